This design comes from an exercise in tuning for small area on the open sky130 flow, not from production work. RTL that was checked went through simulation tests only; none was proved equivalent to the original. The runs stand in the order in which they began. Some may have run side by side, so a run need not build on the results above it, and the first need not be the original design. Some runs may be left out. An edit can pass the tests and still lose a function that they never use. The RTL of runs 5 and 6 was laid out without a check of its function. No activity file was given, so power comes from the tool's default toggle rates.

<file path="flow/config.mk">
export PLATFORM = sky130hd
export DESIGN_NAME = decode_stage_hz
export DESIGN_NICKNAME = decode_stage_hz
export VERILOG_FILES = /design/flow/design.v
export SDC_FILE = /design/flow/constraint.sdc
export NUM_CORES = 4
export LEC_CHECK = 0
export CAP_MARGIN = 20
export CORE_MARGIN = 2
export CORE_UTILIZATION = 40
export SLEW_MARGIN = 20
</file>
<file path="flow/constraint.sdc">
create_clock -name core_clock -period 5.0 [get_ports {clk}]
set_input_delay 1.0000 -clock core_clock [delete_from_list [all_inputs] [get_ports {clk}]]
set_output_delay 1.0000 -clock core_clock [all_outputs]
set_load 0.01 [all_outputs]
</file>
<file path="flow/design.v">
module decode_stage_hz #(
  parameter int unsigned XLEN  = 32,
  parameter int unsigned NREGS = 32
) (
  input  logic            clk,
  input  logic            rst_n,
  input  logic            ifidValid,
  input  logic [31:0]     ifidInst,
  input  logic [31:0]     ifidPc,
  input  logic            flush,
  input  logic            regWriteEnable,
  input  logic [4:0]      writeReg,
  input  logic [XLEN-1:0] writeData,
  output logic            stall,
  output logic            idexValid,
  output logic [31:0]     idexPc,
  output logic [XLEN-1:0] idexData1,
  output logic [XLEN-1:0] idexData2,
  output logic [4:0]      idexRs1,
  output logic [4:0]      idexRs2,
  output logic [4:0]      idexRd,
  output logic [6:0]      idexFunc7,
  output logic [2:0]      idexFunc3,
  output logic [XLEN-1:0] idexImm,
  output logic [2:0]      idexExCtrl,
  output logic [2:0]      idexMemCtrl,
  output logic [1:0]      idexWbCtrl
);
  localparam int unsigned IdxW = $clog2(NREGS);
  localparam logic [6:0] OpR     = 7'b0110011;
  localparam logic [6:0] OpIAlu  = 7'b0010011;
  localparam logic [6:0] OpLoad  = 7'b0000011;
  localparam logic [6:0] OpStore = 7'b0100011;
  localparam logic [6:0] OpBr    = 7'b1100011;
  localparam logic [6:0] OpJal   = 7'b1101111;
  localparam logic [6:0] OpJalr  = 7'b1100111;
  localparam logic [6:0] OpLui   = 7'b0110111;
  localparam logic [6:0] OpAuipc = 7'b0010111;
  typedef struct packed {
    logic            valid;
    logic [31:0]     pc;
    logic [XLEN-1:0] data1;
    logic [XLEN-1:0] data2;
    logic [4:0]      rs1;
    logic [4:0]      rs2;
    logic [4:0]      rd;
    logic [6:0]      func7;
    logic [2:0]      func3;
    logic [XLEN-1:0] imm;
    logic [2:0]      ex_ctrl;
    logic [2:0]      mem_ctrl;
    logic [1:0]      wb_ctrl;
  } idex_t;
  logic [6:0] opcode;
  logic [4:0] rs1, rs2, rd;
  assign opcode = ifidInst[6:0];
  assign rs1    = ifidInst[19:15];
  assign rs2    = ifidInst[24:20];
  assign rd     = ifidInst[11:7];
  logic [NREGS-1:0][XLEN-1:0] rf_q;
  logic rf_we;
  assign rf_we = regWriteEnable && (writeReg != 5'd0) && ({27'd0, writeReg} < NREGS);
  for (genvar g = 0; g < NREGS; g++) begin : g_rf
    always_ff @(posedge clk or negedge rst_n) begin
      if (!rst_n) begin
        rf_q[g] <= '0;
      end else if (rf_we && (writeReg[IdxW-1:0] == g)) begin
        rf_q[g] <= writeData;
      end
    end
  end
  logic [XLEN-1:0] rd_data1, rd_data2;
  always_comb begin
    rd_data1 = '0;
    rd_data2 = '0;
    if ((rs1 != 5'd0) && ({27'd0, rs1} < NREGS)) begin
      if (regWriteEnable && (writeReg == rs1)) rd_data1 = writeData;
      else                                     rd_data1 = rf_q[rs1[IdxW-1:0]];
    end
    if ((rs2 != 5'd0) && ({27'd0, rs2} < NREGS)) begin
      if (regWriteEnable && (writeReg == rs2)) rd_data2 = writeData;
      else                                     rd_data2 = rf_q[rs2[IdxW-1:0]];
    end
  end
  logic [11:0] imm_i12, imm_s12;
  logic [12:0] imm_b13;
  logic [20:0] imm_j21;
  logic [31:0] imm_u32;
  assign imm_i12 = ifidInst[31:20];
  assign imm_s12 = {ifidInst[31:25], ifidInst[11:7]};
  assign imm_b13 = {ifidInst[31], ifidInst[7], ifidInst[30:25], ifidInst[11:8], 1'b0};
  assign imm_j21 = {ifidInst[31], ifidInst[19:12], ifidInst[20], ifidInst[30:21], 1'b0};
  assign imm_u32 = {ifidInst[31:12], 12'b0};
  logic [2:0]      dec_ex, dec_mem;
  logic [1:0]      dec_wb;
  logic [XLEN-1:0] dec_imm;
  always_comb begin
    dec_ex  = 3'b000;
    dec_mem = 3'b000;
    dec_wb  = 2'b00;
    dec_imm = '0;
    case (opcode)
      OpR: begin
        dec_ex = 3'b010; dec_wb = 2'b10;
      end
      OpIAlu: begin
        dec_ex = 3'b110; dec_wb = 2'b10; dec_imm = $signed(imm_i12);
      end
      OpLoad: begin
        dec_ex = 3'b100; dec_mem = 3'b010; dec_wb = 2'b11;
        dec_imm = $signed(imm_i12);
      end
      OpStore: begin
        dec_ex = 3'b100; dec_mem = 3'b001; dec_imm = $signed(imm_s12);
      end
      OpBr: begin
        dec_ex = 3'b001; dec_mem = 3'b100; dec_imm = $signed(imm_b13);
      end
      OpJal: begin
        dec_ex = 3'b111; dec_mem = 3'b100; dec_wb = 2'b10;
        dec_imm = $signed(imm_j21);
      end
      OpJalr: begin
        dec_ex = 3'b111; dec_mem = 3'b100; dec_wb = 2'b10;
        dec_imm = $signed(imm_i12);
      end
      OpLui, OpAuipc: begin
        dec_ex = 3'b111; dec_wb = 2'b10; dec_imm = $signed(imm_u32);
      end
      default: ;
    endcase
  end
  idex_t idex_q, idex_d;
  logic uses_rs2, load_use;
  assign uses_rs2 = (opcode == OpR) || (opcode == OpStore) || (opcode == OpBr);
  assign load_use = ifidValid && idex_q.valid && idex_q.mem_ctrl[1] &&
                    (idex_q.rd != 5'd0) &&
                    ((idex_q.rd == rs1) || ((idex_q.rd == rs2) && uses_rs2));
  assign stall = load_use && !flush;
  always_comb begin
    idex_d = '0;
    if (!flush && !stall) begin
      idex_d.valid = ifidValid;
      idex_d.pc    = ifidPc;
      idex_d.data1 = rd_data1;
      idex_d.data2 = rd_data2;
      idex_d.rs1   = rs1;
      idex_d.rs2   = rs2;
      idex_d.rd    = rd;
      idex_d.func7 = ifidInst[31:25];
      idex_d.func3 = ifidInst[14:12];
      idex_d.imm   = dec_imm;
      if (ifidValid) begin
        idex_d.ex_ctrl  = dec_ex;
        idex_d.mem_ctrl = dec_mem;
        idex_d.wb_ctrl  = dec_wb;
      end
    end
  end
  always_ff @(posedge clk or negedge rst_n) begin
    if (!rst_n) begin
      idex_q <= '0;
    end else begin
      idex_q <= idex_d;
    end
  end
  assign idexValid   = idex_q.valid;
  assign idexPc      = idex_q.pc;
  assign idexData1   = idex_q.data1;
  assign idexData2   = idex_q.data2;
  assign idexRs1     = idex_q.rs1;
  assign idexRs2     = idex_q.rs2;
  assign idexRd      = idex_q.rd;
  assign idexFunc7   = idex_q.func7;
  assign idexFunc3   = idex_q.func3;
  assign idexImm     = idex_q.imm;
  assign idexExCtrl  = idex_q.ex_ctrl;
  assign idexMemCtrl = idex_q.mem_ctrl;
  assign idexWbCtrl  = idex_q.wb_ctrl;
endmodule
</file>
<file path="flow/run.sh">
#!/bin/bash
# synth_recipe.tcl (not shown) runs the flow's synth.tcl, then flattens the netlist and writes it again
# the make line also repeats each setting of config.mk as NAME=value (left out here)
make -C /OpenROAD-flow-scripts/flow DESIGN_CONFIG=/design/flow/config.mk WORK_HOME=/design/flow/orfs CLKGATE_MAP_FILE= SYNTH_SCRIPT=/design/flow/synth_recipe.tcl finish
</file>
==> summary.md, run 1 <==
| Metric | Value |
|---|---|
| Setup Buffers After CTS | `0` |
| Filler Cells Inserted | `13200` |
| Static leakage | `29.3 nW` |
| Cell Rows | `142` |
| Setup TNS | `0 ns` |
| Combinational power share | `18.7%` |
| Footprint of the multi-input gates | `28900 µm²` |
| Max H-tree Level | `4` |
| Post-synth EDFFs | `0` |
| Pins Over Slew Limit | `0` |
| Internal power | `20.0 mW` |
| Crit-path max FO | `8` |
| CTS Buffer Depth | `3` |
| Top FF cell, synth | `dfrtp_1` |
| Hold-fix buffers, CTS | `0` |
| Nets@finish | `4406` |
| Max cap viols | `0` |
| Per-cell routed wire length | `29.3 µm` |
| Die Y-Extent | `393 µm` |
| Crit Path Category | `in -> out` |
| Core Area | `150000 µm²` |
| Startpoint Class | `primary input` |
| Worst hold slack | `0.193 ns` |
| Arrival time worst endpoint | `3.41 ns` |
| Sw frac | `26.7%` |
| Synth warn | `1` |
| GP Congestion | `0.814` |
| Most common cell after layout, fill and taps aside | `dfrtp_1` |
| Unrepaired setup endpoints after global routing | `false` |
| Yosys reg bits | `1185` |
| Synthesized area per cell | `14.3 µm²` |
| Flop pwr share | `45.6%` |
| Die ar. | `154000 µm²` |
| Die width | `393 µm` |
| P_sw | `7.27 mW` |
| Largest net degree at the start of global routing | `162` |
| Post-route ant nets | `0` |
| Worst Hold Class | `in -> async` |
| DR pass1 iterations | `5` |
| Final setup fails | `0` |
| FMAX | `227 MHz` |
| Peak VDD IR | `0.384 mV` |
| Port-buffer cells | `268` |
| Root Buffer | `clkbuf_16` |
| Worst Skew | `0.0274 ns` |
| Final Cycle Share | `88.3%` |
| Initial DRC Count | `3058` |
| Vias | `39000` |
| Post-synth cell types | `53` |
| Residual DRC count | `0` |
| Status | `timing/DRC/antenna clean` |
| CTS Buf Count | `132` |
| Final wirelength | `188000 µm` |
| DR vias/cell | `6.07` |
| Gr ovfl total | `0` |
| Reg area | `29700 µm²` |
| Power share of the clock group | `35.7%` |
| Number of global-route vias before repair | `40000` |
| Area growth syn-to-layout | `15.5%` |
| Pwr Density | `390 nW/µm²` |
| Async SR Flop Fraction | `100%` |
| DPL Wire Length | `115000 µm` |
| Dpl ws | `0.590 ns` |
| Worst Tran Pin Value | `0.971 ns` |
| Most frequent cells in the layout | `1185 x dfrtp_1, 987 x mux2_2, 450 x mux4_2` |
| Initial antenna violation count | `8` |
| Mapped Area | `60500 µm²` |
| Util after Layout | `46.6%` |
| First-pass GRT wire length | `280000 µm` |
| Final hold vios | `0` |
| Total Routing Usage GR | `24.7%` |
| Endpoint class of the critical path | `output port` |
| Starting Density | `40.3%` |
| Skew-Pair Late Insertion Delay | `0.78 ns` |
| Rel. slew slack | `35.3%` |
| Seq/Total Area, Yosys | `49.0%` |
| WP data required | `4.00 ns` |
| Final worst slack | `0.587 ns` |
| Clock Pin Slew Worst Setup and Hold Paths | `0.06 ns` |
| Syn nets | `4322` |
| Clock tree sinks | `1185` |
| CTS tree | `built` |
| Share of layout cells above drive strength 1 | `43.1%` |
| Minimum clock period | `4.41 ns` |
| Syn Inst Count | `4216` |
| IO Count | `269` |
| Post-CTS sizing | `0` |
==> layer usage <==
metal | track usage, % | vias up | wire (µm)
li1 | - | 16300 | -
met1 | 34.6 | 21100 | 81900
met2 | 38.9 | 1206 | 89500
met3 | 4.80 | 297 | 11600
met4 | 7.24 | 10 | 5000
met5 | 0 | - | 68
==> synthesized netlist by cell type, types with 3 or more instances <==
cell	number	area share (%)
buf_1	42	0.26
nor4b_1	9	0.13
a22oi_1	68	0.84
o41ai_1	64	0.93
nand2_1	22	0.14
nor3_1	76	0.63
buf_2	174	1.4
and3_1	4	0.041
xor2_1	13	0.19
nand4_1	4	0.041
nand2b_1	9	0.093
nor4_1	94	0.97
dfrtp_1	1185	49
a211oi_1	126	1.6
inv_1	6	0.037
nor2b_1	132	1.4
or4_1	4	0.050
buf_4	15	0.19
clkbuf_1	264	1.6
nor3b_1	56	0.70
a21oi_1	27	0.22
o22ai_1	62	0.64
o2111ai_1	3	0.043
mux2i_1	128	2.1
mux4_2	450	17
mux2_1	5	0.093
xnor2_1	7	0.10
nor2_1	142	0.88
nand3_1	5	0.041
and2_1	6	0.062
mux2_2	987	18
==> state kept, by name, indices dropped and copies added (netlist names) <==
signal and flops:
rf_q 1024, idex_q 161
==> worst paths after layout <==
| kind | from | to | slack (ns) | cells after the start |
|---|---|---|---|---|
| setup / recovery | ifidInst[2] | stall | 0.59 | 7 |
| hold / removal | rst_n | idex_q[135]$_DFF_PN0_ | 0.19 | 1 |
| setup reg to reg | idex_q[53]$_DFF_PN0_ | idex_q[77]$_DFF_PN0_ | 2.32 | 6 |
| hold reg to reg | rf_q[25]$_DFFE_PN0P_ | rf_q[25]$_DFFE_PN0P_ | 0.39 | 0 |
| max in group asynchronous | rst_n | rf_q[3]$_DFFE_PN0P_ | 3.33 | 2 |
| min in group core_clock | rf_q[25]$_DFFE_PN0P_ | rf_q[25]$_DFFE_PN0P_ | 0.39 | 0 |
==> power by group through the flow <==
| stage | combinational (mW) | sequential [mW] | clock [mW] |
|---|---|---|---|
| finish | 5.09 | 12.4 | 9.74 |
| global route | 5.48 | 12.7 | 10.3 |
| CTS | 5.14 | 12.4 | 9.95 |
| detailed placement | 5.12 | 12.6 | 0 |
| global placement | 5.03 | 12.5 | 0 |
| floorplan | 3.75 | 12.2 | 0 |
==> layout make-up <==
cell class | instances | area share [%]
diodes | 3 | 0.0107
clock buffers | 189 | 5.56
repair buffers | 446 | 6.42
flip-flops and latches | 1185 | 42.5
inverters | 6 | 0.0322
multi-input cells | 2529 | 41.3
well taps | 2016 | 3.61
clock inverters | 42 | 0.614
==> kinds of logic (layout without fill, tap and decap cells) <==
| logic type | count (synthesis) | count (layout) | synth area share, % |
|---|---|---|---|
| xor+xnor | 20 | 20 | 0.290 |
| buf+inv | 502 | 683 | 3.58 |
| other cells | 0 | 3 | 0 |
| simple gates | 574 | 574 | 5.29 |
| flops | 1185 | 1185 | 49.0 |
| compound gates | 365 | 365 | 4.44 |
| mux | 1570 | 1570 | 37.4 |
==> worst max-delay path, cell delays in order <==
cell and delay [ns]:
clkdlybuf4s50_1 0.54, nor2_1 0.26, nand2_1 0.10, or4_1 0.58, a21oi_4 0.21, and2_1 0.17
clkdlybuf4s50_1 0.56
==> metrics by stage <==
step	total power, mW	instance area, µm²	cells
after CTS	27.5	69900	6413
after detailed placement	17.7	65600	6182
final	27.3	69900	6416
after global routing	28.5	69800	6414
after floorplan	15.9	60500	4216
after global placement	17.5	65600	6182
==> inputs of run 2 (changes only) <==
==> flow/design.v (replaced) <==
module decode_stage_hz #(
  parameter int unsigned XLEN  = 32,
  parameter int unsigned NREGS = 32
) (
  input  logic            clk,
  input  logic            rst_n,
  input  logic            ifidValid,
  input  logic [31:0]     ifidInst,
  input  logic [31:0]     ifidPc,
  input  logic            flush,
  input  logic            regWriteEnable,
  input  logic [4:0]      writeReg,
  input  logic [XLEN-1:0] writeData,
  output logic            stall,
  output logic            idexValid,
  output logic [31:0]     idexPc,
  output logic [XLEN-1:0] idexData1,
  output logic [XLEN-1:0] idexData2,
  output logic [4:0]      idexRs1,
  output logic [4:0]      idexRs2,
  output logic [4:0]      idexRd,
  output logic [6:0]      idexFunc7,
  output logic [2:0]      idexFunc3,
  output logic [XLEN-1:0] idexImm,
  output logic [2:0]      idexExCtrl,
  output logic [2:0]      idexMemCtrl,
  output logic [1:0]      idexWbCtrl
);
  localparam logic [6:0] OpR     = 7'b0110011;
  localparam logic [6:0] OpIAlu  = 7'b0010011;
  localparam logic [6:0] OpLoad  = 7'b0000011;
  localparam logic [6:0] OpStore = 7'b0100011;
  localparam logic [6:0] OpBr    = 7'b1100011;
  localparam logic [6:0] OpJal   = 7'b1101111;
  localparam logic [6:0] OpJalr  = 7'b1100111;
  localparam logic [6:0] OpLui   = 7'b0110111;
  localparam logic [6:0] OpAuipc = 7'b0010111;
  localparam logic [3:0] ClNone  = 4'd0;
  localparam logic [3:0] ClR     = 4'd1;
  localparam logic [3:0] ClIAlu  = 4'd2;
  localparam logic [3:0] ClLoad  = 4'd3;
  localparam logic [3:0] ClStore = 4'd4;
  localparam logic [3:0] ClBr    = 4'd5;
  localparam logic [3:0] ClJal   = 4'd6;
  localparam logic [3:0] ClJalr  = 4'd7;
  localparam logic [3:0] ClU     = 4'd8;
  logic [6:0] opcode;
  logic [4:0] rs1, rs2;
  assign opcode = ifidInst[6:0];
  assign rs1    = ifidInst[19:15];
  assign rs2    = ifidInst[24:20];
  logic        v_q;
  logic [31:0] pc_q;
  logic [24:0] ins_q;    
  logic [3:0]  cl_q;
  logic [31:1] sel1_q, sel2_q;   
  logic [31:1][XLEN-1:0] rf_q;
  logic [31:1]           wr_q;
  logic [31:1]           we;
  for (genvar g = 1; g < 32; g++) begin : g_rf
    assign we[g] = regWriteEnable && (writeReg == g);
    always_ff @(posedge clk) begin
      if (we[g]) rf_q[g] <= writeData;
    end
    always_ff @(posedge clk or negedge rst_n) begin
      if (!rst_n)     wr_q[g] <= 1'b0;
      else if (we[g]) wr_q[g] <= 1'b1;
    end
  end
  always_comb begin
    idexData1 = '0;
    idexData2 = '0;
    for (int i = 1; i < 32; i++) begin
      idexData1 = idexData1 | ({XLEN{sel1_q[i] & wr_q[i]}} & rf_q[i]);
      idexData2 = idexData2 | ({XLEN{sel2_q[i] & wr_q[i]}} & rf_q[i]);
    end
  end
  logic [3:0] cl_d;
  always_comb begin
    case (opcode)
      OpR:            cl_d = ClR;
      OpIAlu:         cl_d = ClIAlu;
      OpLoad:         cl_d = ClLoad;
      OpStore:        cl_d = ClStore;
      OpBr:           cl_d = ClBr;
      OpJal:          cl_d = ClJal;
      OpJalr:         cl_d = ClJalr;
      OpLui, OpAuipc: cl_d = ClU;
      default:        cl_d = ClNone;
    endcase
  end
  logic uses_rs2, load_use;
  assign uses_rs2 = (opcode == OpR) || (opcode == OpStore) || (opcode == OpBr);
  assign load_use = ifidValid && v_q && (cl_q == ClLoad) &&
                    (ins_q[4:0] != 5'd0) &&
                    ((ins_q[4:0] == rs1) || ((ins_q[4:0] == rs2) && uses_rs2));
  assign stall = load_use && !flush;
  logic take;
  assign take = !flush && !load_use;
  always_ff @(posedge clk or negedge rst_n) begin
    if (!rst_n) begin
      v_q    <= 1'b0;
      pc_q   <= '0;
      ins_q  <= '0;
      cl_q   <= ClNone;
      sel1_q <= '0;
      sel2_q <= '0;
    end else begin
      v_q    <= take && ifidValid;
      pc_q   <= take ? ifidPc : 32'd0;
      ins_q  <= take ? ifidInst[31:7] : 25'd0;
      cl_q   <= take ? cl_d : ClNone;
      for (int i = 1; i < 32; i++) begin
        sel1_q[i] <= take && (rs1 == i);
        sel2_q[i] <= take && (rs2 == i);
      end
    end
  end
  logic [31:0] inst;
  assign inst = {ins_q, 7'd0};
  logic s;
  assign s = inst[31];
  always_comb begin
    idexExCtrl  = 3'b000;
    idexMemCtrl = 3'b000;
    idexWbCtrl  = 2'b00;
    idexImm     = '0;
    case (cl_q)
      ClR: begin
        idexExCtrl = 3'b010; idexWbCtrl = 2'b10;
      end
      ClIAlu: begin
        idexExCtrl = 3'b110; idexWbCtrl = 2'b10;
        idexImm = {{20{s}}, inst[31:20]};
      end
      ClLoad: begin
        idexExCtrl = 3'b100; idexMemCtrl = 3'b010; idexWbCtrl = 2'b11;
        idexImm = {{20{s}}, inst[31:20]};
      end
      ClStore: begin
        idexExCtrl = 3'b100; idexMemCtrl = 3'b001;
        idexImm = {{20{s}}, inst[31:25], inst[11:7]};
      end
      ClBr: begin
        idexExCtrl = 3'b001; idexMemCtrl = 3'b100;
        idexImm = {{19{s}}, s, inst[7], inst[30:25], inst[11:8], 1'b0};
      end
      ClJal: begin
        idexExCtrl = 3'b111; idexMemCtrl = 3'b100; idexWbCtrl = 2'b10;
        idexImm = {{11{s}}, s, inst[19:12], inst[20], inst[30:21], 1'b0};
      end
      ClJalr: begin
        idexExCtrl = 3'b111; idexMemCtrl = 3'b100; idexWbCtrl = 2'b10;
        idexImm = {{20{s}}, inst[31:20]};
      end
      ClU: begin
        idexExCtrl = 3'b111; idexWbCtrl = 2'b10;
        idexImm = {inst[31:12], 12'b0};
      end
      default: ;
    endcase
    if (!v_q) begin
      idexExCtrl  = 3'b000;
      idexMemCtrl = 3'b000;
      idexWbCtrl  = 2'b00;
    end
  end
  assign idexValid = v_q;
  assign idexPc    = pc_q;
  assign idexFunc7 = ins_q[24:18];
  assign idexRs2   = ins_q[17:13];
  assign idexRs1   = ins_q[12:8];
  assign idexFunc3 = ins_q[7:5];
  assign idexRd    = ins_q[4:0];
endmodule
==> summary.md, run 2 <==
| Metric | Value |
|---|---|
| Status | `timing/DRC/antenna clean (unchanged)` |
| Initial DRC Count | `9771 (was 3058)` |
| Arrival time worst endpoint | `3.83 ns (was 3.41 ns)` |
| Post-synth cell types | `42 (was 53)` |
| Crit-path max FO | `19 (was 8)` |
| Initial antenna violation count | `14 (was 8)` |
| Dpl ws | `0.651 ns (was 0.590 ns)` |
| P_sw | `4.70 mW (was 7.27 mW)` |
| Area growth syn-to-layout | `19.5% (was 15.5%)` |
| Synth top area cells | `edfxtp_1 64%, dfrtp_1 8.3%, a22oi_1 7.6%, a221oi_1 4.0%, a22o_1 4.0% (was dfrtp_1 49%, mux2_2 18%, mux4_2 17%, mux2i_1 2.1%, clkbuf_1 1.6%)` |
| DR pass1 iterations | `10 (was 5)` |
| CTS Buf Count | `117 (was 132)` |
| Worst hold slack | `0.355 ns (was 0.193 ns)` |
| Max H-tree Level | `3 (was 4)` |
| Hold-fix buffers, CTS | `0 (unchanged)` |
| Gr ovfl total | `0 (unchanged)` |
| Number of global-route vias before repair | `35700 (was 40000)` |
| Post-synth top cells | `992 x edfxtp_1, 473 x a22oi_1, 235 x clkbuf_1 (was 1185 x dfrtp_1, 987 x mux2_2, 450 x mux4_2)` |
| Vias | `37700 (was 39000)` |
| Starting Density | `40.3% (about the same)` |
| DPL Wire Length | `123000 µm (was 115000 µm)` |
| CP max-delay cell | `and2_2 (was or4_1)` |
| Final hold vios | `0 (unchanged)` |
| Synth warn | `1 (unchanged)` |
| Worst Hold Class | `in -> async (unchanged)` |
| Pins Over Slew Limit | `0 (unchanged)` |
| Power share of the clock group | `43.0% (was 35.7%)` |
| Startpoint Class | `register (was primary input)` |
| Util after Layout | `48.1% (was 46.6%)` |
| Mapped Area | `46800 µm² (was 60500 µm²)` |
| Unrepaired setup endpoints after global routing | `false (unchanged)` |
| GP Congestion | `0.952 (was 0.814)` |
| Post-route cell area | `55900 µm² (was 69900 µm²)` |
| Final wirelength | `216000 µm (was 188000 µm)` |
| Total Routing Usage GR | `35.0% (was 24.7%)` |
| Endpoint class of the critical path | `output port (unchanged)` |
| Largest net degree at the start of global routing | `98 (was 162)` |
| Clock Pin Slew Worst Setup and Hold Paths | `0.06 ns (about the same)` |
| FMAX | `207 MHz (was 227 MHz)` |
| Combinational power share | `5.1% (was 18.7%)` |
| Crit Path Category | `reg -> out (was in -> out)` |
| DR vias/cell | `7.51 (was 6.07)` |
| Pwr Density | `369 nW/µm² (was 390 nW/µm²)` |
| IO Count | `269 (unchanged)` |
| Sw frac | `22.7% (was 26.7%)` |
| First-pass GRT wire length | `291000 µm (was 280000 µm)` |
| Seq/Total Area, Yosys | `71.9% (was 49.0%)` |
| Top FF cell, synth | `edfxtp_1 (was dfrtp_1)` |
| Internal power | `16.0 mW (was 20.0 mW)` |
| Yosys reg bits | `1147 (was 1185)` |
| Largest register by flop count | `rf_q (unchanged)` |
| Final setup fails | `0 (unchanged)` |
| Worst R2R Start | `ins_q[0]$_DFF_PN0_ (was idex_q[53]$_DFF_PN0_)` |
| Syn nets | `3230 (was 4322)` |
| Die width | `346 µm (was 393 µm)` |
| Setup TNS | `0 ns (unchanged)` |
| Top Registers | `rf_q: 992 flops, pc_q: 32 flops (was rf_q: 1024 flops, idex_q: 161 flops)` |
| CTS Buffer Depth | `3 (unchanged)` |
| Static leakage | `18.7 nW (was 29.3 nW)` |
| Worst Skew | `0.0172 ns (was 0.0274 ns)` |
| Placement-stage cell area | `52100 µm² (was 65600 µm²)` |
| Most common cell in the synthesized netlist | `edfxtp_1 (was dfrtp_1)` |
| Setup Buffers After CTS | `0 (unchanged)` |
| Post-synth top area share | `63.6% (was 49.0%)` |
| Root Buffer | `clkbuf_16 (unchanged)` |
| Die Y-Extent | `346 µm (was 393 µm)` |
| Clock tree sinks | `1147 (was 1185)` |
| Post-route ant nets | `0 (unchanged)` |
| Most frequent cells in the layout | `992 x edfxtp_1, 473 x a22oi_1, 265 x clkdlybuf4s50_1 (was 1185 x dfrtp_1, 987 x mux2_2, 450 x mux4_2)` |
| Core Area | `116000 µm² (was 150000 µm²)` |
| Residual DRC count | `0 (unchanged)` |
| R2R depth | `7 (was 6)` |
| CTS tree | `built (unchanged)` |
| Async SR Flop Fraction | `13.5% (was 100%)` |
| Rel. slew slack | `12.3% (was 35.3%)` |
| Die ar. | `120000 µm² (was 154000 µm²)` |
| Port-buffer cells | `268 (unchanged)` |
| Skew-Pair Late Insertion Delay | `0.71 ns (was 0.78 ns)` |
| Nets@finish | `3496 (was 4406)` |
| Syn Inst Count | `3124 (was 4216)` |
| Peak VDD IR | `0.298 mV (was 0.384 mV)` |
| Leading area contributor after synthesis | `edfxtp_1 (was dfrtp_1)` |
| Reg2reg setup slack | `1.96 ns (was 2.32 ns)` |
| Minimum clock period | `4.83 ns (was 4.41 ns)` |
| Final Cycle Share | `96.7% (was 88.3%)` |
| Critical Path Max Stage Delay | `0.57 ns (was 0.58 ns)` |
| Cell-by-cell trace of the critical path | `and2_2 -> buf_12 -> a22o_1 -> a221oi_1 -> nand4_1 -> or3_1 -> clkdlybuf4s50_1 (was clkdlybuf4s50_1 -> nor2_1 -> nand2_1 -> or4_1 -> a21oi_4 -> and2_1 -> clkdlybuf4s50_1)` |
| Most common cell after layout, fill and taps aside | `edfxtp_1 (was dfrtp_1)` |
| Number of flip-flops in the largest register | `992 (was 1024)` |
| RR Endpoint | `sel2_q[28]$_DFF_PN0_ (was idex_q[77]$_DFF_PN0_)` |
| Per-cell routed wire length | `43.1 µm (was 29.3 µm)` |
| Max cap viols | `0 (unchanged)` |
| WP data required | `4.00 ns (about the same)` |
| Final worst slack | `0.167 ns (was 0.587 ns)` |
| Post-synth EDFFs | `992 (was 0)` |
| Share of layout cells above drive strength 1 | `13.4% (was 43.1%)` |
| Worst Tran Pin Value | `1.32 ns (was 0.971 ns)` |
| Cell Rows | `125 (was 142)` |
| Synthesized area per cell | `15.0 µm² (was 14.3 µm²)` |
| Post-CTS sizing | `0 (unchanged)` |
| Flop pwr share | `51.9% (was 45.6%)` |
==> run 2: worst max-delay path by stage <==
stage,end,depth (start not counted),from,slack (ns)
2_1_floorplan,stall,6,ifidInst[21],1.48
3_3_place_gp,stall,7,ifidInst[20],0.66
3_5_place_dp,stall,7,ifidInst[20],0.65
4_1_cts,idexData2[17],7,wr_q[15]$_DFFE_PN0P_,0.31
5_1_grt,idexData2[17],7,wr_q[15]$_DFFE_PN0P_,0.20
6_report,idexData2[1],7,wr_q[5]$_DFFE_PN0P_,0.17
==> run 2: cell type report <==
class	count	area (µm²)
multi-input cells	1687	12300
repair buffers	433	4140
fillers	9896	60300
diodes	11	27.5
well taps	1524	1910
inverters	4	15.0
clock buffers	149	3070
clock inverters	71	785
flip-flops and latches	1147	33700
==> run 2: power by group through the flow <==
stage	sequential [mW]	clock (mW)	combinational, mW
2_1_floorplan	10.9	0	0.349
3_3_place_gp	10.9	0	1.01
3_5_place_dp	10.9	0	1.02
4_1_cts	10.7	8.86	1.02
5_1_grt	10.7	9.23	1.09
6_report	10.7	8.89	1.05
==> run 2: stage by stage <==
| step | instances | total power [mW] |
|---|---|---|
| floorplan | 3124 | 11.2 |
| global placement | 4795 | 11.9 |
| finish | 5026 | 20.7 |
| global route | 5019 | 21.0 |
| CTS | 5015 | 20.6 |
| detailed placement | 4795 | 11.9 |
==> run 2: kinds of logic (layout without fill, tap and decap cells) <==
kind of cell | count (synthesis) | count (layout) | synth area share [%]
other | 0 | 11 | 0
flip-flops | 1147 | 1147 | 71.9
AND/OR/NAND/NOR | 688 | 688 | 8.10
AO/OA/AOI/OAI | 988 | 988 | 17.3
buffers and inverters | 290 | 657 | 2.47
XOR/XNOR | 11 | 11 | 0.206
==> run 2: worst max-delay path: cells and delay by family (launching register included) <==
kind,cells,cell delay (ns)
compound gates,2,0.49
buf+inv,2,0.92
simple gates,3,1.26
flops,1,0.38
==> run 2: layer usage <==
| metal | GRT usage, % | vias to the layer above | routed length [µm] |
|---|---|---|---|
| met2 | 50.6 | 4692 | 90900 |
| met3 | 13.5 | 1082 | 38100 |
| met5 | 0.680 | - | 225 |
| met1 | 45.0 | 18300 | 72500 |
| li1 | - | 13600 | - |
| met4 | 19.2 | 14 | 14700 |
==> inputs of run 3 (changes only) <==
--- a/flow/design.v
+++ b/flow/design.v
@@ -53,7 +53,6 @@
   logic [31:0] pc_q;
   logic [24:0] ins_q;    
   logic [3:0]  cl_q;
-  logic [31:1] sel1_q, sel2_q;   
   logic [31:1][XLEN-1:0] rf_q;
   logic [31:1]           wr_q;
   logic [31:1]           we;
@@ -67,14 +66,33 @@
       else if (we[g]) wr_q[g] <= 1'b1;
     end
   end
+  logic [31:1] sel1, sel2;
   always_comb begin
-    idexData1 = '0;
-    idexData2 = '0;
     for (int i = 1; i < 32; i++) begin
-      idexData1 = idexData1 | ({XLEN{sel1_q[i] & wr_q[i]}} & rf_q[i]);
-      idexData2 = idexData2 | ({XLEN{sel2_q[i] & wr_q[i]}} & rf_q[i]);
+      sel1[i] = (ins_q[12:8] == i);
+      sel2[i] = (ins_q[17:13] == i);
     end
   end
+  logic [31:1] en1, en2;
+  assign en1 = sel1 & wr_q;
+  assign en2 = sel2 & wr_q;
+  logic [10:0][XLEN-1:0] g1, g2;
+  always_comb begin
+    for (int k = 0; k < 10; k++) begin
+      g1[k] = ~(({XLEN{en1[3*k+1]}} & rf_q[3*k+1]) |
+                ({XLEN{en1[3*k+2]}} & rf_q[3*k+2]) |
+                ({XLEN{en1[3*k+3]}} & rf_q[3*k+3]));
+      g2[k] = ~(({XLEN{en2[3*k+1]}} & rf_q[3*k+1]) |
+                ({XLEN{en2[3*k+2]}} & rf_q[3*k+2]) |
+                ({XLEN{en2[3*k+3]}} & rf_q[3*k+3]));
+    end
+    g1[10] = ~({XLEN{en1[31]}} & rf_q[31]);
+    g2[10] = ~({XLEN{en2[31]}} & rf_q[31]);
+  end
+  assign idexData1 = ~(g1[0] & g1[1] & g1[2] & g1[3]) | ~(g1[4] & g1[5] & g1[6] & g1[7]) |
+                     ~(g1[8] & g1[9] & g1[10]);
+  assign idexData2 = ~(g2[0] & g2[1] & g2[2] & g2[3]) | ~(g2[4] & g2[5] & g2[6] & g2[7]) |
+                     ~(g2[8] & g2[9] & g2[10]);
   logic [3:0] cl_d;
   always_comb begin
     case (opcode)
@@ -103,17 +121,11 @@
       pc_q   <= '0;
       ins_q  <= '0;
       cl_q   <= ClNone;
-      sel1_q <= '0;
-      sel2_q <= '0;
     end else begin
       v_q    <= take && ifidValid;
       pc_q   <= take ? ifidPc : 32'd0;
       ins_q  <= take ? ifidInst[31:7] : 25'd0;
       cl_q   <= take ? cl_d : ClNone;
-      for (int i = 1; i < 32; i++) begin
-        sel1_q[i] <= take && (rs1 == i);
-        sel2_q[i] <= take && (rs2 == i);
-      end
     end
   end
   logic [31:0] inst;
==> flow/flow/run.sh (new file) <==
#!/bin/bash
# Own flow: the standard layout (standard.sh), except that synthesis maps
# the logic with an area-oriented ABC script, port buffers use the smallest
# buffer, the clock tree uses small buffers without dummy loads.
set -euo pipefail
W=$(pwd)
export MY_WORK=$W
export MY_ABC_SCRIPT=$W/flow/area.abc
sed "s#SYNTH_SCRIPT=[^ ]*#SYNTH_SCRIPT=$W/flow/my_synth.tcl#" standard.sh > my_standard.sh
grep -q "SYNTH_SCRIPT=$W/flow/my_synth.tcl" my_standard.sh
export BUFFER_PORTS_ARGS="-buffer_cell sky130_fd_sc_hd__buf_1"
export CTS_ARGS="-sink_clustering_enable -repair_clock_nets -dont_use_dummy_load -buf_list {sky130_fd_sc_hd__clkbuf_4 sky130_fd_sc_hd__clkbuf_8} -sink_clustering_size 18 -sink_clustering_max_diameter 45"
bash my_standard.sh synth > synth.log 2>&1
bash my_standard.sh finish > layout.log 2>&1
==> flow/flow/area.abc (new file) <==
&get -n
&st
&nf -a -R 1000
&put
==> flow/flow/my_synth.tcl (new file) <==
# The standard synthesis (synth_recipe.tcl), with ABC's cell mapping run
# with an area-oriented script instead of ORFS's delay-oriented one.
proc abc {args} {
  set i [lsearch -exact $args -script]
  if { $i >= 0 } { lset args [expr {$i + 1}] $::env(MY_ABC_SCRIPT) }
  set i [lsearch -exact $args -D]
  if { $i >= 0 } { set args [lreplace $args $i [expr {$i + 1}]] }
  yosys abc {*}$args
}
source $::env(MY_WORK)/synth_recipe.tcl
==> flow/standard.sh (new file) <==
#!/bin/bash
# synth_recipe.tcl (not shown) runs the flow's synth.tcl, then flattens the netlist and writes it again
# the make line also repeats each setting of config.mk as NAME=value (left out here)
make -C /OpenROAD-flow-scripts/flow DESIGN_CONFIG=/design/flow/config.mk WORK_HOME=/design/flow/orfs CLKGATE_MAP_FILE= SYNTH_SCRIPT=/design/flow/synth_recipe.tcl "${@:-finish}"
--- a/flow/config.mk
+++ b/flow/config.mk
@@ -8,4 +8,5 @@
 export CAP_MARGIN = 20
 export CORE_MARGIN = 2
 export CORE_UTILIZATION = 40
+export SETUP_SLACK_MARGIN = 0.15
 export SLEW_MARGIN = 20
removed: flow/run.sh
==> summary.md, run 3 <==
| Metric | Value |
|---|---|
| Status | `timing/DRC/antenna clean (unchanged)` |
| Post-synth top cells | `992 x edfxtp_1, 640 x a222oi_1, 194 x nand4_1 (was 992 x edfxtp_1, 473 x a22oi_1, 235 x clkbuf_1)` |
| DPL Wire Length | `101000 µm (was 123000 µm)` |
| Area growth syn-to-layout | `14.5% (was 19.5%)` |
| Core Area | `106000 µm² (was 116000 µm²)` |
| Peak VDD IR | `0.222 mV (was 0.298 mV)` |
| RR Endpoint | `cl_q[0]$_DFF_PN0_ (was sel2_q[28]$_DFF_PN0_)` |
| CP dominant cell by count | `nand4_1` |
| Unrepaired setup endpoints after global routing | `true (was false)` |
| WP data required | `4.00 ns (about the same)` |
| Cell-by-cell trace of the critical path | `nor2b_2 -> nor2b_1 -> and3_2 -> buf_4 -> a222oi_1 -> nand4_1 -> nor2_1 -> nand4_1 -> buf_1 (was and2_2 -> buf_12 -> a22o_1 -> a221oi_1 -> nand4_1 -> or3_1 -> clkdlybuf4s50_1)` |
| Top Registers | `rf_q: 992 flops, pc_q: 32 flops, wr_q: 31 flops (was rf_q: 992 flops, pc_q: 32 flops)` |
| IO Count | `269 (unchanged)` |
| Yosys reg bits | `1085 (was 1147)` |
| Post-synth EDFFs | `992 (unchanged)` |
| Crit-path max FO | `12 (was 19)` |
| Pwr Total | `16.3 mW (was 20.7 mW)` |
| Starting Density | `40.5% (was 40.3%)` |
| Arrival time worst endpoint | `3.77 ns (was 3.83 ns)` |
| Worst Skew | `0.0758 ns (was 0.0172 ns)` |
| Total Routing Usage GR | `30.1% (was 35.0%)` |
| Non-Filler Instances | `4380 (was 5026)` |
| DR pass1 iterations | `14 (was 10)` |
| Worst hold slack | `0.389 ns (was 0.355 ns)` |
| Share of layout cells above drive strength 1 | `12.6% (was 13.4%)` |
| Number of global-route vias before repair | `33100 (was 35700)` |
| Most common cell after layout, fill and taps aside | `edfxtp_1 (unchanged)` |
| Endpoint class of the critical path | `output port (unchanged)` |
| R2R depth | `7 (unchanged)` |
| Crit Path Category | `reg -> out (unchanged)` |
| Root Buffer | `clkbuf_8 (was clkbuf_16)` |
| Critical Path Max Stage Delay | `0.62 ns (was 0.57 ns)` |
| Synth warn | `1 (unchanged)` |
| Mapped Area | `42700 µm² (was 46800 µm²)` |
| Max H-tree Level | `3 (unchanged)` |
| Leading area contributor after synthesis | `edfxtp_1 (unchanged)` |
| Worst R2R Start | `ins_q[0]$_DFF_PN0_ (unchanged)` |
| Setup TNS | `0 ns (unchanged)` |
| Syn nets | `2540 (was 3230)` |
| Max cap viols | `0 (unchanged)` |
| Crit. Startpoint | `ins_q[15]$_DFF_PN0_ (was wr_q[5]$_DFFE_PN0P_)` |
| Async SR Flop Fraction | `8.57% (was 13.5%)` |
| Util after Layout | `46.3% (was 48.1%)` |
| Static leakage | `15.2 nW (was 18.7 nW)` |
| Seq/Total Area, Yosys | `75.2% (was 71.9%)` |
| Final hold vios | `0 (unchanged)` |
| Largest net degree at the start of global routing | `64 (was 98)` |
| Initial DRC Count | `8903 (was 9771)` |
| Placed insts | `4247 (was 4795)` |
| Reg2reg setup slack | `2.52 ns (was 1.96 ns)` |
| CTS tree | `built (unchanged)` |
| Filler Cells Inserted | `8994 (was 9896)` |
| Placement-stage cell area | `47100 µm² (was 52100 µm²)` |
| Clock Pin Slew Worst Setup and Hold Paths | `0.07 ns (was 0.06 ns)` |
| Post-route ant nets | `0 (unchanged)` |
| Final setup fails | `0 (unchanged)` |
| Port-buffer cells | `268 (unchanged)` |
| Die width | `331 µm (was 346 µm)` |
| Minimum clock period | `4.77 ns (was 4.83 ns)` |
| Largest register by flop count | `rf_q (unchanged)` |
| Initial antenna violation count | `11 (was 14)` |
| Synthesized area per cell | `17.5 µm² (was 15.0 µm²)` |
| Number of flip-flops in the largest register | `992 (unchanged)` |
| Most common cell in the synthesized netlist | `edfxtp_1 (unchanged)` |
| Final wirelength | `169000 µm (was 216000 µm)` |
| Per-cell routed wire length | `38.5 µm (was 43.1 µm)` |
| DR vias/cell | `7.56 (was 7.51)` |
| Clock tree sinks | `1085 (was 1147)` |
| Cell Rows | `119 (was 125)` |
| Synth top area cells | `edfxtp_1 70%, a222oi_1 15%, dfrtp_1 5.4%, nand4_1 2.8%, and2_0 0.92% (was edfxtp_1 64%, dfrtp_1 8.3%, a22oi_1 7.6%, a221oi_1 4.0%, a22o_1 4.0%)` |
| Post-route cell area | `48900 µm² (was 55900 µm²)` |
| GP Congestion | `0.919 (was 0.952)` |
| Post-synth top area share | `69.8% (was 63.6%)` |
| Worst Tran Pin Value | `1.08 ns (was 1.32 ns)` |
| Dpl ws | `0.716 ns (was 0.651 ns)` |
| FMAX | `210 MHz (was 207 MHz)` |
| CTS Buf Count | `118 (was 117)` |
| Final worst slack | `0.232 ns (was 0.167 ns)` |
| Gr ovfl total | `0 (unchanged)` |
| Die ar. | `109000 µm² (was 120000 µm²)` |
| CTS Buffer Depth | `3 (unchanged)` |
| Startpoint Class | `register (unchanged)` |
| Residual DRC count | `0 (unchanged)` |
| First-pass GRT wire length | `234000 µm (was 291000 µm)` |
| Most frequent cells in the layout | `992 x edfxtp_1, 640 x a222oi_1, 246 x buf_1 (was 992 x edfxtp_1, 473 x a22oi_1, 265 x clkdlybuf4s50_1)` |
| Final Cycle Share | `95.4% (was 96.7%)` |
| Post-synth cell types | `41 (was 42)` |
| Skew-Pair Late Insertion Delay | `0.80 ns (was 0.71 ns)` |
| Worst Hold Class | `in -> async (unchanged)` |
| Die Y-Extent | `331 µm (was 346 µm)` |
| Syn Inst Count | `2434 (was 3124)` |
| Rel. slew slack | `27.9% (was 12.3%)` |
| Pwr Density | `333 nW/µm² (was 369 nW/µm²)` |
| Nets@finish | `3091 (was 3496)` |
| Vias | `33100 (was 37700)` |
| Top FF cell, synth | `edfxtp_1 (unchanged)` |
| Pins Over Slew Limit | `0 (unchanged)` |
| CP max-delay cell | `a222oi_1 (was and2_2)` |
-- run 3: cell types whose count changed after synthesis, sizes merged, moves of 49 or more --
cell,change
a221oi,-213
a22o,-213
a22oi,-469
or3,-62
dfrtp,-62
nor3b,-59
clkbuf,-235
buf,-49
a222oi,+576
-- run 3: area by class of cell --
type	instances	area, µm²	share of cell area [%]
multi-input combinational	1342	10900	22.3
tap	1391	1740	3.56
timing repair buffer	433	2460	5.03
clock buffer	118	1620	3.32
sequential	1085	32100	65.7
antenna	6	15.0	0.0307
inverter	5	18.8	0.0384
-- run 3: how the worst max path moves through the flow --
stage                               end  slack, ns
after floorplan            idexData2[0]       0.28
after CTS                  idexData1[0]       0.18
after detailed placement  idexData1[15]       0.72
after global routing      idexData1[15]       0.12
after global placement    idexData1[15]       0.77
final                     idexData2[12]       0.23
-- run 3: cells by family after synthesis --
| logic type | count (synthesis) | synth area share [%] |
|---|---|---|
| DFF | 1085 | 75.2 |
| and+or+nand+nor | 608 | 8.28 |
| xor gates and xnor gates | 10 | 0.205 |
| AOI/OAI and AO/OA | 724 | 16.2 |
| buffers and inverters | 7 | 0.0791 |
-- run 3: routing by layer --
layer / up-vias / share of wire [%] / track usage [%]
li1: 12700 / - / -
met1: 16300 / 33 / 38.0
met2: 3495 / 44 / 46.0
met3: 549 / 17 / 10.7
met4: 6 / 5.1 / 14.8
met5: - / 0.023 / 0
-- run 3: report_power, final --
part           switching, mW  internal, mW
clock                   2.93          2.07
sequential             0.129          10.1
combinational          0.763         0.316
-- run 3: critical path: cells and delay by family, from the launching register on --
family,cells,cell delay [ns]
buf+inv,2,0.44
compound gates,1,0.62
flops,1,0.51
simple gates,6,1.43
-- run 3: what timing repair did --
action / in CTS / in global routing
cloned: 0 / 0
pin swaps: 4 / 5
setup buffers: 5 / 2
resized for setup: 7 / 16
hold buffers: 0 / 0
endpoints found under the setup margin: 32 / 47
==> inputs of run 4 (changes only) <==
--- a/flow/config.mk
+++ b/flow/config.mk
@@ -7,6 +7,6 @@
 export LEC_CHECK = 0
 export CAP_MARGIN = 20
 export CORE_MARGIN = 2
-export CORE_UTILIZATION = 40
+export CORE_UTILIZATION = 60
 export SETUP_SLACK_MARGIN = 0.15
 export SLEW_MARGIN = 20
==> summary.md, run 4 <==
| Metric | Value |
|---|---|
| Yosys reg bits | `1085 (unchanged)` |
| CTS Buf Count | `113 (was 118)` |
| Gr ovfl total | `0 (unchanged)` |
| Total Routing Usage GR | `40.2% (was 30.1%)` |
| DR vias/cell | `8.27 (was 7.56)` |
| Syn Inst Count | `2434 (unchanged)` |
| CTS Buffer Depth | `3 (unchanged)` |
| Vias | `32300 (was 33100)` |
| Starting Density | `60.8% (was 40.5%)` |
| Placement-stage cell area | `46300 µm² (was 47100 µm²)` |
| Residual DRC count | `0 (unchanged)` |
| Core Area | `70300 µm² (was 106000 µm²)` |
| Pins Over Slew Limit | `0 (unchanged)` |
| Worst Hold Class | `in -> async (unchanged)` |
| Static leakage | `15.0 nW (was 15.2 nW)` |
| Die width | `271 µm (was 331 µm)` |
| Die Y-Extent | `271 µm (was 331 µm)` |
| Crit. Startpoint | `ins_q[16]$_DFF_PN0_ (was ins_q[15]$_DFF_PN0_)` |
| Most common cell in the synthesized netlist | `edfxtp_1 (unchanged)` |
| Post-route cell area | `48000 µm² (was 48900 µm²)` |
| Endpoint class of the critical path | `output port (unchanged)` |
| Post-route ant nets | `0 (unchanged)` |
| Arrival time worst endpoint | `3.85 ns (was 3.77 ns)` |
| Post-synth top area share | `69.8% (unchanged)` |
| Final hold vios | `0 (unchanged)` |
| Worst Tran Pin Value | `1.20 ns (was 1.08 ns)` |
| GP Congestion | `0.892 (was 0.919)` |
| DPL Wire Length | `88600 µm (was 101000 µm)` |
| Final Cycle Share | `96.9% (was 95.4%)` |
| Share of layout cells above drive strength 1 | `11.2% (was 12.6%)` |
| Worst R2R Start | `ins_q[0]$_DFF_PN0_ (unchanged)` |
| Post-synth cell types | `41 (unchanged)` |
| Port-buffer cells | `268 (unchanged)` |
| IO Count | `269 (unchanged)` |
| Max H-tree Level | `3 (unchanged)` |
| Most frequent cells in the layout | `992 x edfxtp_1, 640 x a222oi_1, 255 x buf_1 (was 992 x edfxtp_1, 640 x a222oi_1, 246 x buf_1)` |
| Startpoint Class | `register (unchanged)` |
| Initial DRC Count | `8714 (was 8903)` |
| Syn nets | `2540 (unchanged)` |
| Crit-path max FO | `24 (was 12)` |
| First-pass GRT wire length | `213000 µm (was 234000 µm)` |
| Synthesized area per cell | `17.5 µm² (unchanged)` |
| Leading area contributor after synthesis | `edfxtp_1 (unchanged)` |
| Nets@finish | `3062 (was 3091)` |
| Seq/Total Area, Yosys | `75.2% (unchanged)` |
| Setup TNS | `0 ns (unchanged)` |
| Pwr Density | `336 nW/µm² (was 333 nW/µm²)` |
| Synth top area cells | `edfxtp_1 70%, a222oi_1 15%, dfrtp_1 5.4%, nand4_1 2.8%, and2_0 0.92% (unchanged)` |
| Worst Skew | `0.0707 ns (was 0.0758 ns)` |
| Number of global-route vias before repair | `31500 (was 33100)` |
| Peak VDD IR | `0.286 mV (was 0.222 mV)` |
| Clock Pin Slew Worst Setup and Hold Paths | `0.10 ns (was 0.07 ns)` |
| Top Registers | `rf_q: 992 flops, pc_q: 32 flops, wr_q: 31 flops (unchanged)` |
| CTS tree | `built (unchanged)` |
| Status | `timing/DRC/antenna clean (unchanged)` |
| Cell Rows | `97 (was 119)` |
| Post-synth top cells | `992 x edfxtp_1, 640 x a222oi_1, 194 x nand4_1 (unchanged)` |
| Most common cell after layout, fill and taps aside | `edfxtp_1 (unchanged)` |
| Number of flip-flops in the largest register | `992 (unchanged)` |
| RR Endpoint | `ins_q[7]$_DFF_PN0_ (was cl_q[0]$_DFF_PN0_)` |
| Final setup fails | `0 (unchanged)` |
| Minimum clock period | `4.85 ns (was 4.77 ns)` |
| R2R depth | `8 (was 7)` |
| Clock tree sinks | `1085 (unchanged)` |
| Reg2reg setup slack | `2.46 ns (was 2.52 ns)` |
| Final wirelength | `151000 µm (was 169000 µm)` |
| DR pass1 iterations | `14 (unchanged)` |
| FMAX | `206 MHz (was 210 MHz)` |
| Root Buffer | `clkbuf_8 (unchanged)` |
| Synth warn | `1 (unchanged)` |
| Largest register by flop count | `rf_q (unchanged)` |
| Util after Layout | `68.3% (was 46.3%)` |
| Crit Path Category | `reg -> out (unchanged)` |
| Die ar. | `73300 µm² (was 109000 µm²)` |
| Area growth syn-to-layout | `12.3% (was 14.5%)` |
| Hold-fix buffers, CTS | `0 (unchanged)` |
| Mapped Area | `42700 µm² (unchanged)` |
| Skew-Pair Late Insertion Delay | `0.74 ns (was 0.80 ns)` |
| Pwr Total | `16.1 mW (was 16.3 mW)` |
| Top FF cell, synth | `edfxtp_1 (unchanged)` |
| Post-synth EDFFs | `992 (unchanged)` |
| Per-cell routed wire length | `38.7 µm (was 38.5 µm)` |
| Max cap viols | `0 (unchanged)` |
| Async SR Flop Fraction | `8.57% (unchanged)` |
| CP Capture Point | `idexData2[24] (was idexData2[12])` |
| WP data required | `4.00 ns (about the same)` |
| Initial antenna violation count | `13 (was 11)` |
| Largest net degree at the start of global routing | `64 (unchanged)` |
| Unrepaired setup endpoints after global routing | `true (unchanged)` |
| Rel. slew slack | `19.8% (was 27.9%)` |
run 4: critical path, stage by stage, from the launching register on:
cell and delay, ns:
dfrtp_1 0.51, nor2b_1 0.20, buf_4 0.17, and4b_1 0.19, buf_4 0.27, buf_4 0.26
a222oi_1 0.41, nand4_1 0.44, nor2_2 0.36, nand4_1 0.16, buf_1 0.16
run 4: worst min-delay path by stage:
stage	start	to	slack [ns]	cells after the start
floorplan	wr_q[11]$_DFFE_PN0P_	wr_q[11]$_DFFE_PN0P_	0.45	1
global placement	wr_q[28]$_DFFE_PN0P_	wr_q[28]$_DFFE_PN0P_	0.47	1
detailed placement	wr_q[16]$_DFFE_PN0P_	wr_q[16]$_DFFE_PN0P_	0.47	1
CTS	rst_n	wr_q[13]$_DFFE_PN0P_	0.42	1
global route	ifidPc[3]	pc_q[3]$_DFF_PN0_	0.48	2
finish	rst_n	wr_q[13]$_DFFE_PN0P_	0.43	1
run 4: layout make-up:
class	instances	area, µm²
Tap cell	940	1180
Multi-Input combinational cell	1342	10900
Clock buffer	113	1560
Sequential cell	1085	32100
Fill cell	4797	22300
Antenna cell	8	20.0
Inverter	5	18.8
Timing Repair Buffer	409	2200
run 4: cell families after synthesis:
group / count (synthesis) / synth area share, %
flip-flops: 1085 / 75.2
XOR/XNOR: 10 / 0.205
AO/OA/AOI/OAI: 724 / 16.2
AND/OR/NAND/NOR: 608 / 8.28
buffers and inverters: 7 / 0.0791
run 4: power breakdown:
group | leakage (nW) | switching, mW | internal, mW
Sequential | 10.1 | 0.119 | 10.1
Combinational | 4.07 | 0.801 | 0.313
Clock | 0.813 | 2.81 | 1.99
run 4: per-stage QoR:
step / std cells / worst slack [ns] / hold WS (ns)
global placement: 3779 / 0.901 / 0.469
global route: 3895 / 0.0830 / 0.478
detailed placement: 3779 / 0.840 / 0.474
CTS: 3892 / 0.186 / 0.417
floorplan: 2434 / 0.283 / 0.450
finish: 3902 / 0.153 / 0.425
run 4: what timing repair did:
item,CTS,global route
pin swaps,0,5
setup buffers,0,1
gates resized for setup,2,12
setup endpoints to repair,4,29
cloned,0,0
run 4: routing by layer:
layer | track usage (%) | up-vias | wire length [µm]
met4 | 17.5 | 10 | 6390
met3 | 13.9 | 461 | 25700
met1 | 53.7 | 16000 | 51500
met5 | 0 | - | 69
met2 | 60.5 | 3134 | 67400
li1 | - | 12700 | -
==> inputs of run 5 (changes only) <==
--- a/flow/design.v
+++ b/flow/design.v
@@ -66,16 +66,25 @@
       else if (we[g]) wr_q[g] <= 1'b1;
     end
   end
-  logic [31:1] sel1, sel2;
+  logic [3:0] lo1, lo2;
+  logic [7:0] hi1, hi2;
   always_comb begin
-    for (int i = 1; i < 32; i++) begin
-      sel1[i] = (ins_q[12:8] == i);
-      sel2[i] = (ins_q[17:13] == i);
+    for (int j = 0; j < 4; j++) begin
+      lo1[j] = (ins_q[9:8] == j);
+      lo2[j] = (ins_q[14:13] == j);
+    end
+    for (int j = 0; j < 8; j++) begin
+      hi1[j] = (ins_q[12:10] == j);
+      hi2[j] = (ins_q[17:15] == j);
     end
   end
   logic [31:1] en1, en2;
-  assign en1 = sel1 & wr_q;
-  assign en2 = sel2 & wr_q;
+  always_comb begin
+    for (int i = 1; i < 32; i++) begin
+      en1[i] = lo1[i % 4] & hi1[i / 4] & wr_q[i];
+      en2[i] = lo2[i % 4] & hi2[i / 4] & wr_q[i];
+    end
+  end
   logic [10:0][XLEN-1:0] g1, g2;
   always_comb begin
     for (int k = 0; k < 10; k++) begin
--- a/flow/flow/run.sh
+++ b/flow/flow/run.sh
@@ -9,6 +9,6 @@
 sed "s#SYNTH_SCRIPT=[^ ]*#SYNTH_SCRIPT=$W/flow/my_synth.tcl#" standard.sh > my_standard.sh
 grep -q "SYNTH_SCRIPT=$W/flow/my_synth.tcl" my_standard.sh
 export BUFFER_PORTS_ARGS="-buffer_cell sky130_fd_sc_hd__buf_1"
-export CTS_ARGS="-sink_clustering_enable -repair_clock_nets -dont_use_dummy_load -buf_list {sky130_fd_sc_hd__clkbuf_4 sky130_fd_sc_hd__clkbuf_8} -sink_clustering_size 18 -sink_clustering_max_diameter 45"
+export CTS_ARGS="-sink_clustering_enable -repair_clock_nets -dont_use_dummy_load -buf_list {sky130_fd_sc_hd__clkbuf_8 sky130_fd_sc_hd__clkbuf_16} -sink_clustering_size 18 -sink_clustering_max_diameter 50"
 bash my_standard.sh synth > synth.log 2>&1
 bash my_standard.sh finish > layout.log 2>&1
--- a/flow/config.mk
+++ b/flow/config.mk
@@ -5,8 +5,8 @@
 export SDC_FILE = /design/flow/constraint.sdc
 export NUM_CORES = 4
 export LEC_CHECK = 0
-export CAP_MARGIN = 20
+export CAP_MARGIN = 10
 export CORE_MARGIN = 2
 export CORE_UTILIZATION = 60
-export SETUP_SLACK_MARGIN = 0.15
-export SLEW_MARGIN = 20
+export SETUP_SLACK_MARGIN = 0.1
+export SLEW_MARGIN = 10
==> summary.md, run 5 <==
| Metric | Value |
|---|---|
| Status | `timing/DRC/antenna clean (unchanged)` |
| Antenna diodes | `0 (was 8)` |
| Nets@finish | `3001 (was 3062)` |
| Vias | `32000 (was 32300)` |
| Async SR Flop Fraction | `8.57% (unchanged)` |
| Syn nets | `2526 (was 2540)` |
| Endpoint class of the critical path | `output port (unchanged)` |
| DR pass1 iterations | `13 (was 14)` |
| Die Y-Extent | `270 µm (was 271 µm)` |
| Compound-Gate Fraction of Synth Area | `16.3% (was 16.2%)` |
| Pins Over Slew Limit | `0 (unchanged)` |
| Clock Pin Slew Worst Setup and Hold Paths | `0.07 ns (was 0.10 ns)` |
| Arrival time worst endpoint | `3.87 ns (was 3.85 ns)` |
| Max H-tree Level | `3 (unchanged)` |
| Minimum clock period | `4.87 ns (was 4.85 ns)` |
| Syn Inst Count | `2420 (was 2434)` |
| Post-synth cell types | `40 (was 41)` |
| Post-synth top area share | `70.0% (was 69.8%)` |
| Worst Tran Pin Value | `1.32 ns (was 1.20 ns)` |
| Number of global-route vias before repair | `31600 (was 31500)` |
| Cell Rows | `97 (unchanged)` |
| Hold-fix buffers, CTS | `0 (unchanged)` |
| DR vias/cell | `8.35 (was 8.27)` |
| Final Cycle Share | `97.4% (was 96.9%)` |
| Pwr Density | `368 nW/µm² (was 336 nW/µm²)` |
| Largest register by flop count | `rf_q (unchanged)` |
| Crit Path Category | `reg -> out (unchanged)` |
| Port-buffer cells | `268 (unchanged)` |
| Clock tree sinks | `1085 (unchanged)` |
| Xor and xnor area share after synthesis | `0.206% (was 0.205%)` |
| Reg2reg setup slack | `2.36 ns (was 2.46 ns)` |
| Simple-gate share of the synthesized area | `8.01% (was 8.28%)` |
| Initial DRC Count | `8558 (was 8714)` |
| Top Registers | `rf_q: 992 flops, pc_q: 32 flops, wr_q: 31 flops (unchanged)` |
| IO Count | `269 (unchanged)` |
| Yosys reg bits | `1085 (unchanged)` |
| Most common cell after layout, fill and taps aside | `edfxtp_1 (unchanged)` |
| Post-CTS sizing | `0 (was 2)` |
| DPL Wire Length | `87000 µm (was 88600 µm)` |
| Synth top area cells | `edfxtp_1 70%, a222oi_1 15%, dfrtp_1 5.5%, nand4_1 2.9%, and3_1 0.97% (was edfxtp_1 70%, a222oi_1 15%, dfrtp_1 5.4%, nand4_1 2.8%, and2_0 0.92%)` |
| Dpl ws | `0.968 ns (was 0.840 ns)` |
| WP data required | `4.00 ns (about the same)` |
| First-pass GRT wire length | `216000 µm (was 213000 µm)` |
| Starting Density | `60.7% (was 60.8%)` |
| Startpoint Class | `register (unchanged)` |
| Total Routing Usage GR | `41.4% (was 40.2%)` |
| Final wirelength | `154000 µm (was 151000 µm)` |
| Initial antenna violation count | `1 (was 13)` |
| Number of flip-flops in the largest register | `992 (unchanged)` |
| Per-cell routed wire length | `40.2 µm (was 38.7 µm)` |
| Final setup fails | `0 (unchanged)` |
| RR Endpoint | `ins_q[13]$_DFF_PN0_ (was ins_q[7]$_DFF_PN0_)` |
| Top FF cell, synth | `edfxtp_1 (unchanged)` |
| Crit. Startpoint | `ins_q[8]$_DFF_PN0_ (was ins_q[16]$_DFF_PN0_)` |
| Final worst slack | `0.129 ns (was 0.153 ns)` |
| Post-synth top cells | `992 x edfxtp_1, 640 x a222oi_1, 194 x nand4_1 (unchanged)` |
| Largest net degree at the start of global routing | `61 (was 64)` |
| Die ar. | `73100 µm² (was 73300 µm²)` |
| Worst Hold Class | `in -> async (unchanged)` |
| Max cap viols | `0 (unchanged)` |
| Synthesized area per cell | `17.6 µm² (was 17.5 µm²)` |
| Mapped Area | `42600 µm² (was 42700 µm²)` |
| Area growth syn-to-layout | `13.3% (was 12.3%)` |
| Leading area contributor after synthesis | `edfxtp_1 (unchanged)` |
| Setup TNS | `0 ns (unchanged)` |
| Die width | `270 µm (was 271 µm)` |
| Post-synth EDFFs | `992 (unchanged)` |
| Worst Skew | `0.0499 ns (was 0.0707 ns)` |
| CTS tree | `built (unchanged)` |
| Rel. slew slack | `11.7% (was 19.8%)` |
| CTS Buf Count | `99 (was 113)` |
| Residual DRC count | `0 (unchanged)` |
| Unrepaired setup endpoints after global routing | `false (was true)` |
| Skew-Pair Late Insertion Delay | `0.68 ns (was 0.74 ns)` |
| Largest family of logic cells by synthesized area | `compound AO/OA/AOI/OAI gates (unchanged)` |
| GP Congestion | `0.951 (was 0.892)` |
| Synth warn | `1 (unchanged)` |
| Core Area | `70100 µm² (was 70300 µm²)` |
| Share of layout cells above drive strength 1 | `9.23% (was 11.2%)` |
| Most common cell in the synthesized netlist | `edfxtp_1 (unchanged)` |
| R2R depth | `6 (was 8)` |
| Setup Buffers After CTS | `0 (unchanged)` |
| Peak VDD IR | `0.272 mV (was 0.286 mV)` |
| Post-synthesis mux area share | `0% (unchanged)` |
| Post-route ant nets | `0 (unchanged)` |
| Seq/Total Area, Yosys | `75.4% (was 75.2%)` |
| Final hold vios | `0 (unchanged)` |
| Root Buffer | `clkbuf_16 (was clkbuf_8)` |
| Gr ovfl total | `0 (unchanged)` |
| Most frequent cells in the layout | `992 x edfxtp_1, 640 x a222oi_1, 256 x buf_1 (was 992 x edfxtp_1, 640 x a222oi_1, 255 x buf_1)` |
| FMAX | `205 MHz (was 206 MHz)` |
| Static leakage | `15.2 nW (was 15.0 nW)` |
| Worst R2R Start | `ins_q[3]$_DFF_PN0_ (was ins_q[0]$_DFF_PN0_)` |
| Crit-path max FO | `10 (was 24)` |
| CTS Buffer Depth | `3 (unchanged)` |
| Adder-cell share of the synthesized area | `0% (unchanged)` |
[run 5: changes by cell type in the layout (fill, tap and decap cells not counted), moves of 7 or more]
cell / delta
clkbuf_8: -114
clkbuf_16: +99
buf_4: -33
and3_1: +28
nor4b_4: -14
and3_2: +13
nor2_1: -11
and4_1: -9
diode_2: -8
and4b_1: -7
[run 5: how the worst max path moves through the flow]
stage | slack, ns | endpoint | cells past startpoint
4_1_cts | 0.40 | idexData1[6] | 8
3_5_place_dp | 0.97 | stall | 10
3_3_place_gp | 0.99 | stall | 10
6_report | 0.13 | idexData1[6] | 8
2_1_floorplan | 0.31 | idexImm[12] | 4
5_1_grt | 0.16 | idexData1[6] | 8
[run 5: layer usage]
metal,GRT usage [%],part of all wire (%),up-vias
met4,28.8,7.9,2
met1,52.8,31,15500
met5,0,0.0071,-
met2,61.7,44,3403
met3,11.7,17,569
li1,-,-,12500
[run 5: cell families (layout without fill, tap and decap cells)]
group / count (synthesis) / after routing
AOI/OAI and AO/OA: 724 / 724
xor gates and xnor gates: 10 / 10
buffers and inverters: 6 / 479
DFF: 1085 / 1085
and+or+nand+nor: 595 / 595
[run 5: layout make-up]
cell class | instances | area, µm²
tap | 940 | 1180
fill | 4821 | 21900
clock buffer | 99 | 2480
multi-input combinational | 1329 | 10500
sequential | 1085 | 32100
inverter | 4 | 15.0
timing repair buffer | 376 | 1950
[run 5: per-stage QoR]
step / instance area, µm² / hold WS [ns] / instances / util, % / total power [mW]
after detailed placement: 45700 / 0.474 / 3734 / 65.2 / 11.4
after global routing: 48200 / 0.462 / 3833 / 68.8 / 18.1
after floorplan: 42600 / 0.449 / 2420 / - / 10.8
after global placement: 45700 / 0.464 / 3734 / 65.2 / 11.4
final: 48200 / 0.433 / 3833 / 68.8 / 17.7
after CTS: 48200 / 0.430 / 3833 / 68.7 / 17.7
[run 5: worst max-delay path, stage by stage (launching register included)]
cell and delay [ns]:
dfrtp_1 0.44, and2_0 0.42, and3_1 0.50, buf_4 0.30, a222oi_1 0.30, nand4_1 0.56, nor2_1 0.30, nand4_1 0.21
buf_1 0.19
[run 5: where the power goes]
part           internal (mW)  total [mW]  switching (mW)
clock                   3.46        6.47            3.02
combinational          0.282        1.07           0.784
sequential              10.1        10.2           0.115
==> inputs of run 6 (changes only) <==
--- a/flow/flow/run.sh
+++ b/flow/flow/run.sh
@@ -9,6 +9,6 @@
 sed "s#SYNTH_SCRIPT=[^ ]*#SYNTH_SCRIPT=$W/flow/my_synth.tcl#" standard.sh > my_standard.sh
 grep -q "SYNTH_SCRIPT=$W/flow/my_synth.tcl" my_standard.sh
 export BUFFER_PORTS_ARGS="-buffer_cell sky130_fd_sc_hd__buf_1"
-export CTS_ARGS="-sink_clustering_enable -repair_clock_nets -dont_use_dummy_load -buf_list {sky130_fd_sc_hd__clkbuf_8 sky130_fd_sc_hd__clkbuf_16} -sink_clustering_size 18 -sink_clustering_max_diameter 50"
+export CTS_ARGS="-sink_clustering_enable -repair_clock_nets -dont_use_dummy_load -buf_list {sky130_fd_sc_hd__clkbuf_8} -sink_clustering_size 20 -sink_clustering_max_diameter 40"
 bash my_standard.sh synth > synth.log 2>&1
 bash my_standard.sh finish > layout.log 2>&1
==> summary.md, run 6 <==
| Metric | Value |
|---|---|
| Initial DRC Count | `8683 (was 8558)` |
| Synth warn | `1 (unchanged)` |
| Post-synth EDFFs | `992 (unchanged)` |
| Placed insts | `3734 (unchanged)` |
| Clock Pin Slew Worst Setup and Hold Paths | `0.08 ns (was 0.07 ns)` |
| Leading area contributor after synthesis | `edfxtp_1 (unchanged)` |
| Die width | `270 µm (unchanged)` |
| Setup TNS | `0 ns (unchanged)` |
| Pins Over Slew Limit | `0 (unchanged)` |
| Pwr Density | `350 nW/µm² (was 368 nW/µm²)` |
| Per-cell routed wire length | `39.9 µm (was 40.2 µm)` |
| Worst Tran Pin Value | `1.29 ns (was 1.32 ns)` |
| Crit Path Category | `reg -> out (unchanged)` |
| Top Registers | `rf_q: 992 flops, pc_q: 32 flops, wr_q: 31 flops (unchanged)` |
| WP data required | `4.00 ns (about the same)` |
| IO Count | `269 (unchanged)` |
| Post-synth top area share | `70.0% (unchanged)` |
| Largest register by flop count | `rf_q (unchanged)` |
| DR vias/cell | `8.28 (was 8.35)` |
| Static leakage | `15.0 nW (was 15.2 nW)` |
| Final setup fails | `0 (unchanged)` |
| Yosys reg bits | `1085 (unchanged)` |
| Minimum clock period | `4.85 ns (was 4.87 ns)` |
| Clock tree sinks | `1085 (unchanged)` |
| Most common cell in the synthesized netlist | `edfxtp_1 (unchanged)` |
| Port-buffer cells | `268 (unchanged)` |
| Async SR Flop Fraction | `8.57% (unchanged)` |
| DR pass1 iterations | `14 (was 13)` |
| Max H-tree Level | `4 (was 3)` |
| Pwr Total | `16.7 mW (was 17.7 mW)` |
| Util after Layout | `68.0% (was 68.8%)` |
| Arrival time worst endpoint | `3.85 ns (was 3.87 ns)` |
| CTS Buf Count | `141 (was 99)` |
| Share of layout cells above drive strength 1 | `10.6% (was 9.23%)` |
| Setup Buffers After CTS | `0 (unchanged)` |
| Seq/Total Area, Yosys | `75.4% (unchanged)` |
| Worst Hold Class | `in -> async (unchanged)` |
| CTS tree | `built (unchanged)` |
| Rel. slew slack | `14.3% (was 11.7%)` |
| Most common cell after layout, fill and taps aside | `edfxtp_1 (unchanged)` |
| Residual DRC count | `0 (unchanged)` |
| FMAX | `206 MHz (was 205 MHz)` |
| Cell Rows | `97 (unchanged)` |
| Final Cycle Share | `96.9% (was 97.4%)` |
| Mapped Area | `42600 µm² (unchanged)` |
| Final hold vios | `0 (unchanged)` |
| Core Area | `70100 µm² (unchanged)` |
| Nets@finish | `3043 (was 3001)` |
| Number of flip-flops in the largest register | `992 (unchanged)` |
| Vias | `32100 (was 32000)` |
| Status | `timing/DRC/antenna clean (unchanged)` |
| Hold-fix buffers, CTS | `0 (unchanged)` |
| Total Routing Usage GR | `41.6% (was 41.4%)` |
| Top FF cell, synth | `edfxtp_1 (unchanged)` |
| Unrepaired setup endpoints after global routing | `false (unchanged)` |
| Largest net degree at the start of global routing | `61 (unchanged)` |
| Startpoint Class | `register (unchanged)` |
| GP Congestion | `0.951 (unchanged)` |
| Peak VDD IR | `0.216 mV (was 0.272 mV)` |
| Initial antenna violation count | `2 (was 1)` |
| Post-synth top cells | `992 x edfxtp_1, 640 x a222oi_1, 194 x nand4_1 (unchanged)` |
| Post-route ant nets | `0 (unchanged)` |
| Most frequent cells in the layout | `992 x edfxtp_1, 640 x a222oi_1, 256 x buf_1 (unchanged)` |
| Non-Filler Instances | `3877 (was 3833)` |
| Gr ovfl total | `0 (unchanged)` |
| Max cap viols | `0 (unchanged)` |
| Starting Density | `60.7% (unchanged)` |
| Synth top area cells | `edfxtp_1 70%, a222oi_1 15%, dfrtp_1 5.5%, nand4_1 2.9%, and3_1 0.97% (unchanged)` |
| Skew-Pair Late Insertion Delay | `0.81 ns (was 0.68 ns)` |
| Synthesized area per cell | `17.6 µm² (unchanged)` |
| Final wirelength | `155000 µm (was 154000 µm)` |
| Worst Skew | `0.0568 ns (was 0.0499 ns)` |
| Die Y-Extent | `270 µm (unchanged)` |
| Syn Inst Count | `2420 (unchanged)` |
| Post-synth cell types | `40 (unchanged)` |
| Die ar. | `73100 µm² (unchanged)` |
| Area growth syn-to-layout | `12.1% (was 13.3%)` |
| Root Buffer | `clkbuf_8 (was clkbuf_16)` |
| Crit-path max FO | `17 (was 10)` |
| First-pass GRT wire length | `217000 µm (was 216000 µm)` |
| Endpoint class of the critical path | `output port (unchanged)` |
| Worst hold slack | `0.290 ns (was 0.433 ns)` |
| DPL Wire Length | `87000 µm (unchanged)` |
| CTS Buffer Depth | `3 (unchanged)` |
| Syn nets | `2526 (unchanged)` |
| Number of global-route vias before repair | `31900 (was 31600)` |
[run 6: cell counts after synthesis]
No cell type changed its count.
[run 6: final timing paths]
path                                           start                   end  slack [ns]  cells past startpoint
max in group asynchronous                      rst_n  wr_q[18]$_DFFE_PN0P_        3.57                      2
worst min register to register  wr_q[10]$_DFFE_PN0P_  wr_q[10]$_DFFE_PN0P_        0.49                      1
min in group core_clock                 ifidInst[14]    ins_q[7]$_DFF_PN0_        0.38                      2
worst min-delay path                           rst_n    pc_q[23]$_DFF_PN0_        0.29                      1
worst max register to register    ins_q[3]$_DFF_PN0_   ins_q[11]$_DFF_PN0_        2.30                      6
worst max-delay path              ins_q[9]$_DFF_PN0_         idexData1[19]        0.15                      6
[run 6: logic make-up after synthesis]
group	synth area share (%)
AND/OR/NAND/NOR	8.01
AO/OA/AOI/OAI	16.3
XOR/XNOR	0.206
flip-flops	75.4
buffers and inverters	0.0705
[run 6: worst max-delay path, cell delays in order, from the launching register on]
cell      delay (ns)
dfrtp_1         0.43
and2_0          0.56
and3_1          0.98
buf_4           0.44
a222oi_1        0.17
nand4_1         0.16
buf_1           0.32
[run 6: area by class of cell]
class                   count  area (µm²)
diodes                      2        5.00
repair buffers            376        1950
clock buffers             141        1940
fillers                  4875       22400
well taps                 940        1180
flip-flops and latches   1085       32100
multi-input cells        1329       10500
inverters                   4        15.0
[run 6: stage by stage]
step                cell area [µm²]  setup slack, ns
finish                        47700            0.153
global placement              45700            0.989
global route                  47700            0.155
detailed placement            45700            0.968
CTS                           47700            0.267
floorplan                     42600            0.306
[run 6: timing repair]
item,CTS,global route
resized for setup,0,1
endpoints found under the hold margin,0,0
setup endpoints to repair,0,1
[run 6: metal layers]
layer  GRT usage [%]  share of wire [%]
met4            29.6                7.9
met3            12.0                 16
met1            53.6                 32
met5               0             0.0084
met2            61.1                 44
[run 6: power by group]
part,leakage [nW],switching [mW],internal [mW],total (mW)
clock network,1.01,2.94,2.49,5.43
logic,3.90,0.783,0.282,1.06
registers,10.1,0.115,10.1,10.2
total,15.0,3.84,12.9,16.7
==> inputs of run 7 (changes only) <==
--- a/flow/design.v
+++ b/flow/design.v
@@ -49,10 +49,16 @@
   assign opcode = ifidInst[6:0];
   assign rs1    = ifidInst[19:15];
   assign rs2    = ifidInst[24:20];
-  logic        v_q;
+  logic        v_q, keep_q;
+  logic [31:0] pc_r;
+  logic [24:0] ins_r;    
+  logic [3:0]  cl_r;
   logic [31:0] pc_q;
-  logic [24:0] ins_q;    
+  logic [24:0] ins_q;
   logic [3:0]  cl_q;
+  assign pc_q  = pc_r & {32{keep_q}};
+  assign ins_q = ins_r & {25{keep_q}};
+  assign cl_q  = cl_r;
   logic [31:1][XLEN-1:0] rf_q;
   logic [31:1]           wr_q;
   logic [31:1]           we;
@@ -127,15 +133,16 @@
   always_ff @(posedge clk or negedge rst_n) begin
     if (!rst_n) begin
       v_q    <= 1'b0;
-      pc_q   <= '0;
-      ins_q  <= '0;
-      cl_q   <= ClNone;
+      keep_q <= 1'b0;
     end else begin
       v_q    <= take && ifidValid;
-      pc_q   <= take ? ifidPc : 32'd0;
-      ins_q  <= take ? ifidInst[31:7] : 25'd0;
-      cl_q   <= take ? cl_d : ClNone;
-    end
+      keep_q <= take;
+    end
+  end
+  always_ff @(posedge clk) begin
+    pc_r  <= ifidPc;
+    ins_r <= ifidInst[31:7];
+    cl_r  <= cl_d;
   end
   logic [31:0] inst;
   assign inst = {ins_q, 7'd0};
--- a/flow/flow/run.sh
+++ b/flow/flow/run.sh
@@ -9,6 +9,6 @@
 sed "s#SYNTH_SCRIPT=[^ ]*#SYNTH_SCRIPT=$W/flow/my_synth.tcl#" standard.sh > my_standard.sh
 grep -q "SYNTH_SCRIPT=$W/flow/my_synth.tcl" my_standard.sh
 export BUFFER_PORTS_ARGS="-buffer_cell sky130_fd_sc_hd__buf_1"
-export CTS_ARGS="-sink_clustering_enable -repair_clock_nets -dont_use_dummy_load -buf_list {sky130_fd_sc_hd__clkbuf_8} -sink_clustering_size 20 -sink_clustering_max_diameter 40"
+export CTS_ARGS="-sink_clustering_enable -repair_clock_nets -dont_use_dummy_load -buf_list {sky130_fd_sc_hd__clkbuf_8} -sink_clustering_size 18 -sink_clustering_max_diameter 60"
 bash my_standard.sh synth > synth.log 2>&1
 bash my_standard.sh finish > layout.log 2>&1
==> summary.md, run 7 <==
| Metric | Value |
|---|---|
| Mapped Area | `42300 µm² (was 42600 µm²)` |
| Initial antenna violation count | `8 (was 2)` |
| Cell-by-cell trace of the critical path | `clkbuf_2 -> nand2_1 -> inv_2 -> nor2_1 -> buf_4 -> and3_1 -> buf_6 -> a222oi_1 -> nand4_1 -> nor2_2 -> nand4_1 -> buf_1 (was and2_0 -> and3_1 -> buf_4 -> a222oi_1 -> nand4_1 -> buf_1)` |
| Final hold vios | `0 (unchanged)` |
| IO Count | `269 (unchanged)` |
| Residual DRC count | `0 (unchanged)` |
| GP Congestion | `0.920 (was 0.951)` |
| Most frequent cells in the layout | `992 x edfxtp_1, 640 x a222oi_1, 258 x buf_1 (was 992 x edfxtp_1, 640 x a222oi_1, 256 x buf_1)` |
| Cell Rows | `97 (unchanged)` |
| Leading area contributor after synthesis | `edfxtp_1 (unchanged)` |
| Combinational power share | `7.3% (was 6.4%)` |
| Synthesized area per cell | `17.4 µm² (was 17.6 µm²)` |
| Placed insts | `3772 (was 3734)` |
| Die Y-Extent | `269 µm (was 270 µm)` |
| Seq/Total Area, Yosys | `75.3% (was 75.4%)` |
| Total Routing Usage GR | `41.2% (was 41.6%)` |
| Die ar. | `72600 µm² (was 73100 µm²)` |
| Flop pwr share | `66.4% (was 61.1%)` |
| Hold-fix buffers, CTS | `0 (unchanged)` |
| Worst Hold Class | `in -> reg (was in -> async)` |
| Syn Inst Count | `2435 (was 2420)` |
| CTS Buf Count | `75 (was 141)` |
| FMAX | `203 MHz (was 206 MHz)` |
| Static leakage | `14.4 nW (was 15.0 nW)` |
| Post-synth top area share | `70.5% (was 70.0%)` |
| P_sw | `3.60 mW (was 3.84 mW)` |
| Area growth syn-to-layout | `10.8% (was 12.1%)` |
| Top Registers | `rf_q: 992 flops, pc_r: 32 flops, wr_q: 31 flops (was rf_q: 992 flops, pc_q: 32 flops, wr_q: 31 flops)` |
| Die width | `269 µm (was 270 µm)` |
| Worst R2R Start | `keep_q$_DFF_PN0_ (was ins_q[3]$_DFF_PN0_)` |
| R2R depth | `9 (was 6)` |
| DR vias/cell | `8.37 (was 8.28)` |
| First-pass GRT wire length | `214000 µm (was 217000 µm)` |
| CP delay by family, top | `simple AND/OR/NAND/NOR gates (unchanged)` |
| Pwr Density | `327 nW/µm² (was 350 nW/µm²)` |
| Yosys reg bits | `1086 (was 1085)` |
| Vias | `32300 (was 32100)` |
| Core Area | `69900 µm² (was 70100 µm²)` |
| Skew-Pair Late Insertion Delay | `0.73 ns (was 0.81 ns)` |
| Status | `timing/DRC/antenna clean (unchanged)` |
| Share of layout cells above drive strength 1 | `10.3% (was 10.6%)` |
| CTS tree | `built (unchanged)` |
| Syn nets | `2541 (was 2526)` |
| Crit Path Category | `reg -> out (unchanged)` |
| Root Buffer | `clkbuf_8 (unchanged)` |
| RR Endpoint | `v_q$_DFF_PN0_ (was ins_q[11]$_DFF_PN0_)` |
| Synth top area cells | `edfxtp_1 70%, a222oi_1 15%, dfxtp_1 2.9%, nand4_1 2.8%, dfrtp_1 2.0% (was edfxtp_1 70%, a222oi_1 15%, dfrtp_1 5.5%, nand4_1 2.9%, and3_1 0.97%)` |
| Max cap viols | `0 (unchanged)` |
| Startpoint Class | `register (unchanged)` |
| Most common cell in the synthesized netlist | `edfxtp_1 (unchanged)` |
| CP max-delay cell | `dfrtp_2 (was and3_1)` |
| Starting Density | `60.5% (was 60.7%)` |
| Post-synth cell types | `42 (was 40)` |
| Non-Filler Instances | `3861 (was 3877)` |
| Clock Pin Slew Worst Setup and Hold Paths | `0.11 ns (was 0.08 ns)` |
| Worst Hold Path Cells | `1` |
| Initial DRC Count | `9915 (was 8683)` |
| Crit-path max FO | `32 (was 17)` |
| Minimum clock period | `4.93 ns (was 4.85 ns)` |
| Gr ovfl total | `0 (unchanged)` |
| Power share of the clock group | `26.3% (was 32.5%)` |
| Number of flip-flops in the largest register | `992 (unchanged)` |
| Peak VDD IR | `0.230 mV (was 0.216 mV)` |
| CP Buf/Inv Count | `5 (was 2)` |
| DR pass1 iterations | `15 (was 14)` |
| Hold Path End | `ins_r[7]$_DFF_P_` |
| Final Cycle Share | `98.6% (was 96.9%)` |
| Post-synth EDFFs | `992 (unchanged)` |
| Post-route ant nets | `0 (unchanged)` |
| Pins Over Slew Limit | `0 (unchanged)` |
| Max H-tree Level | `3 (was 4)` |
| Number of global-route vias before repair | `31200 (was 31900)` |
| Synth warn | `1 (unchanged)` |
| Nets@finish | `3019 (was 3043)` |
| Endpoint class of the critical path | `output port (unchanged)` |
| WP data required | `4.00 ns (about the same)` |
| Critical Path Max Stage Delay | `0.46 ns (was 0.98 ns)` |
| Largest net degree at the start of global routing | `48 (was 61)` |
| Rel. slew slack | `15.0% (was 14.3%)` |
| Setup TNS | `0 ns (unchanged)` |
| Critical hold path startpoint | `ifidInst[14]` |
| Worst Skew | `0.0510 ns (was 0.0568 ns)` |
| DPL Wire Length | `87900 µm (was 87000 µm)` |
| Sw frac | `23.5% (was 23.0%)` |
| Largest register by flop count | `rf_q (unchanged)` |
| Arrival time worst endpoint | `3.93 ns (was 3.85 ns)` |
| Clock tree sinks | `1086 (was 1085)` |
| Worst Tran Pin Value | `1.28 ns (was 1.29 ns)` |
| Internal power | `11.7 mW (was 12.9 mW)` |
| Final wirelength | `154000 µm (was 155000 µm)` |
| Per-cell routed wire length | `40.0 µm (was 39.9 µm)` |
| Port-buffer cells | `268 (unchanged)` |
| Post-synth top cells | `992 x edfxtp_1, 640 x a222oi_1, 192 x nand4_1 (was 992 x edfxtp_1, 640 x a222oi_1, 194 x nand4_1)` |
| Async SR Flop Fraction | `3.04% (was 8.57%)` |
| CTS Buffer Depth | `3 (unchanged)` |
| CP dominant cell by count | `nand4_1` |
| Top FF cell, synth | `edfxtp_1 (unchanged)` |
| Final setup fails | `0 (unchanged)` |
| Unrepaired setup endpoints after global routing | `true (was false)` |
| Reg2reg setup slack | `2.33 ns (was 2.30 ns)` |
| Most common cell after layout, fill and taps aside | `edfxtp_1 (unchanged)` |
## run 7: cell types whose count changed after synthesis, sizes merged, moves of 6 or more
cell | before | now
a21oi | 33 | 39
and2 | 65 | 52
clkinv | 4 | 14
dfrtp | 93 | 33
dfxtp | 0 | 61
nand2 | 80 | 90
nor3 | 9 | 24
nor3b | 7 | 1
o211ai | 7 | 1
o41ai | 0 | 6
xnor2 | 2 | 8
xor2 | 8 | 2
## run 7: worst max path at each step
| stage | from | to | cells past startpoint |
|---|---|---|---|
| final | keep_q$_DFF_PN0_ | idexData2[1] | 12 |
| after global routing | keep_q$_DFF_PN0_ | idexData1[3] | 11 |
| after CTS | keep_q$_DFF_PN0_ | idexData2[2] | 10 |
| after detailed placement | keep_q$_DFF_PN0_ | idexData1[3] | 9 |
| after floorplan | cl_r[1]$_DFF_P_ | idexImm[12] | 3 |
| after global placement | keep_q$_DFF_PN0_ | idexData1[3] | 9 |
## run 7: routing by layer
layer,global-route usage [%],share of wire [%],vias to the layer above
li1,-,-,12500
met1,55.5,33,15800
met2,60.8,44,3359
met3,14.1,18,574
met4,19.7,5.1,4
met5,0,0.016,-
## run 7: kinds of logic after synthesis
family,synth area share [%]
buf+inv,0.169
simple gates,7.97
compound gates,16.4
flops,75.3
xor+xnor,0.207
## run 7: what timing repair did
| item | 4_1_cts | 5_1_grt |
|---|---|---|
| setup buffers | 0 | 4 |
| pin swaps | 1 | 15 |
| resized for setup | 3 | 48 |
| setup endpoints to repair | 7 | 64 |
## run 7: final cells by class
cell class	instances	area (µm²)
Tap cell	940	1180
Antenna cell	10	25.0
Inverter	14	63.8
Sequential cell	1086	31800
Multi-Input combinational cell	1332	10500
Timing Repair Buffer	404	2200
Fill cell	4936	23100
Clock buffer	75	1030
## run 7: metrics by stage
step                area [µm²]  hold slack [ns]  utilization, %  power [mW]  setup WS, ns
CTS                      46600            0.310            66.7        15.2         0.108
global route             46800            0.312            67.0        15.7        0.0595
floorplan                42300            0.449               -        10.8         0.289
finish                   46900            0.346            67.0        15.3        0.0718
global placement         45600            0.464            65.2        11.4         0.813
detailed placement       45600            0.469            65.2        11.4         0.728
## run 7: power groups by stage
stage          registers [mW]  clock network, mW  logic, mW
2_1_floorplan            10.3                  0      0.442
3_3_place_gp             10.4                  0       1.02
3_5_place_dp             10.4                  0       1.04
4_1_cts                  10.2               4.02       1.04
5_1_grt                  10.2               4.34       1.15
6_report                 10.2               4.04       1.12
==> inputs of run 8 (changes only) <==
--- a/flow/flow/run.sh
+++ b/flow/flow/run.sh
@@ -9,6 +9,6 @@
 sed "s#SYNTH_SCRIPT=[^ ]*#SYNTH_SCRIPT=$W/flow/my_synth.tcl#" standard.sh > my_standard.sh
 grep -q "SYNTH_SCRIPT=$W/flow/my_synth.tcl" my_standard.sh
 export BUFFER_PORTS_ARGS="-buffer_cell sky130_fd_sc_hd__buf_1"
-export CTS_ARGS="-sink_clustering_enable -repair_clock_nets -dont_use_dummy_load -buf_list {sky130_fd_sc_hd__clkbuf_8} -sink_clustering_size 18 -sink_clustering_max_diameter 60"
+export CTS_ARGS="-sink_clustering_enable -repair_clock_nets -dont_use_dummy_load -buf_list {sky130_fd_sc_hd__clkbuf_8} -sink_clustering_size 16 -sink_clustering_max_diameter 60"
 bash my_standard.sh synth > synth.log 2>&1
 bash my_standard.sh finish > layout.log 2>&1
--- a/flow/config.mk
+++ b/flow/config.mk
@@ -8,5 +8,5 @@
 export CAP_MARGIN = 10
 export CORE_MARGIN = 2
 export CORE_UTILIZATION = 60
-export SETUP_SLACK_MARGIN = 0.1
+export SETUP_SLACK_MARGIN = 0.25
 export SLEW_MARGIN = 10
==> summary.md, run 8 <==
| Metric | Value |
|---|---|
| Total Routing Usage GR | `41.3% (was 41.2%)` |
| Most frequent cells in the layout | `992 x edfxtp_1, 640 x a222oi_1, 257 x buf_1 (was 992 x edfxtp_1, 640 x a222oi_1, 258 x buf_1)` |
| Post-route cell area | `47300 µm² (was 46900 µm²)` |
| Max cap viols | `0 (unchanged)` |
| Placement-stage cell area | `45600 µm² (unchanged)` |
| Largest register by flop count | `rf_q (unchanged)` |
| Die width | `269 µm (unchanged)` |
| Yosys reg bits | `1086 (unchanged)` |
| Largest net degree at the start of global routing | `48 (unchanged)` |
| Syn Inst Count | `2435 (unchanged)` |
| Critical hold path startpoint | `ifidPc[25] (was ifidInst[14])` |
| DR vias/cell | `8.39 (was 8.37)` |
| Hold Path End | `pc_r[25]$_DFF_P_ (was ins_r[7]$_DFF_P_)` |
| Final Cycle Share | `95.8% (was 98.6%)` |
| Initial antenna violation count | `8 (unchanged)` |
| Final hold vios | `0 (unchanged)` |
| IO Count | `269 (unchanged)` |
| R2R depth | `9 (unchanged)` |
| Status | `timing/DRC/antenna clean (unchanged)` |
| Core Area | `69900 µm² (unchanged)` |
| Number of global-route vias before repair | `31400 (was 31200)` |
| Clock tree sinks | `1086 (unchanged)` |
| Post-synth top area share | `70.5% (unchanged)` |
| Skew-Pair Late Insertion Delay | `0.72 ns (was 0.73 ns)` |
| Setup TNS | `0 ns (unchanged)` |
| FMAX | `209 MHz (was 203 MHz)` |
| WP data required | `4.00 ns (about the same)` |
| Unrepaired setup endpoints after global routing | `true (unchanged)` |
| Peak VDD IR | `0.227 mV (was 0.230 mV)` |
| Reg2reg setup slack | `2.43 ns (was 2.33 ns)` |
| Seq/Total Area, Yosys | `75.3% (unchanged)` |
| GP Congestion | `0.920 (unchanged)` |
| Pins Over Slew Limit | `0 (unchanged)` |
| Worst R2R Start | `keep_q$_DFF_PN0_ (unchanged)` |
| Final setup fails | `0 (unchanged)` |
| Share of layout cells above drive strength 1 | `11.4% (was 10.3%)` |
| Pwr Density | `328 nW/µm² (was 327 nW/µm²)` |
| Starting Density | `60.5% (unchanged)` |
| Async SR Flop Fraction | `3.04% (unchanged)` |
| Top FF cell, synth | `edfxtp_1 (unchanged)` |
| Number of flip-flops in the largest register | `992 (unchanged)` |
| Area growth syn-to-layout | `11.9% (was 10.8%)` |
| Vias | `32500 (was 32300)` |
| Minimum clock period | `4.79 ns (was 4.93 ns)` |
| DR pass1 iterations | `15 (unchanged)` |
| Top Registers | `rf_q: 992 flops, pc_r: 32 flops, wr_q: 31 flops (unchanged)` |
| Die Y-Extent | `269 µm (unchanged)` |
| Post-route ant nets | `0 (unchanged)` |
| Static leakage | `14.6 nW (was 14.4 nW)` |
| Pwr Total | `15.5 mW (was 15.3 mW)` |
| DPL Wire Length | `87900 µm (unchanged)` |
| Residual DRC count | `0 (unchanged)` |
| Per-cell routed wire length | `40.2 µm (was 40.0 µm)` |
| First-pass GRT wire length | `215000 µm (was 214000 µm)` |
| RR Endpoint | `v_q$_DFF_PN0_ (unchanged)` |
| Worst Skew | `0.0303 ns (was 0.0510 ns)` |
| Leading area contributor after synthesis | `edfxtp_1 (unchanged)` |
| Die ar. | `72600 µm² (unchanged)` |
| Gr ovfl total | `0 (unchanged)` |
| Nets@finish | `3038 (was 3019)` |
| Worst Hold Path Cells | `1 (unchanged)` |
| Synth top area cells | `edfxtp_1 70%, a222oi_1 15%, dfxtp_1 2.9%, nand4_1 2.8%, dfrtp_1 2.0% (unchanged)` |
| Root Buffer | `clkbuf_8 (unchanged)` |
| Max H-tree Level | `3 (unchanged)` |
| Startpoint Class | `register (unchanged)` |
| Rel. slew slack | `15.8% (was 15.0%)` |
| Final wirelength | `156000 µm (was 154000 µm)` |
| Worst Hold Class | `in -> reg (unchanged)` |
| Most common cell in the synthesized netlist | `edfxtp_1 (unchanged)` |
| Synthesized area per cell | `17.4 µm² (unchanged)` |
| Post-synth EDFFs | `992 (unchanged)` |
| CTS Buf Count | `82 (was 75)` |
| Post-synth cell types | `42 (unchanged)` |
| Crit Path Category | `reg -> out (unchanged)` |
| Port-buffer cells | `268 (unchanged)` |
| Worst Tran Pin Value | `1.26 ns (was 1.28 ns)` |
| Initial DRC Count | `9350 (was 9915)` |
| Cell Rows | `97 (unchanged)` |
| Syn nets | `2541 (unchanged)` |
| Most common cell after layout, fill and taps aside | `edfxtp_1 (unchanged)` |
| Hold-fix buffers, CTS | `0 (unchanged)` |
| Crit. Startpoint | `keep_q$_DFF_PN0_ (unchanged)` |
| Synth warn | `1 (unchanged)` |
| Crit-path max FO | `22 (was 32)` |
| Arrival time worst endpoint | `3.79 ns (was 3.93 ns)` |
| Endpoint class of the critical path | `output port (unchanged)` |
| CTS Buffer Depth | `3 (unchanged)` |
| Post-synth top cells | `992 x edfxtp_1, 640 x a222oi_1, 192 x nand4_1 (unchanged)` |
| Clock Pin Slew Worst Setup and Hold Paths | `0.09 ns (was 0.11 ns)` |
| Mapped Area | `42300 µm² (unchanged)` |
| CTS tree | `built (unchanged)` |
## run 8: critical path, stage by stage, from the launching register on
cell      delay, ns
dfrtp_2        0.45
buf_4          0.15
nand2_4        0.07
nor3_1         0.59
and3_2         0.87
buf_4          0.35
a222oi_1       0.14
nand4_1        0.26
buf_1          0.19
## run 8: where the power goes
group	total (mW)	switching, mW	internal [mW]	leakage (nW)
sequential	10.2	0.0968	10.1	9.83
clock	4.19	2.71	1.47	0.590
combinational	1.14	0.829	0.316	4.16
## run 8: logic make-up after synthesis
| group | synth area share (%) |
|---|---|
| simple gates | 7.97 |
| buf+inv | 0.169 |
| xor+xnor | 0.207 |
| flops | 75.3 |
| compound gates | 16.4 |
## run 8: how the worst max path moves through the flow
stage | end | slack [ns]
final | idexData1[10] | 0.21
after global routing | idexData1[3] | 0.17
after detailed placement | idexData1[3] | 0.73
after floorplan | idexImm[12] | 0.29
after CTS | idexData1[3] | 0.23
after global placement | idexData1[3] | 0.81
## run 8: what timing repair did
action	in CTS	in global routing
setup buffers	0	13
setup endpoints to repair	63	64
pin swaps	2	13
resized for setup	19	99
gates cloned	0	3
## run 8: final cells by class
type,instances,area (µm²)
Antenna cell,8,20.0
Clock buffer,82,1130
Fill cell,4873,22600
Inverter,14,77.6
Multi-Input combinational cell,1332,10600
Sequential cell,1086,31800
Tap cell,940,1180
Timing Repair Buffer,416,2440
## run 8: layer usage
layer	vias to the layer above	global-route usage, %	routed length [µm]
met5	-	0	13
met4	2	18.3	8240
met3	583	13.9	27600
met2	3367	61.5	68400
met1	16000	55.8	51600
li1	12600	-	-
## run 8: stage by stage
stage / util [%] / worst slack (ns) / hold WS (ns) / std cells
detailed placement: 65.2 / 0.728 / 0.469 / 3772
global route: 67.6 / 0.166 / 0.341 / 3874
global placement: 65.2 / 0.813 / 0.464 / 3772
floorplan: - / 0.289 / 0.449 / 2435
finish: 67.7 / 0.210 / 0.361 / 3878
CTS: 66.9 / 0.234 / 0.320 / 3854
==> inputs of run 9 (changes only) <==
--- a/flow/flow/run.sh
+++ b/flow/flow/run.sh
@@ -9,6 +9,6 @@
 sed "s#SYNTH_SCRIPT=[^ ]*#SYNTH_SCRIPT=$W/flow/my_synth.tcl#" standard.sh > my_standard.sh
 grep -q "SYNTH_SCRIPT=$W/flow/my_synth.tcl" my_standard.sh
 export BUFFER_PORTS_ARGS="-buffer_cell sky130_fd_sc_hd__buf_1"
-export CTS_ARGS="-sink_clustering_enable -repair_clock_nets -dont_use_dummy_load -buf_list {sky130_fd_sc_hd__clkbuf_8} -sink_clustering_size 16 -sink_clustering_max_diameter 60"
+export CTS_ARGS="-sink_clustering_enable -repair_clock_nets -dont_use_dummy_load -buf_list {sky130_fd_sc_hd__clkbuf_8} -sink_clustering_size 18 -sink_clustering_max_diameter 60"
 bash my_standard.sh synth > synth.log 2>&1
 bash my_standard.sh finish > layout.log 2>&1
--- a/flow/config.mk
+++ b/flow/config.mk
@@ -7,6 +7,6 @@
 export LEC_CHECK = 0
 export CAP_MARGIN = 10
 export CORE_MARGIN = 2
-export CORE_UTILIZATION = 60
-export SETUP_SLACK_MARGIN = 0.25
+export CORE_UTILIZATION = 68
+export SETUP_SLACK_MARGIN = 0.1
 export SLEW_MARGIN = 10
==> summary.md, run 9 <==
| Metric | Value |
|---|---|
| Top FF cell, synth | `edfxtp_1 (unchanged)` |
| Synth warn | `1 (unchanged)` |
| Post-synthesis mux area share | `0% (unchanged)` |
| Worst Tran Pin Value | `1.28 ns (was 1.26 ns)` |
| Clock tree sinks | `1086 (unchanged)` |
| Minimum clock period | `4.91 ns (was 4.79 ns)` |
| Initial antenna violation count | `16 (was 8)` |
| Sw frac | `23.4% (was 23.5%)` |
| R2R depth | `8 (was 9)` |
| Post-synth top cells | `992 x edfxtp_1, 640 x a222oi_1, 192 x nand4_1 (unchanged)` |
| Final Cycle Share | `98.3% (was 95.8%)` |
| Setup TNS | `0 ns (unchanged)` |
| CTS Buf Count | `73 (was 82)` |
| Core Area | `61600 µm² (was 69900 µm²)` |
| Die width | `253 µm (was 269 µm)` |
| Simple-gate share of the synthesized area | `7.97% (unchanged)` |
| DPL Wire Length | `93000 µm (was 87900 µm)` |
| Worst Hold Class | `in -> reg (unchanged)` |
| Post-synth top area share | `70.5% (unchanged)` |
| Most common cell in the synthesized netlist | `edfxtp_1 (unchanged)` |
| Total Routing Usage GR | `48.6% (was 41.3%)` |
| CTS Buffer Depth | `3 (unchanged)` |
| Post-synth cell types | `42 (unchanged)` |
| Combinational power share | `7.4% (about the same)` |
| First-pass GRT wire length | `218000 µm (was 215000 µm)` |
| Root Buffer | `clkbuf_8 (unchanged)` |
| CP dominant cell by count | `nand4_1 (was buf_4)` |
| Xor and xnor area share after synthesis | `0.207% (unchanged)` |
| Crit Path Category | `reg -> out (unchanged)` |
| CP max-delay cell | `a222oi_1 (was and3_2)` |
| Most common cell after layout, fill and taps aside | `edfxtp_1 (unchanged)` |
| Synth top area cells | `edfxtp_1 70%, a222oi_1 15%, dfxtp_1 2.9%, nand4_1 2.8%, dfrtp_1 2.0% (unchanged)` |
| Skew-Pair Late Insertion Delay | `0.69 ns (was 0.72 ns)` |
| Reg2reg setup slack | `2.83 ns (was 2.43 ns)` |
| Leading area contributor after synthesis | `edfxtp_1 (unchanged)` |
| Nets@finish | `3032 (was 3038)` |
| Number of global-route vias before repair | `31500 (was 31400)` |
| WP data required | `4.00 ns (about the same)` |
| Arrival time worst endpoint | `3.91 ns (was 3.79 ns)` |
| Placement-stage cell area | `45900 µm² (was 45600 µm²)` |
| Syn Inst Count | `2435 (unchanged)` |
| Largest family of logic cells by synthesized area | `compound AO/OA/AOI/OAI gates (unchanged)` |
| Clock Pin Slew Worst Setup and Hold Paths | `0.10 ns (was 0.09 ns)` |
| Yosys reg bits | `1086 (unchanged)` |
| Number of flip-flops in the largest register | `992 (unchanged)` |
| Max cap viols | `0 (unchanged)` |
| Crit-path max FO | `32 (was 22)` |
| DR pass1 iterations | `17 (was 15)` |
| Initial DRC Count | `10700 (was 9350)` |
| Async SR Flop Fraction | `3.04% (unchanged)` |
| Syn nets | `2541 (unchanged)` |
| Port-buffer cells | `268 (unchanged)` |
| Pins Over Slew Limit | `0 (unchanged)` |
| Critical Path Max Stage Delay | `0.63 ns (was 0.87 ns)` |
| Area growth syn-to-layout | `11.2% (was 11.9%)` |
| Largest register by flop count | `rf_q (unchanged)` |
| Static leakage | `14.5 nW (was 14.6 nW)` |
| Post-synth EDFFs | `992 (unchanged)` |
| Endpoint class of the critical path | `output port (unchanged)` |
| CTS tree | `built (unchanged)` |
| Per-cell routed wire length | `41.7 µm (was 40.2 µm)` |
| Post-route ant nets | `0 (unchanged)` |
| FMAX | `204 MHz (was 209 MHz)` |
| Compound-Gate Fraction of Synth Area | `16.4% (unchanged)` |
| Die Y-Extent | `253 µm (was 269 µm)` |
| Worst Skew | `0.0470 ns (was 0.0303 ns)` |
| Non-Filler Instances | `3770 (was 3878)` |
| Most frequent cells in the layout | `992 x edfxtp_1, 640 x a222oi_1, 255 x buf_1 (was 992 x edfxtp_1, 640 x a222oi_1, 257 x buf_1)` |
| Worst Hold Path Cells | `1 (unchanged)` |
| Rel. slew slack | `14.6% (was 15.8%)` |
| Worst R2R Start | `keep_q$_DFF_PN0_ (unchanged)` |
| GP Congestion | `1.04 (was 0.920)` |
| Startpoint Class | `register (unchanged)` |
| Final setup fails | `0 (unchanged)` |
| Flop pwr share | `66.6% (was 65.6%)` |
| Filler Cells Inserted | `3650 (was 4873)` |
| Gr ovfl total | `0 (unchanged)` |
| Cell-by-cell trace of the critical path | `nand2_1 -> clkinv_1 -> nor3_1 -> buf_4 -> and3_1 -> buf_12 -> a222oi_1 -> nand4_1 -> nor2_1 -> nand4_1 -> buf_1 (was buf_4 -> nand2_4 -> nor3_1 -> and3_2 -> buf_4 -> a222oi_1 -> nand4_1 -> buf_1)` |
| Status | `timing/DRC/antenna clean (unchanged)` |
| IO Count | `269 (unchanged)` |
| RR Endpoint | `v_q$_DFF_PN0_ (unchanged)` |
| Pwr Density | `325 nW/µm² (was 328 nW/µm²)` |
| Peak VDD IR | `0.336 mV (was 0.227 mV)` |
| Final hold vios | `0 (unchanged)` |
| DR vias/cell | `8.73 (was 8.39)` |
| Hold Path End | `pc_r[4]$_DFF_P_ (was pc_r[25]$_DFF_P_)` |
| Vias | `32900 (was 32500)` |
| Final wirelength | `157000 µm (was 156000 µm)` |
| Unrepaired setup endpoints after global routing | `true (unchanged)` |
| Util after Layout | `76.3% (was 67.7%)` |
| Die ar. | `64200 µm² (was 72600 µm²)` |
| Power share of the clock group | `26.0% (was 27.0%)` |
| Adder-cell share of the synthesized area | `0% (unchanged)` |
| Post-route cell area | `47000 µm² (was 47300 µm²)` |
| Largest net degree at the start of global routing | `43 (was 48)` |
| Starting Density | `68.6% (was 60.5%)` |
| Placed insts | `3687 (was 3772)` |
| Mapped Area | `42300 µm² (unchanged)` |
| Top Registers | `rf_q: 992 flops, pc_r: 32 flops, wr_q: 31 flops (unchanged)` |
| P_sw | `3.57 mW (was 3.64 mW)` |
| Share of layout cells above drive strength 1 | `9.92% (was 11.4%)` |
| Seq/Total Area, Yosys | `75.3% (unchanged)` |
| Residual DRC count | `0 (unchanged)` |
| Synthesized area per cell | `17.4 µm² (unchanged)` |
| Critical hold path startpoint | `ifidPc[4] (was ifidPc[25])` |
| Max H-tree Level | `3 (unchanged)` |
| Internal power | `11.7 mW (was 11.9 mW)` |
| Cell Rows | `91 (was 97)` |
[run 9: cell families (layout without fill, tap and decap cells)]
family	Yosys count	in the layout
other cells	0	9
simple gates	598	598
buf+inv	17	506
compound gates	724	724
flops	1086	1086
xor+xnor	10	10
[run 9: routing by layer]
layer  wire length [µm]  global-route usage [%]
met5                215                    1.78
met4              11600                    29.9
met3              32200                    24.1
met2              65500                    67.4
met1              47500                    61.3
[run 9: what timing repair did]
action / 4_1_cts / 5_1_grt
resized for setup: 4 / 17
gates cloned: 0 / 0
pin swaps: 0 / 9
setup buffers: 0 / 1
hold buffers: 0 / 0
endpoints found under the hold margin: 0 / 0
endpoints found under the setup margin: 31 / 47
[run 9: how the worst max path moves through the flow]
stage          cells past startpoint             start            end
6_report                          11  keep_q$_DFF_PN0_  idexData2[13]
5_1_grt                           11  keep_q$_DFF_PN0_  idexData2[10]
4_1_cts                            9  keep_q$_DFF_PN0_  idexData1[26]
3_5_place_dp                       9  keep_q$_DFF_PN0_  idexData1[26]
3_3_place_gp                       9  keep_q$_DFF_PN0_  idexData1[26]
2_1_floorplan                      3   cl_r[1]$_DFF_P_    idexImm[12]
[run 9: power groups by stage]
| stage | clock, mW | sequential (mW) | combinational (mW) |
|---|---|---|---|
| global route | 4.20 | 10.2 | 1.16 |
| detailed placement | 0 | 10.4 | 1.05 |
| CTS | 3.91 | 10.2 | 1.06 |
| floorplan | 0 | 10.3 | 0.442 |
| finish | 3.97 | 10.2 | 1.13 |
| global placement | 0 | 10.4 | 1.03 |
[run 9: critical path, delay by kind of cell (launching register included)]
family / cells / cell delay, ns
buffers and inverters: 4 / 0.74
AOI/OAI and AO/OA: 1 / 0.63
DFF: 1 / 0.50
and+or+nand+nor: 6 / 1.42
[run 9: final cells by class]
| class | count | area, µm² | area share [%] |
|---|---|---|---|
| Multi-Input combinational cell | 1332 | 10500 | 22.3 |
| Antenna cell | 9 | 22.5 | 0.0479 |
| Inverter | 14 | 52.6 | 0.112 |
| Timing Repair Buffer | 419 | 2560 | 5.44 |
| Tap cell | 837 | 1050 | 2.23 |
| Sequential cell | 1086 | 31800 | 67.7 |
| Clock buffer | 73 | 1000 | 2.14 |
[run 9: stage by stage]
stage	total power, mW	hold WS, ns	setup slack [ns]
3_5_place_dp	11.4	0.473	0.601
2_1_floorplan	10.8	0.449	0.289
6_report	15.3	0.391	0.0866
5_1_grt	15.6	0.385	0.0374
4_1_cts	15.1	0.365	0.109
3_3_place_gp	11.4	0.466	0.763
==> inputs of run 10 (changes only) <==
--- a/flow/config.mk
+++ b/flow/config.mk
@@ -7,6 +7,7 @@
 export LEC_CHECK = 0
 export CAP_MARGIN = 10
 export CORE_MARGIN = 2
-export CORE_UTILIZATION = 68
+export CORE_UTILIZATION = 60
+export GPL_TIMING_DRIVEN = 0
 export SETUP_SLACK_MARGIN = 0.1
 export SLEW_MARGIN = 10
==> summary.md, run 10 <==
| Metric | Value |
|---|---|
| Rel. slew slack | `26.8% (was 14.6%)` |
| Largest net degree at the start of global routing | `34 (was 43)` |
| Reg2reg setup slack | `2.81 ns (was 2.83 ns)` |
| Largest register by flop count | `rf_q (unchanged)` |
| Dpl ws | `0.171 ns (was 0.601 ns)` |
| Final hold vios | `0 (unchanged)` |
| Worst Skew | `0.0223 ns (was 0.0470 ns)` |
| CTS Buf Count | `75 (was 73)` |
| Final worst slack | `0.0778 ns (was 0.0866 ns)` |
| Simple-gate share of the synthesized area | `7.97% (unchanged)` |
| CP dominant cell by count | `nand4_1 (unchanged)` |
| Startpoint Class | `register (unchanged)` |
| Area growth syn-to-layout | `13.8% (was 11.2%)` |
| Largest family of logic cells by synthesized area | `compound AO/OA/AOI/OAI gates (unchanged)` |
| Vias | `32100 (was 32900)` |
| Per-cell routed wire length | `39.7 µm (was 41.7 µm)` |
| Yosys reg bits | `1086 (unchanged)` |
| Static leakage | `14.6 nW (was 14.5 nW)` |
| FMAX | `203 MHz (was 204 MHz)` |
| Pwr Total | `15.4 mW (was 15.3 mW)` |
| Most common cell after layout, fill and taps aside | `edfxtp_1 (unchanged)` |
| Die width | `269 µm (was 253 µm)` |
| Async SR Flop Fraction | `3.04% (unchanged)` |
| Max H-tree Level | `3 (unchanged)` |
| Post-synth top cells | `992 x edfxtp_1, 640 x a222oi_1, 192 x nand4_1 (unchanged)` |
| Filler Cells Inserted | `4670 (was 3650)` |
| Share of layout cells above drive strength 1 | `12.0% (was 9.92%)` |
| Synth top area cells | `edfxtp_1 70%, a222oi_1 15%, dfxtp_1 2.9%, nand4_1 2.8%, dfrtp_1 2.0% (unchanged)` |
| Xor and xnor area share after synthesis | `0.207% (unchanged)` |
| Worst Hold Class | `in -> async (was in -> reg)` |
| Clock Pin Slew Worst Setup and Hold Paths | `0.11 ns (was 0.10 ns)` |
| Root Buffer | `clkbuf_8 (unchanged)` |
| Die ar. | `72600 µm² (was 64200 µm²)` |
| Final wirelength | `152000 µm (was 157000 µm)` |
| Worst Tran Pin Value | `1.10 ns (was 1.28 ns)` |
| Nets@finish | `2996 (was 3032)` |
| Crit-path max FO | `26 (was 32)` |
| Seq/Total Area, Yosys | `75.3% (unchanged)` |
| Critical Path Stages | `10 (was 11)` |
| CP Buf/Inv Count | `3 (was 4)` |
| CP Capture Point | `idexData2[22] (was idexData2[13])` |
| DR pass1 iterations | `14 (was 17)` |
| Number of global-route vias before repair | `31400 (was 31500)` |
| Worst R2R Start | `keep_q$_DFF_PN0_ (unchanged)` |
| Pins Over Slew Limit | `0 (unchanged)` |
| Most common cell in the synthesized netlist | `edfxtp_1 (unchanged)` |
| DPL Wire Length | `96300 µm (was 93000 µm)` |
| Skew-Pair Late Insertion Delay | `0.73 ns (was 0.69 ns)` |
| Starting Density | `60.5% (was 68.6%)` |
| Cell-by-cell trace of the critical path | `nand2_1 -> clkinv_1 -> nor2_4 -> and3_2 -> buf_12 -> a222oi_1 -> nand4_1 -> nor2_1 -> nand4_1 -> buf_1 (was nand2_1 -> clkinv_1 -> nor3_1 -> buf_4 -> and3_1 -> buf_12 -> a222oi_1 -> nand4_1 -> nor2_1 -> nand4_1 -> buf_1)` |
| Unrepaired setup endpoints after global routing | `true (unchanged)` |
| Residual DRC count | `0 (unchanged)` |
| Crit Path Category | `reg -> out (unchanged)` |
| GP Congestion | `0.898 (was 1.04)` |
| Compound-Gate Fraction of Synth Area | `16.4% (unchanged)` |
| Top Registers | `rf_q: 992 flops, pc_r: 32 flops, wr_q: 31 flops (unchanged)` |
| Total Routing Usage GR | `40.9% (was 48.6%)` |
| First-pass GRT wire length | `213000 µm (was 218000 µm)` |
| Post-synth EDFFs | `992 (unchanged)` |
| Top FF cell, synth | `edfxtp_1 (unchanged)` |
| Crit. Startpoint | `keep_q$_DFF_PN0_ (unchanged)` |
| Final Cycle Share | `98.4% (was 98.3%)` |
| Synth warn | `1 (unchanged)` |
| Post-route ant nets | `0 (unchanged)` |
| Post-synth cell types | `42 (unchanged)` |
| RR Endpoint | `v_q$_DFF_PN0_ (unchanged)` |
| Syn nets | `2541 (unchanged)` |
| DR vias/cell | `8.38 (was 8.73)` |
| Hold-fix buffers, CTS | `0 (unchanged)` |
| Number of flip-flops in the largest register | `992 (unchanged)` |
| Most frequent cells in the layout | `992 x edfxtp_1, 640 x a222oi_1, 238 x buf_1 (was 992 x edfxtp_1, 640 x a222oi_1, 255 x buf_1)` |
| CTS Buffer Depth | `3 (unchanged)` |
| IO Count | `269 (unchanged)` |
| Status | `timing/DRC/antenna clean (unchanged)` |
| CP delay by family, top | `simple AND/OR/NAND/NOR gates (unchanged)` |
| Cell Rows | `97 (was 91)` |
| Syn Inst Count | `2435 (unchanged)` |
| Pwr Density | `320 nW/µm² (was 325 nW/µm²)` |
| CP max-delay cell | `dfrtp_4 (was a222oi_1)` |
| Mapped Area | `42300 µm² (unchanged)` |
| R2R depth | `8 (unchanged)` |
| Minimum clock period | `4.92 ns (was 4.91 ns)` |
| Core Area | `69900 µm² (was 61600 µm²)` |
| Arrival time worst endpoint | `3.92 ns (was 3.91 ns)` |
| Port-buffer cells | `268 (unchanged)` |
| Endpoint class of the critical path | `output port (unchanged)` |
| CTS tree | `built (unchanged)` |
| Initial antenna violation count | `8 (was 16)` |
| Leading area contributor after synthesis | `edfxtp_1 (unchanged)` |
| WP data required | `4.00 ns (about the same)` |
| Post-synth top area share | `70.5% (unchanged)` |
| Final setup fails | `0 (unchanged)` |
| Critical Path Max Stage Delay | `0.56 ns (was 0.63 ns)` |
| Peak VDD IR | `0.294 mV (was 0.336 mV)` |
| Synthesized area per cell | `17.4 µm² (unchanged)` |
| Initial DRC Count | `9473 (was 10700)` |
| Clock tree sinks | `1086 (unchanged)` |
| Post-synthesis mux area share | `0% (unchanged)` |
| Gr ovfl total | `0 (unchanged)` |
| Max cap viols | `0 (unchanged)` |
| Die Y-Extent | `269 µm (was 253 µm)` |
| Adder-cell share of the synthesized area | `0% (unchanged)` |
[run 10: cell type report]
class / instances / area [µm²] / area share (%)
Sequential cell: 1086 / 31800 / 66.2
Tap cell: 940 / 1180 / 2.44
Clock buffer: 75 / 1030 / 2.15
Multi-Input combinational cell: 1332 / 10700 / 22.3
Inverter: 14 / 70.1 / 0.146
Antenna cell: 6 / 15.0 / 0.0312
Timing Repair Buffer: 378 / 3250 / 6.75
Buffer: 3 / 18.8 / 0.0390
[run 10: cell families after synthesis]
| family | after synthesis |
|---|---|
| buffers and inverters | 17 |
| and+or+nand+nor | 598 |
| AOI/OAI and AO/OA | 724 |
| xor gates and xnor gates | 10 |
| DFF | 1086 |
[run 10: report_power, final]
part	total, mW	internal, mW	switching [mW]
combinational	1.16	0.321	0.837
clock	4.04	1.35	2.68
sequential	10.2	10.1	0.105
[run 10: worst min path at each step]
stage	start	end	slack (ns)	depth (start not counted)
final	rst_n	wr_q[27]$_DFFE_PN0P_	0.34	1
after global routing	ifidPc[20]	pc_r[20]$_DFF_P_	0.35	1
after CTS	ifidInst[9]	ins_r[2]$_DFF_P_	0.33	1
after detailed placement	wr_q[16]$_DFFE_PN0P_	wr_q[16]$_DFFE_PN0P_	0.48	1
after global placement	wr_q[31]$_DFFE_PN0P_	wr_q[31]$_DFFE_PN0P_	0.47	1
after floorplan	wr_q[10]$_DFFE_PN0P_	wr_q[10]$_DFFE_PN0P_	0.45	1
[run 10: timing repair]
item / 4_1_cts / 5_1_grt
pin swaps: 2 / 7
endpoints found under the setup margin: 64 / 53
resized for setup: 34 / 28
setup buffers: 3 / 7
[run 10: layer usage]
metal,GRT usage [%],wire (µm)
met5,0,28
met4,19.4,7340
met3,16.7,27500
met2,60.3,67000
met1,53.3,50400
[run 10: worst register-to-register path, delay by kind of cell, from the launching register on]
family / cells / cell delay, ns
simple gates: 4 / 0.66
flops: 1 / 0.56
compound gates: 2 / 0.50
buf+inv: 1 / 0.22
xor+xnor: 1 / 0.15
[run 10: per-stage QoR]
| step | hold WS (ns) | instance area, µm² | TNS, ns | cells | util (%) |
|---|---|---|---|---|---|
| 2_1_floorplan | 0.449 | 42300 | 0 | 2435 | - |
| 3_3_place_gp | 0.467 | 44500 | -86.57 | 3643 | 63.6 |
| 3_5_place_dp | 0.479 | 46700 | 0 | 3743 | 66.8 |
| 4_1_cts | 0.329 | 47900 | 0 | 3821 | 68.5 |
| 5_1_grt | 0.354 | 48100 | 0 | 3829 | 68.8 |
| 6_report | 0.344 | 48100 | 0 | 3834 | 68.8 |
==> inputs of run 11 (changes only) <==
--- a/flow/config.mk
+++ b/flow/config.mk
@@ -5,9 +5,8 @@
 export SDC_FILE = /design/flow/constraint.sdc
 export NUM_CORES = 4
 export LEC_CHECK = 0
-export CAP_MARGIN = 10
+export CAP_MARGIN = 5
 export CORE_MARGIN = 2
 export CORE_UTILIZATION = 60
-export GPL_TIMING_DRIVEN = 0
 export SETUP_SLACK_MARGIN = 0.1
-export SLEW_MARGIN = 10
+export SLEW_MARGIN = 5
==> summary.md, run 11 <==
| Metric | Value |
|---|---|
| Status | `timing/DRC/antenna clean (unchanged)` |
| Top Registers | `rf_q: 992 flops, pc_r: 32 flops, wr_q: 31 flops (unchanged)` |
| Post-synth top cells | `992 x edfxtp_1, 640 x a222oi_1, 192 x nand4_1 (unchanged)` |
| Port-buffer cells | `268 (unchanged)` |
| Final Cycle Share | `98.2% (was 98.4%)` |
| Post-route cell area | `46900 µm² (was 48100 µm²)` |
| Arrival time worst endpoint | `3.91 ns (was 3.92 ns)` |
| Gr ovfl total | `0 (unchanged)` |
| Worst Skew | `0.0453 ns (was 0.0223 ns)` |
| Worst hold slack | `0.355 ns (was 0.344 ns)` |
| Worst Tran Pin Value | `1.36 ns (was 1.10 ns)` |
| Filler Cells Inserted | `4942 (was 4670)` |
| Setup TNS | `0 ns (unchanged)` |
| Post-route ant nets | `0 (unchanged)` |
| Syn nets | `2541 (unchanged)` |
| Max cap viols | `0 (unchanged)` |
| Startpoint Class | `register (unchanged)` |
| Number of global-route vias before repair | `31200 (was 31400)` |
| Nets@finish | `3020 (was 2996)` |
| Endpoint class of the critical path | `output port (unchanged)` |
| Static leakage | `14.4 nW (was 14.6 nW)` |
| Mapped Area | `42300 µm² (unchanged)` |
| IO Count | `269 (unchanged)` |
| Largest register by flop count | `rf_q (unchanged)` |
| Clock tree sinks | `1086 (unchanged)` |
| Core Area | `69900 µm² (unchanged)` |
| Pins Over Slew Limit | `0 (unchanged)` |
| Top FF cell, synth | `edfxtp_1 (unchanged)` |
| Syn Inst Count | `2435 (unchanged)` |
| Root Buffer | `clkbuf_8 (unchanged)` |
| Pwr Density | `327 nW/µm² (was 320 nW/µm²)` |
| Largest net degree at the start of global routing | `48 (was 34)` |
| Async SR Flop Fraction | `3.04% (unchanged)` |
| Synthesized area per cell | `17.4 µm² (unchanged)` |
| Synth top area cells | `edfxtp_1 70%, a222oi_1 15%, dfxtp_1 2.9%, nand4_1 2.8%, dfrtp_1 2.0% (unchanged)` |
| CTS tree | `built (unchanged)` |
| Cell Rows | `97 (unchanged)` |
| GP Congestion | `0.920 (was 0.898)` |
| Final hold vios | `0 (unchanged)` |
| Most frequent cells in the layout | `992 x edfxtp_1, 640 x a222oi_1, 262 x buf_1 (was 992 x edfxtp_1, 640 x a222oi_1, 238 x buf_1)` |
| Post-synth cell types | `42 (unchanged)` |
| Rel. slew slack | `9.07% (was 26.8%)` |
| Hold-fix buffers, CTS | `0 (unchanged)` |
| Starting Density | `60.5% (unchanged)` |
| Uppermost layer routed | `met5 (unchanged)` |
| Post-synth top area share | `70.5% (unchanged)` |
| DPL Wire Length | `87900 µm (was 96300 µm)` |
| Skew-Pair Late Insertion Delay | `0.73 ns (about the same)` |
| Peak VDD IR | `0.232 mV (was 0.294 mV)` |
| Max H-tree Level | `3 (unchanged)` |
| Initial antenna violation count | `9 (was 8)` |
| DR pass1 iterations | `14 (unchanged)` |
| Initial DRC Count | `9241 (was 9473)` |
| Per-cell routed wire length | `40.0 µm (was 39.7 µm)` |
| Yosys reg bits | `1086 (unchanged)` |
| Metal-1 WL | `51100 µm (was 50400 µm)` |
| DR vias/cell | `8.33 (was 8.38)` |
| Crit-path max FO | `32 (was 26)` |
| Die width | `269 µm (unchanged)` |
| Total Routing Usage GR | `41.2% (was 40.9%)` |
| Non-Filler Instances | `3860 (was 3834)` |
| Most common cell in the synthesized netlist | `edfxtp_1 (unchanged)` |
| Number of flip-flops in the largest register | `992 (unchanged)` |
| Leading area contributor after synthesis | `edfxtp_1 (unchanged)` |
| WP data required | `4.00 ns (about the same)` |
| Die Y-Extent | `269 µm (unchanged)` |
| Post-synth EDFFs | `992 (unchanged)` |
| Placement-stage cell area | `45600 µm² (was 46700 µm²)` |
| Placed insts | `3772 (was 3743)` |
| Area growth syn-to-layout | `10.8% (was 13.8%)` |
| Pwr Total | `15.3 mW (was 15.4 mW)` |
| CTS Buf Count | `75 (unchanged)` |
| Wire length on met3 | `28000 µm (was 27500 µm)` |
| FMAX | `204 MHz (was 203 MHz)` |
| First-pass GRT wire length | `214000 µm (was 213000 µm)` |
| Final wirelength | `155000 µm (was 152000 µm)` |
| Crit Path Category | `reg -> out (unchanged)` |
| CTS Buffer Depth | `3 (unchanged)` |
| Synth warn | `1 (unchanged)` |
| Clock Pin Slew Worst Setup and Hold Paths | `0.10 ns (was 0.11 ns)` |
| Final setup fails | `0 (unchanged)` |
| Unrepaired setup endpoints after global routing | `true (unchanged)` |
| Routed wire length on met2 | `67300 µm (was 67000 µm)` |
| Seq/Total Area, Yosys | `75.3% (unchanged)` |
| Residual DRC count | `0 (unchanged)` |
| Worst Hold Class | `in -> reg (was in -> async)` |
| Minimum clock period | `4.91 ns (was 4.92 ns)` |
| Die ar. | `72600 µm² (unchanged)` |
| Share of layout cells above drive strength 1 | `10.2% (was 12.0%)` |
| Most common cell after layout, fill and taps aside | `edfxtp_1 (unchanged)` |
| Vias | `32200 (was 32100)` |
-- run 11: cell families after synthesis --
kind of cell    synth area share, %
simple gates                   7.97
buf+inv                       0.169
flops                          75.3
compound gates                 16.4
xor+xnor                      0.207
-- run 11: what timing repair did --
item / CTS / global route
setup endpoints to repair: 7 / 64
pin swaps: 1 / 15
setup buffers: 0 / 4
gates resized for setup: 3 / 48
-- run 11: worst max-delay path: stages, from the launching register on --
cell and delay [ns]:
dfrtp_2 0.46, clkbuf_2 0.20, nand2_1 0.17, inv_2 0.15, nor2_1 0.06, buf_4 0.18, and3_1 0.21, buf_12 0.20
a222oi_1 0.46, nand4_1 0.39, nor2_1 0.29, nand4_1 0.24, buf_1 0.19
-- run 11: path summary, 6_finish.rpt --
path	startpoint	to	slack (ns)	cells after the start
worst min register to register	wr_q[26]$_DFFE_PN0P_	wr_q[26]$_DFFE_PN0P_	0.50	1
worst max register to register	keep_q$_DFF_PN0_	v_q$_DFF_PN0_	2.31	9
worst min-delay path	ifidPc[1]	pc_r[1]$_DFF_P_	0.36	1
worst max-delay path	keep_q$_DFF_PN0_	idexData2[29]	0.09	12
max in group asynchronous	rst_n	keep_q$_DFF_PN0_	3.88	1
min in group asynchronous	rst_n	wr_q[23]$_DFFE_PN0P_	0.40	1
-- run 11: area by class of cell --
class | instances | area, µm² | area share [%]
tap | 940 | 1180 | 2.51
multi-input combinational | 1332 | 10500 | 22.5
inverter | 14 | 63.8 | 0.136
clock buffer | 75 | 1030 | 2.20
antenna | 8 | 20.0 | 0.0427
sequential | 1086 | 31800 | 67.9
timing repair buffer | 405 | 2200 | 4.70
-- run 11: power by group --
part	internal (mW)	total (mW)	switching [mW]	leakage, nW
Sequential	10.1	10.2	0.0954	9.83
Combinational	0.300	1.12	0.819	4.03
Clock	1.35	4.04	2.69	0.539
Total	11.7	15.3	3.60	14.4
-- run 11: metrics by stage --
step / util [%] / setup slack [ns]
floorplan: - / 0.289
global placement: 65.2 / 0.813
detailed placement: 65.2 / 0.728
CTS: 66.7 / 0.108
global route: 67.0 / 0.0595
finish: 67.0 / 0.0896
-- run 11: per-layer routing --
layer | track usage [%] | vias up
li1 | - | 12500
met1 | 55.5 | 15800
met2 | 60.8 | 3276
met3 | 14.1 | 578
met4 | 19.7 | 4
met5 | 0 | -
==> inputs of run 12 (changes only) <==
--- a/flow/design.v
+++ b/flow/design.v
@@ -76,12 +76,12 @@
   logic [7:0] hi1, hi2;
   always_comb begin
     for (int j = 0; j < 4; j++) begin
-      lo1[j] = (ins_q[9:8] == j);
-      lo2[j] = (ins_q[14:13] == j);
+      lo1[j] = (ins_r[9:8] == j);
+      lo2[j] = (ins_r[14:13] == j);
     end
     for (int j = 0; j < 8; j++) begin
-      hi1[j] = (ins_q[12:10] == j);
-      hi2[j] = (ins_q[17:15] == j);
+      hi1[j] = (ins_r[12:10] == j) & keep_q;
+      hi2[j] = (ins_r[17:15] == j) & keep_q;
     end
   end
   logic [31:1] en1, en2;
--- a/flow/config.mk
+++ b/flow/config.mk
@@ -5,8 +5,8 @@
 export SDC_FILE = /design/flow/constraint.sdc
 export NUM_CORES = 4
 export LEC_CHECK = 0
-export CAP_MARGIN = 5
+export CAP_MARGIN = 10
 export CORE_MARGIN = 2
 export CORE_UTILIZATION = 60
-export SETUP_SLACK_MARGIN = 0.1
-export SLEW_MARGIN = 5
+export SETUP_SLACK_MARGIN = 0.05
+export SLEW_MARGIN = 10
==> summary.md, run 12 <==
| Metric | Value |
|---|---|
| Async SR Flop Fraction | `3.04% (unchanged)` |
| Sw frac | `22.6% (was 23.5%)` |
| Compound-Gate Fraction of Synth Area | `16.3% (was 16.4%)` |
| Synth top area cells | `edfxtp_1 70%, a222oi_1 15%, dfxtp_1 2.9%, nand4_1 2.8%, dfrtp_1 1.9% (was edfxtp_1 70%, a222oi_1 15%, dfxtp_1 2.9%, nand4_1 2.8%, dfrtp_1 2.0%)` |
| Residual DRC count | `0 (unchanged)` |
| CP Capture Point | `idexData2[25] (was idexData2[29])` |
| DR vias/cell | `8.56 (was 8.33)` |
| Vias | `32800 (was 32200)` |
| Crit Path Category | `reg -> out (unchanged)` |
| Reg2reg setup slack | `2.38 ns (was 2.31 ns)` |
| Number of global-route vias before repair | `31800 (was 31200)` |
| Combinational power share | `5.5% (was 7.3%)` |
| Yosys reg bits | `1086 (unchanged)` |
| Clock tree sinks | `1086 (unchanged)` |
| Endpoint class of the critical path | `output port (unchanged)` |
| Die Y-Extent | `270 µm (was 269 µm)` |
| Setup TNS | `0 ns (unchanged)` |
| Post-synth EDFFs | `992 (unchanged)` |
| Setup Buffers After CTS | `0 (unchanged)` |
| Per-cell routed wire length | `41.8 µm (was 40.0 µm)` |
| Pwr Density | `323 nW/µm² (was 327 nW/µm²)` |
| Flop pwr share | `67.7% (was 66.3%)` |
| Post-synth top area share | `70.3% (was 70.5%)` |
| Final Cycle Share | `98.3% (was 98.2%)` |
| Pins Over Slew Limit | `0 (unchanged)` |
| CTS Buffer Depth | `3 (unchanged)` |
| Initial DRC Count | `9764 (was 9241)` |
| Worst Skew | `0.0121 ns (was 0.0453 ns)` |
| Syn Inst Count | `2426 (was 2435)` |
| Share of layout cells above drive strength 1 | `9.15% (was 10.2%)` |
| IO Count | `269 (unchanged)` |
| Top Registers | `rf_q: 992 flops, pc_r: 32 flops, wr_q: 31 flops (unchanged)` |
| Startpoint Class | `register (unchanged)` |
| GP Congestion | `0.885 (was 0.920)` |
| Final wirelength | `160000 µm (was 155000 µm)` |
| Mapped Area | `42400 µm² (was 42300 µm²)` |
| Top FF cell, synth | `edfxtp_1 (unchanged)` |
| Cell Rows | `97 (unchanged)` |
| R2R depth | `8 (was 9)` |
| Nets@finish | `2993 (was 3020)` |
| Xor and xnor area share after synthesis | `0.207% (about the same)` |
| DPL Wire Length | `91500 µm (was 87900 µm)` |
| First-pass GRT wire length | `221000 µm (was 214000 µm)` |
| Largest register by flop count | `rf_q (unchanged)` |
| Synth warn | `1 (unchanged)` |
| Synthesized area per cell | `17.5 µm² (was 17.4 µm²)` |
| Power share of the clock group | `26.8% (was 26.4%)` |
| Total Routing Usage GR | `42.8% (was 41.2%)` |
| CTS tree | `built (unchanged)` |
| Die ar. | `72800 µm² (was 72600 µm²)` |
| CTS Buf Count | `74 (was 75)` |
| Skew-Pair Late Insertion Delay | `0.72 ns (was 0.73 ns)` |
| Placed insts | `3750 (was 3772)` |
| Final hold vios | `0 (unchanged)` |
| Minimum clock period | `4.91 ns (about the same)` |
| Rel. slew slack | `9.02% (was 9.07%)` |
| Simple-gate share of the synthesized area | `8.21% (was 7.97%)` |
| Arrival time worst endpoint | `3.91 ns (about the same)` |
| Largest net degree at the start of global routing | `34 (was 48)` |
| Post-synth cell types | `42 (unchanged)` |
| Adder-cell share of the synthesized area | `0% (unchanged)` |
| CP Buf/Inv Count | `3 (was 5)` |
| CP max-delay cell | `dfrtp_2 (unchanged)` |
| Clock Pin Slew Worst Setup and Hold Paths | `0.10 ns (about the same)` |
| RR Endpoint | `v_q$_DFF_PN0_ (unchanged)` |
| Util after Layout | `66.6% (was 67.0%)` |
| Status | `timing/DRC/antenna clean (unchanged)` |
| Port-buffer cells | `268 (unchanged)` |
| Worst Hold Class | `in -> reg (unchanged)` |
| Critical Path Max Stage Delay | `0.60 ns (was 0.46 ns)` |
| Worst hold slack | `0.366 ns (was 0.355 ns)` |
| Critical Path Stages | `9 (was 12)` |
| FMAX | `204 MHz (about the same)` |
| Crit-path max FO | `32 (unchanged)` |
| Number of flip-flops in the largest register | `992 (unchanged)` |
| Seq/Total Area, Yosys | `75.1% (was 75.3%)` |
| Post-synth top cells | `992 x edfxtp_1, 640 x a222oi_1, 192 x nand4_1 (unchanged)` |
| Root Buffer | `clkbuf_8 (unchanged)` |
| Initial antenna violation count | `4 (was 9)` |
| Syn nets | `2532 (was 2541)` |
| Crit. Startpoint | `keep_q$_DFF_PN0_ (unchanged)` |
| Largest family of logic cells by synthesized area | `compound AO/OA/AOI/OAI gates (unchanged)` |
| Most common cell after layout, fill and taps aside | `edfxtp_1 (unchanged)` |
| Area growth syn-to-layout | `10.0% (was 10.8%)` |
| WP data required | `4.00 ns (about the same)` |
| Worst R2R Start | `keep_q$_DFF_PN0_ (unchanged)` |
| Non-Filler Instances | `3829 (was 3860)` |
| Cell-by-cell trace of the critical path | `buf_4 -> nor4bb_2 -> and3_1 -> buf_4 -> a222oi_1 -> nand4_1 -> nor2_1 -> nand4_1 -> buf_1 (was clkbuf_2 -> nand2_1 -> inv_2 -> nor2_1 -> buf_4 -> and3_1 -> buf_12 -> a222oi_1 -> nand4_1 -> nor2_1 -> nand4_1 -> buf_1)` |
| Max cap viols | `0 (unchanged)` |
| Static leakage | `14.4 nW (about the same)` |
| Max H-tree Level | `3 (unchanged)` |
| Unrepaired setup endpoints after global routing | `false (was true)` |
| DR pass1 iterations | `17 (was 14)` |
| Final setup fails | `0 (unchanged)` |
| Most common cell in the synthesized netlist | `edfxtp_1 (unchanged)` |
| Final worst slack | `0.0871 ns (was 0.0896 ns)` |
| Core Area | `70000 µm² (was 69900 µm²)` |
| P_sw | `3.40 mW (was 3.60 mW)` |
| Post-route ant nets | `0 (unchanged)` |
| Most frequent cells in the layout | `992 x edfxtp_1, 640 x a222oi_1, 248 x buf_1 (was 992 x edfxtp_1, 640 x a222oi_1, 262 x buf_1)` |
| Starting Density | `60.5% (about the same)` |
| Dpl ws | `0.909 ns (was 0.728 ns)` |
| Internal power | `11.6 mW (was 11.7 mW)` |
| Die width | `270 µm (was 269 µm)` |
| Peak VDD IR | `0.260 mV (was 0.232 mV)` |
| Leading area contributor after synthesis | `edfxtp_1 (unchanged)` |
| Post-synthesis mux area share | `0% (unchanged)` |
| Worst Tran Pin Value | `1.36 ns (about the same)` |
| CP delay by family, top | `buffers and inverters (was simple AND/OR/NAND/NOR gates)` |
| Gr ovfl total | `0 (unchanged)` |
## run 12: cell count changes after synthesis, sizes merged, moves of 6 or more
| cell | previous run | this run |
|---|---|---|
| nor3 | 24 | 8 |
| and4b | 14 | 20 |
| and2 | 52 | 62 |
| clkinv | 14 | 5 |
| nor4bb | 0 | 6 |
| nand2 | 90 | 81 |
## run 12: cell type report
type                       count  area [µm²]
multi-input combinational   1332       10600
fill                        4918       23400
sequential                  1086       31800
inverter                       5        18.8
antenna                        4        10.0
tap                          940        1180
timing repair buffer         388        1980
clock buffer                  74        1020
## run 12: cells by family after synthesis
| kind of cell | after synthesis |
|---|---|
| DFF | 1086 |
| buffers and inverters | 8 |
| xor gates and xnor gates | 10 |
| and+or+nand+nor | 598 |
| AOI/OAI and AO/OA | 724 |
## run 12: metrics by stage
| step | area (µm²) | total power [mW] |
|---|---|---|
| final | 46600 | 15.0 |
| after global routing | 46600 | 15.3 |
| after CTS | 46600 | 15.0 |
| after detailed placement | 45500 | 11.2 |
| after global placement | 45500 | 11.1 |
| after floorplan | 42400 | 10.7 |
## run 12: worst min path at each step
| stage | from | endpoint | slack (ns) | cells after the start |
|---|---|---|---|---|
| after CTS | ifidPc[13] | pc_r[13]$_DFF_P_ | 0.32 | 1 |
| after global placement | wr_q[12]$_DFFE_PN0P_ | wr_q[12]$_DFFE_PN0P_ | 0.47 | 1 |
| final | ifidPc[13] | pc_r[13]$_DFF_P_ | 0.37 | 1 |
| after global routing | ifidPc[13] | pc_r[13]$_DFF_P_ | 0.33 | 1 |
| after detailed placement | wr_q[31]$_DFFE_PN0P_ | wr_q[31]$_DFFE_PN0P_ | 0.47 | 1 |
| after floorplan | wr_q[10]$_DFFE_PN0P_ | wr_q[10]$_DFFE_PN0P_ | 0.45 | 1 |
## run 12: power groups by stage
stage	clock [mW]	combinational, mW	sequential [mW]
6_report	4.03	0.826	10.2
3_3_place_gp	0	0.768	10.4
4_1_cts	4.01	0.790	10.2
2_1_floorplan	0	0.328	10.3
5_1_grt	4.29	0.851	10.2
3_5_place_dp	0	0.789	10.4
## run 12: repair_timing
item | in CTS | in global routing
hold buffers | 0 | 0
setup endpoints to repair | 0 | 16
endpoints found under the hold margin | 0 | 0
gates resized for setup | 0 | 3
## run 12: routing by layer
metal | up-vias | track usage (%) | wire length, µm
li1 | 12500 | - | -
met1 | 16000 | 56.5 | 52300
met2 | 3616 | 63.2 | 69900
met3 | 699 | 14.8 | 28500
met4 | 6 | 22.5 | 9220
met5 | - | 0.263 | 47
==> inputs of run 13 (changes only) <==
--- a/flow/flow/run.sh
+++ b/flow/flow/run.sh
@@ -9,6 +9,6 @@
 sed "s#SYNTH_SCRIPT=[^ ]*#SYNTH_SCRIPT=$W/flow/my_synth.tcl#" standard.sh > my_standard.sh
 grep -q "SYNTH_SCRIPT=$W/flow/my_synth.tcl" my_standard.sh
 export BUFFER_PORTS_ARGS="-buffer_cell sky130_fd_sc_hd__buf_1"
-export CTS_ARGS="-sink_clustering_enable -repair_clock_nets -dont_use_dummy_load -buf_list {sky130_fd_sc_hd__clkbuf_8} -sink_clustering_size 18 -sink_clustering_max_diameter 60"
+export CTS_ARGS="-sink_clustering_enable -repair_clock_nets -dont_use_dummy_load -buf_list {sky130_fd_sc_hd__clkbuf_8} -sink_clustering_size 18 -sink_clustering_max_diameter 80"
 bash my_standard.sh synth > synth.log 2>&1
 bash my_standard.sh finish > layout.log 2>&1
==> summary.md, run 13 <==
| Metric | Value |
|---|---|
| Status | `timing/DRC/antenna clean (unchanged)` |
| Hold-fix buffers, CTS | `0 (unchanged)` |
| Final wirelength | `160000 µm (about the same)` |
| Pwr Density | `321 nW/µm² (was 323 nW/µm²)` |
| Post-route cell area | `46600 µm² (about the same)` |
| Initial antenna violation count | `5 (was 4)` |
| WP data required | `4.00 ns (about the same)` |
| Nets@finish | `2989 (was 2993)` |
| Starting Density | `60.5% (unchanged)` |
| Gr ovfl total | `0 (unchanged)` |
| IO Count | `269 (unchanged)` |
| DR pass1 iterations | `17 (unchanged)` |
| Peak VDD IR | `0.250 mV (was 0.260 mV)` |
| DR vias/cell | `8.56 (about the same)` |
| Port-buffer cells | `268 (unchanged)` |
| Synthesized area per cell | `17.5 µm² (unchanged)` |
| Syn nets | `2532 (unchanged)` |
| Leading area contributor after synthesis | `edfxtp_1 (unchanged)` |
| Final hold vios | `0 (unchanged)` |
| Async SR Flop Fraction | `3.04% (unchanged)` |
| Residual DRC count | `0 (unchanged)` |
| Vias | `32700 (was 32800)` |
| Startpoint Class | `register (unchanged)` |
| Total Routing Usage GR | `42.8% (about the same)` |
| Die Y-Extent | `270 µm (unchanged)` |
| Non-Filler Instances | `3824 (was 3829)` |
| Setup Buffers After CTS | `0 (unchanged)` |
| Unrepaired setup endpoints after global routing | `false (unchanged)` |
| Clock tree sinks | `1086 (unchanged)` |
| Pins Over Slew Limit | `0 (unchanged)` |
| Area growth syn-to-layout | `9.88% (was 10.0%)` |
| Static leakage | `14.4 nW (about the same)` |
| Worst Hold Class | `in -> reg (unchanged)` |
| Die width | `270 µm (unchanged)` |
| Clock Pin Slew Worst Setup and Hold Paths | `0.11 ns (was 0.10 ns)` |
| Share of layout cells above drive strength 1 | `9.02% (was 9.15%)` |
| CTS tree | `built (unchanged)` |
| Root Buffer | `clkbuf_8 (unchanged)` |
| Most frequent cells in the layout | `992 x edfxtp_1, 640 x a222oi_1, 248 x buf_1 (unchanged)` |
| Worst Tran Pin Value | `1.38 ns (was 1.36 ns)` |
| DPL Wire Length | `91500 µm (unchanged)` |
| Uppermost layer routed | `met5 (unchanged)` |
| Top FF cell, synth | `edfxtp_1 (unchanged)` |
| Minimum clock period | `4.92 ns (was 4.91 ns)` |
| CTS Buf Count | `70 (was 74)` |
| Placement-stage cell area | `45500 µm² (unchanged)` |
| Crit. Startpoint | `ins_r[9]$_DFF_P_ (was keep_q$_DFF_PN0_)` |
| Number of global-route vias before repair | `31700 (was 31800)` |
| Setup TNS | `0 ns (unchanged)` |
| Synth top area cells | `edfxtp_1 70%, a222oi_1 15%, dfxtp_1 2.9%, nand4_1 2.8%, dfrtp_1 1.9% (unchanged)` |
| Per-cell routed wire length | `41.8 µm (about the same)` |
| GP Congestion | `0.885 (unchanged)` |
| Synth warn | `1 (unchanged)` |
| Seq/Total Area, Yosys | `75.1% (unchanged)` |
| Crit Path Category | `reg -> out (unchanged)` |
| Post-synth top cells | `992 x edfxtp_1, 640 x a222oi_1, 192 x nand4_1 (unchanged)` |
| Max cap viols | `0 (unchanged)` |
| Initial DRC Count | `10400 (was 9764)` |
| Worst R2R Start | `keep_q$_DFF_PN0_ (unchanged)` |
| Routed wire length on met2 | `69500 µm (was 69900 µm)` |
| Post-synth top area share | `70.3% (unchanged)` |
| Post-route ant nets | `0 (unchanged)` |
| Rel. slew slack | `8.07% (was 9.02%)` |
| Largest register by flop count | `rf_q (unchanged)` |
| First-pass GRT wire length | `222000 µm (was 221000 µm)` |
| Crit-path max FO | `15 (was 32)` |
| Max H-tree Level | `3 (unchanged)` |
| Final Cycle Share | `98.3% (about the same)` |
| Placed insts | `3750 (unchanged)` |
| Mapped Area | `42400 µm² (unchanged)` |
| Number of flip-flops in the largest register | `992 (unchanged)` |
| Largest net degree at the start of global routing | `34 (unchanged)` |
| Critical hold path startpoint | `ifidPc[26] (was ifidPc[13])` |
| Worst Skew | `0.0121 ns (about the same)` |
| Post-synth EDFFs | `992 (unchanged)` |
| Most common cell after layout, fill and taps aside | `edfxtp_1 (unchanged)` |
| Metal-1 WL | `51900 µm (was 52300 µm)` |
| Filler Cells Inserted | `4924 (was 4918)` |
| Skew-Pair Late Insertion Delay | `0.72 ns (about the same)` |
| CTS Buffer Depth | `3 (unchanged)` |
| Die ar. | `72800 µm² (unchanged)` |
| Top Registers | `rf_q: 992 flops, pc_r: 32 flops, wr_q: 31 flops (unchanged)` |
| Yosys reg bits | `1086 (unchanged)` |
| FMAX | `203 MHz (was 204 MHz)` |
| Wire length on met3 | `28600 µm (was 28500 µm)` |
| Post-CTS sizing | `0 (unchanged)` |
| Post-synth cell types | `42 (unchanged)` |
| Cell Rows | `97 (unchanged)` |
| Most common cell in the synthesized netlist | `edfxtp_1 (unchanged)` |
| Endpoint class of the critical path | `output port (unchanged)` |
| Final setup fails | `0 (unchanged)` |
| Syn Inst Count | `2426 (unchanged)` |
| Core Area | `70000 µm² (unchanged)` |
| Arrival time worst endpoint | `3.92 ns (was 3.91 ns)` |
## run 13: layout make-up
| type | count | area [µm²] | area share (%) |
|---|---|---|---|
| sequential | 1086 | 31800 | 68.4 |
| multi-input combinational | 1332 | 10600 | 22.7 |
| timing repair buffer | 388 | 1980 | 4.25 |
| tap | 940 | 1180 | 2.53 |
| clock buffer | 70 | 963 | 2.07 |
| inverter | 5 | 18.8 | 0.0403 |
| antenna | 3 | 7.51 | 0.0161 |
## run 13: metal layers
layer,vias up,GRT usage [%]
met5,-,1.78
met4,8,22.7
met3,719,13.1
met2,3671,63.3
met1,15900,57.5
li1,12500,-
## run 13: cells by family after synthesis
| group | Yosys count | share of synthesized area (%) |
|---|---|---|
| AO/OA/AOI/OAI | 724 | 16.3 |
| XOR/XNOR | 10 | 0.207 |
| buffers and inverters | 8 | 0.0886 |
| flip-flops | 1086 | 75.1 |
| AND/OR/NAND/NOR | 598 | 8.21 |
## run 13: where the power goes
group	internal, mW	leakage (nW)	total (mW)	switching, mW
Clock	1.27	0.503	3.94	2.67
Sequential	10.1	9.83	10.2	0.103
Combinational	0.219	4.02	0.824	0.605
## run 13: worst paths after layout
| kind | endpoint | slack [ns] | cells past startpoint |
|---|---|---|---|
| max reg2reg | v_q$_DFF_PN0_ | 2.41 | 8 |
| max in group asynchronous | keep_q$_DFF_PN0_ | 3.93 | 1 |
| min reg2reg | wr_q[8]$_DFFE_PN0P_ | 0.50 | 1 |
| min in group asynchronous | wr_q[8]$_DFFE_PN0P_ | 0.40 | 1 |
| max | idexData1[15] | 0.08 | 8 |
| min | pc_r[26]$_DFF_P_ | 0.36 | 1 |
## run 13: worst max-delay path, cell delays in order (launching register included)
cell and delay (ns):
dfxtp_1 0.40, and2_0 0.50, and3_1 1.18, buf_4 0.34, a222oi_1 0.11, nand4_1 0.15
nor2_1 0.09, nand4_1 0.13, buf_1 0.28
## run 13: stage by stage
step,hold slack (ns),setup slack (ns),power (mW),utilization (%)
3_5_place_dp,0.470,0.909,11.2,65.0
6_report,0.361,0.0826,14.9,66.5
5_1_grt,0.341,0.0506,15.3,66.5
3_3_place_gp,0.465,0.985,11.1,65.0
4_1_cts,0.318,0.114,14.9,66.4
2_1_floorplan,0.449,0.289,10.7,-
==> inputs of run 14 (changes only) <==
--- a/flow/flow/run.sh
+++ b/flow/flow/run.sh
@@ -9,6 +9,6 @@
 sed "s#SYNTH_SCRIPT=[^ ]*#SYNTH_SCRIPT=$W/flow/my_synth.tcl#" standard.sh > my_standard.sh
 grep -q "SYNTH_SCRIPT=$W/flow/my_synth.tcl" my_standard.sh
 export BUFFER_PORTS_ARGS="-buffer_cell sky130_fd_sc_hd__buf_1"
-export CTS_ARGS="-sink_clustering_enable -repair_clock_nets -dont_use_dummy_load -buf_list {sky130_fd_sc_hd__clkbuf_8} -sink_clustering_size 18 -sink_clustering_max_diameter 80"
+export CTS_ARGS="-sink_clustering_enable -repair_clock_nets -dont_use_dummy_load -buf_list {sky130_fd_sc_hd__clkbuf_8} -sink_clustering_size 18 -sink_clustering_max_diameter 60"
 bash my_standard.sh synth > synth.log 2>&1
 bash my_standard.sh finish > layout.log 2>&1
--- a/flow/config.mk
+++ b/flow/config.mk
@@ -7,6 +7,6 @@
 export LEC_CHECK = 0
 export CAP_MARGIN = 10
 export CORE_MARGIN = 2
-export CORE_UTILIZATION = 60
+export CORE_UTILIZATION = 64
 export SETUP_SLACK_MARGIN = 0.05
 export SLEW_MARGIN = 10
==> summary.md, run 14 <==
| Metric | Value |
|---|---|
| FMAX | `209 MHz (was 203 MHz)` |
| Placed insts | `3685 (was 3750)` |
| Mapped Area | `42400 µm² (unchanged)` |
| Startpoint Class | `register (unchanged)` |
| Rel. slew slack | `7.57% (was 8.07%)` |
| Clock tree sinks | `1086 (unchanged)` |
| Most common cell in the synthesized netlist | `edfxtp_1 (unchanged)` |
| Status | `timing/DRC/antenna clean (unchanged)` |
| Most frequent cells in the layout | `992 x edfxtp_1, 640 x a222oi_1, 261 x buf_1 (was 992 x edfxtp_1, 640 x a222oi_1, 248 x buf_1)` |
| Pins Over Slew Limit | `0 (unchanged)` |
| Skew-Pair Late Insertion Delay | `0.68 ns (was 0.72 ns)` |
| Minimum clock period | `4.79 ns (was 4.92 ns)` |
| Die width | `261 µm (was 270 µm)` |
| Clock Pin Slew Worst Setup and Hold Paths | `0.10 ns (was 0.11 ns)` |
| WP data required | `4.00 ns (about the same)` |
| Endpoint class of the critical path | `output port (unchanged)` |
| Arrival time worst endpoint | `3.79 ns (was 3.92 ns)` |
| Top Registers | `rf_q: 992 flops, pc_r: 32 flops, wr_q: 31 flops (unchanged)` |
| Post-synth cell types | `42 (unchanged)` |
| Vias | `32500 (was 32700)` |
| Core Area | `65600 µm² (was 70000 µm²)` |
| Post-synth top cells | `992 x edfxtp_1, 640 x a222oi_1, 192 x nand4_1 (unchanged)` |
| Post-CTS sizing | `0 (unchanged)` |
| Seq/Total Area, Yosys | `75.1% (unchanged)` |
| Dpl ws | `0.869 ns (was 0.909 ns)` |
| Sw frac | `22.8% (was 22.6%)` |
| Peak VDD IR | `0.257 mV (was 0.250 mV)` |
| Cell-by-cell trace of the critical path | `and4b_1 -> and3_1 -> buf_4 -> a222oi_1 -> nand4_1 -> nor2_1 -> nand4_1 -> buf_1 (was and2_0 -> and3_1 -> buf_4 -> a222oi_1 -> nand4_1 -> nor2_1 -> nand4_1 -> buf_1)` |
| CTS Buffer Depth | `3 (unchanged)` |
| Power share of the clock group | `26.5% (was 26.4%)` |
| Setup TNS | `0 ns (unchanged)` |
| Hold Path End | `pc_r[13]$_DFF_P_ (was pc_r[26]$_DFF_P_)` |
| Total Routing Usage GR | `44.9% (was 42.8%)` |
| CTS Buf Count | `72 (was 70)` |
| Syn Inst Count | `2426 (unchanged)` |
| Syn nets | `2532 (unchanged)` |
| IO Count | `269 (unchanged)` |
| Crit Path Category | `reg -> out (unchanged)` |
| Share of layout cells above drive strength 1 | `8.54% (was 9.02%)` |
| First-pass GRT wire length | `215000 µm (was 222000 µm)` |
| Max cap viols | `0 (unchanged)` |
| Unrepaired setup endpoints after global routing | `false (unchanged)` |
| Gr ovfl total | `0 (unchanged)` |
| DR vias/cell | `8.63 (was 8.56)` |
| Async SR Flop Fraction | `3.04% (unchanged)` |
| Root Buffer | `clkbuf_8 (unchanged)` |
| Worst Hold Class | `in -> reg (unchanged)` |
| Nets@finish | `3001 (was 2989)` |
| Post-route cell area | `46500 µm² (was 46600 µm²)` |
| Worst R2R Start | `keep_q$_DFF_PN0_ (unchanged)` |
| Hold-fix buffers, CTS | `0 (unchanged)` |
| Final wirelength | `156000 µm (was 160000 µm)` |
| DPL Wire Length | `89200 µm (was 91500 µm)` |
| Leading area contributor after synthesis | `edfxtp_1 (unchanged)` |
| Initial antenna violation count | `12 (was 5)` |
| Critical Path Max Stage Delay | `0.54 ns (was 1.18 ns)` |
| DR pass1 iterations | `29 (was 17)` |
| RR Endpoint | `v_q$_DFF_PN0_ (unchanged)` |
| Area growth syn-to-layout | `9.72% (was 9.88%)` |
| R2R depth | `8 (unchanged)` |
| Cell Rows | `94 (was 97)` |
| Max H-tree Level | `3 (unchanged)` |
| Post-synth EDFFs | `992 (unchanged)` |
| Pwr Density | `323 nW/µm² (was 321 nW/µm²)` |
| Die Y-Extent | `261 µm (was 270 µm)` |
| Crit-path max FO | `18 (was 15)` |
| Util after Layout | `70.8% (was 66.5%)` |
| Largest net degree at the start of global routing | `58 (was 34)` |
| Initial DRC Count | `10200 (was 10400)` |
| Critical hold path startpoint | `ifidPc[13] (was ifidPc[26])` |
| CTS tree | `built (unchanged)` |
| Most common cell after layout, fill and taps aside | `edfxtp_1 (unchanged)` |
| Number of flip-flops in the largest register | `992 (unchanged)` |
| Final setup fails | `0 (unchanged)` |
| Synthesized area per cell | `17.5 µm² (unchanged)` |
| Per-cell routed wire length | `41.4 µm (was 41.8 µm)` |
| Combinational power share | `5.8% (was 5.5%)` |
| Worst Skew | `0.0252 ns (was 0.0121 ns)` |
| Pwr Total | `15.0 mW (was 14.9 mW)` |
| Synth top area cells | `edfxtp_1 70%, a222oi_1 15%, dfxtp_1 2.9%, nand4_1 2.8%, dfrtp_1 1.9% (unchanged)` |
| Starting Density | `64.6% (was 60.5%)` |
| Synth warn | `1 (unchanged)` |
| Reg2reg setup slack | `2.34 ns (was 2.41 ns)` |
| Internal power | `11.6 mW (about the same)` |
| Setup Buffers After CTS | `0 (unchanged)` |
| Non-Filler Instances | `3764 (was 3824)` |
| Worst Tran Pin Value | `1.39 ns (was 1.38 ns)` |
| Post-synth top area share | `70.3% (unchanged)` |
| Placement-stage cell area | `45500 µm² (about the same)` |
| Flop pwr share | `67.7% (was 68.1%)` |
| Port-buffer cells | `268 (unchanged)` |
| Worst Hold Path Cells | `1 (unchanged)` |
| Final hold vios | `0 (unchanged)` |
| Final Cycle Share | `95.8% (was 98.3%)` |
| Die ar. | `68300 µm² (was 72800 µm²)` |
| Residual DRC count | `0 (unchanged)` |
| Post-route ant nets | `0 (unchanged)` |
| Final worst slack | `0.212 ns (was 0.0826 ns)` |
| P_sw | `3.43 mW (was 3.38 mW)` |
| Yosys reg bits | `1086 (unchanged)` |
| CP dominant cell by count | `nand4_1 (unchanged)` |
| Worst hold slack | `0.380 ns (was 0.361 ns)` |
| Largest register by flop count | `rf_q (unchanged)` |
| Number of global-route vias before repair | `31100 (was 31700)` |
| Static leakage | `14.4 nW (about the same)` |
| CP max-delay cell | `and3_1 (unchanged)` |
| GP Congestion | `0.912 (was 0.885)` |
| Top FF cell, synth | `edfxtp_1 (unchanged)` |
run 14: logic make-up (layout without fill, tap and decap cells):
family          Yosys count  after routing  share of synthesized area [%]
xor+xnor                 10             10                          0.207
flops                  1086           1086                           75.1
buf+inv                   8            475                         0.0886
other cells               0              7                              0
simple gates            598            598                           8.21
compound gates          724            724                           16.3
run 14: how the worst max path moves through the flow:
stage                       from            end  depth (start not counted)
5_1_grt        ins_r[16]$_DFF_P_  idexData2[21]                          8
3_5_place_dp    keep_q$_DFF_PN0_  idexData2[12]                          8
3_3_place_gp    keep_q$_DFF_PN0_   idexData1[2]                          8
4_1_cts         keep_q$_DFF_PN0_  idexData2[12]                          8
2_1_floorplan    cl_r[1]$_DFF_P_    idexImm[12]                          3
6_report        keep_q$_DFF_PN0_  idexData2[26]                          8
run 14: critical path, delay by kind of cell, from the launching register on:
kind / cells / cell delay (ns)
AOI/OAI and AO/OA: 1 / 0.40
buffers and inverters: 2 / 0.60
DFF: 1 / 0.49
and+or+nand+nor: 5 / 1.61
run 14: final cells by class:
cell class / count / area [µm²]
Timing Repair Buffer: 398 / 1990
Antenna cell: 7 / 17.5
Fill cell: 4267 / 19100
Sequential cell: 1086 / 31800
Tap cell: 864 / 1080
Inverter: 5 / 18.8
Clock buffer: 72 / 991
Multi-Input combinational cell: 1332 / 10500
run 14: layer usage:
| layer | vias to the layer above | routed length, µm | track usage (%) |
|---|---|---|---|
| li1 | 12500 | - | - |
| met1 | 15700 | 49100 | 58.0 |
| met2 | 3512 | 67400 | 65.3 |
| met3 | 720 | 29500 | 18.6 |
| met4 | 8 | 9670 | 24.1 |
| met5 | - | 93 | 0 |
run 14: power by group through the flow:
stage / registers [mW] / logic, mW / clock network [mW]
after floorplan: 10.3 / 0.328 / 0
after global placement: 10.4 / 0.800 / 0
after detailed placement: 10.4 / 0.821 / 0
after CTS: 10.2 / 0.822 / 3.94
after global routing: 10.2 / 0.900 / 4.24
final: 10.2 / 0.874 / 3.98

-- separate check: timing with driven ports --
Ports are ideal in the flow. The routed layouts listed here were re-timed in OpenROAD.
Step 1: set_driving_cell puts a clkbuf_16 on clk and a buf_2 on each other input, an assumption about the parent block.
Step 2 adds t to the input delays and takes it off the output delays; t is the mean of the earliest and latest rising clock arrival at the registers after step 1. Input paths then give back, and output paths get back, about the clock's delay inside the block.
Slacks: ideal / step 1 / step 2; pairs: ideal / step 1.
run | shift t [ns] | slack for setup (ns) | worst hold slack (ns) | worst setup path at the end | latest minus earliest clock arrival (ns)
run 1 | 0.841 | 0.587 / 0.560 / 0.560 | 0.193 / 0.177 / 0.393 | input to output | 0.033 / 0.033
run 2 | 0.803 | 0.167 / 0.089 / 0.622 | 0.355 / 0.315 / 0.472 | input to output | 0.069 / 0.069
run 3 | 0.862 | 0.232 / 0.158 / 0.931 | 0.389 / 0.344 / 0.499 | input to output | 0.140 / 0.140
run 4 | 0.782 | 0.153 / 0.088 / 0.803 | 0.425 / 0.384 / 0.492 | input to output | 0.106 / 0.105
run 5 | 0.714 | 0.129 / 0.062 / 0.776 | 0.433 / 0.389 / 0.481 | register to output | 0.071 / 0.070
run 6 | 0.855 | 0.153 / 0.085 / 0.876 | 0.290 / 0.245 / 0.486 | input to output | 0.064 / 0.064
run 7 | 0.780 | 0.072 / 0.004 / 0.783 | 0.346 / 0.307 / 0.499 | register to output | 0.060 / 0.059
run 8 | 0.770 | 0.210 / 0.142 / 0.913 | 0.361 / 0.319 / 0.493 | register to output | 0.058 / 0.059
run 9 | 0.744 | 0.087 / 0.022 / 0.766 | 0.391 / 0.359 / 0.497 | register to output | 0.076 / 0.077
run 10 | 0.760 | 0.078 / 0.010 / 0.770 | 0.344 / 0.305 / 0.521 | register to output | 0.092 / 0.092
run 11 | 0.778 | 0.090 / 0.022 / 0.800 | 0.355 / 0.311 / 0.499 | register to output | 0.061 / 0.061
run 12 | 0.760 | 0.087 / 0.025 / 0.785 | 0.366 / 0.331 / 0.492 | register to output | 0.062 / 0.061
run 13 | 0.766 | 0.083 / 0.021 / 0.787 | 0.361 / 0.325 / 0.496 | register to output | 0.057 / 0.057
run 14 | 0.750 | 0.212 / 0.150 / 0.900 | 0.380 / 0.339 / 0.499 | register to output | 0.078 / 0.078
After both steps every run listed still meets setup and hold. For run 1, which loses most, drivers alone change the setup slack by -0.027 ns; drivers and shift together by -0.027 ns.
